This design comes from an exercise in tuning for small area, a short achievable clock period and few clock cycles on the open sky130 flow, not from production work.
Function was checked by simulation only, so behaviour that the tests miss may differ from the original.
The runs stand in the order in which they began. Some may have run side by side, so a run need not build on the results above it, and the first need not be the original design.
Some runs may be left out. An edit can pass the tests and still lose a function that they never use.
Power is estimated from default activity; no workload was simulated.

==> flow/design.v <==
localparam int XLEN  = 32;
localparam int SW_W  = 22;
localparam logic [5:0] OP_NOP  = 6'd0;
localparam logic [5:0] OP_ADD  = 6'd1;
localparam logic [5:0] OP_SUB  = 6'd2;
localparam logic [5:0] OP_AND  = 6'd3;
localparam logic [5:0] OP_OR   = 6'd4;
localparam logic [5:0] OP_ADDI = 6'd5;
localparam logic [5:0] OP_MUL  = 6'd6;
localparam logic [5:0] OP_HALT = 6'd7;
localparam int SW_ADDI = 21;
localparam int SW_MUL  = 10;
localparam int SW_HALT = 9;
localparam int SW_ADD  = 8;
localparam int SW_SUB  = 7;
localparam int SW_AND  = 6;
localparam int SW_OR   = 5;
`timescale 1ns/100ps
module reg_file (
   input  logic        clk,
   input  logic        if_id_reset,
   input  logic [4:0]  rs,
   input  logic [4:0]  rt,
   input  logic        wr_valid,
   input  logic [4:0]  wr_rd,
   input  logic [31:0] wr_data,
   output logic [31:0] rdata_s,
   output logic [31:0] rdata_t
);
localparam int XLEN  = 32;
localparam int SW_W  = 22;
localparam logic [5:0] OP_NOP  = 6'd0;
localparam logic [5:0] OP_ADD  = 6'd1;
localparam logic [5:0] OP_SUB  = 6'd2;
localparam logic [5:0] OP_AND  = 6'd3;
localparam logic [5:0] OP_OR   = 6'd4;
localparam logic [5:0] OP_ADDI = 6'd5;
localparam logic [5:0] OP_MUL  = 6'd6;
localparam logic [5:0] OP_HALT = 6'd7;
localparam int SW_ADDI = 21;
localparam int SW_MUL  = 10;
localparam int SW_HALT = 9;
localparam int SW_ADD  = 8;
localparam int SW_SUB  = 7;
localparam int SW_AND  = 6;
localparam int SW_OR   = 5;
   logic [XLEN-1:0] regs [1:31];
   logic [XLEN-1:0] wd;
   assign wd = if_id_reset ? '0 : wr_data;
   always_ff @(posedge clk) begin
      for (int i = 1; i < 32; i++) begin
         if (if_id_reset || (wr_valid && (wr_rd == 5'(i)))) begin
            regs[i] <= wd;
         end
      end
   end
   always_comb begin
      if (wr_valid && (wr_rd == rs)) rdata_s = wr_data;
      else if (rs == '0) rdata_s = '0;
      else rdata_s = regs[rs];
   end
   always_comb begin
      if (wr_valid && (wr_rd == rt)) rdata_t = wr_data;
      else if (rt == '0) rdata_t = '0;
      else rdata_t = regs[rt];
   end
endmodule
`timescale 1ns/100ps
module fetch_stage (
   input  logic              clk,
   input  logic              if_id_reset,
   input  logic              prog_valid,
   input  logic [5:0]        prog_addr,
   input  logic [31:0]       prog_instr,
   input  logic              start,
   input  logic              stall,
   output logic [21:0]       fd_word,
   output logic              fd_live,
   output logic              fd_halt
);
localparam int XLEN  = 32;
localparam int SW_W  = 22;
localparam logic [5:0] OP_NOP  = 6'd0;
localparam logic [5:0] OP_ADD  = 6'd1;
localparam logic [5:0] OP_SUB  = 6'd2;
localparam logic [5:0] OP_AND  = 6'd3;
localparam logic [5:0] OP_OR   = 6'd4;
localparam logic [5:0] OP_ADDI = 6'd5;
localparam logic [5:0] OP_MUL  = 6'd6;
localparam logic [5:0] OP_HALT = 6'd7;
localparam int SW_ADDI = 21;
localparam int SW_MUL  = 10;
localparam int SW_HALT = 9;
localparam int SW_ADD  = 8;
localparam int SW_SUB  = 7;
localparam int SW_AND  = 6;
localparam int SW_OR   = 5;
   logic [SW_W-1:0] bank_e [32];      
   logic [SW_W-1:0] bank_o [32];      
   logic [SW_W-1:0] enc;
   logic [SW_W-1:0] word0;
   logic [SW_W-1:0] rd_e, rd_o;
   logic [SW_W-1:0] first, second, fetched;
   logic            skip;
   logic [5:0]      pc;               
   logic [4:0]      ea;               
   logic [5:0]      pc_n;
   logic [4:0]      ea_n;
   logic [5:0]      pc1, pc2, pc3;
   logic            go;
   logic            wr;
   logic [5:0]      op;
   assign op = prog_instr[31:26];
   assign wr = (prog_instr[25:21] != 5'd0);
   always_comb begin
      enc = '0;
      enc[20:11] = prog_instr[25:16];
      if (op == OP_ADDI && wr) begin
         enc[SW_ADDI] = 1'b1;
         enc[10:0]    = prog_instr[10:0];
      end else begin
         enc[4:0]     = prog_instr[15:11];
         enc[SW_MUL]  = wr && (op == OP_MUL);
         enc[SW_HALT] = (op == OP_HALT);
         enc[SW_ADD]  = wr && (op == OP_ADD);
         enc[SW_SUB]  = wr && (op == OP_SUB);
         enc[SW_AND]  = wr && (op == OP_AND);
         enc[SW_OR]   = wr && (op == OP_OR);
      end
   end
   always_ff @(posedge clk) begin
      if (prog_valid && !prog_addr[0]) begin
         bank_e[prog_addr[5:1]] <= enc;
      end
      if (prog_valid && prog_addr[0]) begin
         bank_o[prog_addr[5:1]] <= enc;
      end
   end
   assign word0 = (prog_valid && prog_addr == 6'd0) ? enc : bank_e[0];
   assign rd_e   = bank_e[ea];
   assign rd_o   = bank_o[pc[5:1]];
   assign first  = pc[0] ? rd_o : rd_e;
   assign second = pc[0] ? rd_e : rd_o;
   assign skip   = !first[SW_ADDI] && (first[10:5] == 6'd0);    
   assign fetched = skip ? second : first;
   assign fd_halt = !fd_word[SW_ADDI] && fd_word[SW_HALT];
   assign go = !if_id_reset && (start || fd_live) && !fd_halt && !stall;
   assign pc1 = pc + 6'd1;
   assign pc2 = pc + 6'd2;
   assign pc3 = pc + 6'd3;
   always_comb begin
      if (go) begin
         pc_n = skip ? pc2 : pc1;
         ea_n = skip ? pc3[5:1] : pc2[5:1];
      end else if (!if_id_reset && fd_live && stall) begin
         pc_n = pc;
         ea_n = ea;
      end else begin
         pc_n = 6'd1;
         ea_n = 5'd1;
      end
   end
   always_ff @(posedge clk) begin
      pc <= pc_n;
      ea <= ea_n;
      if (go) begin
         fd_word <= fetched;
         fd_live <= 1'b1;
      end else if (!if_id_reset && fd_live && stall) begin
      end else begin
         fd_word <= word0;
         fd_live <= 1'b0;
      end
   end
endmodule
`timescale 1ns/100ps
module decode_stage (
   input  logic        clk,
   input  logic        if_id_reset,
   input  logic [21:0] fd_word,
   input  logic        fd_act,
   input  logic        stall,
   input  logic [3:0]  sel_s,
   input  logic [3:0]  sel_t,
   input  logic [31:0] alu_now,       
   input  logic [31:0] alu_res,       
   input  logic [31:0] alu_res2,      
   input  logic [31:0] mul_now,       
   input  logic        wr_valid,
   input  logic [4:0]  wr_rd,
   input  logic [31:0] wr_data,
   output logic        de_valid,
   output logic        de_mul,
   output logic [4:0]  de_rd,
   output logic        de_sub,
   output logic        de_and,
   output logic        de_or,
   output logic [31:0] de_a,
   output logic [31:0] de_b,          
   output logic [31:0] de_ma,
   output logic [31:0] de_mb
);
localparam int XLEN  = 32;
localparam int SW_W  = 22;
localparam logic [5:0] OP_NOP  = 6'd0;
localparam logic [5:0] OP_ADD  = 6'd1;
localparam logic [5:0] OP_SUB  = 6'd2;
localparam logic [5:0] OP_AND  = 6'd3;
localparam logic [5:0] OP_OR   = 6'd4;
localparam logic [5:0] OP_ADDI = 6'd5;
localparam logic [5:0] OP_MUL  = 6'd6;
localparam logic [5:0] OP_HALT = 6'd7;
localparam int SW_ADDI = 21;
localparam int SW_MUL  = 10;
localparam int SW_HALT = 9;
localparam int SW_ADD  = 8;
localparam int SW_SUB  = 7;
localparam int SW_AND  = 6;
localparam int SW_OR   = 5;
   logic [31:0] rdata_s;
   logic [31:0] rdata_t;
   logic [31:0] opa;
   logic [31:0] opb;
   logic        is_addi;
   logic        is_mul;
   logic        is_sub;
   logic        writes;
   reg_file u_reg_file (
      .clk(clk), .if_id_reset(if_id_reset),
      .rs(fd_word[15:11]), .rt(fd_word[4:0]),
      .wr_valid(wr_valid), .wr_rd(wr_rd), .wr_data(wr_data),
      .rdata_s(rdata_s), .rdata_t(rdata_t)
   );
   assign is_addi = fd_word[SW_ADDI];
   assign is_mul  = !is_addi && fd_word[SW_MUL];
   assign is_sub  = !is_addi && fd_word[SW_SUB];
   assign writes  = is_addi || fd_word[SW_MUL] || fd_word[SW_ADD] || fd_word[SW_SUB]
                    || fd_word[SW_AND] || fd_word[SW_OR];
   always_comb begin
      if (sel_s[0])      opa = alu_now;
      else if (sel_s[1]) opa = alu_res;
      else if (sel_s[2]) opa = alu_res2;
      else if (sel_s[3]) opa = mul_now;
      else               opa = rdata_s;
   end
   always_comb begin
      if (is_addi)       opb = {{21{fd_word[10]}}, fd_word[10:0]};
      else if (sel_t[0]) opb = alu_now;
      else if (sel_t[1]) opb = alu_res;
      else if (sel_t[2]) opb = alu_res2;
      else if (sel_t[3]) opb = mul_now;
      else               opb = rdata_t;
   end
   always_ff @(posedge clk) begin
      de_rd    <= fd_word[20:16];
      de_mul   <= is_mul;
      de_sub   <= is_sub;
      de_and   <= !is_addi && fd_word[SW_AND];
      de_or    <= !is_addi && fd_word[SW_OR];
      de_a     <= opa;
      de_b     <= opb ^ {32{is_sub}};
      de_ma    <= opa & {32{is_mul}};    
      de_mb    <= opb & {32{is_mul}};
      if (if_id_reset) begin
         de_valid <= 1'b0;
      end else begin
         de_valid <= fd_act && writes && !stall;
      end
   end
endmodule
`timescale 1ns/100ps
module issue_control (
   input  logic [21:0] fd_word,
   input  logic        fd_act,        
   input  logic        de_valid,      
   input  logic        de_mul,
   input  logic [4:0]  de_rd,
   input  logic        em_valid,      
   input  logic        em_mul,
   input  logic [4:0]  em_rd,
   input  logic        x_valid,       
   input  logic        x_mul,
   input  logic [4:0]  x_rd,
   output logic        stall,
   output logic [3:0]  sel_s,         
   output logic [3:0]  sel_t          
);
localparam int XLEN  = 32;
localparam int SW_W  = 22;
localparam logic [5:0] OP_NOP  = 6'd0;
localparam logic [5:0] OP_ADD  = 6'd1;
localparam logic [5:0] OP_SUB  = 6'd2;
localparam logic [5:0] OP_AND  = 6'd3;
localparam logic [5:0] OP_OR   = 6'd4;
localparam logic [5:0] OP_ADDI = 6'd5;
localparam logic [5:0] OP_MUL  = 6'd6;
localparam logic [5:0] OP_HALT = 6'd7;
localparam int SW_ADDI = 21;
localparam int SW_MUL  = 10;
localparam int SW_HALT = 9;
localparam int SW_ADD  = 8;
localparam int SW_SUB  = 7;
localparam int SW_AND  = 6;
localparam int SW_OR   = 5;
   logic [4:0] rs, rt;
   logic       reads_t;
   logic       de_s, de_t, em_s, em_t, x_s, x_t;
   assign rs      = fd_word[15:11];
   assign rt      = fd_word[4:0];
   assign reads_t = !fd_word[SW_ADDI];
   assign de_s = de_valid && (de_rd == rs);
   assign de_t = de_valid && (de_rd == rt) && reads_t;
   assign em_s = em_valid && (em_rd == rs);
   assign em_t = em_valid && (em_rd == rt) && reads_t;
   assign x_s  = x_valid && (x_rd == rs);
   assign x_t  = x_valid && (x_rd == rt) && reads_t;
   assign stall = fd_act && ((de_mul && (de_s || de_t))
                             || (em_mul && ((!de_s && em_s) || (!de_t && em_t))));
   assign sel_s = {!de_s && !em_s && x_s && x_mul, !de_s && !em_s && x_s && !x_mul,
                   !de_s && em_s, de_s};
   assign sel_t = {!de_t && !em_t && x_t && x_mul, !de_t && !em_t && x_t && !x_mul,
                   !de_t && em_t, de_t};
endmodule
`timescale 1ns/100ps
module alu_stage (
   input  logic        clk,
   input  logic        de_sub,
   input  logic        de_and,
   input  logic        de_or,
   input  logic [31:0] de_a,
   input  logic [31:0] de_b,          
   output logic [31:0] alu_now,
   output logic [31:0] alu_res
);
localparam int XLEN  = 32;
localparam int SW_W  = 22;
localparam logic [5:0] OP_NOP  = 6'd0;
localparam logic [5:0] OP_ADD  = 6'd1;
localparam logic [5:0] OP_SUB  = 6'd2;
localparam logic [5:0] OP_AND  = 6'd3;
localparam logic [5:0] OP_OR   = 6'd4;
localparam logic [5:0] OP_ADDI = 6'd5;
localparam logic [5:0] OP_MUL  = 6'd6;
localparam logic [5:0] OP_HALT = 6'd7;
localparam int SW_ADDI = 21;
localparam int SW_MUL  = 10;
localparam int SW_HALT = 9;
localparam int SW_ADD  = 8;
localparam int SW_SUB  = 7;
localparam int SW_AND  = 6;
localparam int SW_OR   = 5;
   logic [31:0] sum;
   assign sum = de_a + de_b + {31'd0, de_sub};
   always_comb begin
      if (de_and)     alu_now = de_a & de_b;
      else if (de_or) alu_now = de_a | de_b;
      else            alu_now = sum;
   end
   always_ff @(posedge clk) begin
      alu_res <= alu_now;
   end
endmodule
`timescale 1ns/100ps
module mult_pipe (
   input  logic        clk,
   input  logic [31:0] de_ma,
   input  logic [31:0] de_mb,
   output logic [31:0] mul_res
);
localparam int XLEN  = 32;
localparam int SW_W  = 22;
localparam logic [5:0] OP_NOP  = 6'd0;
localparam logic [5:0] OP_ADD  = 6'd1;
localparam logic [5:0] OP_SUB  = 6'd2;
localparam logic [5:0] OP_AND  = 6'd3;
localparam logic [5:0] OP_OR   = 6'd4;
localparam logic [5:0] OP_ADDI = 6'd5;
localparam logic [5:0] OP_MUL  = 6'd6;
localparam logic [5:0] OP_HALT = 6'd7;
localparam int SW_ADDI = 21;
localparam int SW_MUL  = 10;
localparam int SW_HALT = 9;
localparam int SW_ADD  = 8;
localparam int SW_SUB  = 7;
localparam int SW_AND  = 6;
localparam int SW_OR   = 5;
   logic [167-1:0] cs1_d;
   logic [167-1:0] cs1_q;
   logic [63-1:0] cs2_d;
   logic [63-1:0] cs2_q;
   mul_m1 u_m1 (.a(de_ma), .b(de_mb), .cs(cs1_d));
   always_ff @(posedge clk) begin
      cs1_q <= cs1_d;
      cs2_q <= cs2_d;
   end
   mul_m2 u_m2 (.ci(cs1_q), .cs(cs2_d));
   mul_m3 u_m3 (.ci(cs2_q), .p(mul_res));
endmodule
module mul_m1 (
   input  logic [31:0] a,
   input  logic [31:0] b,
   output logic [166:0] cs
);
   logic [15:0] one, two, neg;
   logic m1_1;
   logic m1_2;
   logic m1_3;
   logic m1_4;
   logic m1_5;
   logic m1_6;
   logic m1_7;
   logic m1_8;
   logic m1_9;
   logic m1_10;
   logic m1_11;
   logic m1_12;
   logic m1_13;
   logic m1_14;
   logic m1_15;
   logic m1_16;
   logic m1_17;
   logic m1_18;
   logic m1_19;
   logic m1_20;
   logic m1_21;
   logic m1_22;
   logic m1_23;
   logic m1_24;
   logic m1_25;
   logic m1_26;
   logic m1_27;
   logic m1_28;
   logic m1_29;
   logic m1_30;
   logic m1_31;
   logic m1_32;
   logic m1_33;
   logic m1_34;
   logic m1_35;
   logic m1_36;
   logic m1_37;
   logic m1_38;
   logic m1_39;
   logic m1_40;
   logic m1_41;
   logic m1_42;
   logic m1_43;
   logic m1_44;
   logic m1_45;
   logic m1_46;
   logic m1_47;
   logic m1_48;
   logic m1_49;
   logic m1_50;
   logic m1_51;
   logic m1_52;
   logic m1_53;
   logic m1_54;
   logic m1_55;
   logic m1_56;
   logic m1_57;
   logic m1_58;
   logic m1_59;
   logic m1_60;
   logic m1_61;
   logic m1_62;
   logic m1_63;
   logic m1_64;
   logic m1_65;
   logic m1_66;
   logic m1_67;
   logic m1_68;
   logic m1_69;
   logic m1_70;
   logic m1_71;
   logic m1_72;
   logic m1_73;
   logic m1_74;
   logic m1_75;
   logic m1_76;
   logic m1_77;
   logic m1_78;
   logic m1_79;
   logic m1_80;
   logic m1_81;
   logic m1_82;
   logic m1_83;
   logic m1_84;
   logic m1_85;
   logic m1_86;
   logic m1_87;
   logic m1_88;
   logic m1_89;
   logic m1_90;
   logic m1_91;
   logic m1_92;
   logic m1_93;
   logic m1_94;
   logic m1_95;
   logic m1_96;
   logic m1_97;
   logic m1_98;
   logic m1_99;
   logic m1_100;
   logic m1_101;
   logic m1_102;
   logic m1_103;
   logic m1_104;
   logic m1_105;
   logic m1_106;
   logic m1_107;
   logic m1_108;
   logic m1_109;
   logic m1_110;
   logic m1_111;
   logic m1_112;
   logic m1_113;
   logic m1_114;
   logic m1_115;
   logic m1_116;
   logic m1_117;
   logic m1_118;
   logic m1_119;
   logic m1_120;
   logic m1_121;
   logic m1_122;
   logic m1_123;
   logic m1_124;
   logic m1_125;
   logic m1_126;
   logic m1_127;
   logic m1_128;
   logic m1_129;
   logic m1_130;
   logic m1_131;
   logic m1_132;
   logic m1_133;
   logic m1_134;
   logic m1_135;
   logic m1_136;
   logic m1_137;
   logic m1_138;
   logic m1_139;
   logic m1_140;
   logic m1_141;
   logic m1_142;
   logic m1_143;
   logic m1_144;
   logic m1_145;
   logic m1_146;
   logic m1_147;
   logic m1_148;
   logic m1_149;
   logic m1_150;
   logic m1_151;
   logic m1_152;
   logic m1_153;
   logic m1_154;
   logic m1_155;
   logic m1_156;
   logic m1_157;
   logic m1_158;
   logic m1_159;
   logic m1_160;
   logic m1_161;
   logic m1_162;
   logic m1_163;
   logic m1_164;
   logic m1_165;
   logic m1_166;
   logic m1_167;
   logic m1_168;
   logic m1_169;
   logic m1_170;
   logic m1_171;
   logic m1_172;
   logic m1_173;
   logic m1_174;
   logic m1_175;
   logic m1_176;
   logic m1_177;
   logic m1_178;
   logic m1_179;
   logic m1_180;
   logic m1_181;
   logic m1_182;
   logic m1_183;
   logic m1_184;
   logic m1_185;
   logic m1_186;
   logic m1_187;
   logic m1_188;
   logic m1_189;
   logic m1_190;
   logic m1_191;
   logic m1_192;
   logic m1_193;
   logic m1_194;
   logic m1_195;
   logic m1_196;
   logic m1_197;
   logic m1_198;
   logic m1_199;
   logic m1_200;
   logic m1_201;
   logic m1_202;
   logic m1_203;
   logic m1_204;
   logic m1_205;
   logic m1_206;
   logic m1_207;
   logic m1_208;
   logic m1_209;
   logic m1_210;
   logic m1_211;
   logic m1_212;
   logic m1_213;
   logic m1_214;
   logic m1_215;
   logic m1_216;
   logic m1_217;
   logic m1_218;
   logic m1_219;
   logic m1_220;
   logic m1_221;
   logic m1_222;
   logic m1_223;
   logic m1_224;
   logic m1_225;
   logic m1_226;
   logic m1_227;
   logic m1_228;
   logic m1_229;
   logic m1_230;
   logic m1_231;
   logic m1_232;
   logic m1_233;
   logic m1_234;
   logic m1_235;
   logic m1_236;
   logic m1_237;
   logic m1_238;
   logic m1_239;
   logic m1_240;
   logic m1_241;
   logic m1_242;
   logic m1_243;
   logic m1_244;
   logic m1_245;
   logic m1_246;
   logic m1_247;
   logic m1_248;
   logic m1_249;
   logic m1_250;
   logic m1_251;
   logic m1_252;
   logic m1_253;
   logic m1_254;
   logic m1_255;
   logic m1_256;
   logic m1_257;
   logic m1_258;
   logic m1_259;
   logic m1_260;
   logic m1_261;
   logic m1_262;
   logic m1_263;
   logic m1_264;
   logic m1_265;
   logic m1_266;
   logic m1_267;
   logic m1_268;
   logic m1_269;
   logic m1_270;
   logic m1_271;
   logic m1_272;
   logic m1_273;
   logic m1_274;
   logic m1_275;
   logic m1_276;
   logic m1_277;
   logic m1_278;
   logic m1_279;
   logic m1_280;
   logic m1_281;
   logic m1_282;
   logic m1_283;
   logic m1_284;
   logic m1_285;
   logic m1_286;
   logic m1_287;
   logic m1_288;
   logic m1_289;
   logic m1_290;
   logic m1_291;
   logic m1_292;
   logic m1_293;
   logic m1_294;
   logic m1_295;
   logic m1_296;
   logic m1_297;
   logic m1_298;
   logic m1_299;
   logic m1_300;
   logic m1_301;
   logic m1_302;
   logic m1_303;
   logic m1_304;
   logic m1_305;
   logic m1_306;
   logic m1_307;
   logic m1_308;
   logic m1_309;
   logic m1_310;
   logic m1_311;
   logic m1_312;
   logic m1_313;
   logic m1_314;
   logic m1_315;
   logic m1_316;
   logic m1_317;
   logic m1_318;
   logic m1_319;
   logic m1_320;
   logic m1_321;
   logic m1_322;
   logic m1_323;
   logic m1_324;
   logic m1_325;
   logic m1_326;
   logic m1_327;
   logic m1_328;
   logic m1_329;
   logic m1_330;
   logic m1_331;
   logic m1_332;
   logic m1_333;
   logic m1_334;
   logic m1_335;
   logic m1_336;
   logic m1_337;
   logic m1_338;
   logic m1_339;
   logic m1_340;
   logic m1_341;
   logic m1_342;
   logic m1_343;
   logic m1_344;
   logic m1_345;
   logic m1_346;
   logic m1_347;
   logic m1_348;
   logic m1_349;
   logic m1_350;
   logic m1_351;
   logic m1_352;
   logic m1_353;
   logic m1_354;
   logic m1_355;
   logic m1_356;
   logic m1_357;
   logic m1_358;
   logic m1_359;
   logic m1_360;
   logic m1_361;
   logic m1_362;
   logic m1_363;
   logic m1_364;
   logic m1_365;
   logic m1_366;
   logic m1_367;
   logic m1_368;
   logic m1_369;
   logic m1_370;
   logic m1_371;
   logic m1_372;
   logic m1_373;
   logic m1_374;
   logic m1_375;
   logic m1_376;
   logic m1_377;
   logic m1_378;
   logic m1_379;
   logic m1_380;
   logic m1_381;
   logic m1_382;
   logic m1_383;
   logic m1_384;
   logic m1_385;
   logic m1_386;
   logic m1_387;
   logic m1_388;
   logic m1_389;
   logic m1_390;
   logic m1_391;
   logic m1_392;
   logic m1_393;
   logic m1_394;
   logic m1_395;
   logic m1_396;
   logic m1_397;
   logic m1_398;
   logic m1_399;
   logic m1_400;
   logic m1_401;
   logic m1_402;
   logic m1_403;
   logic m1_404;
   logic m1_405;
   logic m1_406;
   logic m1_407;
   logic m1_408;
   logic m1_409;
   logic m1_410;
   logic m1_411;
   logic m1_412;
   logic m1_413;
   logic m1_414;
   logic m1_415;
   logic m1_416;
   logic m1_417;
   logic m1_418;
   logic m1_419;
   logic m1_420;
   logic m1_421;
   logic m1_422;
   logic m1_423;
   logic m1_424;
   logic m1_425;
   logic m1_426;
   logic m1_427;
   logic m1_428;
   logic m1_429;
   logic m1_430;
   logic m1_431;
   logic m1_432;
   logic m1_433;
   logic m1_434;
   logic m1_435;
   logic m1_436;
   logic m1_437;
   logic m1_438;
   logic m1_439;
   logic m1_440;
   logic m1_441;
   logic m1_442;
   logic m1_443;
   logic m1_444;
   logic m1_445;
   logic m1_446;
   logic m1_447;
   logic m1_448;
   logic m1_449;
   logic m1_450;
   logic m1_451;
   logic m1_452;
   logic m1_453;
   logic m1_454;
   logic m1_455;
   logic m1_456;
   logic m1_457;
   logic m1_458;
   logic m1_459;
   logic m1_460;
   logic m1_461;
   logic m1_462;
   logic m1_463;
   logic m1_464;
   logic m1_465;
   logic m1_466;
   logic m1_467;
   logic m1_468;
   logic m1_469;
   logic m1_470;
   logic m1_471;
   logic m1_472;
   logic m1_473;
   logic m1_474;
   logic m1_475;
   logic m1_476;
   logic m1_477;
   logic m1_478;
   logic m1_479;
   logic m1_480;
   logic m1_481;
   logic m1_482;
   logic m1_483;
   logic m1_484;
   logic m1_485;
   logic m1_486;
   logic m1_487;
   logic m1_488;
   logic m1_489;
   logic m1_490;
   logic m1_491;
   logic m1_492;
   logic m1_493;
   logic m1_494;
   logic m1_495;
   logic m1_496;
   logic m1_497;
   logic m1_498;
   logic m1_499;
   logic m1_500;
   logic m1_501;
   logic m1_502;
   logic m1_503;
   logic m1_504;
   logic m1_505;
   logic m1_506;
   logic m1_507;
   logic m1_508;
   logic m1_509;
   logic m1_510;
   logic m1_511;
   logic m1_512;
   logic m1_513;
   logic m1_514;
   logic m1_515;
   logic m1_516;
   logic m1_517;
   logic m1_518;
   logic m1_519;
   logic m1_520;
   logic m1_521;
   logic m1_522;
   logic m1_523;
   logic m1_524;
   logic m1_525;
   logic m1_526;
   logic m1_527;
   logic m1_528;
   logic m1_529;
   logic m1_530;
   logic m1_531;
   logic m1_532;
   logic m1_533;
   logic m1_534;
   logic m1_535;
   logic m1_536;
   assign one[0] = b[0] ^ 1'b0;
   assign two[0] = (b[1] & ~b[0] & ~1'b0) | (~b[1] & b[0] & 1'b0);
   assign neg[0] = b[1];
   assign m1_1 = ((one[0] & a[0]) | (two[0] & 1'b0)) ^ neg[0];
   assign m1_2 = ((one[0] & a[1]) | (two[0] & a[0])) ^ neg[0];
   assign m1_3 = ((one[0] & a[2]) | (two[0] & a[1])) ^ neg[0];
   assign m1_4 = ((one[0] & a[3]) | (two[0] & a[2])) ^ neg[0];
   assign m1_5 = ((one[0] & a[4]) | (two[0] & a[3])) ^ neg[0];
   assign m1_6 = ((one[0] & a[5]) | (two[0] & a[4])) ^ neg[0];
   assign m1_7 = ((one[0] & a[6]) | (two[0] & a[5])) ^ neg[0];
   assign m1_8 = ((one[0] & a[7]) | (two[0] & a[6])) ^ neg[0];
   assign m1_9 = ((one[0] & a[8]) | (two[0] & a[7])) ^ neg[0];
   assign m1_10 = ((one[0] & a[9]) | (two[0] & a[8])) ^ neg[0];
   assign m1_11 = ((one[0] & a[10]) | (two[0] & a[9])) ^ neg[0];
   assign m1_12 = ((one[0] & a[11]) | (two[0] & a[10])) ^ neg[0];
   assign m1_13 = ((one[0] & a[12]) | (two[0] & a[11])) ^ neg[0];
   assign m1_14 = ((one[0] & a[13]) | (two[0] & a[12])) ^ neg[0];
   assign m1_15 = ((one[0] & a[14]) | (two[0] & a[13])) ^ neg[0];
   assign m1_16 = ((one[0] & a[15]) | (two[0] & a[14])) ^ neg[0];
   assign m1_17 = ((one[0] & a[16]) | (two[0] & a[15])) ^ neg[0];
   assign m1_18 = ((one[0] & a[17]) | (two[0] & a[16])) ^ neg[0];
   assign m1_19 = ((one[0] & a[18]) | (two[0] & a[17])) ^ neg[0];
   assign m1_20 = ((one[0] & a[19]) | (two[0] & a[18])) ^ neg[0];
   assign m1_21 = ((one[0] & a[20]) | (two[0] & a[19])) ^ neg[0];
   assign m1_22 = ((one[0] & a[21]) | (two[0] & a[20])) ^ neg[0];
   assign m1_23 = ((one[0] & a[22]) | (two[0] & a[21])) ^ neg[0];
   assign m1_24 = ((one[0] & a[23]) | (two[0] & a[22])) ^ neg[0];
   assign m1_25 = ((one[0] & a[24]) | (two[0] & a[23])) ^ neg[0];
   assign m1_26 = ((one[0] & a[25]) | (two[0] & a[24])) ^ neg[0];
   assign m1_27 = ((one[0] & a[26]) | (two[0] & a[25])) ^ neg[0];
   assign m1_28 = ((one[0] & a[27]) | (two[0] & a[26])) ^ neg[0];
   assign m1_29 = ((one[0] & a[28]) | (two[0] & a[27])) ^ neg[0];
   assign m1_30 = ((one[0] & a[29]) | (two[0] & a[28])) ^ neg[0];
   assign m1_31 = ((one[0] & a[30]) | (two[0] & a[29])) ^ neg[0];
   assign m1_32 = ((one[0] & a[31]) | (two[0] & a[30])) ^ neg[0];
   assign one[1] = b[2] ^ b[1];
   assign two[1] = (b[3] & ~b[2] & ~b[1]) | (~b[3] & b[2] & b[1]);
   assign neg[1] = b[3];
   assign m1_33 = ((one[1] & a[0]) | (two[1] & 1'b0)) ^ neg[1];
   assign m1_34 = ((one[1] & a[1]) | (two[1] & a[0])) ^ neg[1];
   assign m1_35 = ((one[1] & a[2]) | (two[1] & a[1])) ^ neg[1];
   assign m1_36 = ((one[1] & a[3]) | (two[1] & a[2])) ^ neg[1];
   assign m1_37 = ((one[1] & a[4]) | (two[1] & a[3])) ^ neg[1];
   assign m1_38 = ((one[1] & a[5]) | (two[1] & a[4])) ^ neg[1];
   assign m1_39 = ((one[1] & a[6]) | (two[1] & a[5])) ^ neg[1];
   assign m1_40 = ((one[1] & a[7]) | (two[1] & a[6])) ^ neg[1];
   assign m1_41 = ((one[1] & a[8]) | (two[1] & a[7])) ^ neg[1];
   assign m1_42 = ((one[1] & a[9]) | (two[1] & a[8])) ^ neg[1];
   assign m1_43 = ((one[1] & a[10]) | (two[1] & a[9])) ^ neg[1];
   assign m1_44 = ((one[1] & a[11]) | (two[1] & a[10])) ^ neg[1];
   assign m1_45 = ((one[1] & a[12]) | (two[1] & a[11])) ^ neg[1];
   assign m1_46 = ((one[1] & a[13]) | (two[1] & a[12])) ^ neg[1];
   assign m1_47 = ((one[1] & a[14]) | (two[1] & a[13])) ^ neg[1];
   assign m1_48 = ((one[1] & a[15]) | (two[1] & a[14])) ^ neg[1];
   assign m1_49 = ((one[1] & a[16]) | (two[1] & a[15])) ^ neg[1];
   assign m1_50 = ((one[1] & a[17]) | (two[1] & a[16])) ^ neg[1];
   assign m1_51 = ((one[1] & a[18]) | (two[1] & a[17])) ^ neg[1];
   assign m1_52 = ((one[1] & a[19]) | (two[1] & a[18])) ^ neg[1];
   assign m1_53 = ((one[1] & a[20]) | (two[1] & a[19])) ^ neg[1];
   assign m1_54 = ((one[1] & a[21]) | (two[1] & a[20])) ^ neg[1];
   assign m1_55 = ((one[1] & a[22]) | (two[1] & a[21])) ^ neg[1];
   assign m1_56 = ((one[1] & a[23]) | (two[1] & a[22])) ^ neg[1];
   assign m1_57 = ((one[1] & a[24]) | (two[1] & a[23])) ^ neg[1];
   assign m1_58 = ((one[1] & a[25]) | (two[1] & a[24])) ^ neg[1];
   assign m1_59 = ((one[1] & a[26]) | (two[1] & a[25])) ^ neg[1];
   assign m1_60 = ((one[1] & a[27]) | (two[1] & a[26])) ^ neg[1];
   assign m1_61 = ((one[1] & a[28]) | (two[1] & a[27])) ^ neg[1];
   assign m1_62 = ((one[1] & a[29]) | (two[1] & a[28])) ^ neg[1];
   assign one[2] = b[4] ^ b[3];
   assign two[2] = (b[5] & ~b[4] & ~b[3]) | (~b[5] & b[4] & b[3]);
   assign neg[2] = b[5];
   assign m1_63 = ((one[2] & a[0]) | (two[2] & 1'b0)) ^ neg[2];
   assign m1_64 = ((one[2] & a[1]) | (two[2] & a[0])) ^ neg[2];
   assign m1_65 = ((one[2] & a[2]) | (two[2] & a[1])) ^ neg[2];
   assign m1_66 = ((one[2] & a[3]) | (two[2] & a[2])) ^ neg[2];
   assign m1_67 = ((one[2] & a[4]) | (two[2] & a[3])) ^ neg[2];
   assign m1_68 = ((one[2] & a[5]) | (two[2] & a[4])) ^ neg[2];
   assign m1_69 = ((one[2] & a[6]) | (two[2] & a[5])) ^ neg[2];
   assign m1_70 = ((one[2] & a[7]) | (two[2] & a[6])) ^ neg[2];
   assign m1_71 = ((one[2] & a[8]) | (two[2] & a[7])) ^ neg[2];
   assign m1_72 = ((one[2] & a[9]) | (two[2] & a[8])) ^ neg[2];
   assign m1_73 = ((one[2] & a[10]) | (two[2] & a[9])) ^ neg[2];
   assign m1_74 = ((one[2] & a[11]) | (two[2] & a[10])) ^ neg[2];
   assign m1_75 = ((one[2] & a[12]) | (two[2] & a[11])) ^ neg[2];
   assign m1_76 = ((one[2] & a[13]) | (two[2] & a[12])) ^ neg[2];
   assign m1_77 = ((one[2] & a[14]) | (two[2] & a[13])) ^ neg[2];
   assign m1_78 = ((one[2] & a[15]) | (two[2] & a[14])) ^ neg[2];
   assign m1_79 = ((one[2] & a[16]) | (two[2] & a[15])) ^ neg[2];
   assign m1_80 = ((one[2] & a[17]) | (two[2] & a[16])) ^ neg[2];
   assign m1_81 = ((one[2] & a[18]) | (two[2] & a[17])) ^ neg[2];
   assign m1_82 = ((one[2] & a[19]) | (two[2] & a[18])) ^ neg[2];
   assign m1_83 = ((one[2] & a[20]) | (two[2] & a[19])) ^ neg[2];
   assign m1_84 = ((one[2] & a[21]) | (two[2] & a[20])) ^ neg[2];
   assign m1_85 = ((one[2] & a[22]) | (two[2] & a[21])) ^ neg[2];
   assign m1_86 = ((one[2] & a[23]) | (two[2] & a[22])) ^ neg[2];
   assign m1_87 = ((one[2] & a[24]) | (two[2] & a[23])) ^ neg[2];
   assign m1_88 = ((one[2] & a[25]) | (two[2] & a[24])) ^ neg[2];
   assign m1_89 = ((one[2] & a[26]) | (two[2] & a[25])) ^ neg[2];
   assign m1_90 = ((one[2] & a[27]) | (two[2] & a[26])) ^ neg[2];
   assign one[3] = b[6] ^ b[5];
   assign two[3] = (b[7] & ~b[6] & ~b[5]) | (~b[7] & b[6] & b[5]);
   assign neg[3] = b[7];
   assign m1_91 = ((one[3] & a[0]) | (two[3] & 1'b0)) ^ neg[3];
   assign m1_92 = ((one[3] & a[1]) | (two[3] & a[0])) ^ neg[3];
   assign m1_93 = ((one[3] & a[2]) | (two[3] & a[1])) ^ neg[3];
   assign m1_94 = ((one[3] & a[3]) | (two[3] & a[2])) ^ neg[3];
   assign m1_95 = ((one[3] & a[4]) | (two[3] & a[3])) ^ neg[3];
   assign m1_96 = ((one[3] & a[5]) | (two[3] & a[4])) ^ neg[3];
   assign m1_97 = ((one[3] & a[6]) | (two[3] & a[5])) ^ neg[3];
   assign m1_98 = ((one[3] & a[7]) | (two[3] & a[6])) ^ neg[3];
   assign m1_99 = ((one[3] & a[8]) | (two[3] & a[7])) ^ neg[3];
   assign m1_100 = ((one[3] & a[9]) | (two[3] & a[8])) ^ neg[3];
   assign m1_101 = ((one[3] & a[10]) | (two[3] & a[9])) ^ neg[3];
   assign m1_102 = ((one[3] & a[11]) | (two[3] & a[10])) ^ neg[3];
   assign m1_103 = ((one[3] & a[12]) | (two[3] & a[11])) ^ neg[3];
   assign m1_104 = ((one[3] & a[13]) | (two[3] & a[12])) ^ neg[3];
   assign m1_105 = ((one[3] & a[14]) | (two[3] & a[13])) ^ neg[3];
   assign m1_106 = ((one[3] & a[15]) | (two[3] & a[14])) ^ neg[3];
   assign m1_107 = ((one[3] & a[16]) | (two[3] & a[15])) ^ neg[3];
   assign m1_108 = ((one[3] & a[17]) | (two[3] & a[16])) ^ neg[3];
   assign m1_109 = ((one[3] & a[18]) | (two[3] & a[17])) ^ neg[3];
   assign m1_110 = ((one[3] & a[19]) | (two[3] & a[18])) ^ neg[3];
   assign m1_111 = ((one[3] & a[20]) | (two[3] & a[19])) ^ neg[3];
   assign m1_112 = ((one[3] & a[21]) | (two[3] & a[20])) ^ neg[3];
   assign m1_113 = ((one[3] & a[22]) | (two[3] & a[21])) ^ neg[3];
   assign m1_114 = ((one[3] & a[23]) | (two[3] & a[22])) ^ neg[3];
   assign m1_115 = ((one[3] & a[24]) | (two[3] & a[23])) ^ neg[3];
   assign m1_116 = ((one[3] & a[25]) | (two[3] & a[24])) ^ neg[3];
   assign one[4] = b[8] ^ b[7];
   assign two[4] = (b[9] & ~b[8] & ~b[7]) | (~b[9] & b[8] & b[7]);
   assign neg[4] = b[9];
   assign m1_117 = ((one[4] & a[0]) | (two[4] & 1'b0)) ^ neg[4];
   assign m1_118 = ((one[4] & a[1]) | (two[4] & a[0])) ^ neg[4];
   assign m1_119 = ((one[4] & a[2]) | (two[4] & a[1])) ^ neg[4];
   assign m1_120 = ((one[4] & a[3]) | (two[4] & a[2])) ^ neg[4];
   assign m1_121 = ((one[4] & a[4]) | (two[4] & a[3])) ^ neg[4];
   assign m1_122 = ((one[4] & a[5]) | (two[4] & a[4])) ^ neg[4];
   assign m1_123 = ((one[4] & a[6]) | (two[4] & a[5])) ^ neg[4];
   assign m1_124 = ((one[4] & a[7]) | (two[4] & a[6])) ^ neg[4];
   assign m1_125 = ((one[4] & a[8]) | (two[4] & a[7])) ^ neg[4];
   assign m1_126 = ((one[4] & a[9]) | (two[4] & a[8])) ^ neg[4];
   assign m1_127 = ((one[4] & a[10]) | (two[4] & a[9])) ^ neg[4];
   assign m1_128 = ((one[4] & a[11]) | (two[4] & a[10])) ^ neg[4];
   assign m1_129 = ((one[4] & a[12]) | (two[4] & a[11])) ^ neg[4];
   assign m1_130 = ((one[4] & a[13]) | (two[4] & a[12])) ^ neg[4];
   assign m1_131 = ((one[4] & a[14]) | (two[4] & a[13])) ^ neg[4];
   assign m1_132 = ((one[4] & a[15]) | (two[4] & a[14])) ^ neg[4];
   assign m1_133 = ((one[4] & a[16]) | (two[4] & a[15])) ^ neg[4];
   assign m1_134 = ((one[4] & a[17]) | (two[4] & a[16])) ^ neg[4];
   assign m1_135 = ((one[4] & a[18]) | (two[4] & a[17])) ^ neg[4];
   assign m1_136 = ((one[4] & a[19]) | (two[4] & a[18])) ^ neg[4];
   assign m1_137 = ((one[4] & a[20]) | (two[4] & a[19])) ^ neg[4];
   assign m1_138 = ((one[4] & a[21]) | (two[4] & a[20])) ^ neg[4];
   assign m1_139 = ((one[4] & a[22]) | (two[4] & a[21])) ^ neg[4];
   assign m1_140 = ((one[4] & a[23]) | (two[4] & a[22])) ^ neg[4];
   assign one[5] = b[10] ^ b[9];
   assign two[5] = (b[11] & ~b[10] & ~b[9]) | (~b[11] & b[10] & b[9]);
   assign neg[5] = b[11];
   assign m1_141 = ((one[5] & a[0]) | (two[5] & 1'b0)) ^ neg[5];
   assign m1_142 = ((one[5] & a[1]) | (two[5] & a[0])) ^ neg[5];
   assign m1_143 = ((one[5] & a[2]) | (two[5] & a[1])) ^ neg[5];
   assign m1_144 = ((one[5] & a[3]) | (two[5] & a[2])) ^ neg[5];
   assign m1_145 = ((one[5] & a[4]) | (two[5] & a[3])) ^ neg[5];
   assign m1_146 = ((one[5] & a[5]) | (two[5] & a[4])) ^ neg[5];
   assign m1_147 = ((one[5] & a[6]) | (two[5] & a[5])) ^ neg[5];
   assign m1_148 = ((one[5] & a[7]) | (two[5] & a[6])) ^ neg[5];
   assign m1_149 = ((one[5] & a[8]) | (two[5] & a[7])) ^ neg[5];
   assign m1_150 = ((one[5] & a[9]) | (two[5] & a[8])) ^ neg[5];
   assign m1_151 = ((one[5] & a[10]) | (two[5] & a[9])) ^ neg[5];
   assign m1_152 = ((one[5] & a[11]) | (two[5] & a[10])) ^ neg[5];
   assign m1_153 = ((one[5] & a[12]) | (two[5] & a[11])) ^ neg[5];
   assign m1_154 = ((one[5] & a[13]) | (two[5] & a[12])) ^ neg[5];
   assign m1_155 = ((one[5] & a[14]) | (two[5] & a[13])) ^ neg[5];
   assign m1_156 = ((one[5] & a[15]) | (two[5] & a[14])) ^ neg[5];
   assign m1_157 = ((one[5] & a[16]) | (two[5] & a[15])) ^ neg[5];
   assign m1_158 = ((one[5] & a[17]) | (two[5] & a[16])) ^ neg[5];
   assign m1_159 = ((one[5] & a[18]) | (two[5] & a[17])) ^ neg[5];
   assign m1_160 = ((one[5] & a[19]) | (two[5] & a[18])) ^ neg[5];
   assign m1_161 = ((one[5] & a[20]) | (two[5] & a[19])) ^ neg[5];
   assign m1_162 = ((one[5] & a[21]) | (two[5] & a[20])) ^ neg[5];
   assign one[6] = b[12] ^ b[11];
   assign two[6] = (b[13] & ~b[12] & ~b[11]) | (~b[13] & b[12] & b[11]);
   assign neg[6] = b[13];
   assign m1_163 = ((one[6] & a[0]) | (two[6] & 1'b0)) ^ neg[6];
   assign m1_164 = ((one[6] & a[1]) | (two[6] & a[0])) ^ neg[6];
   assign m1_165 = ((one[6] & a[2]) | (two[6] & a[1])) ^ neg[6];
   assign m1_166 = ((one[6] & a[3]) | (two[6] & a[2])) ^ neg[6];
   assign m1_167 = ((one[6] & a[4]) | (two[6] & a[3])) ^ neg[6];
   assign m1_168 = ((one[6] & a[5]) | (two[6] & a[4])) ^ neg[6];
   assign m1_169 = ((one[6] & a[6]) | (two[6] & a[5])) ^ neg[6];
   assign m1_170 = ((one[6] & a[7]) | (two[6] & a[6])) ^ neg[6];
   assign m1_171 = ((one[6] & a[8]) | (two[6] & a[7])) ^ neg[6];
   assign m1_172 = ((one[6] & a[9]) | (two[6] & a[8])) ^ neg[6];
   assign m1_173 = ((one[6] & a[10]) | (two[6] & a[9])) ^ neg[6];
   assign m1_174 = ((one[6] & a[11]) | (two[6] & a[10])) ^ neg[6];
   assign m1_175 = ((one[6] & a[12]) | (two[6] & a[11])) ^ neg[6];
   assign m1_176 = ((one[6] & a[13]) | (two[6] & a[12])) ^ neg[6];
   assign m1_177 = ((one[6] & a[14]) | (two[6] & a[13])) ^ neg[6];
   assign m1_178 = ((one[6] & a[15]) | (two[6] & a[14])) ^ neg[6];
   assign m1_179 = ((one[6] & a[16]) | (two[6] & a[15])) ^ neg[6];
   assign m1_180 = ((one[6] & a[17]) | (two[6] & a[16])) ^ neg[6];
   assign m1_181 = ((one[6] & a[18]) | (two[6] & a[17])) ^ neg[6];
   assign m1_182 = ((one[6] & a[19]) | (two[6] & a[18])) ^ neg[6];
   assign one[7] = b[14] ^ b[13];
   assign two[7] = (b[15] & ~b[14] & ~b[13]) | (~b[15] & b[14] & b[13]);
   assign neg[7] = b[15];
   assign m1_183 = ((one[7] & a[0]) | (two[7] & 1'b0)) ^ neg[7];
   assign m1_184 = ((one[7] & a[1]) | (two[7] & a[0])) ^ neg[7];
   assign m1_185 = ((one[7] & a[2]) | (two[7] & a[1])) ^ neg[7];
   assign m1_186 = ((one[7] & a[3]) | (two[7] & a[2])) ^ neg[7];
   assign m1_187 = ((one[7] & a[4]) | (two[7] & a[3])) ^ neg[7];
   assign m1_188 = ((one[7] & a[5]) | (two[7] & a[4])) ^ neg[7];
   assign m1_189 = ((one[7] & a[6]) | (two[7] & a[5])) ^ neg[7];
   assign m1_190 = ((one[7] & a[7]) | (two[7] & a[6])) ^ neg[7];
   assign m1_191 = ((one[7] & a[8]) | (two[7] & a[7])) ^ neg[7];
   assign m1_192 = ((one[7] & a[9]) | (two[7] & a[8])) ^ neg[7];
   assign m1_193 = ((one[7] & a[10]) | (two[7] & a[9])) ^ neg[7];
   assign m1_194 = ((one[7] & a[11]) | (two[7] & a[10])) ^ neg[7];
   assign m1_195 = ((one[7] & a[12]) | (two[7] & a[11])) ^ neg[7];
   assign m1_196 = ((one[7] & a[13]) | (two[7] & a[12])) ^ neg[7];
   assign m1_197 = ((one[7] & a[14]) | (two[7] & a[13])) ^ neg[7];
   assign m1_198 = ((one[7] & a[15]) | (two[7] & a[14])) ^ neg[7];
   assign m1_199 = ((one[7] & a[16]) | (two[7] & a[15])) ^ neg[7];
   assign m1_200 = ((one[7] & a[17]) | (two[7] & a[16])) ^ neg[7];
   assign one[8] = b[16] ^ b[15];
   assign two[8] = (b[17] & ~b[16] & ~b[15]) | (~b[17] & b[16] & b[15]);
   assign neg[8] = b[17];
   assign m1_201 = ((one[8] & a[0]) | (two[8] & 1'b0)) ^ neg[8];
   assign m1_202 = ((one[8] & a[1]) | (two[8] & a[0])) ^ neg[8];
   assign m1_203 = ((one[8] & a[2]) | (two[8] & a[1])) ^ neg[8];
   assign m1_204 = ((one[8] & a[3]) | (two[8] & a[2])) ^ neg[8];
   assign m1_205 = ((one[8] & a[4]) | (two[8] & a[3])) ^ neg[8];
   assign m1_206 = ((one[8] & a[5]) | (two[8] & a[4])) ^ neg[8];
   assign m1_207 = ((one[8] & a[6]) | (two[8] & a[5])) ^ neg[8];
   assign m1_208 = ((one[8] & a[7]) | (two[8] & a[6])) ^ neg[8];
   assign m1_209 = ((one[8] & a[8]) | (two[8] & a[7])) ^ neg[8];
   assign m1_210 = ((one[8] & a[9]) | (two[8] & a[8])) ^ neg[8];
   assign m1_211 = ((one[8] & a[10]) | (two[8] & a[9])) ^ neg[8];
   assign m1_212 = ((one[8] & a[11]) | (two[8] & a[10])) ^ neg[8];
   assign m1_213 = ((one[8] & a[12]) | (two[8] & a[11])) ^ neg[8];
   assign m1_214 = ((one[8] & a[13]) | (two[8] & a[12])) ^ neg[8];
   assign m1_215 = ((one[8] & a[14]) | (two[8] & a[13])) ^ neg[8];
   assign m1_216 = ((one[8] & a[15]) | (two[8] & a[14])) ^ neg[8];
   assign one[9] = b[18] ^ b[17];
   assign two[9] = (b[19] & ~b[18] & ~b[17]) | (~b[19] & b[18] & b[17]);
   assign neg[9] = b[19];
   assign m1_217 = ((one[9] & a[0]) | (two[9] & 1'b0)) ^ neg[9];
   assign m1_218 = ((one[9] & a[1]) | (two[9] & a[0])) ^ neg[9];
   assign m1_219 = ((one[9] & a[2]) | (two[9] & a[1])) ^ neg[9];
   assign m1_220 = ((one[9] & a[3]) | (two[9] & a[2])) ^ neg[9];
   assign m1_221 = ((one[9] & a[4]) | (two[9] & a[3])) ^ neg[9];
   assign m1_222 = ((one[9] & a[5]) | (two[9] & a[4])) ^ neg[9];
   assign m1_223 = ((one[9] & a[6]) | (two[9] & a[5])) ^ neg[9];
   assign m1_224 = ((one[9] & a[7]) | (two[9] & a[6])) ^ neg[9];
   assign m1_225 = ((one[9] & a[8]) | (two[9] & a[7])) ^ neg[9];
   assign m1_226 = ((one[9] & a[9]) | (two[9] & a[8])) ^ neg[9];
   assign m1_227 = ((one[9] & a[10]) | (two[9] & a[9])) ^ neg[9];
   assign m1_228 = ((one[9] & a[11]) | (two[9] & a[10])) ^ neg[9];
   assign m1_229 = ((one[9] & a[12]) | (two[9] & a[11])) ^ neg[9];
   assign m1_230 = ((one[9] & a[13]) | (two[9] & a[12])) ^ neg[9];
   assign one[10] = b[20] ^ b[19];
   assign two[10] = (b[21] & ~b[20] & ~b[19]) | (~b[21] & b[20] & b[19]);
   assign neg[10] = b[21];
   assign m1_231 = ((one[10] & a[0]) | (two[10] & 1'b0)) ^ neg[10];
   assign m1_232 = ((one[10] & a[1]) | (two[10] & a[0])) ^ neg[10];
   assign m1_233 = ((one[10] & a[2]) | (two[10] & a[1])) ^ neg[10];
   assign m1_234 = ((one[10] & a[3]) | (two[10] & a[2])) ^ neg[10];
   assign m1_235 = ((one[10] & a[4]) | (two[10] & a[3])) ^ neg[10];
   assign m1_236 = ((one[10] & a[5]) | (two[10] & a[4])) ^ neg[10];
   assign m1_237 = ((one[10] & a[6]) | (two[10] & a[5])) ^ neg[10];
   assign m1_238 = ((one[10] & a[7]) | (two[10] & a[6])) ^ neg[10];
   assign m1_239 = ((one[10] & a[8]) | (two[10] & a[7])) ^ neg[10];
   assign m1_240 = ((one[10] & a[9]) | (two[10] & a[8])) ^ neg[10];
   assign m1_241 = ((one[10] & a[10]) | (two[10] & a[9])) ^ neg[10];
   assign m1_242 = ((one[10] & a[11]) | (two[10] & a[10])) ^ neg[10];
   assign one[11] = b[22] ^ b[21];
   assign two[11] = (b[23] & ~b[22] & ~b[21]) | (~b[23] & b[22] & b[21]);
   assign neg[11] = b[23];
   assign m1_243 = ((one[11] & a[0]) | (two[11] & 1'b0)) ^ neg[11];
   assign m1_244 = ((one[11] & a[1]) | (two[11] & a[0])) ^ neg[11];
   assign m1_245 = ((one[11] & a[2]) | (two[11] & a[1])) ^ neg[11];
   assign m1_246 = ((one[11] & a[3]) | (two[11] & a[2])) ^ neg[11];
   assign m1_247 = ((one[11] & a[4]) | (two[11] & a[3])) ^ neg[11];
   assign m1_248 = ((one[11] & a[5]) | (two[11] & a[4])) ^ neg[11];
   assign m1_249 = ((one[11] & a[6]) | (two[11] & a[5])) ^ neg[11];
   assign m1_250 = ((one[11] & a[7]) | (two[11] & a[6])) ^ neg[11];
   assign m1_251 = ((one[11] & a[8]) | (two[11] & a[7])) ^ neg[11];
   assign m1_252 = ((one[11] & a[9]) | (two[11] & a[8])) ^ neg[11];
   assign one[12] = b[24] ^ b[23];
   assign two[12] = (b[25] & ~b[24] & ~b[23]) | (~b[25] & b[24] & b[23]);
   assign neg[12] = b[25];
   assign m1_253 = ((one[12] & a[0]) | (two[12] & 1'b0)) ^ neg[12];
   assign m1_254 = ((one[12] & a[1]) | (two[12] & a[0])) ^ neg[12];
   assign m1_255 = ((one[12] & a[2]) | (two[12] & a[1])) ^ neg[12];
   assign m1_256 = ((one[12] & a[3]) | (two[12] & a[2])) ^ neg[12];
   assign m1_257 = ((one[12] & a[4]) | (two[12] & a[3])) ^ neg[12];
   assign m1_258 = ((one[12] & a[5]) | (two[12] & a[4])) ^ neg[12];
   assign m1_259 = ((one[12] & a[6]) | (two[12] & a[5])) ^ neg[12];
   assign m1_260 = ((one[12] & a[7]) | (two[12] & a[6])) ^ neg[12];
   assign one[13] = b[26] ^ b[25];
   assign two[13] = (b[27] & ~b[26] & ~b[25]) | (~b[27] & b[26] & b[25]);
   assign neg[13] = b[27];
   assign m1_261 = ((one[13] & a[0]) | (two[13] & 1'b0)) ^ neg[13];
   assign m1_262 = ((one[13] & a[1]) | (two[13] & a[0])) ^ neg[13];
   assign m1_263 = ((one[13] & a[2]) | (two[13] & a[1])) ^ neg[13];
   assign m1_264 = ((one[13] & a[3]) | (two[13] & a[2])) ^ neg[13];
   assign m1_265 = ((one[13] & a[4]) | (two[13] & a[3])) ^ neg[13];
   assign m1_266 = ((one[13] & a[5]) | (two[13] & a[4])) ^ neg[13];
   assign one[14] = b[28] ^ b[27];
   assign two[14] = (b[29] & ~b[28] & ~b[27]) | (~b[29] & b[28] & b[27]);
   assign neg[14] = b[29];
   assign m1_267 = ((one[14] & a[0]) | (two[14] & 1'b0)) ^ neg[14];
   assign m1_268 = ((one[14] & a[1]) | (two[14] & a[0])) ^ neg[14];
   assign m1_269 = ((one[14] & a[2]) | (two[14] & a[1])) ^ neg[14];
   assign m1_270 = ((one[14] & a[3]) | (two[14] & a[2])) ^ neg[14];
   assign one[15] = b[30] ^ b[29];
   assign two[15] = (b[31] & ~b[30] & ~b[29]) | (~b[31] & b[30] & b[29]);
   assign neg[15] = b[31];
   assign m1_271 = ((one[15] & a[0]) | (two[15] & 1'b0)) ^ neg[15];
   assign m1_272 = ((one[15] & a[1]) | (two[15] & a[0])) ^ neg[15];
   assign m1_273 = m1_25 ^ m1_55;
   assign m1_274 = m1_25 & m1_55;
   assign m1_275 = m1_26 ^ m1_56;
   assign m1_276 = m1_26 & m1_56;
   assign m1_277 = m1_27 ^ m1_57 ^ m1_85;
   assign m1_278 = (m1_27 & m1_57) | (m1_85 & (m1_27 ^ m1_57));
   assign m1_279 = m1_111 ^ m1_135;
   assign m1_280 = m1_111 & m1_135;
   assign m1_281 = m1_28 ^ m1_58 ^ m1_86;
   assign m1_282 = (m1_28 & m1_58) | (m1_86 & (m1_28 ^ m1_58));
   assign m1_283 = m1_112 ^ m1_136;
   assign m1_284 = m1_112 & m1_136;
   assign m1_285 = m1_29 ^ m1_59 ^ m1_87;
   assign m1_286 = (m1_29 & m1_59) | (m1_87 & (m1_29 ^ m1_59));
   assign m1_287 = m1_113 ^ m1_137 ^ m1_159;
   assign m1_288 = (m1_113 & m1_137) | (m1_159 & (m1_113 ^ m1_137));
   assign m1_289 = m1_179 ^ m1_197;
   assign m1_290 = m1_179 & m1_197;
   assign m1_291 = m1_30 ^ m1_60 ^ m1_88;
   assign m1_292 = (m1_30 & m1_60) | (m1_88 & (m1_30 ^ m1_60));
   assign m1_293 = m1_114 ^ m1_138 ^ m1_160;
   assign m1_294 = (m1_114 & m1_138) | (m1_160 & (m1_114 ^ m1_138));
   assign m1_295 = m1_180 ^ m1_198;
   assign m1_296 = m1_180 & m1_198;
   assign m1_297 = m1_31 ^ m1_61 ^ m1_89;
   assign m1_298 = (m1_31 & m1_61) | (m1_89 & (m1_31 ^ m1_61));
   assign m1_299 = m1_115 ^ m1_139 ^ m1_161;
   assign m1_300 = (m1_115 & m1_139) | (m1_161 & (m1_115 ^ m1_139));
   assign m1_301 = m1_181 ^ m1_199 ^ m1_215;
   assign m1_302 = (m1_181 & m1_199) | (m1_215 & (m1_181 ^ m1_199));
   assign m1_303 = m1_229 ^ m1_241;
   assign m1_304 = m1_229 & m1_241;
   assign m1_305 = m1_32 ^ m1_62 ^ m1_90;
   assign m1_306 = (m1_32 & m1_62) | (m1_90 & (m1_32 ^ m1_62));
   assign m1_307 = m1_116 ^ m1_140 ^ m1_162;
   assign m1_308 = (m1_116 & m1_140) | (m1_162 & (m1_116 ^ m1_140));
   assign m1_309 = m1_182 ^ m1_200 ^ m1_216;
   assign m1_310 = (m1_182 & m1_200) | (m1_216 & (m1_182 ^ m1_200));
   assign m1_311 = m1_230 ^ m1_242;
   assign m1_312 = m1_230 & m1_242;
   assign m1_313 = m1_17 ^ m1_47;
   assign m1_314 = m1_17 & m1_47;
   assign m1_315 = m1_18 ^ m1_48;
   assign m1_316 = m1_18 & m1_48;
   assign m1_317 = m1_19 ^ m1_49 ^ m1_77;
   assign m1_318 = (m1_19 & m1_49) | (m1_77 & (m1_19 ^ m1_49));
   assign m1_319 = m1_103 ^ m1_127;
   assign m1_320 = m1_103 & m1_127;
   assign m1_321 = m1_20 ^ m1_50 ^ m1_78;
   assign m1_322 = (m1_20 & m1_50) | (m1_78 & (m1_20 ^ m1_50));
   assign m1_323 = m1_104 ^ m1_128;
   assign m1_324 = m1_104 & m1_128;
   assign m1_325 = m1_21 ^ m1_51 ^ m1_79;
   assign m1_326 = (m1_21 & m1_51) | (m1_79 & (m1_21 ^ m1_51));
   assign m1_327 = m1_105 ^ m1_129 ^ m1_151;
   assign m1_328 = (m1_105 & m1_129) | (m1_151 & (m1_105 ^ m1_129));
   assign m1_329 = m1_171 ^ m1_189;
   assign m1_330 = m1_171 & m1_189;
   assign m1_331 = m1_22 ^ m1_52 ^ m1_80;
   assign m1_332 = (m1_22 & m1_52) | (m1_80 & (m1_22 ^ m1_52));
   assign m1_333 = m1_106 ^ m1_130 ^ m1_152;
   assign m1_334 = (m1_106 & m1_130) | (m1_152 & (m1_106 ^ m1_130));
   assign m1_335 = m1_172 ^ m1_190;
   assign m1_336 = m1_172 & m1_190;
   assign m1_337 = m1_23 ^ m1_53 ^ m1_81;
   assign m1_338 = (m1_23 & m1_53) | (m1_81 & (m1_23 ^ m1_53));
   assign m1_339 = m1_107 ^ m1_131 ^ m1_153;
   assign m1_340 = (m1_107 & m1_131) | (m1_153 & (m1_107 ^ m1_131));
   assign m1_341 = m1_173 ^ m1_191 ^ m1_207;
   assign m1_342 = (m1_173 & m1_191) | (m1_207 & (m1_173 ^ m1_191));
   assign m1_343 = m1_221 ^ m1_233;
   assign m1_344 = m1_221 & m1_233;
   assign m1_345 = m1_24 ^ m1_54 ^ m1_82;
   assign m1_346 = (m1_24 & m1_54) | (m1_82 & (m1_24 ^ m1_54));
   assign m1_347 = m1_108 ^ m1_132 ^ m1_154;
   assign m1_348 = (m1_108 & m1_132) | (m1_154 & (m1_108 ^ m1_132));
   assign m1_349 = m1_174 ^ m1_192 ^ m1_208;
   assign m1_350 = (m1_174 & m1_192) | (m1_208 & (m1_174 ^ m1_192));
   assign m1_351 = m1_222 ^ m1_234;
   assign m1_352 = m1_222 & m1_234;
   assign m1_353 = m1_273 ^ m1_83 ^ m1_109;
   assign m1_354 = (m1_273 & m1_83) | (m1_109 & (m1_273 ^ m1_83));
   assign m1_355 = m1_133 ^ m1_155 ^ m1_175;
   assign m1_356 = (m1_133 & m1_155) | (m1_175 & (m1_133 ^ m1_155));
   assign m1_357 = m1_193 ^ m1_209 ^ m1_223;
   assign m1_358 = (m1_193 & m1_209) | (m1_223 & (m1_193 ^ m1_209));
   assign m1_359 = m1_235 ^ m1_245 ^ m1_253;
   assign m1_360 = (m1_235 & m1_245) | (m1_253 & (m1_235 ^ m1_245));
   assign m1_361 = m1_275 ^ m1_84 ^ m1_110;
   assign m1_362 = (m1_275 & m1_84) | (m1_110 & (m1_275 ^ m1_84));
   assign m1_363 = m1_134 ^ m1_156 ^ m1_176;
   assign m1_364 = (m1_134 & m1_156) | (m1_176 & (m1_134 ^ m1_156));
   assign m1_365 = m1_194 ^ m1_210 ^ m1_224;
   assign m1_366 = (m1_194 & m1_210) | (m1_224 & (m1_194 ^ m1_210));
   assign m1_367 = m1_236 ^ m1_246 ^ m1_254;
   assign m1_368 = (m1_236 & m1_246) | (m1_254 & (m1_236 ^ m1_246));
   assign m1_369 = m1_277 ^ m1_279 ^ m1_157;
   assign m1_370 = (m1_277 & m1_279) | (m1_157 & (m1_277 ^ m1_279));
   assign m1_371 = m1_177 ^ m1_195 ^ m1_211;
   assign m1_372 = (m1_177 & m1_195) | (m1_211 & (m1_177 ^ m1_195));
   assign m1_373 = m1_225 ^ m1_237 ^ m1_247;
   assign m1_374 = (m1_225 & m1_237) | (m1_247 & (m1_225 ^ m1_237));
   assign m1_375 = m1_255 ^ m1_261 ^ neg[13];
   assign m1_376 = (m1_255 & m1_261) | (neg[13] & (m1_255 ^ m1_261));
   assign m1_377 = m1_281 ^ m1_283 ^ m1_158;
   assign m1_378 = (m1_281 & m1_283) | (m1_158 & (m1_281 ^ m1_283));
   assign m1_379 = m1_178 ^ m1_196 ^ m1_212;
   assign m1_380 = (m1_178 & m1_196) | (m1_212 & (m1_178 ^ m1_196));
   assign m1_381 = m1_226 ^ m1_238 ^ m1_248;
   assign m1_382 = (m1_226 & m1_238) | (m1_248 & (m1_226 ^ m1_238));
   assign m1_383 = m1_256 ^ m1_262 ^ m1_278;
   assign m1_384 = (m1_256 & m1_262) | (m1_278 & (m1_256 ^ m1_262));
   assign m1_385 = m1_285 ^ m1_287 ^ m1_289;
   assign m1_386 = (m1_285 & m1_287) | (m1_289 & (m1_285 ^ m1_287));
   assign m1_387 = m1_213 ^ m1_227 ^ m1_239;
   assign m1_388 = (m1_213 & m1_227) | (m1_239 & (m1_213 ^ m1_227));
   assign m1_389 = m1_249 ^ m1_257 ^ m1_263;
   assign m1_390 = (m1_249 & m1_257) | (m1_263 & (m1_249 ^ m1_257));
   assign m1_391 = m1_267 ^ neg[14] ^ m1_282;
   assign m1_392 = (m1_267 & neg[14]) | (m1_282 & (m1_267 ^ neg[14]));
   assign m1_393 = m1_291 ^ m1_293 ^ m1_295;
   assign m1_394 = (m1_291 & m1_293) | (m1_295 & (m1_291 ^ m1_293));
   assign m1_395 = m1_214 ^ m1_228 ^ m1_240;
   assign m1_396 = (m1_214 & m1_228) | (m1_240 & (m1_214 ^ m1_228));
   assign m1_397 = m1_250 ^ m1_258 ^ m1_264;
   assign m1_398 = (m1_250 & m1_258) | (m1_264 & (m1_250 ^ m1_258));
   assign m1_399 = m1_268 ^ m1_286 ^ m1_288;
   assign m1_400 = (m1_268 & m1_286) | (m1_288 & (m1_268 ^ m1_286));
   assign m1_401 = m1_297 ^ m1_299 ^ m1_301;
   assign m1_402 = (m1_297 & m1_299) | (m1_301 & (m1_297 ^ m1_299));
   assign m1_403 = m1_303 ^ m1_251 ^ m1_259;
   assign m1_404 = (m1_303 & m1_251) | (m1_259 & (m1_303 ^ m1_251));
   assign m1_405 = m1_265 ^ m1_269 ^ m1_271;
   assign m1_406 = (m1_265 & m1_269) | (m1_271 & (m1_265 ^ m1_269));
   assign m1_407 = neg[15] ^ m1_292 ^ m1_294;
   assign m1_408 = (neg[15] & m1_292) | (m1_294 & (neg[15] ^ m1_292));
   assign m1_409 = m1_305 ^ m1_307 ^ m1_309;
   assign m1_410 = (m1_305 & m1_307) | (m1_309 & (m1_305 ^ m1_307));
   assign m1_411 = m1_311 ^ m1_252 ^ m1_260;
   assign m1_412 = (m1_311 & m1_252) | (m1_260 & (m1_311 ^ m1_252));
   assign m1_413 = m1_266 ^ m1_270 ^ m1_272;
   assign m1_414 = (m1_266 & m1_270) | (m1_272 & (m1_266 ^ m1_270));
   assign m1_415 = m1_298 ^ m1_300 ^ m1_302;
   assign m1_416 = (m1_298 & m1_300) | (m1_302 & (m1_298 ^ m1_300));
   assign m1_417 = m1_11 ^ m1_41;
   assign m1_418 = m1_11 & m1_41;
   assign m1_419 = m1_12 ^ m1_42;
   assign m1_420 = m1_12 & m1_42;
   assign m1_421 = m1_13 ^ m1_43 ^ m1_71;
   assign m1_422 = (m1_13 & m1_43) | (m1_71 & (m1_13 ^ m1_43));
   assign m1_423 = m1_97 ^ m1_121;
   assign m1_424 = m1_97 & m1_121;
   assign m1_425 = m1_14 ^ m1_44 ^ m1_72;
   assign m1_426 = (m1_14 & m1_44) | (m1_72 & (m1_14 ^ m1_44));
   assign m1_427 = m1_98 ^ m1_122;
   assign m1_428 = m1_98 & m1_122;
   assign m1_429 = m1_15 ^ m1_45 ^ m1_73;
   assign m1_430 = (m1_15 & m1_45) | (m1_73 & (m1_15 ^ m1_45));
   assign m1_431 = m1_99 ^ m1_123 ^ m1_145;
   assign m1_432 = (m1_99 & m1_123) | (m1_145 & (m1_99 ^ m1_123));
   assign m1_433 = m1_165 ^ m1_183;
   assign m1_434 = m1_165 & m1_183;
   assign m1_435 = m1_16 ^ m1_46 ^ m1_74;
   assign m1_436 = (m1_16 & m1_46) | (m1_74 & (m1_16 ^ m1_46));
   assign m1_437 = m1_100 ^ m1_124 ^ m1_146;
   assign m1_438 = (m1_100 & m1_124) | (m1_146 & (m1_100 ^ m1_124));
   assign m1_439 = m1_166 ^ m1_184;
   assign m1_440 = m1_166 & m1_184;
   assign m1_441 = m1_313 ^ m1_75 ^ m1_101;
   assign m1_442 = (m1_313 & m1_75) | (m1_101 & (m1_313 ^ m1_75));
   assign m1_443 = m1_125 ^ m1_147 ^ m1_167;
   assign m1_444 = (m1_125 & m1_147) | (m1_167 & (m1_125 ^ m1_147));
   assign m1_445 = m1_185 ^ m1_201 ^ neg[8];
   assign m1_446 = (m1_185 & m1_201) | (neg[8] & (m1_185 ^ m1_201));
   assign m1_447 = m1_315 ^ m1_76 ^ m1_102;
   assign m1_448 = (m1_315 & m1_76) | (m1_102 & (m1_315 ^ m1_76));
   assign m1_449 = m1_126 ^ m1_148 ^ m1_168;
   assign m1_450 = (m1_126 & m1_148) | (m1_168 & (m1_126 ^ m1_148));
   assign m1_451 = m1_186 ^ m1_202 ^ m1_314;
   assign m1_452 = (m1_186 & m1_202) | (m1_314 & (m1_186 ^ m1_202));
   assign m1_453 = m1_317 ^ m1_319 ^ m1_149;
   assign m1_454 = (m1_317 & m1_319) | (m1_149 & (m1_317 ^ m1_319));
   assign m1_455 = m1_169 ^ m1_187 ^ m1_203;
   assign m1_456 = (m1_169 & m1_187) | (m1_203 & (m1_169 ^ m1_187));
   assign m1_457 = m1_217 ^ neg[9] ^ m1_316;
   assign m1_458 = (m1_217 & neg[9]) | (m1_316 & (m1_217 ^ neg[9]));
   assign m1_459 = m1_321 ^ m1_323 ^ m1_150;
   assign m1_460 = (m1_321 & m1_323) | (m1_150 & (m1_321 ^ m1_323));
   assign m1_461 = m1_170 ^ m1_188 ^ m1_204;
   assign m1_462 = (m1_170 & m1_188) | (m1_204 & (m1_170 ^ m1_188));
   assign m1_463 = m1_218 ^ m1_318 ^ m1_320;
   assign m1_464 = (m1_218 & m1_318) | (m1_320 & (m1_218 ^ m1_318));
   assign m1_465 = m1_325 ^ m1_327 ^ m1_329;
   assign m1_466 = (m1_325 & m1_327) | (m1_329 & (m1_325 ^ m1_327));
   assign m1_467 = m1_205 ^ m1_219 ^ m1_231;
   assign m1_468 = (m1_205 & m1_219) | (m1_231 & (m1_205 ^ m1_219));
   assign m1_469 = neg[10] ^ m1_322 ^ m1_324;
   assign m1_470 = (neg[10] & m1_322) | (m1_324 & (neg[10] ^ m1_322));
   assign m1_471 = m1_331 ^ m1_333 ^ m1_335;
   assign m1_472 = (m1_331 & m1_333) | (m1_335 & (m1_331 ^ m1_333));
   assign m1_473 = m1_206 ^ m1_220 ^ m1_232;
   assign m1_474 = (m1_206 & m1_220) | (m1_232 & (m1_206 ^ m1_220));
   assign m1_475 = m1_326 ^ m1_328 ^ m1_330;
   assign m1_476 = (m1_326 & m1_328) | (m1_330 & (m1_326 ^ m1_328));
   assign m1_477 = m1_337 ^ m1_339 ^ m1_341;
   assign m1_478 = (m1_337 & m1_339) | (m1_341 & (m1_337 ^ m1_339));
   assign m1_479 = m1_343 ^ m1_243 ^ neg[11];
   assign m1_480 = (m1_343 & m1_243) | (neg[11] & (m1_343 ^ m1_243));
   assign m1_481 = m1_332 ^ m1_334 ^ m1_336;
   assign m1_482 = (m1_332 & m1_334) | (m1_336 & (m1_332 ^ m1_334));
   assign m1_483 = m1_345 ^ m1_347 ^ m1_349;
   assign m1_484 = (m1_345 & m1_347) | (m1_349 & (m1_345 ^ m1_347));
   assign m1_485 = m1_351 ^ m1_244 ^ m1_338;
   assign m1_486 = (m1_351 & m1_244) | (m1_338 & (m1_351 ^ m1_244));
   assign m1_487 = m1_340 ^ m1_342 ^ m1_344;
   assign m1_488 = (m1_340 & m1_342) | (m1_344 & (m1_340 ^ m1_342));
   assign m1_489 = m1_353 ^ m1_355 ^ m1_357;
   assign m1_490 = (m1_353 & m1_355) | (m1_357 & (m1_353 ^ m1_355));
   assign m1_491 = m1_359 ^ neg[12] ^ m1_346;
   assign m1_492 = (m1_359 & neg[12]) | (m1_346 & (m1_359 ^ neg[12]));
   assign m1_493 = m1_348 ^ m1_350 ^ m1_352;
   assign m1_494 = (m1_348 & m1_350) | (m1_352 & (m1_348 ^ m1_350));
   assign m1_495 = m1_361 ^ m1_363 ^ m1_365;
   assign m1_496 = (m1_361 & m1_363) | (m1_365 & (m1_361 ^ m1_363));
   assign m1_497 = m1_367 ^ m1_274 ^ m1_354;
   assign m1_498 = (m1_367 & m1_274) | (m1_354 & (m1_367 ^ m1_274));
   assign m1_499 = m1_356 ^ m1_358 ^ m1_360;
   assign m1_500 = (m1_356 & m1_358) | (m1_360 & (m1_356 ^ m1_358));
   assign m1_501 = m1_369 ^ m1_371 ^ m1_373;
   assign m1_502 = (m1_369 & m1_371) | (m1_373 & (m1_369 ^ m1_371));
   assign m1_503 = m1_375 ^ m1_276 ^ m1_362;
   assign m1_504 = (m1_375 & m1_276) | (m1_362 & (m1_375 ^ m1_276));
   assign m1_505 = m1_364 ^ m1_366 ^ m1_368;
   assign m1_506 = (m1_364 & m1_366) | (m1_368 & (m1_364 ^ m1_366));
   assign m1_507 = m1_377 ^ m1_379 ^ m1_381;
   assign m1_508 = (m1_377 & m1_379) | (m1_381 & (m1_377 ^ m1_379));
   assign m1_509 = m1_383 ^ m1_280 ^ m1_370;
   assign m1_510 = (m1_383 & m1_280) | (m1_370 & (m1_383 ^ m1_280));
   assign m1_511 = m1_372 ^ m1_374 ^ m1_376;
   assign m1_512 = (m1_372 & m1_374) | (m1_376 & (m1_372 ^ m1_374));
   assign m1_513 = m1_385 ^ m1_387 ^ m1_389;
   assign m1_514 = (m1_385 & m1_387) | (m1_389 & (m1_385 ^ m1_387));
   assign m1_515 = m1_391 ^ m1_284 ^ m1_378;
   assign m1_516 = (m1_391 & m1_284) | (m1_378 & (m1_391 ^ m1_284));
   assign m1_517 = m1_380 ^ m1_382 ^ m1_384;
   assign m1_518 = (m1_380 & m1_382) | (m1_384 & (m1_380 ^ m1_382));
   assign m1_519 = m1_393 ^ m1_395 ^ m1_397;
   assign m1_520 = (m1_393 & m1_395) | (m1_397 & (m1_393 ^ m1_395));
   assign m1_521 = m1_399 ^ m1_290 ^ m1_386;
   assign m1_522 = (m1_399 & m1_290) | (m1_386 & (m1_399 ^ m1_290));
   assign m1_523 = m1_388 ^ m1_390 ^ m1_392;
   assign m1_524 = (m1_388 & m1_390) | (m1_392 & (m1_388 ^ m1_390));
   assign m1_525 = m1_401 ^ m1_403 ^ m1_405;
   assign m1_526 = (m1_401 & m1_403) | (m1_405 & (m1_401 ^ m1_403));
   assign m1_527 = m1_407 ^ m1_296 ^ m1_394;
   assign m1_528 = (m1_407 & m1_296) | (m1_394 & (m1_407 ^ m1_296));
   assign m1_529 = m1_396 ^ m1_398 ^ m1_400;
   assign m1_530 = (m1_396 & m1_398) | (m1_400 & (m1_396 ^ m1_398));
   assign m1_531 = m1_409 ^ m1_411 ^ m1_413;
   assign m1_532 = (m1_409 & m1_411) | (m1_413 & (m1_409 ^ m1_411));
   assign m1_533 = m1_415 ^ m1_304 ^ m1_402;
   assign m1_534 = (m1_415 & m1_304) | (m1_402 & (m1_415 ^ m1_304));
   assign m1_535 = m1_404 ^ m1_406 ^ m1_408;
   assign m1_536 = (m1_404 & m1_406) | (m1_408 & (m1_404 ^ m1_406));
   assign cs[0] = m1_1;
   assign cs[1] = neg[0];
   assign cs[2] = m1_2;
   assign cs[3] = m1_3;
   assign cs[4] = m1_33;
   assign cs[5] = neg[1];
   assign cs[6] = m1_4;
   assign cs[7] = m1_34;
   assign cs[8] = m1_5;
   assign cs[9] = m1_35;
   assign cs[10] = m1_63;
   assign cs[11] = neg[2];
   assign cs[12] = m1_6;
   assign cs[13] = m1_36;
   assign cs[14] = m1_64;
   assign cs[15] = m1_7;
   assign cs[16] = m1_37;
   assign cs[17] = m1_65;
   assign cs[18] = m1_91;
   assign cs[19] = neg[3];
   assign cs[20] = m1_8;
   assign cs[21] = m1_38;
   assign cs[22] = m1_66;
   assign cs[23] = m1_92;
   assign cs[24] = m1_9;
   assign cs[25] = m1_39;
   assign cs[26] = m1_67;
   assign cs[27] = m1_93;
   assign cs[28] = m1_117;
   assign cs[29] = neg[4];
   assign cs[30] = m1_10;
   assign cs[31] = m1_40;
   assign cs[32] = m1_68;
   assign cs[33] = m1_94;
   assign cs[34] = m1_118;
   assign cs[35] = m1_417;
   assign cs[36] = m1_69;
   assign cs[37] = m1_95;
   assign cs[38] = m1_119;
   assign cs[39] = m1_141;
   assign cs[40] = neg[5];
   assign cs[41] = m1_419;
   assign cs[42] = m1_70;
   assign cs[43] = m1_96;
   assign cs[44] = m1_120;
   assign cs[45] = m1_142;
   assign cs[46] = m1_418;
   assign cs[47] = m1_421;
   assign cs[48] = m1_423;
   assign cs[49] = m1_143;
   assign cs[50] = m1_163;
   assign cs[51] = neg[6];
   assign cs[52] = m1_420;
   assign cs[53] = m1_425;
   assign cs[54] = m1_427;
   assign cs[55] = m1_144;
   assign cs[56] = m1_164;
   assign cs[57] = m1_422;
   assign cs[58] = m1_424;
   assign cs[59] = m1_429;
   assign cs[60] = m1_431;
   assign cs[61] = m1_433;
   assign cs[62] = neg[7];
   assign cs[63] = m1_426;
   assign cs[64] = m1_428;
   assign cs[65] = m1_435;
   assign cs[66] = m1_437;
   assign cs[67] = m1_439;
   assign cs[68] = m1_430;
   assign cs[69] = m1_432;
   assign cs[70] = m1_434;
   assign cs[71] = m1_441;
   assign cs[72] = m1_443;
   assign cs[73] = m1_445;
   assign cs[74] = m1_436;
   assign cs[75] = m1_438;
   assign cs[76] = m1_440;
   assign cs[77] = m1_447;
   assign cs[78] = m1_449;
   assign cs[79] = m1_451;
   assign cs[80] = m1_442;
   assign cs[81] = m1_444;
   assign cs[82] = m1_446;
   assign cs[83] = m1_453;
   assign cs[84] = m1_455;
   assign cs[85] = m1_457;
   assign cs[86] = m1_448;
   assign cs[87] = m1_450;
   assign cs[88] = m1_452;
   assign cs[89] = m1_459;
   assign cs[90] = m1_461;
   assign cs[91] = m1_463;
   assign cs[92] = m1_454;
   assign cs[93] = m1_456;
   assign cs[94] = m1_458;
   assign cs[95] = m1_465;
   assign cs[96] = m1_467;
   assign cs[97] = m1_469;
   assign cs[98] = m1_460;
   assign cs[99] = m1_462;
   assign cs[100] = m1_464;
   assign cs[101] = m1_471;
   assign cs[102] = m1_473;
   assign cs[103] = m1_475;
   assign cs[104] = m1_466;
   assign cs[105] = m1_468;
   assign cs[106] = m1_470;
   assign cs[107] = m1_477;
   assign cs[108] = m1_479;
   assign cs[109] = m1_481;
   assign cs[110] = m1_472;
   assign cs[111] = m1_474;
   assign cs[112] = m1_476;
   assign cs[113] = m1_483;
   assign cs[114] = m1_485;
   assign cs[115] = m1_487;
   assign cs[116] = m1_478;
   assign cs[117] = m1_480;
   assign cs[118] = m1_482;
   assign cs[119] = m1_489;
   assign cs[120] = m1_491;
   assign cs[121] = m1_493;
   assign cs[122] = m1_484;
   assign cs[123] = m1_486;
   assign cs[124] = m1_488;
   assign cs[125] = m1_495;
   assign cs[126] = m1_497;
   assign cs[127] = m1_499;
   assign cs[128] = m1_490;
   assign cs[129] = m1_492;
   assign cs[130] = m1_494;
   assign cs[131] = m1_501;
   assign cs[132] = m1_503;
   assign cs[133] = m1_505;
   assign cs[134] = m1_496;
   assign cs[135] = m1_498;
   assign cs[136] = m1_500;
   assign cs[137] = m1_507;
   assign cs[138] = m1_509;
   assign cs[139] = m1_511;
   assign cs[140] = m1_502;
   assign cs[141] = m1_504;
   assign cs[142] = m1_506;
   assign cs[143] = m1_513;
   assign cs[144] = m1_515;
   assign cs[145] = m1_517;
   assign cs[146] = m1_508;
   assign cs[147] = m1_510;
   assign cs[148] = m1_512;
   assign cs[149] = m1_519;
   assign cs[150] = m1_521;
   assign cs[151] = m1_523;
   assign cs[152] = m1_514;
   assign cs[153] = m1_516;
   assign cs[154] = m1_518;
   assign cs[155] = m1_525;
   assign cs[156] = m1_527;
   assign cs[157] = m1_529;
   assign cs[158] = m1_520;
   assign cs[159] = m1_522;
   assign cs[160] = m1_524;
   assign cs[161] = m1_531;
   assign cs[162] = m1_533;
   assign cs[163] = m1_535;
   assign cs[164] = m1_526;
   assign cs[165] = m1_528;
   assign cs[166] = m1_530;
endmodule
module mul_m2 (
   input  logic [166:0] ci,
   output logic [62:0] cs
);
   logic m2_1;
   logic m2_2;
   logic m2_3;
   logic m2_4;
   logic m2_5;
   logic m2_6;
   logic m2_7;
   logic m2_8;
   logic m2_9;
   logic m2_10;
   logic m2_11;
   logic m2_12;
   logic m2_13;
   logic m2_14;
   logic m2_15;
   logic m2_16;
   logic m2_17;
   logic m2_18;
   logic m2_19;
   logic m2_20;
   logic m2_21;
   logic m2_22;
   logic m2_23;
   logic m2_24;
   logic m2_25;
   logic m2_26;
   logic m2_27;
   logic m2_28;
   logic m2_29;
   logic m2_30;
   logic m2_31;
   logic m2_32;
   logic m2_33;
   logic m2_34;
   logic m2_35;
   logic m2_36;
   logic m2_37;
   logic m2_38;
   logic m2_39;
   logic m2_40;
   logic m2_41;
   logic m2_42;
   logic m2_43;
   logic m2_44;
   logic m2_45;
   logic m2_46;
   logic m2_47;
   logic m2_48;
   logic m2_49;
   logic m2_50;
   logic m2_51;
   logic m2_52;
   logic m2_53;
   logic m2_54;
   logic m2_55;
   logic m2_56;
   logic m2_57;
   logic m2_58;
   logic m2_59;
   logic m2_60;
   logic m2_61;
   logic m2_62;
   logic m2_63;
   logic m2_64;
   logic m2_65;
   logic m2_66;
   logic m2_67;
   logic m2_68;
   logic m2_69;
   logic m2_70;
   logic m2_71;
   logic m2_72;
   logic m2_73;
   logic m2_74;
   logic m2_75;
   logic m2_76;
   logic m2_77;
   logic m2_78;
   logic m2_79;
   logic m2_80;
   logic m2_81;
   logic m2_82;
   logic m2_83;
   logic m2_84;
   logic m2_85;
   logic m2_86;
   logic m2_87;
   logic m2_88;
   logic m2_89;
   logic m2_90;
   logic m2_91;
   logic m2_92;
   logic m2_93;
   logic m2_94;
   logic m2_95;
   logic m2_96;
   logic m2_97;
   logic m2_98;
   logic m2_99;
   logic m2_100;
   logic m2_101;
   logic m2_102;
   logic m2_103;
   logic m2_104;
   logic m2_105;
   logic m2_106;
   logic m2_107;
   logic m2_108;
   logic m2_109;
   logic m2_110;
   logic m2_111;
   logic m2_112;
   logic m2_113;
   logic m2_114;
   logic m2_115;
   logic m2_116;
   logic m2_117;
   logic m2_118;
   logic m2_119;
   logic m2_120;
   logic m2_121;
   logic m2_122;
   logic m2_123;
   logic m2_124;
   logic m2_125;
   logic m2_126;
   logic m2_127;
   logic m2_128;
   logic m2_129;
   logic m2_130;
   logic m2_131;
   logic m2_132;
   logic m2_133;
   logic m2_134;
   logic m2_135;
   logic m2_136;
   logic m2_137;
   logic m2_138;
   logic m2_139;
   logic m2_140;
   logic m2_141;
   logic m2_142;
   logic m2_143;
   logic m2_144;
   logic m2_145;
   logic m2_146;
   logic m2_147;
   logic m2_148;
   logic m2_149;
   logic m2_150;
   logic m2_151;
   logic m2_152;
   logic m2_153;
   logic m2_154;
   logic m2_155;
   logic m2_156;
   logic m2_157;
   logic m2_158;
   logic m2_159;
   logic m2_160;
   logic m2_161;
   logic m2_162;
   logic m2_163;
   logic m2_164;
   logic m2_165;
   logic m2_166;
   logic m2_167;
   logic m2_168;
   logic m2_169;
   logic m2_170;
   logic m2_171;
   logic m2_172;
   logic m2_173;
   logic m2_174;
   logic m2_175;
   logic m2_176;
   logic m2_177;
   logic m2_178;
   logic m2_179;
   logic m2_180;
   logic m2_181;
   logic m2_182;
   logic m2_183;
   logic m2_184;
   logic m2_185;
   logic m2_186;
   logic m2_187;
   logic m2_188;
   logic m2_189;
   logic m2_190;
   logic m2_191;
   logic m2_192;
   logic m2_193;
   logic m2_194;
   logic m2_195;
   logic m2_196;
   logic m2_197;
   logic m2_198;
   logic m2_199;
   logic m2_200;
   logic m2_201;
   logic m2_202;
   logic m2_203;
   logic m2_204;
   logic m2_205;
   logic m2_206;
   logic m2_207;
   logic m2_208;
   logic m2_209;
   logic m2_210;
   logic m2_211;
   logic m2_212;
   logic m2_213;
   logic m2_214;
   logic m2_215;
   logic m2_216;
   assign m2_1 = ci[15] ^ ci[16];
   assign m2_2 = ci[15] & ci[16];
   assign m2_3 = ci[20] ^ ci[21];
   assign m2_4 = ci[20] & ci[21];
   assign m2_5 = ci[24] ^ ci[25] ^ ci[26];
   assign m2_6 = (ci[24] & ci[25]) | (ci[26] & (ci[24] ^ ci[25]));
   assign m2_7 = ci[27] ^ ci[28];
   assign m2_8 = ci[27] & ci[28];
   assign m2_9 = ci[30] ^ ci[31] ^ ci[32];
   assign m2_10 = (ci[30] & ci[31]) | (ci[32] & (ci[30] ^ ci[31]));
   assign m2_11 = ci[33] ^ ci[34];
   assign m2_12 = ci[33] & ci[34];
   assign m2_13 = ci[35] ^ ci[36] ^ ci[37];
   assign m2_14 = (ci[35] & ci[36]) | (ci[37] & (ci[35] ^ ci[36]));
   assign m2_15 = ci[38] ^ ci[39] ^ ci[40];
   assign m2_16 = (ci[38] & ci[39]) | (ci[40] & (ci[38] ^ ci[39]));
   assign m2_17 = ci[41] ^ ci[42] ^ ci[43];
   assign m2_18 = (ci[41] & ci[42]) | (ci[43] & (ci[41] ^ ci[42]));
   assign m2_19 = ci[44] ^ ci[45] ^ ci[46];
   assign m2_20 = (ci[44] & ci[45]) | (ci[46] & (ci[44] ^ ci[45]));
   assign m2_21 = ci[47] ^ ci[48] ^ ci[49];
   assign m2_22 = (ci[47] & ci[48]) | (ci[49] & (ci[47] ^ ci[48]));
   assign m2_23 = ci[50] ^ ci[51] ^ ci[52];
   assign m2_24 = (ci[50] & ci[51]) | (ci[52] & (ci[50] ^ ci[51]));
   assign m2_25 = ci[53] ^ ci[54] ^ ci[55];
   assign m2_26 = (ci[53] & ci[54]) | (ci[55] & (ci[53] ^ ci[54]));
   assign m2_27 = ci[56] ^ ci[57] ^ ci[58];
   assign m2_28 = (ci[56] & ci[57]) | (ci[58] & (ci[56] ^ ci[57]));
   assign m2_29 = ci[59] ^ ci[60] ^ ci[61];
   assign m2_30 = (ci[59] & ci[60]) | (ci[61] & (ci[59] ^ ci[60]));
   assign m2_31 = ci[62] ^ ci[63] ^ ci[64];
   assign m2_32 = (ci[62] & ci[63]) | (ci[64] & (ci[62] ^ ci[63]));
   assign m2_33 = ci[65] ^ ci[66] ^ ci[67];
   assign m2_34 = (ci[65] & ci[66]) | (ci[67] & (ci[65] ^ ci[66]));
   assign m2_35 = ci[68] ^ ci[69] ^ ci[70];
   assign m2_36 = (ci[68] & ci[69]) | (ci[70] & (ci[68] ^ ci[69]));
   assign m2_37 = ci[71] ^ ci[72] ^ ci[73];
   assign m2_38 = (ci[71] & ci[72]) | (ci[73] & (ci[71] ^ ci[72]));
   assign m2_39 = ci[74] ^ ci[75] ^ ci[76];
   assign m2_40 = (ci[74] & ci[75]) | (ci[76] & (ci[74] ^ ci[75]));
   assign m2_41 = ci[77] ^ ci[78] ^ ci[79];
   assign m2_42 = (ci[77] & ci[78]) | (ci[79] & (ci[77] ^ ci[78]));
   assign m2_43 = ci[80] ^ ci[81] ^ ci[82];
   assign m2_44 = (ci[80] & ci[81]) | (ci[82] & (ci[80] ^ ci[81]));
   assign m2_45 = ci[83] ^ ci[84] ^ ci[85];
   assign m2_46 = (ci[83] & ci[84]) | (ci[85] & (ci[83] ^ ci[84]));
   assign m2_47 = ci[86] ^ ci[87] ^ ci[88];
   assign m2_48 = (ci[86] & ci[87]) | (ci[88] & (ci[86] ^ ci[87]));
   assign m2_49 = ci[89] ^ ci[90] ^ ci[91];
   assign m2_50 = (ci[89] & ci[90]) | (ci[91] & (ci[89] ^ ci[90]));
   assign m2_51 = ci[92] ^ ci[93] ^ ci[94];
   assign m2_52 = (ci[92] & ci[93]) | (ci[94] & (ci[92] ^ ci[93]));
   assign m2_53 = ci[95] ^ ci[96] ^ ci[97];
   assign m2_54 = (ci[95] & ci[96]) | (ci[97] & (ci[95] ^ ci[96]));
   assign m2_55 = ci[98] ^ ci[99] ^ ci[100];
   assign m2_56 = (ci[98] & ci[99]) | (ci[100] & (ci[98] ^ ci[99]));
   assign m2_57 = ci[101] ^ ci[102] ^ ci[103];
   assign m2_58 = (ci[101] & ci[102]) | (ci[103] & (ci[101] ^ ci[102]));
   assign m2_59 = ci[104] ^ ci[105] ^ ci[106];
   assign m2_60 = (ci[104] & ci[105]) | (ci[106] & (ci[104] ^ ci[105]));
   assign m2_61 = ci[107] ^ ci[108] ^ ci[109];
   assign m2_62 = (ci[107] & ci[108]) | (ci[109] & (ci[107] ^ ci[108]));
   assign m2_63 = ci[110] ^ ci[111] ^ ci[112];
   assign m2_64 = (ci[110] & ci[111]) | (ci[112] & (ci[110] ^ ci[111]));
   assign m2_65 = ci[113] ^ ci[114] ^ ci[115];
   assign m2_66 = (ci[113] & ci[114]) | (ci[115] & (ci[113] ^ ci[114]));
   assign m2_67 = ci[116] ^ ci[117] ^ ci[118];
   assign m2_68 = (ci[116] & ci[117]) | (ci[118] & (ci[116] ^ ci[117]));
   assign m2_69 = ci[119] ^ ci[120] ^ ci[121];
   assign m2_70 = (ci[119] & ci[120]) | (ci[121] & (ci[119] ^ ci[120]));
   assign m2_71 = ci[122] ^ ci[123] ^ ci[124];
   assign m2_72 = (ci[122] & ci[123]) | (ci[124] & (ci[122] ^ ci[123]));
   assign m2_73 = ci[125] ^ ci[126] ^ ci[127];
   assign m2_74 = (ci[125] & ci[126]) | (ci[127] & (ci[125] ^ ci[126]));
   assign m2_75 = ci[128] ^ ci[129] ^ ci[130];
   assign m2_76 = (ci[128] & ci[129]) | (ci[130] & (ci[128] ^ ci[129]));
   assign m2_77 = ci[131] ^ ci[132] ^ ci[133];
   assign m2_78 = (ci[131] & ci[132]) | (ci[133] & (ci[131] ^ ci[132]));
   assign m2_79 = ci[134] ^ ci[135] ^ ci[136];
   assign m2_80 = (ci[134] & ci[135]) | (ci[136] & (ci[134] ^ ci[135]));
   assign m2_81 = ci[137] ^ ci[138] ^ ci[139];
   assign m2_82 = (ci[137] & ci[138]) | (ci[139] & (ci[137] ^ ci[138]));
   assign m2_83 = ci[140] ^ ci[141] ^ ci[142];
   assign m2_84 = (ci[140] & ci[141]) | (ci[142] & (ci[140] ^ ci[141]));
   assign m2_85 = ci[143] ^ ci[144] ^ ci[145];
   assign m2_86 = (ci[143] & ci[144]) | (ci[145] & (ci[143] ^ ci[144]));
   assign m2_87 = ci[146] ^ ci[147] ^ ci[148];
   assign m2_88 = (ci[146] & ci[147]) | (ci[148] & (ci[146] ^ ci[147]));
   assign m2_89 = ci[149] ^ ci[150] ^ ci[151];
   assign m2_90 = (ci[149] & ci[150]) | (ci[151] & (ci[149] ^ ci[150]));
   assign m2_91 = ci[152] ^ ci[153] ^ ci[154];
   assign m2_92 = (ci[152] & ci[153]) | (ci[154] & (ci[152] ^ ci[153]));
   assign m2_93 = ci[155] ^ ci[156] ^ ci[157];
   assign m2_94 = (ci[155] & ci[156]) | (ci[157] & (ci[155] ^ ci[156]));
   assign m2_95 = ci[158] ^ ci[159] ^ ci[160];
   assign m2_96 = (ci[158] & ci[159]) | (ci[160] & (ci[158] ^ ci[159]));
   assign m2_97 = ci[161] ^ ci[162] ^ ci[163];
   assign m2_98 = (ci[161] & ci[162]) | (ci[163] & (ci[161] ^ ci[162]));
   assign m2_99 = ci[164] ^ ci[165] ^ ci[166];
   assign m2_100 = (ci[164] & ci[165]) | (ci[166] & (ci[164] ^ ci[165]));
   assign m2_101 = ci[8] ^ ci[9];
   assign m2_102 = ci[8] & ci[9];
   assign m2_103 = ci[12] ^ ci[13];
   assign m2_104 = ci[12] & ci[13];
   assign m2_105 = m2_1 ^ ci[17] ^ ci[18];
   assign m2_106 = (m2_1 & ci[17]) | (ci[18] & (m2_1 ^ ci[17]));
   assign m2_107 = m2_3 ^ ci[22] ^ ci[23];
   assign m2_108 = (m2_3 & ci[22]) | (ci[23] & (m2_3 ^ ci[22]));
   assign m2_109 = m2_5 ^ m2_7 ^ ci[29];
   assign m2_110 = (m2_5 & m2_7) | (ci[29] & (m2_5 ^ m2_7));
   assign m2_111 = m2_9 ^ m2_11 ^ m2_6;
   assign m2_112 = (m2_9 & m2_11) | (m2_6 & (m2_9 ^ m2_11));
   assign m2_113 = m2_13 ^ m2_15 ^ m2_10;
   assign m2_114 = (m2_13 & m2_15) | (m2_10 & (m2_13 ^ m2_15));
   assign m2_115 = m2_17 ^ m2_19 ^ m2_14;
   assign m2_116 = (m2_17 & m2_19) | (m2_14 & (m2_17 ^ m2_19));
   assign m2_117 = m2_21 ^ m2_23 ^ m2_18;
   assign m2_118 = (m2_21 & m2_23) | (m2_18 & (m2_21 ^ m2_23));
   assign m2_119 = m2_25 ^ m2_27 ^ m2_22;
   assign m2_120 = (m2_25 & m2_27) | (m2_22 & (m2_25 ^ m2_27));
   assign m2_121 = m2_29 ^ m2_31 ^ m2_26;
   assign m2_122 = (m2_29 & m2_31) | (m2_26 & (m2_29 ^ m2_31));
   assign m2_123 = m2_33 ^ m2_35 ^ m2_30;
   assign m2_124 = (m2_33 & m2_35) | (m2_30 & (m2_33 ^ m2_35));
   assign m2_125 = m2_37 ^ m2_39 ^ m2_34;
   assign m2_126 = (m2_37 & m2_39) | (m2_34 & (m2_37 ^ m2_39));
   assign m2_127 = m2_41 ^ m2_43 ^ m2_38;
   assign m2_128 = (m2_41 & m2_43) | (m2_38 & (m2_41 ^ m2_43));
   assign m2_129 = m2_45 ^ m2_47 ^ m2_42;
   assign m2_130 = (m2_45 & m2_47) | (m2_42 & (m2_45 ^ m2_47));
   assign m2_131 = m2_49 ^ m2_51 ^ m2_46;
   assign m2_132 = (m2_49 & m2_51) | (m2_46 & (m2_49 ^ m2_51));
   assign m2_133 = m2_53 ^ m2_55 ^ m2_50;
   assign m2_134 = (m2_53 & m2_55) | (m2_50 & (m2_53 ^ m2_55));
   assign m2_135 = m2_57 ^ m2_59 ^ m2_54;
   assign m2_136 = (m2_57 & m2_59) | (m2_54 & (m2_57 ^ m2_59));
   assign m2_137 = m2_61 ^ m2_63 ^ m2_58;
   assign m2_138 = (m2_61 & m2_63) | (m2_58 & (m2_61 ^ m2_63));
   assign m2_139 = m2_65 ^ m2_67 ^ m2_62;
   assign m2_140 = (m2_65 & m2_67) | (m2_62 & (m2_65 ^ m2_67));
   assign m2_141 = m2_69 ^ m2_71 ^ m2_66;
   assign m2_142 = (m2_69 & m2_71) | (m2_66 & (m2_69 ^ m2_71));
   assign m2_143 = m2_73 ^ m2_75 ^ m2_70;
   assign m2_144 = (m2_73 & m2_75) | (m2_70 & (m2_73 ^ m2_75));
   assign m2_145 = m2_77 ^ m2_79 ^ m2_74;
   assign m2_146 = (m2_77 & m2_79) | (m2_74 & (m2_77 ^ m2_79));
   assign m2_147 = m2_81 ^ m2_83 ^ m2_78;
   assign m2_148 = (m2_81 & m2_83) | (m2_78 & (m2_81 ^ m2_83));
   assign m2_149 = m2_85 ^ m2_87 ^ m2_82;
   assign m2_150 = (m2_85 & m2_87) | (m2_82 & (m2_85 ^ m2_87));
   assign m2_151 = m2_89 ^ m2_91 ^ m2_86;
   assign m2_152 = (m2_89 & m2_91) | (m2_86 & (m2_89 ^ m2_91));
   assign m2_153 = m2_93 ^ m2_95 ^ m2_90;
   assign m2_154 = (m2_93 & m2_95) | (m2_90 & (m2_93 ^ m2_95));
   assign m2_155 = m2_97 ^ m2_99 ^ m2_94;
   assign m2_156 = (m2_97 & m2_99) | (m2_94 & (m2_97 ^ m2_99));
   assign m2_157 = ci[3] ^ ci[4];
   assign m2_158 = ci[3] & ci[4];
   assign m2_159 = ci[6] ^ ci[7];
   assign m2_160 = ci[6] & ci[7];
   assign m2_161 = m2_101 ^ ci[10] ^ ci[11];
   assign m2_162 = (m2_101 & ci[10]) | (ci[11] & (m2_101 ^ ci[10]));
   assign m2_163 = m2_103 ^ ci[14] ^ m2_102;
   assign m2_164 = (m2_103 & ci[14]) | (m2_102 & (m2_103 ^ ci[14]));
   assign m2_165 = m2_105 ^ ci[19] ^ m2_104;
   assign m2_166 = (m2_105 & ci[19]) | (m2_104 & (m2_105 ^ ci[19]));
   assign m2_167 = m2_107 ^ m2_2 ^ m2_106;
   assign m2_168 = (m2_107 & m2_2) | (m2_106 & (m2_107 ^ m2_2));
   assign m2_169 = m2_109 ^ m2_4 ^ m2_108;
   assign m2_170 = (m2_109 & m2_4) | (m2_108 & (m2_109 ^ m2_4));
   assign m2_171 = m2_111 ^ m2_8 ^ m2_110;
   assign m2_172 = (m2_111 & m2_8) | (m2_110 & (m2_111 ^ m2_8));
   assign m2_173 = m2_113 ^ m2_12 ^ m2_112;
   assign m2_174 = (m2_113 & m2_12) | (m2_112 & (m2_113 ^ m2_12));
   assign m2_175 = m2_115 ^ m2_16 ^ m2_114;
   assign m2_176 = (m2_115 & m2_16) | (m2_114 & (m2_115 ^ m2_16));
   assign m2_177 = m2_117 ^ m2_20 ^ m2_116;
   assign m2_178 = (m2_117 & m2_20) | (m2_116 & (m2_117 ^ m2_20));
   assign m2_179 = m2_119 ^ m2_24 ^ m2_118;
   assign m2_180 = (m2_119 & m2_24) | (m2_118 & (m2_119 ^ m2_24));
   assign m2_181 = m2_121 ^ m2_28 ^ m2_120;
   assign m2_182 = (m2_121 & m2_28) | (m2_120 & (m2_121 ^ m2_28));
   assign m2_183 = m2_123 ^ m2_32 ^ m2_122;
   assign m2_184 = (m2_123 & m2_32) | (m2_122 & (m2_123 ^ m2_32));
   assign m2_185 = m2_125 ^ m2_36 ^ m2_124;
   assign m2_186 = (m2_125 & m2_36) | (m2_124 & (m2_125 ^ m2_36));
   assign m2_187 = m2_127 ^ m2_40 ^ m2_126;
   assign m2_188 = (m2_127 & m2_40) | (m2_126 & (m2_127 ^ m2_40));
   assign m2_189 = m2_129 ^ m2_44 ^ m2_128;
   assign m2_190 = (m2_129 & m2_44) | (m2_128 & (m2_129 ^ m2_44));
   assign m2_191 = m2_131 ^ m2_48 ^ m2_130;
   assign m2_192 = (m2_131 & m2_48) | (m2_130 & (m2_131 ^ m2_48));
   assign m2_193 = m2_133 ^ m2_52 ^ m2_132;
   assign m2_194 = (m2_133 & m2_52) | (m2_132 & (m2_133 ^ m2_52));
   assign m2_195 = m2_135 ^ m2_56 ^ m2_134;
   assign m2_196 = (m2_135 & m2_56) | (m2_134 & (m2_135 ^ m2_56));
   assign m2_197 = m2_137 ^ m2_60 ^ m2_136;
   assign m2_198 = (m2_137 & m2_60) | (m2_136 & (m2_137 ^ m2_60));
   assign m2_199 = m2_139 ^ m2_64 ^ m2_138;
   assign m2_200 = (m2_139 & m2_64) | (m2_138 & (m2_139 ^ m2_64));
   assign m2_201 = m2_141 ^ m2_68 ^ m2_140;
   assign m2_202 = (m2_141 & m2_68) | (m2_140 & (m2_141 ^ m2_68));
   assign m2_203 = m2_143 ^ m2_72 ^ m2_142;
   assign m2_204 = (m2_143 & m2_72) | (m2_142 & (m2_143 ^ m2_72));
   assign m2_205 = m2_145 ^ m2_76 ^ m2_144;
   assign m2_206 = (m2_145 & m2_76) | (m2_144 & (m2_145 ^ m2_76));
   assign m2_207 = m2_147 ^ m2_80 ^ m2_146;
   assign m2_208 = (m2_147 & m2_80) | (m2_146 & (m2_147 ^ m2_80));
   assign m2_209 = m2_149 ^ m2_84 ^ m2_148;
   assign m2_210 = (m2_149 & m2_84) | (m2_148 & (m2_149 ^ m2_84));
   assign m2_211 = m2_151 ^ m2_88 ^ m2_150;
   assign m2_212 = (m2_151 & m2_88) | (m2_150 & (m2_151 ^ m2_88));
   assign m2_213 = m2_153 ^ m2_92 ^ m2_152;
   assign m2_214 = (m2_153 & m2_92) | (m2_152 & (m2_153 ^ m2_92));
   assign m2_215 = m2_155 ^ m2_96 ^ m2_154;
   assign m2_216 = (m2_155 & m2_96) | (m2_154 & (m2_155 ^ m2_96));
   assign cs[0] = ci[0];
   assign cs[1] = ci[1];
   assign cs[2] = ci[2];
   assign cs[3] = m2_157;
   assign cs[4] = ci[5];
   assign cs[5] = m2_159;
   assign cs[6] = m2_158;
   assign cs[7] = m2_161;
   assign cs[8] = m2_160;
   assign cs[9] = m2_163;
   assign cs[10] = m2_162;
   assign cs[11] = m2_165;
   assign cs[12] = m2_164;
   assign cs[13] = m2_167;
   assign cs[14] = m2_166;
   assign cs[15] = m2_169;
   assign cs[16] = m2_168;
   assign cs[17] = m2_171;
   assign cs[18] = m2_170;
   assign cs[19] = m2_173;
   assign cs[20] = m2_172;
   assign cs[21] = m2_175;
   assign cs[22] = m2_174;
   assign cs[23] = m2_177;
   assign cs[24] = m2_176;
   assign cs[25] = m2_179;
   assign cs[26] = m2_178;
   assign cs[27] = m2_181;
   assign cs[28] = m2_180;
   assign cs[29] = m2_183;
   assign cs[30] = m2_182;
   assign cs[31] = m2_185;
   assign cs[32] = m2_184;
   assign cs[33] = m2_187;
   assign cs[34] = m2_186;
   assign cs[35] = m2_189;
   assign cs[36] = m2_188;
   assign cs[37] = m2_191;
   assign cs[38] = m2_190;
   assign cs[39] = m2_193;
   assign cs[40] = m2_192;
   assign cs[41] = m2_195;
   assign cs[42] = m2_194;
   assign cs[43] = m2_197;
   assign cs[44] = m2_196;
   assign cs[45] = m2_199;
   assign cs[46] = m2_198;
   assign cs[47] = m2_201;
   assign cs[48] = m2_200;
   assign cs[49] = m2_203;
   assign cs[50] = m2_202;
   assign cs[51] = m2_205;
   assign cs[52] = m2_204;
   assign cs[53] = m2_207;
   assign cs[54] = m2_206;
   assign cs[55] = m2_209;
   assign cs[56] = m2_208;
   assign cs[57] = m2_211;
   assign cs[58] = m2_210;
   assign cs[59] = m2_213;
   assign cs[60] = m2_212;
   assign cs[61] = m2_215;
   assign cs[62] = m2_214;
endmodule
module mul_m3 (
   input  logic [62:0] ci,
   output logic [31:0] p
);
   logic [31:0] r0, r1;
   assign r0[0] = ci[0];
   assign r1[0] = ci[1];
   assign r0[1] = ci[2];
   assign r1[1] = 1'b0;
   assign r0[2] = ci[3];
   assign r1[2] = ci[4];
   assign r0[3] = ci[5];
   assign r1[3] = ci[6];
   assign r0[4] = ci[7];
   assign r1[4] = ci[8];
   assign r0[5] = ci[9];
   assign r1[5] = ci[10];
   assign r0[6] = ci[11];
   assign r1[6] = ci[12];
   assign r0[7] = ci[13];
   assign r1[7] = ci[14];
   assign r0[8] = ci[15];
   assign r1[8] = ci[16];
   assign r0[9] = ci[17];
   assign r1[9] = ci[18];
   assign r0[10] = ci[19];
   assign r1[10] = ci[20];
   assign r0[11] = ci[21];
   assign r1[11] = ci[22];
   assign r0[12] = ci[23];
   assign r1[12] = ci[24];
   assign r0[13] = ci[25];
   assign r1[13] = ci[26];
   assign r0[14] = ci[27];
   assign r1[14] = ci[28];
   assign r0[15] = ci[29];
   assign r1[15] = ci[30];
   assign r0[16] = ci[31];
   assign r1[16] = ci[32];
   assign r0[17] = ci[33];
   assign r1[17] = ci[34];
   assign r0[18] = ci[35];
   assign r1[18] = ci[36];
   assign r0[19] = ci[37];
   assign r1[19] = ci[38];
   assign r0[20] = ci[39];
   assign r1[20] = ci[40];
   assign r0[21] = ci[41];
   assign r1[21] = ci[42];
   assign r0[22] = ci[43];
   assign r1[22] = ci[44];
   assign r0[23] = ci[45];
   assign r1[23] = ci[46];
   assign r0[24] = ci[47];
   assign r1[24] = ci[48];
   assign r0[25] = ci[49];
   assign r1[25] = ci[50];
   assign r0[26] = ci[51];
   assign r1[26] = ci[52];
   assign r0[27] = ci[53];
   assign r1[27] = ci[54];
   assign r0[28] = ci[55];
   assign r1[28] = ci[56];
   assign r0[29] = ci[57];
   assign r1[29] = ci[58];
   assign r0[30] = ci[59];
   assign r1[30] = ci[60];
   assign r0[31] = ci[61];
   assign r1[31] = ci[62];
   assign p = r0 + r1;
endmodule
`timescale 1ns/100ps
module core_top (
   input  logic        clk,
   input  logic        if_id_reset,
   input  logic        prog_valid,
   input  logic [5:0]  prog_addr,
   input  logic [31:0] prog_instr,
   input  logic        start,
   output logic        busy,
   output logic        wb_valid,
   output logic [4:0]  wb_rd,
   output logic [31:0] wb_data
);
localparam int XLEN  = 32;
localparam int SW_W  = 22;
localparam logic [5:0] OP_NOP  = 6'd0;
localparam logic [5:0] OP_ADD  = 6'd1;
localparam logic [5:0] OP_SUB  = 6'd2;
localparam logic [5:0] OP_AND  = 6'd3;
localparam logic [5:0] OP_OR   = 6'd4;
localparam logic [5:0] OP_ADDI = 6'd5;
localparam logic [5:0] OP_MUL  = 6'd6;
localparam logic [5:0] OP_HALT = 6'd7;
localparam int SW_ADDI = 21;
localparam int SW_MUL  = 10;
localparam int SW_HALT = 9;
localparam int SW_ADD  = 8;
localparam int SW_SUB  = 7;
localparam int SW_AND  = 6;
localparam int SW_OR   = 5;
   logic [21:0] fd_word;
   logic        fd_live;
   logic        fd_halt;
   logic        fd_act;
   logic        stall;
   logic [3:0]  sel_s, sel_t;
   logic        de_valid;
   logic        de_mul;
   logic [4:0]  de_rd;
   logic        de_sub, de_and, de_or;
   logic [31:0] de_a;
   logic [31:0] de_b;
   logic [31:0] de_ma;
   logic [31:0] de_mb;
   logic [31:0] alu_now;
   logic [31:0] alu_res;
   logic [31:0] alu_res2;
   logic [31:0] mul_res;
   logic        em_valid;
   logic        em_mul;
   logic [4:0]  em_rd;
   logic        x_valid;
   logic        x_mul;
   logic [4:0]  x_rd;
   fetch_stage u_fetch (
      .clk(clk), .if_id_reset(if_id_reset), .prog_valid(prog_valid), .prog_addr(prog_addr),
      .prog_instr(prog_instr), .start(start), .stall(stall),
      .fd_word(fd_word), .fd_live(fd_live), .fd_halt(fd_halt)
   );
   assign fd_act = !if_id_reset && (fd_live || start);
   issue_control u_issue (
      .fd_word(fd_word), .fd_act(fd_act),
      .de_valid(de_valid), .de_mul(de_mul), .de_rd(de_rd),
      .em_valid(em_valid), .em_mul(em_mul), .em_rd(em_rd),
      .x_valid(x_valid), .x_mul(x_mul), .x_rd(x_rd),
      .stall(stall), .sel_s(sel_s), .sel_t(sel_t)
   );
   decode_stage u_decode (
      .clk(clk), .if_id_reset(if_id_reset), .fd_word(fd_word), .fd_act(fd_act), .stall(stall),
      .sel_s(sel_s), .sel_t(sel_t), .alu_now(alu_now), .alu_res(alu_res), .alu_res2(alu_res2),
      .mul_now(mul_res),
      .wr_valid(wb_valid), .wr_rd(wb_rd), .wr_data(wb_data),
      .de_valid(de_valid), .de_mul(de_mul), .de_rd(de_rd),
      .de_sub(de_sub), .de_and(de_and), .de_or(de_or),
      .de_a(de_a), .de_b(de_b), .de_ma(de_ma), .de_mb(de_mb)
   );
   alu_stage u_alu (
      .clk(clk), .de_sub(de_sub), .de_and(de_and), .de_or(de_or),
      .de_a(de_a), .de_b(de_b), .alu_now(alu_now), .alu_res(alu_res)
   );
   mult_pipe u_mult (
      .clk(clk), .de_ma(de_ma), .de_mb(de_mb), .mul_res(mul_res)
   );
   always_ff @(posedge clk) begin
      em_rd    <= de_rd;
      em_mul   <= de_mul;
      x_rd     <= em_rd;
      x_mul    <= em_mul;
      alu_res2 <= alu_res;
      wb_rd    <= x_rd;
      wb_data  <= x_mul ? mul_res : alu_res2;
      if (if_id_reset) begin
         em_valid <= 1'b0;
         x_valid  <= 1'b0;
         wb_valid <= 1'b0;
         busy     <= 1'b0;
      end else begin
         em_valid <= de_valid;
         x_valid  <= em_valid;
         wb_valid <= x_valid;
         busy     <= start || de_valid || em_valid || x_valid || (fd_live && !fd_halt);
      end
   end
endmodule
==> flow/run.sh <==
#!/bin/bash
# synth_recipe.tcl (not shown) runs the flow's synth.tcl, then flattens the netlist and writes it again
# the make line also repeats each setting of config.mk as NAME=value (left out here)
make -C /OpenROAD-flow-scripts/flow DESIGN_CONFIG=/design/flow/config.mk WORK_HOME=/design/flow/orfs CLKGATE_MAP_FILE= SYNTH_SCRIPT=/design/flow/synth_recipe.tcl finish
==> flow/config.mk <==
export PLATFORM = sky130hd
export DESIGN_NAME = core_top
export DESIGN_NICKNAME = core_top
export VERILOG_FILES = /design/flow/design.v
export SDC_FILE = /design/flow/constraint.sdc
export NUM_CORES = 4
export LEC_CHECK = 0
export CAP_MARGIN = 20
export CORE_MARGIN = 2
export CORE_UTILIZATION = 40
export SETUP_SLACK_MARGIN = 4.6
export SLEW_MARGIN = 20
==> flow/constraint.sdc <==
create_clock -name core_clock -period 8.0 [get_ports {clk}]
set_input_delay 1.6000 -clock core_clock [delete_from_list [all_inputs] [get_ports {clk}]]
set_output_delay 1.6000 -clock core_clock [all_outputs]
set_load 0.01 [all_outputs]
==> flow_summary.toml, run 1 <==
[grt]
wire_length_of_the_first_global_routing_pass_um = 763600
grt-busiest-layer = "met2"
grt_util_met1 = 0.4129
global_route.overflow_total = 0
global_route.usage.met2 = 0.4722
globalRouteMet3Util = 0.1052
grt_antenna_before_repair = 41
first_global_vias = 95266
largest_net_degree_at_the_start_of_global_routing = 104
grt_util_all_layers = 0.3206

[finish]
layout_common_cells = "edfxtp_1 (2433), a22oi_1 (748), nand2_1 (645), buf_4 (554), nor2_1 (503)"
seq_area_sq_um = 83170
nNetsFinal = 10722
layout-drive-gt1-share = 0.2394
area_growth_pct = 20.67
mostFrequentLayoutCell = "edfxtp_1"
multi_input_area_sq_um = 51090
stdcell_area_sq_um = 161600
fillerInstances = 28285

[timing]
max_clock_freq_ghz = 0.2699
max_slew.worst_pin.slew_ns = 1.259
layout_min_cycle_time_ns = 3.706
unrepaired_setup_endpoints_after_global_routing = "true"
worst_clock_skew_ns = 0.08602
maxSlewViolCount = 0
timing.max_slew.rel_slack = 0.1575
finalSetupTns_ns = 0
report.final.hold_viol_count = 0
final.period_utilization = 0.4632
setup_viol = 0

[setup_path]
worst_setup_path_category = "flop to flop"
critical_path_maximum_fanout = 21
regToRegStartpoint = "u_fetch.fd_word[1]$_DFFE_PN_"
worst-r2r-setup-slack_ns = 4.29
crit_path_cell_trace = "buf_12 > nor2b_4 > buf_12 > and2_4 > buf_12 > a22oi_1 > nand3_1 > or4_4 > a221oi_4 > a311oi_2 > a221oi_2 > xor2_1 > o21ai_1"
max_stage_delay_ns = 0.55
critical-path-top-cell-by-count = "buf_12"
critPathBufInv = 3
required_ns = 8.77
start_kind = "flop"
critPathCaptureType = "flop"
arrival_time_of_the_worst_setup_path_ns = 4.48
reg2reg_to = "u_decode.de_b[24]$_DFF_P_"
crit_path_top_delay_cell = "or4_4"
cpLargestDelayFamily = "compound AO/OA/AOI/OAI gates"
rr_worst_depth = 13

[synthesis]
ys_seq_area_frac = 0.6198
synthesized_net_count = 10255
ys_dominant_reg_cell = "edfxtp_1"
syn_std_cell_area_sq_um = 133900
synthTopCellsByArea = "edfxtp_1 (55%), dfxtp_1 (7.4%), mux4_2 (6.7%), a22oi_1 (4.5%), fa_1 (2.9%)"
asyncSetResetFlopFracSynth = 0
yosysTopAreaCell = "edfxtp_1"
synth-edff-count = 2433
avgSynthCellArea_sq_um = 13.54
ys_types = 100
yosysTopAreaCellShare = 0.5456
yosys_register_bits = 2929
synth_cells = 9892
synth-warning-count = 39

[power]
clock_power_share = 0.335
power-per-cell-area_nw_per_um2 = 275.4
p_sw_frac = 0.3147
vdd_ir_drop_max_v = 0.0002047
cellLeakagePower_nw = 55.24
power.internal_mw = 30.49
power.combinational.fraction = 0.210
power.net_switching_mw = 14.01
power.sequential.fraction = 0.454

[clock_tree]
cts_tree = "done"
htree_levels = 5
clock_tree.root_cell = "clkbuf_16"
hold_buffers = 0
tritoncts_num_sinks = 2929
max-clock-path-buffers = 4
clk_pin_slew_ns = 0.07
tritoncts.num_buffers = 316
clock_insertion_delay_worst_skew_ns = 0.98

[placement]
placed_area_sq_um = 140800
globalplace.congestion = 1.021
hpwl_detailed_um = 327100
placement.io_buffers = 80

[worst_hold_path]
min_to = "u_mult.cs2_q[1]$_DFF_P_"
worstHoldStart = "u_mult.cs1_q[1]$_DFF_P_"
holdPathStages = 0
worstHoldPathType = "flop to flop"

[drt]
firstDrtPassIters = 14
vias_per_cell = 6.786
route.detailed.drc = 0
total_via_count_after_detailed_routing = 101973
antenna_left = 0
wire_per_inst_um = 37.74
routed_wl_um = 567200
drt-initial-drc-count = 18438

[job]
maxCapViolations = 0

[floorplanning]
core_area_sq_um = 333400
initial_util = 0.4016
dieWidth_um = 582.6
die_area_sq_um = 339400
pin_count = 81
die_h_um = 582.6
row_count = 212

[outcome]
status = "finished clean"
worst register-to-register path: stages, from the launching register on:
cell      delay [ns]
edfxtp_1        0.45
buf_12          0.18
nor2b_4         0.17
buf_12          0.17
and2_4          0.21
buf_12          0.20
a22oi_1         0.28
nand3_1         0.11
or4_4           0.55
a221oi_4        0.55
a311oi_2        0.09
a221oi_2        0.30
xor2_1          0.17
o21ai_1         0.08
registers in the layout, indices dropped and copies added (netlist names), 5 cells and up, named ones only:
signal,cells
u_mult.cs1_q,167
u_decode.de_b,32
x_rd,5
wb_data,32
u_decode.u_reg_file.regs,992
u_fetch.fd_word,22
u_fetch.bank_e,704
u_decode.de_rd,5
u_fetch.bank_o,704
u_fetch.pc,6
em_rd,5
wb_rd,5
u_decode.de_a,32
u_mult.cs2_q,63
u_alu.alu_res,32
u_decode.de_ma,32
u_decode.de_mb,32
alu_res2,32
u_fetch.ea,5
metrics by stage:
| step | hold slack (ns) | total power [mW] | setup WS (ns) | std cells | util |
|---|---|---|---|---|---|
| 3_5_place_dp | 0.3121 | 27.90 | 2.537 | 13932 | 0.4223 |
| 2_1_floorplan | 0.3096 | 23.96 | 4.014 | 9892 | - |
| 4_1_cts | 0.3250 | 43.47 | 4.415 | 14810 | 0.4724 |
| 6_report | 0.3244 | 44.50 | 4.294 | 15027 | 0.4846 |
| 3_3_place_gp | 0.3121 | 27.84 | 2.347 | 13929 | 0.4221 |
| 5_1_grt | 0.3354 | 45.46 | 4.343 | 15008 | 0.4845 |
layer usage:
metal	routed length, um	up-vias
met1	204600	51196
met4	44920	30
li1	-	39591
met2	240100	8721
met5	353	-
met3	77260	2435
kinds of logic after synthesis:
family | Yosys count | share of synthesized area
buffers and inverters | 1048 | 0.03211
adders and majority gates | 395 | 0.04635
AOI/OAI and AO/OA | 2481 | 0.1274
and+or+nand+nor | 2272 | 0.08115
DFF | 2929 | 0.6198
muxes | 575 | 0.08071
xor gates and xnor gates | 192 | 0.01256
worst max-delay path by stage:
| stage | startpoint | to | slack, ns | cells after the start |
|---|---|---|---|---|
| after floorplan | wb_rd[3]$_DFF_P_ | u_decode.u_reg_file.regs[25][0]$_DFFE_PP_ | 4.01 | 4 |
| after global routing | u_fetch.fd_word[15]$_DFFE_PN_ | u_decode.de_ma[31]$_DFF_P_ | 4.34 | 14 |
| after CTS | u_fetch.fd_word[3]$_DFFE_PN_ | u_decode.de_b[24]$_DFF_P_ | 4.41 | 13 |
| after global placement | flop | u_fetch.fd_word[12]$_DFFE_PN_ | 2.35 | 10 |
| after detailed placement | flop | u_fetch.fd_word[13]$_DFFE_PN_ | 2.54 | 10 |
| final | u_fetch.fd_word[1]$_DFFE_PN_ | u_decode.de_b[24]$_DFF_P_ | 4.29 | 13 |
cells in the mapped netlist, types with 105 or more instances:
| cell | instances |
|---|---|
| a211oi_1 | 148 |
| a21oi_1 | 466 |
| a22oi_1 | 798 |
| and2_1 | 105 |
| and3_1 | 124 |
| buf_1 | 117 |
| buf_2 | 148 |
| clkbuf_1 | 501 |
| dfxtp_1 | 496 |
| edfxtp_1 | 2433 |
| fa_1 | 193 |
| ha_1 | 128 |
| inv_1 | 242 |
| mux2i_1 | 137 |
| mux4_2 | 400 |
| nand2_1 | 678 |
| nand3_1 | 224 |
| nand4_1 | 161 |
| nor2_1 | 593 |
| o21ai_0 | 339 |
| o22ai_1 | 110 |
power groups by stage:
stage                     Combinational [mW]  Sequential [mW]  Clock (mW)
after detailed placement                7.52             20.4           0
after floorplan                         4.47             19.5           0
after global routing                    9.66             20.2        15.6
after CTS                               8.41             20.1        15.0
after global placement                  7.42             20.4           0
final                                   9.36             20.2        14.9
final cells by class:
cell class,count,share of cell area
clock inverters,179,0.01194
diodes,27,0.0004182
repair buffers,939,0.06405
repair inverters,1,0.00003097
inverters,248,0.006032
clock buffers,393,0.05264
multi-input cells,5924,0.3162
flip-flops and latches,2929,0.5147
well taps,4387,0.03397
what timing repair did:
item                                    CTS  global route
resized for setup                       713           460
endpoints found under the hold margin     0             0
cloned                                   37            15
endpoints found under the setup margin  513           408
pin swaps                               131           230
setup buffers                           269           172
Testbench counts, summed over its fixed seeds: cycles 23,834.
==> run 2: changes to the inputs <==
--- a/flow/design.v
+++ b/flow/design.v
@@ -10,16 +10,17 @@
 localparam logic [5:0] OP_HALT = 6'd7;
 localparam int SW_ADDI = 21;
-localparam int SW_MUL  = 10;
-localparam int SW_HALT = 9;
-localparam int SW_ADD  = 8;
-localparam int SW_SUB  = 7;
-localparam int SW_AND  = 6;
-localparam int SW_OR   = 5;
+localparam int SW_ACT  = 10;
+localparam logic [2:0] SWOP_ADD  = 3'd0;
+localparam logic [2:0] SWOP_SUB  = 3'd1;
+localparam logic [2:0] SWOP_AND  = 3'd2;
+localparam logic [2:0] SWOP_OR   = 3'd3;
+localparam logic [2:0] SWOP_MUL  = 3'd4;
+localparam logic [2:0] SWOP_HALT = 3'd7;
 `timescale 1ns/100ps
 module reg_file (
    input  logic        clk,
    input  logic        if_id_reset,
-   input  logic [4:0]  rs,
-   input  logic [4:0]  rt,
+   input  logic [31:1] rs_oh,
+   input  logic [31:1] rt_oh,
    input  logic        wr_valid,
    input  logic [4:0]  wr_rd,
@@ -39,10 +40,11 @@
 localparam logic [5:0] OP_HALT = 6'd7;
 localparam int SW_ADDI = 21;
-localparam int SW_MUL  = 10;
-localparam int SW_HALT = 9;
-localparam int SW_ADD  = 8;
-localparam int SW_SUB  = 7;
-localparam int SW_AND  = 6;
-localparam int SW_OR   = 5;
+localparam int SW_ACT  = 10;
+localparam logic [2:0] SWOP_ADD  = 3'd0;
+localparam logic [2:0] SWOP_SUB  = 3'd1;
+localparam logic [2:0] SWOP_AND  = 3'd2;
+localparam logic [2:0] SWOP_OR   = 3'd3;
+localparam logic [2:0] SWOP_MUL  = 3'd4;
+localparam logic [2:0] SWOP_HALT = 3'd7;
    logic [XLEN-1:0] regs [1:31];
    logic [XLEN-1:0] wd;
@@ -56,12 +58,10 @@
    end
    always_comb begin
-      if (wr_valid && (wr_rd == rs)) rdata_s = wr_data;
-      else if (rs == '0) rdata_s = '0;
-      else rdata_s = regs[rs];
-   end
-   always_comb begin
-      if (wr_valid && (wr_rd == rt)) rdata_t = wr_data;
-      else if (rt == '0) rdata_t = '0;
-      else rdata_t = regs[rt];
+      rdata_s = '0;
+      rdata_t = '0;
+      for (int i = 1; i < 32; i++) begin
+         rdata_s = rdata_s | ({32{rs_oh[i]}} & regs[i]);
+         rdata_t = rdata_t | ({32{rt_oh[i]}} & regs[i]);
+      end
    end
 endmodule
@@ -90,10 +90,11 @@
 localparam logic [5:0] OP_HALT = 6'd7;
 localparam int SW_ADDI = 21;
-localparam int SW_MUL  = 10;
-localparam int SW_HALT = 9;
-localparam int SW_ADD  = 8;
-localparam int SW_SUB  = 7;
-localparam int SW_AND  = 6;
-localparam int SW_OR   = 5;
+localparam int SW_ACT  = 10;
+localparam logic [2:0] SWOP_ADD  = 3'd0;
+localparam logic [2:0] SWOP_SUB  = 3'd1;
+localparam logic [2:0] SWOP_AND  = 3'd2;
+localparam logic [2:0] SWOP_OR   = 3'd3;
+localparam logic [2:0] SWOP_MUL  = 3'd4;
+localparam logic [2:0] SWOP_HALT = 3'd7;
    logic [SW_W-1:0] bank_e [32];      
    logic [SW_W-1:0] bank_o [32];      
@@ -103,9 +104,10 @@
    logic [SW_W-1:0] first, second, fetched;
    logic            skip;
-   logic [5:0]      pc;               
-   logic [4:0]      ea;               
-   logic [5:0]      pc_n;
-   logic [4:0]      ea_n;
-   logic [5:0]      pc1, pc2, pc3;
+   logic            ph;
+   logic [31:0]     ro;
+   logic [31:0]     re;
+   logic            ph_n;
+   logic [31:0]     ro_n;
+   logic [31:0]     re_n;
    logic            go;
    logic            wr;
@@ -120,11 +122,14 @@
          enc[10:0]    = prog_instr[10:0];
       end else begin
-         enc[4:0]     = prog_instr[15:11];
-         enc[SW_MUL]  = wr && (op == OP_MUL);
-         enc[SW_HALT] = (op == OP_HALT);
-         enc[SW_ADD]  = wr && (op == OP_ADD);
-         enc[SW_SUB]  = wr && (op == OP_SUB);
-         enc[SW_AND]  = wr && (op == OP_AND);
-         enc[SW_OR]   = wr && (op == OP_OR);
+         enc[4:0] = prog_instr[15:11];
+         case (op)
+            OP_ADD:  begin enc[SW_ACT] = wr;   enc[9:7] = SWOP_ADD;  end
+            OP_SUB:  begin enc[SW_ACT] = wr;   enc[9:7] = SWOP_SUB;  end
+            OP_AND:  begin enc[SW_ACT] = wr;   enc[9:7] = SWOP_AND;  end
+            OP_OR:   begin enc[SW_ACT] = wr;   enc[9:7] = SWOP_OR;   end
+            OP_MUL:  begin enc[SW_ACT] = wr;   enc[9:7] = SWOP_MUL;  end
+            OP_HALT: begin enc[SW_ACT] = 1'b1; enc[9:7] = SWOP_HALT; end
+            default: ;
+         endcase
       end
    end
@@ -138,30 +143,37 @@
    end
    assign word0 = (prog_valid && prog_addr == 6'd0) ? enc : bank_e[0];
-   assign rd_e   = bank_e[ea];
-   assign rd_o   = bank_o[pc[5:1]];
-   assign first  = pc[0] ? rd_o : rd_e;
-   assign second = pc[0] ? rd_e : rd_o;
-   assign skip   = !first[SW_ADDI] && (first[10:5] == 6'd0);    
+   always_comb begin
+      rd_e = '0;
+      rd_o = '0;
+      for (int k = 0; k < 32; k++) begin
+         rd_e = rd_e | ({SW_W{re[k]}} & bank_e[k]);
+         rd_o = rd_o | ({SW_W{ro[k]}} & bank_o[k]);
+      end
+   end
+   assign first  = ph ? rd_o : rd_e;
+   assign second = ph ? rd_e : rd_o;
+   assign skip   = !first[SW_ADDI] && !first[SW_ACT];    
    assign fetched = skip ? second : first;
-   assign fd_halt = !fd_word[SW_ADDI] && fd_word[SW_HALT];
+   assign fd_halt = !fd_word[SW_ADDI] && fd_word[SW_ACT] && (fd_word[9:7] == SWOP_HALT);
    assign go = !if_id_reset && (start || fd_live) && !fd_halt && !stall;
-   assign pc1 = pc + 6'd1;
-   assign pc2 = pc + 6'd2;
-   assign pc3 = pc + 6'd3;
    always_comb begin
       if (go) begin
-         pc_n = skip ? pc2 : pc1;
-         ea_n = skip ? pc3[5:1] : pc2[5:1];
+         ph_n = skip ? ph : !ph;
+         re_n = (skip || !ph) ? {re[30:0], re[31]} : re;
+         ro_n = (skip || ph)  ? {ro[30:0], ro[31]} : ro;
       end else if (!if_id_reset && fd_live && stall) begin
-         pc_n = pc;
-         ea_n = ea;
+         ph_n = ph;
+         re_n = re;
+         ro_n = ro;
       end else begin
-         pc_n = 6'd1;
-         ea_n = 5'd1;
+         ph_n = 1'b1;                
+         re_n = 32'd2;
+         ro_n = 32'd1;
       end
    end
    always_ff @(posedge clk) begin
-      pc <= pc_n;
-      ea <= ea_n;
+      ph <= ph_n;
+      re <= re_n;
+      ro <= ro_n;
       if (go) begin
          fd_word <= fetched;
@@ -181,6 +193,6 @@
    input  logic        fd_act,
    input  logic        stall,
-   input  logic [3:0]  sel_s,
-   input  logic [3:0]  sel_t,
+   input  logic [5:0]  sel_s,
+   input  logic [5:0]  sel_t,
    input  logic [31:0] alu_now,       
    input  logic [31:0] alu_res,       
@@ -212,10 +224,11 @@
 localparam logic [5:0] OP_HALT = 6'd7;
 localparam int SW_ADDI = 21;
-localparam int SW_MUL  = 10;
-localparam int SW_HALT = 9;
-localparam int SW_ADD  = 8;
-localparam int SW_SUB  = 7;
-localparam int SW_AND  = 6;
-localparam int SW_OR   = 5;
+localparam int SW_ACT  = 10;
+localparam logic [2:0] SWOP_ADD  = 3'd0;
+localparam logic [2:0] SWOP_SUB  = 3'd1;
+localparam logic [2:0] SWOP_AND  = 3'd2;
+localparam logic [2:0] SWOP_OR   = 3'd3;
+localparam logic [2:0] SWOP_MUL  = 3'd4;
+localparam logic [2:0] SWOP_HALT = 3'd7;
    logic [31:0] rdata_s;
    logic [31:0] rdata_t;
@@ -226,36 +239,38 @@
    logic        is_sub;
    logic        writes;
+   logic        is_act;
+   logic [31:1] rs_oh;
+   logic [31:1] rt_oh;
+   logic [31:0] imm;
    reg_file u_reg_file (
       .clk(clk), .if_id_reset(if_id_reset),
-      .rs(fd_word[15:11]), .rt(fd_word[4:0]),
+      .rs_oh(rs_oh), .rt_oh(rt_oh),
       .wr_valid(wr_valid), .wr_rd(wr_rd), .wr_data(wr_data),
       .rdata_s(rdata_s), .rdata_t(rdata_t)
    );
    assign is_addi = fd_word[SW_ADDI];
-   assign is_mul  = !is_addi && fd_word[SW_MUL];
-   assign is_sub  = !is_addi && fd_word[SW_SUB];
-   assign writes  = is_addi || fd_word[SW_MUL] || fd_word[SW_ADD] || fd_word[SW_SUB]
-                    || fd_word[SW_AND] || fd_word[SW_OR];
-   always_comb begin
-      if (sel_s[0])      opa = alu_now;
-      else if (sel_s[1]) opa = alu_res;
-      else if (sel_s[2]) opa = alu_res2;
-      else if (sel_s[3]) opa = mul_now;
-      else               opa = rdata_s;
-   end
+   assign is_act  = !is_addi && fd_word[SW_ACT];
+   assign is_mul  = is_act && (fd_word[9:7] == SWOP_MUL);
+   assign is_sub  = is_act && (fd_word[9:7] == SWOP_SUB);
+   assign writes  = is_addi || (is_act && (fd_word[9:7] != SWOP_HALT));
    always_comb begin
-      if (is_addi)       opb = {{21{fd_word[10]}}, fd_word[10:0]};
-      else if (sel_t[0]) opb = alu_now;
-      else if (sel_t[1]) opb = alu_res;
-      else if (sel_t[2]) opb = alu_res2;
-      else if (sel_t[3]) opb = mul_now;
-      else               opb = rdata_t;
+      for (int i = 1; i < 32; i++) begin
+         rs_oh[i] = (fd_word[15:11] == 5'(i));
+         rt_oh[i] = (fd_word[4:0] == 5'(i));
+      end
    end
+   assign imm = is_addi ? {{21{fd_word[10]}}, fd_word[10:0]} : '0;
+   assign opa = ({32{sel_s[0]}} & alu_now) | ({32{sel_s[1]}} & alu_res)
+              | ({32{sel_s[2]}} & alu_res2) | ({32{sel_s[3]}} & mul_now)
+              | ({32{sel_s[4]}} & wr_data) | ({32{sel_s[5]}} & rdata_s);
+   assign opb = ({32{sel_t[0]}} & alu_now) | ({32{sel_t[1]}} & alu_res)
+              | ({32{sel_t[2]}} & alu_res2) | ({32{sel_t[3]}} & mul_now)
+              | ({32{sel_t[4]}} & wr_data) | ({32{sel_t[5]}} & rdata_t) | imm;
    always_ff @(posedge clk) begin
       de_rd    <= fd_word[20:16];
       de_mul   <= is_mul;
       de_sub   <= is_sub;
-      de_and   <= !is_addi && fd_word[SW_AND];
-      de_or    <= !is_addi && fd_word[SW_OR];
+      de_and   <= is_act && (fd_word[9:7] == SWOP_AND);
+      de_or    <= is_act && (fd_word[9:7] == SWOP_OR);
       de_a     <= opa;
       de_b     <= opb ^ {32{is_sub}};
@@ -282,7 +297,9 @@
    input  logic        x_mul,
    input  logic [4:0]  x_rd,
+   input  logic        wb_valid,      
+   input  logic [4:0]  wb_rd,
    output logic        stall,
-   output logic [3:0]  sel_s,         
-   output logic [3:0]  sel_t          
+   output logic [5:0]  sel_s,
+   output logic [5:0]  sel_t
 );
 localparam int XLEN  = 32;
@@ -297,13 +314,14 @@
 localparam logic [5:0] OP_HALT = 6'd7;
 localparam int SW_ADDI = 21;
-localparam int SW_MUL  = 10;
-localparam int SW_HALT = 9;
-localparam int SW_ADD  = 8;
-localparam int SW_SUB  = 7;
-localparam int SW_AND  = 6;
-localparam int SW_OR   = 5;
+localparam int SW_ACT  = 10;
+localparam logic [2:0] SWOP_ADD  = 3'd0;
+localparam logic [2:0] SWOP_SUB  = 3'd1;
+localparam logic [2:0] SWOP_AND  = 3'd2;
+localparam logic [2:0] SWOP_OR   = 3'd3;
+localparam logic [2:0] SWOP_MUL  = 3'd4;
+localparam logic [2:0] SWOP_HALT = 3'd7;
    logic [4:0] rs, rt;
    logic       reads_t;
-   logic       de_s, de_t, em_s, em_t, x_s, x_t;
+   logic       de_s, de_t, em_s, em_t, x_s, x_t, w_s, w_t;
    assign rs      = fd_word[15:11];
    assign rt      = fd_word[4:0];
@@ -315,9 +333,13 @@
    assign x_s  = x_valid && (x_rd == rs);
    assign x_t  = x_valid && (x_rd == rt) && reads_t;
+   assign w_s  = wb_valid && (wb_rd == rs);
+   assign w_t  = wb_valid && (wb_rd == rt) && reads_t;
    assign stall = fd_act && ((de_mul && (de_s || de_t))
                              || (em_mul && ((!de_s && em_s) || (!de_t && em_t))));
-   assign sel_s = {!de_s && !em_s && x_s && x_mul, !de_s && !em_s && x_s && !x_mul,
+   assign sel_s = {!de_s && !em_s && !x_s && !w_s, !de_s && !em_s && !x_s && w_s,
+                   !de_s && !em_s && x_s && x_mul, !de_s && !em_s && x_s && !x_mul,
                    !de_s && em_s, de_s};
-   assign sel_t = {!de_t && !em_t && x_t && x_mul, !de_t && !em_t && x_t && !x_mul,
+   assign sel_t = {reads_t && !de_t && !em_t && !x_t && !w_t, !de_t && !em_t && !x_t && w_t,
+                   !de_t && !em_t && x_t && x_mul, !de_t && !em_t && x_t && !x_mul,
                    !de_t && em_t, de_t};
 endmodule
@@ -344,16 +366,17 @@
 localparam logic [5:0] OP_HALT = 6'd7;
 localparam int SW_ADDI = 21;
-localparam int SW_MUL  = 10;
-localparam int SW_HALT = 9;
-localparam int SW_ADD  = 8;
-localparam int SW_SUB  = 7;
-localparam int SW_AND  = 6;
-localparam int SW_OR   = 5;
-   logic [31:0] sum;
-   assign sum = de_a + de_b + {31'd0, de_sub};
+localparam int SW_ACT  = 10;
+localparam logic [2:0] SWOP_ADD  = 3'd0;
+localparam logic [2:0] SWOP_SUB  = 3'd1;
+localparam logic [2:0] SWOP_AND  = 3'd2;
+localparam logic [2:0] SWOP_OR   = 3'd3;
+localparam logic [2:0] SWOP_MUL  = 3'd4;
+localparam logic [2:0] SWOP_HALT = 3'd7;
+   logic [32:0] sum;
+   assign sum = {de_a, de_sub} + {de_b, de_sub};
    always_comb begin
       if (de_and)     alu_now = de_a & de_b;
       else if (de_or) alu_now = de_a | de_b;
-      else            alu_now = sum;
+      else            alu_now = sum[32:1];
    end
    always_ff @(posedge clk) begin
@@ -379,10 +402,11 @@
 localparam logic [5:0] OP_HALT = 6'd7;
 localparam int SW_ADDI = 21;
-localparam int SW_MUL  = 10;
-localparam int SW_HALT = 9;
-localparam int SW_ADD  = 8;
-localparam int SW_SUB  = 7;
-localparam int SW_AND  = 6;
-localparam int SW_OR   = 5;
+localparam int SW_ACT  = 10;
+localparam logic [2:0] SWOP_ADD  = 3'd0;
+localparam logic [2:0] SWOP_SUB  = 3'd1;
+localparam logic [2:0] SWOP_AND  = 3'd2;
+localparam logic [2:0] SWOP_OR   = 3'd3;
+localparam logic [2:0] SWOP_MUL  = 3'd4;
+localparam logic [2:0] SWOP_HALT = 3'd7;
    logic [167-1:0] cs1_d;
    logic [167-1:0] cs1_q;
@@ -2286,10 +2310,11 @@
 localparam logic [5:0] OP_HALT = 6'd7;
 localparam int SW_ADDI = 21;
-localparam int SW_MUL  = 10;
-localparam int SW_HALT = 9;
-localparam int SW_ADD  = 8;
-localparam int SW_SUB  = 7;
-localparam int SW_AND  = 6;
-localparam int SW_OR   = 5;
+localparam int SW_ACT  = 10;
+localparam logic [2:0] SWOP_ADD  = 3'd0;
+localparam logic [2:0] SWOP_SUB  = 3'd1;
+localparam logic [2:0] SWOP_AND  = 3'd2;
+localparam logic [2:0] SWOP_OR   = 3'd3;
+localparam logic [2:0] SWOP_MUL  = 3'd4;
+localparam logic [2:0] SWOP_HALT = 3'd7;
    logic [21:0] fd_word;
    logic        fd_live;
@@ -2297,5 +2322,5 @@
    logic        fd_act;
    logic        stall;
-   logic [3:0]  sel_s, sel_t;
+   logic [5:0]  sel_s, sel_t;
    logic        de_valid;
    logic        de_mul;
@@ -2326,5 +2351,5 @@
       .de_valid(de_valid), .de_mul(de_mul), .de_rd(de_rd),
       .em_valid(em_valid), .em_mul(em_mul), .em_rd(em_rd),
-      .x_valid(x_valid), .x_mul(x_mul), .x_rd(x_rd),
+      .x_valid(x_valid), .x_mul(x_mul), .x_rd(x_rd), .wb_valid(wb_valid), .wb_rd(wb_rd),
       .stall(stall), .sel_s(sel_s), .sel_t(sel_t)
    );
--- a/flow/config.mk
+++ b/flow/config.mk
@@ -8,5 +8,5 @@
 export CAP_MARGIN = 20
 export CORE_MARGIN = 2
-export CORE_UTILIZATION = 40
+export CORE_UTILIZATION = 48
 export SETUP_SLACK_MARGIN = 4.6
 export SLEW_MARGIN = 20
==> run 2 against run 1 <==
- still clean
- setup slack improved by 0.068 ns
- hold slack got worse by 0.0027 ns
- cell count fell by 6.3%
- sequential cell count is 44 higher
- critical endpoint is now u_fetch.fd_word[15]$_DFFE_PP_
- highest routed layer unchanged
==> flow_summary.toml, run 2 <==
[finish]
layout_common_cells = "edfxtp_1 (2487), a22oi_1 (1262), nand2_1 (705), buf_4 (511), dfxtp_1 (433)"
area_growth_pct = 18.12
mostFrequentLayoutCell = "edfxtp_1"
stdcell_area_sq_um = 153100
largest_register_ff_count = 992
stdcell_count = 14087
nNetsFinal = 10627
largest_register = "u_decode.u_reg_file.regs"
fillerInstances = 21104
layout-drive-gt1-share = 0.1652

[floorplanning]
die_h_um = 523.7
core_area_sq_um = 268400
die_area_sq_um = 274200
row_count = 190
initial_util = 0.4830
dieWidth_um = 523.7
pin_count = 81

[timing]
final.period_utilization = 0.4548
maxSlewViolCount = 0
fin_worst_hold_slack_ns = 0.3217
timing.max_slew.rel_slack = 0.1697
max_clock_freq_ghz = 0.2749
unrepaired_setup_endpoints_after_global_routing = "true"
max_slew.worst_pin.slew_ns = 1.244
setup_viol = 0
finalSetupTns_ns = 0
report.final.hold_viol_count = 0
layout_min_cycle_time_ns = 3.638
worst_clock_skew_ns = 0.06295

[grt]
grt_util_all_layers = 0.3915
largest_net_degree_at_the_start_of_global_routing = 79
grt_antenna_before_repair = 29
wire_length_of_the_first_global_routing_pass_um = 746600
first_global_vias = 93608
global_route.overflow_total = 0

[synthesis]
synth-edff-count = 2487
avgSynthCellArea_sq_um = 13.11
ys_seq_area_frac = 0.6512
synthTopCellsByArea = "edfxtp_1 (58%), dfxtp_1 (7.5%), a22oi_1 (7.4%), fa_1 (3.0%), nand2_1 (2.1%)"
yosysMostFrequentCell = "edfxtp_1"
yosys_register_bits = 2973
synth_top_cells_by_count = "edfxtp_1 (2487), a22oi_1 (1271), nand2_1 (732)"
ys_types = 101
synthesized_net_count = 10244
synth-warning-count = 7
syn_std_cell_area_sq_um = 129600
asyncSetResetFlopFracSynth = 0
yosysTopAreaCellShare = 0.5761
yosysTopAreaCell = "edfxtp_1"
ys_dominant_reg_cell = "edfxtp_1"
synth_cells = 9886

[clock_tree]
tritoncts_num_sinks = 2973
clock_insertion_delay_worst_skew_ns = 0.90
max-clock-path-buffers = 4
cts_tree = "done"
htree_levels = 5
clk_pin_slew_ns = 0.06
tritoncts.num_buffers = 318
hold_buffers = 0
clock_tree.root_cell = "clkbuf_16"

[setup_path]
arrival_time_of_the_worst_setup_path_ns = 4.27
regToRegStartpoint = "u_fetch.ro[23]$_SDFFCE_PN0P_"
crit_path_cell_trace = "buf_8 > a22o_1 > a221oi_2 > nand3_1 > or4_4 > or2_4 > a21o_4 > buf_16 > buf_12 > o41ai_4 > a21oi_2"
critPathCaptureType = "flop"
start_kind = "flop"
crit_path_top_delay_cell = "or4_4"
crit_start = "u_fetch.ro[23]$_SDFFCE_PN0P_"
rr_worst_depth = 11
reg2reg_to = "u_fetch.fd_word[15]$_DFFE_PP_"
worst-r2r-setup-slack_ns = 4.36
critical_path_maximum_fanout = 23
max_stage_delay_ns = 0.61
worst_setup_path_category = "flop to flop"
required_ns = 8.63

[placement]
placed_area_sq_um = 136200
placement.io_buffers = 80
globalplace.congestion = 0.9518
hpwl_detailed_um = 307300
place_inst = 13117

[power]
power-per-cell-area_nw_per_um2 = 271.5
power.sequential.fraction = 0.477
p_sw_frac = 0.2926
power.combinational.fraction = 0.167
vdd_ir_drop_max_v = 0.0002370
clock_power_share = 0.357
power.net_switching_mw = 12.17
power.internal_mw = 29.41
cellLeakagePower_nw = 52.85

[job]
maxCapViolations = 0

[drt]
dr.max_layer_used = "met5"
wire_per_inst_um = 39.99
firstDrtPassIters = 11
routed_wl_um = 563300
wl_met3_um = 83330
antenna_left = 0
drt-initial-drc-count = 20794
vias_per_cell = 7.243
total_via_count_after_detailed_routing = 102028
wl_met2_um = 237800
routedLengthMet1_um = 194100
route.detailed.drc = 0

[worst_hold_path]
min_to = "u_mult.cs2_q[0]$_DFF_P_"
worstHoldPathType = "flop to flop"
worstHoldStart = "u_mult.cs1_q[0]$_DFF_P_"
holdPathStages = 0

[outcome]
status = "finished clean"
-- run 2: changes by cell type after synthesis, moves of 54 or more --
cell,change
and3_1,-92
a22oi_1,+473
mux4_2,-400
nand2_1,+54
a21oi_1,-71
mux2i_1,-102
edfxtp_1,+54
nand3_1,-104
a22o_1,+147
a221oi_1,+179
nand4_1,+65
-- run 2: worst max-delay path by stage --
stage                     cells past startpoint                               end  slack, ns
after CTS                                     4  u_fetch.bank_e[18][12]$_DFFE_PP_       4.26
final                                        11     u_fetch.fd_word[15]$_DFFE_PP_       4.36
after floorplan                               7      u_fetch.fd_word[5]$_DFFE_PP_       3.08
after global placement                        8      u_fetch.fd_word[6]$_DFFE_PP_       2.66
after detailed placement                     10      u_fetch.fd_word[6]$_DFFE_PP_       2.54
after global routing                          4   u_fetch.bank_e[15][0]$_DFFE_PP_       4.33
-- run 2: worst max-delay path, delay by kind of cell, from the launching register on --
family | cells | cell delay (ns)
AOI/OAI and AO/OA | 5 | 1.40
buffers and inverters | 3 | 0.51
and+or+nand+nor | 3 | 1.02
DFF | 1 | 0.41
-- run 2: area by class of cell --
cell class              instances  area (sq um)  area share
clock inverters               181          1829     0.01195
flip-flops and latches       2973         84550      0.5522
multi-input cells            5942         44430      0.2902
inverters                     229         884.6    0.005777
repair inverters                1         5.005  0.00003269
well taps                    3552          4444     0.02902
clock buffers                 384          8454     0.05521
repair buffers                804          8466     0.05529
diodes                         21         52.55   0.0003432
-- run 2: cells by family after synthesis --
family                     Yosys count  share of synthesized area
and+or+nand+nor                   2158                    0.07906
xor gates and xnor gates           222                    0.01500
AOI/OAI and AO/OA                 3084                     0.1721
adders and majority gates          390                    0.04733
DFF                               2973                     0.6512
buffers and inverters              999                    0.03044
muxes                               60                   0.004874
-- run 2: power groups by stage --
stage / sequential (mW) / clock (mW) / combinational, mW
2_1_floorplan: 19.5 / 0 / 3.18
3_3_place_gp: 20.0 / 0 / 5.77
3_5_place_dp: 20.0 / 0 / 5.85
4_1_cts: 19.7 / 14.8 / 6.23
5_1_grt: 19.9 / 15.4 / 7.05
6_report: 19.8 / 14.8 / 6.93
-- run 2: repair_timing --
action | in CTS | in global routing
resized for setup | 399 | 274
gates cloned | 25 | 29
setup endpoints to repair | 1551 | 913
setup buffers | 184 | 143
pin swaps | 95 | 96
-- run 2: stage by stage --
| step | utilization | setup WS, ns | total power, mW |
|---|---|---|---|
| 6_report | 0.5705 | 4.362 | 41.57 |
| 5_1_grt | 0.5703 | 4.334 | 42.32 |
| 4_1_cts | 0.5586 | 4.264 | 40.78 |
| 3_5_place_dp | 0.5074 | 2.538 | 25.88 |
| 3_3_place_gp | 0.5058 | 2.659 | 25.80 |
| 2_1_floorplan | - | 3.077 | 22.70 |
-- run 2: routing by layer --
layer / global-route usage / vias up
li1: - / 39604
met1: 0.5060 / 50290
met2: 0.5730 / 9636
met3: 0.1195 / 2474
met4: 0.2517 / 24
met5: 0.004331 / -
Testbench counts for the RTL of run 2, summed over its fixed seeds: cycles 23,834.
==> run 3: changes to the inputs <==
--- a/flow/config.mk
+++ b/flow/config.mk
@@ -9,4 +9,5 @@
 export CORE_MARGIN = 2
 export CORE_UTILIZATION = 48
+export CTS_CLUSTER_SIZE = 20
 export SETUP_SLACK_MARGIN = 4.6
 export SLEW_MARGIN = 20
==> run 3 against run 2 <==
- still clean on timing, DRC and antenna
- cell count unchanged
- critical path depth unchanged
- non-clock buffer count unchanged
- core utilization unchanged
- fmax unchanged
- clock power about the same
- sequential power about the same
- final area unchanged
- die area unchanged
- combinational power about the same
- highest routed layer unchanged
==> flow_summary.toml, run 3 <==
[worst_hold_path]
worstHoldPathType = "flop to flop"

[placement]
placement.io_buffers = 80
dpl_worst_slack_ns = 2.538
placed_area_sq_um = 136200
globalplace.congestion = 0.9518
hpwl_detailed_um = 307300

[drt]
routed_wl_um = 563300
wire_per_inst_um = 39.99
drt-initial-drc-count = 20794
firstDrtPassIters = 11
route.detailed.drc = 0
vias_per_cell = 7.243
antenna_left = 0
total_via_count_after_detailed_routing = 102028

[clock_tree]
clock_tree.root_cell = "clkbuf_16"
cts_tree = "done"
htree_levels = 5
tritoncts_num_sinks = 2973
clock_insertion_delay_worst_skew_ns = 0.90
max-clock-path-buffers = 4
tritoncts.num_buffers = 318
clk_pin_slew_ns = 0.06

[timing]
max_slew.worst_pin.slew_ns = 1.244
report.final.hold_viol_count = 0
setup_viol = 0
layout_min_cycle_time_ns = 3.638
worst_clock_skew_ns = 0.06295
final.period_utilization = 0.4548
unrepaired_setup_endpoints_after_global_routing = "true"
timing.max_slew.rel_slack = 0.1697
finalSetupTns_ns = 0
max_clock_freq_ghz = 0.2749
setup_ws_ns = 4.362
maxSlewViolCount = 0

[grt]
first_global_vias = 93608
grt_util_met1 = 0.5060
global_route.usage.met2 = 0.5730
largest_net_degree_at_the_start_of_global_routing = 79
grt_antenna_before_repair = 29
globalRouteMet3Util = 0.1195
grt_util_all_layers = 0.3915
global_route.overflow_total = 0
grt-busiest-layer = "met2"
wire_length_of_the_first_global_routing_pass_um = 746600

[synthesis]
synthTopCellsByArea = "edfxtp_1 (58%), dfxtp_1 (7.5%), a22oi_1 (7.4%), fa_1 (3.0%), nand2_1 (2.1%)"
synth_top_cells_by_count = "edfxtp_1 (2487), a22oi_1 (1271), nand2_1 (732)"
yosys_register_bits = 2973
avgSynthCellArea_sq_um = 13.11
yosysTopAreaCell = "edfxtp_1"
ys_dominant_reg_cell = "edfxtp_1"
synthesized_net_count = 10244
synth_cells = 9886
synth-warning-count = 7
yosysTopAreaCellShare = 0.5761
yosysMostFrequentCell = "edfxtp_1"
synth-edff-count = 2487
asyncSetResetFlopFracSynth = 0
ys_types = 101
syn_std_cell_area_sq_um = 129600
ys_seq_area_frac = 0.6512

[finish]
fillerInstances = 21104
nNetsFinal = 10627
mostFrequentLayoutCell = "edfxtp_1"
area_growth_pct = 18.12
largest_register_ff_count = 992
largest_register = "u_decode.u_reg_file.regs"
stdcell_area_sq_um = 153100
layout-drive-gt1-share = 0.1652
layout_common_cells = "edfxtp_1 (2487), a22oi_1 (1262), nand2_1 (705), buf_4 (511), dfxtp_1 (433)"

[setup_path]
start_kind = "flop"
critPathCaptureType = "flop"
required_ns = 8.63
arrival_time_of_the_worst_setup_path_ns = 4.27
max_stage_delay_ns = 0.61
critPathBufInv = 3
crit_path_cell_trace = "buf_8 > a22o_1 > a221oi_2 > nand3_1 > or4_4 > or2_4 > a21o_4 > buf_16 > buf_12 > o41ai_4 > a21oi_2"
worst_setup_path_category = "flop to flop"
cpLargestDelayFamily = "compound AO/OA/AOI/OAI gates"
critical_path_maximum_fanout = 23
crit_path_top_delay_cell = "or4_4"

[floorplanning]
initial_util = 0.4830
die_area_sq_um = 274200
die_h_um = 523.7
dieWidth_um = 523.7
pin_count = 81
row_count = 190
core_area_sq_um = 268400

[outcome]
status = "finished clean"

[job]
maxCapViolations = 0

[power]
cellLeakagePower_nw = 52.85
vdd_ir_drop_max_v = 0.0002370
power-per-cell-area_nw_per_um2 = 271.5
==> run 3: cell counts in the layout (fill, tap and decap cells not counted) <==
No cell type changed its count.
==> run 3: worst register-to-register path: cells and delay by family, from the launching register on <==
| kind | cells | cell delay [ns] |
|---|---|---|
| buffers and inverters | 3 | 0.52 |
| AND/OR/NAND/NOR | 3 | 1.02 |
| flip-flops | 1 | 0.41 |
| AO/OA/AOI/OAI | 5 | 1.43 |
==> run 3: cells by family (layout without fill, tap and decap cells) <==
| logic type | count (synthesis) | count (layout) | share of synthesized area |
|---|---|---|---|
| xor gates and xnor gates | 222 | 222 | 0.01500 |
| buffers and inverters | 999 | 1599 | 0.03044 |
| DFF | 2973 | 2973 | 0.6512 |
| adders and majority gates | 390 | 390 | 0.04733 |
| AOI/OAI and AO/OA | 3084 | 3086 | 0.1721 |
| other | 0 | 21 | 0 |
| muxes | 60 | 62 | 0.004874 |
| and+or+nand+nor | 2158 | 2182 | 0.07906 |
==> run 3: final cells by class <==
type / instances / area [sq um] / area share
sequential: 2973 / 84550 / 0.5522
timing repair buffer: 804 / 8466 / 0.05529
inverter: 229 / 884.6 / 0.005777
clock buffer: 384 / 8454 / 0.05521
timing repair inverter: 1 / 5.005 / 0.00003269
antenna: 21 / 52.55 / 0.0003432
clock inverter: 181 / 1829 / 0.01195
tap: 3552 / 4444 / 0.02902
multi-input combinational: 5942 / 44430 / 0.2902
==> run 3: through the flow <==
step           hold WS, ns  utilization  cells  power, mW
5_1_grt             0.3289       0.5703  14070      42.32
2_1_floorplan       0.3096            -   9886      22.70
6_report            0.3217       0.5705  14087      41.57
4_1_cts             0.3272       0.5586  13891      40.78
3_5_place_dp        0.3136       0.5074  13117      25.88
3_3_place_gp        0.3168       0.5058  13100      25.80
==> run 3: worst paths after layout <==
check	start	to	slack (ns)	cells past startpoint
hold / removal	u_mult.cs1_q[0]$_DFF_P_	u_mult.cs2_q[0]$_DFF_P_	0.32	0
setup / recovery	u_fetch.ro[23]$_SDFFCE_PN0P_	u_fetch.fd_word[15]$_DFFE_PP_	4.36	11
setup reg to reg	u_fetch.ro[23]$_SDFFCE_PN0P_	u_fetch.fd_word[15]$_DFFE_PP_	4.36	11
hold reg to reg	u_mult.cs1_q[0]$_DFF_P_	u_mult.cs2_q[0]$_DFF_P_	0.32	0
==> run 3: what timing repair did <==
| action | in CTS | in global routing |
|---|---|---|
| setup buffers | 184 | 143 |
| gates resized for setup | 399 | 274 |
| cloned | 25 | 29 |
| hold buffers | 0 | 0 |
| hold endpoints to repair | 0 | 0 |
| setup endpoints to repair | 1551 | 913 |
| pin swaps | 95 | 96 |
==> run 3: report_power, final <==
| part | total (mW) | internal, mW | switching, mW |
|---|---|---|---|
| Combinational | 6.93 | 2.17 | 4.76 |
| Clock | 14.8 | 8.58 | 6.26 |
| Sequential | 19.8 | 18.7 | 1.15 |
| Total | 41.6 | 29.4 | 12.2 |
==> run 3: per-layer routing <==
metal,part of all wire,wire length [um]
met2,0.42,237800
met3,0.15,83330
met1,0.34,194100
met4,0.085,47760
met5,0.00061,342

==> separate check: timing with driven ports <==
The flow's constraints put no driver on any port. The routed layouts listed below were extracted and timed again, unchanged, in two steps.
Step 1 (the two cells are an assumption about what drives the block):
set clk [get_ports {clk}]
set_driving_cell -lib_cell sky130_fd_sc_hd__clkbuf_16 $clk
set_driving_cell -lib_cell sky130_fd_sc_hd__buf_2 [delete_from_list [all_inputs] $clk]
Step 2 adds t to the input delays and takes it off the output delays; t is the mean of the earliest and latest rising clock arrival at the registers after step 1. Input paths then give back, and output paths get back, about the clock's delay inside the block.
Slacks: no drivers / after step 1 / after step 2; pairs: no drivers / after step 1.
run | t (ns) | setup slack, ns | hold slack, ns | worst register clock-pin slew, ns
run 1 | 1.042 | 4.294 / 4.294 / 3.476 | 0.324 / 0.324 / 0.324 | 0.07 / 0.07
run 2 | 0.975 | 4.362 / 4.362 / 3.478 | 0.322 / 0.322 / 0.322 | 0.07 / 0.07
run 3 | 0.975 | 4.362 / 4.362 / 3.478 | 0.322 / 0.322 / 0.322 | 0.07 / 0.07
After both steps setup and hold are still met in every run listed.
